This is an optimization exercise on Yosys and OpenROAD, whose aim is small area, a short achievable clock period and few clock cycles, not a production implementation.
Where RTL was checked, it was by simulation tests only, not by an equivalence proof against the original.
Order is by start time. A run may have started before the one above it ended, and the first run may already hold edits.
Some runs may be left out. An edit can pass the tests and still lose a function that they never use.
Only the layout flow was run in runs 2 to 6 and 13; the RTL was not checked for function there.

## design.v

```verilog
`timescale 1ns/1ns
`default_nettype none
module feature_ram (
  input  wire                                    clk,
  input  wire                                    we,
  input  wire [4-1:0]                 waddr,
  input  wire [4*16-1:0]     wdata,
  input  wire [4-1:0]                 raddr,
  output logic [4*16-1:0]    rdata
);
  logic [4*16-1:0] mem [0:16-1];
  always_ff @(posedge clk) begin
    if (we) begin
      mem[waddr] <= wdata;
    end
    rdata <= mem[raddr];
  end
endmodule
`default_nettype wire
`timescale 1ns/1ns
`default_nettype none
module coef_rom (
  input  wire                                            clk,
  input  wire [2-1:0]                        stage,
  output logic [4*4*8-1:0] weights,
  output logic [4*16-1:0]            bias
);
  localparam int L = 4;
  localparam int W = 16;
  localparam int C = 8;
  function automatic logic [L*L*C-1:0] weights_of(int s);
    logic [L*L*C-1:0] w;
    int v;
    w = '0;
    for (int i = 0; i < L; i++) begin
      for (int j = 0; j < L; j++) begin
        v = ((7*s + 3*i + 5*j) % 11) - 5;
        w[(i*L+j)*C +: C] = v[C-1:0];
      end
    end
    weights_of = w;
  endfunction
  function automatic logic [L*W-1:0] bias_of(int s);
    logic [L*W-1:0] b;
    int v;
    b = '0;
    for (int i = 0; i < L; i++) begin
      v = ((13*s + 9*i) % 32) - 16;
      b[i*W +: W] = v[W-1:0];
    end
    bias_of = b;
  endfunction
  always_ff @(posedge clk) begin
    weights <= weights_of({30'd0, stage});
    bias    <= bias_of({30'd0, stage});
  end
endmodule
`default_nettype wire
`timescale 1ns/1ns
`default_nettype none
module mac_array (
  input  wire                                            clk,
  input  wire                                            reset,
  input  wire                                            valid_in,
  input  wire                                            relu_en,
  input  wire                                            skip_en,
  input  wire [4*16-1:0]             x,
  input  wire [4*4*8-1:0] weights,
  input  wire [4*16-1:0]             bias,
  input  wire [4*16-1:0]             skip,
  output logic [4*16-1:0]            y,
  output logic                                           valid_out
);
  localparam int L = 4;
  localparam int W = 16;
  localparam int C = 8;
  localparam int A = 32;
  localparam logic signed [A-1:0] ELEM_MAX = (1 <<< (W - 1)) - 1;
  localparam logic signed [A-1:0] ELEM_MIN = -(1 <<< (W - 1));
  logic signed [A-1:0] prod [0:L*L-1];
  logic signed [A-1:0] row_sum [0:L-1];
  logic [L*W-1:0] bias_q;
  logic [L*W-1:0] skip_q;
  logic relu_q;
  logic skip_en_q;
  logic valid_q;
  function automatic logic [W-1:0] finish_lane(logic signed [A-1:0] sum,
                                               logic signed [W-1:0] b,
                                               logic signed [W-1:0] s,
                                               logic relu, logic add_skip);
    logic signed [A-1:0] v;
    logic signed [A-1:0] bx;
    logic signed [A-1:0] sx;
    bx = b;
    sx = s;
    v = (sum >>> 2) + bx;
    if (add_skip) begin
      v = v + sx;
    end
    if (relu && v < 0) begin
      v = '0;
    end
    if (v > ELEM_MAX) begin
      v = ELEM_MAX;
    end else if (v < ELEM_MIN) begin
      v = ELEM_MIN;
    end
    finish_lane = v[W-1:0];
  endfunction
  always_ff @(posedge clk) begin
    for (int i = 0; i < L; i++) begin
      for (int j = 0; j < L; j++) begin
        prod[i*L+j] <= $signed(x[j*W +: W]) * $signed(weights[(i*L+j)*C +: C]);
      end
    end
    bias_q    <= bias;
    skip_q    <= skip;
    relu_q    <= relu_en;
    skip_en_q <= skip_en;
  end
  always_comb begin
    for (int i = 0; i < L; i++) begin
      row_sum[i] = '0;
      for (int j = 0; j < L; j++) begin
        row_sum[i] = row_sum[i] + prod[i*L+j];
      end
    end
  end
  always_ff @(posedge clk) begin
    for (int i = 0; i < L; i++) begin
      y[i*W +: W] <= finish_lane(row_sum[i], $signed(bias_q[i*W +: W]),
                                 $signed(skip_q[i*W +: W]), relu_q, skip_en_q);
    end
  end
  always_ff @(posedge clk) begin
    if (reset) begin
      valid_q   <= 1'b0;
      valid_out <= 1'b0;
    end else begin
      valid_q   <= valid_in;
      valid_out <= valid_q;
    end
  end
endmodule
`default_nettype wire
`timescale 1ns/1ns
`default_nettype none
module layer_sequencer (
  input  wire                       clk,
  input  wire                       reset,
  input  wire                       ld_req,
  input  wire [4-1:0]    ld_addr,
  input  wire                       start_req,
  output logic                      ld_ack,
  output logic                      start_ack,
  output logic [2-1:0]  stage,
  output logic [4-1:0]   rd_pos,
  output logic                      rd_bank_b,
  output logic                      issue,
  output logic [4-1:0]   wr_pos,
  output logic                      wr_en_a,
  output logic                      wr_en_b,
  output logic                      ld_we,
  output logic                      last_stage
);
  localparam logic [2:0] IDLE     = 3'd0;
  localparam logic [2:0] LOAD_ACK = 3'd1;
  localparam logic [2:0] RUN      = 3'd2;
  localparam logic [2:0] DRAIN    = 3'd3;
  localparam logic [2:0] DONE     = 3'd4;
  localparam logic [4-1:0]  LAST_POS   = 16 - 1;
  localparam logic [2-1:0] LAST_STAGE = 3 - 1;
  localparam logic [1:0] DRAIN_LAST = 2'd2;
  logic [2:0]               state;
  logic [2-1:0] stage_q;
  logic [4-1:0]  pos_q;
  logic [1:0]               drain_cnt;
  logic [1:3]               iss_p;
  logic [1:3]               rdb_p;
  logic [4-1:0]  pos_p [1:3];
  logic                     last_p1;
  always_ff @(posedge clk) begin
    if (reset) begin
      state     <= IDLE;
      stage_q   <= '0;
      pos_q     <= '0;
      drain_cnt <= '0;
    end else begin
      case (state)
        IDLE: begin
          if (start_req) begin
            state   <= RUN;
            stage_q <= '0;
            pos_q   <= '0;
          end else if (ld_req) begin
            state <= LOAD_ACK;
          end
        end
        LOAD_ACK: begin
          if (!ld_req) begin
            state <= IDLE;
          end
        end
        RUN: begin
          pos_q <= pos_q + 1'b1;
          if (pos_q == LAST_POS) begin
            state     <= DRAIN;
            drain_cnt <= '0;
          end
        end
        DRAIN: begin
          drain_cnt <= drain_cnt + 1'b1;
          if (drain_cnt == DRAIN_LAST) begin
            pos_q <= '0;
            if (stage_q == LAST_STAGE) begin
              state <= DONE;
            end else begin
              stage_q <= stage_q + 1'b1;
              state   <= RUN;
            end
          end
        end
        DONE: begin
          if (!start_req) begin
            state <= IDLE;
          end
        end
        default: begin
          state <= IDLE;
        end
      endcase
    end
  end
  always_ff @(posedge clk) begin
    if (reset) begin
      iss_p <= '0;
    end else begin
      iss_p <= {state == RUN, iss_p[1:2]};
    end
  end
  always_ff @(posedge clk) begin
    pos_p[1] <= pos_q;
    pos_p[2] <= pos_p[1];
    pos_p[3] <= pos_p[2];
    rdb_p    <= {stage_q[0], rdb_p[1:2]};
    last_p1  <= (stage_q == LAST_STAGE);
  end
  assign ld_ack    = (state == LOAD_ACK);
  assign start_ack = (state == DONE);
  assign ld_we     = (state == IDLE) && ld_req && !start_req;
  assign stage      = stage_q;
  assign rd_pos     = pos_q;
  assign issue      = iss_p[1];
  assign rd_bank_b  = rdb_p[1];
  assign last_stage = last_p1;
  assign wr_en_a = iss_p[3] && rdb_p[3];
  assign wr_en_b = iss_p[3] && !rdb_p[3];
  assign wr_pos  = ld_we ? ld_addr : pos_p[3];
endmodule
`default_nettype wire
`timescale 1ns/1ns
`default_nettype none
module conv_layer_top (
  input  wire                                 clk,
  input  wire                                 reset,
  input  wire                                 ld_req,
  input  wire [4-1:0]              ld_addr,
  input  wire [4*16-1:0]  ld_data,
  input  wire                                 start_req,
  input  wire [4-1:0]              rd_addr,
  output logic                                ld_ack,
  output logic                                start_ack,
  output logic [4*16-1:0] rd_data
);
  localparam logic RESULT_IN_B = (3 % 2) == 1;
  logic [2-1:0] stage;
  logic [4-1:0]  rd_pos;
  logic [4-1:0]  wr_pos;
  logic [4-1:0]  a_raddr;
  logic [4-1:0]  b_raddr;
  logic   rd_bank_b;
  logic   issue;
  logic   wr_en_a;
  logic   wr_en_b;
  logic   ld_we;
  logic   last_stage;
  logic   mac_valid;
  logic [4*4*8-1:0]  weights;
  logic [4*16-1:0]   bias;
  logic [4*16-1:0]   a_rdata;
  logic [4*16-1:0]   b_rdata;
  logic [4*16-1:0]   a_wdata;
  logic [4*16-1:0]   skip_rdata;
  logic [4*16-1:0]   mac_x;
  logic [4*16-1:0]   mac_y;
  layer_sequencer u_layer_sequencer (
    .clk        (clk),
    .reset      (reset),
    .ld_req     (ld_req),
    .ld_addr    (ld_addr),
    .start_req  (start_req),
    .ld_ack     (ld_ack),
    .start_ack  (start_ack),
    .stage      (stage),
    .rd_pos     (rd_pos),
    .rd_bank_b  (rd_bank_b),
    .issue      (issue),
    .wr_pos     (wr_pos),
    .wr_en_a    (wr_en_a),
    .wr_en_b    (wr_en_b),
    .ld_we      (ld_we),
    .last_stage (last_stage)
  );
  coef_rom u_coef_rom (
    .clk     (clk),
    .stage   (stage),
    .weights (weights),
    .bias    (bias)
  );
  assign a_raddr = (!RESULT_IN_B && !start_req) ? rd_addr : rd_pos;
  assign b_raddr = (RESULT_IN_B && !start_req) ? rd_addr : rd_pos;
  assign a_wdata = ld_we ? ld_data : mac_y;
  feature_ram u_bank_a (
    .clk   (clk),
    .we    (wr_en_a || ld_we),
    .waddr (wr_pos),
    .wdata (a_wdata),
    .raddr (a_raddr),
    .rdata (a_rdata)
  );
  feature_ram u_bank_b (
    .clk   (clk),
    .we    (wr_en_b),
    .waddr (wr_pos),
    .wdata (mac_y),
    .raddr (b_raddr),
    .rdata (b_rdata)
  );
  feature_ram u_skip (
    .clk   (clk),
    .we    (ld_we),
    .waddr (wr_pos),
    .wdata (ld_data),
    .raddr (rd_pos),
    .rdata (skip_rdata)
  );
  assign mac_x = rd_bank_b ? b_rdata : a_rdata;
  mac_array u_mac_array (
    .clk       (clk),
    .reset     (reset),
    .valid_in  (issue),
    .relu_en   (!last_stage),
    .skip_en   (last_stage),
    .x         (mac_x),
    .weights   (weights),
    .bias      (bias),
    .skip      (skip_rdata),
    .y         (mac_y),
    .valid_out (mac_valid)
  );
  assign rd_data = RESULT_IN_B ? b_rdata : a_rdata;
endmodule
`default_nettype wire
```

## run.sh

```bash
#!/bin/bash
# synth_recipe.tcl (not shown) runs the flow's synth.tcl, then flattens the netlist and writes it again
# the make line also repeats each setting of config.mk as NAME=value (left out here)
make -C /OpenROAD-flow-scripts/flow DESIGN_CONFIG=/design/flow/config.mk WORK_HOME=/design/flow/orfs CLKGATE_MAP_FILE= SYNTH_SCRIPT=/design/flow/synth_recipe.tcl finish
```

## config.mk

```make
export PLATFORM = sky130hd
export DESIGN_NAME = conv_layer_top
export DESIGN_NICKNAME = conv_layer_top
export VERILOG_FILES = /design/flow/design.v
export SDC_FILE = /design/flow/constraint.sdc
export NUM_CORES = 4
export LEC_CHECK = 0
export CAP_MARGIN = 20
export CORE_MARGIN = 2
export CORE_UTILIZATION = 40
export PLACE_DENSITY = 0.6
export SLEW_MARGIN = 20
```

## constraint.sdc

```tcl
create_clock -name core_clock -period 11.0 [get_ports {clk}]
set_input_delay 2.2000 -clock core_clock [delete_from_list [all_inputs] [get_ports {clk}]]
set_output_delay 2.2000 -clock core_clock [all_outputs]
set_load 0.01 [all_outputs]
```

==> impl_metrics.csv, run 1 <==
group,metric,value,unit
cts,postCtsSetupBuffers,0,
critical_path,cp_data_required_time,11820,ps
cts,postCtsHoldBufs,0,
synthesis,ys_seq_elements,3865,
sta,finalCritPeriodShare,91.55,%
cts,htreeDepth,5,
cts,clk_pin_slew,60,ps
critical_path,cp-startpoint,"u_mac_array.prod[15][2]",
cts,cts.sinks,3865,
synthesis,synthFlopType,"edfxtp_1",
critical_path,worstSetupPathType,"reg2reg",
sta,setup_violations,0,
sta,fmax,99.30,MHz
detailed_routing,postRouteAntennaNets,0,
critical_path,r2r-start,"u_mac_array.prod[15][2]",
synthesis,synth_cells,16720,
synthesis,ys_warn_count,7,
detailed_routing,wl,674000,um
synthesis,synthArstFlopShare,0,%
run,cap_violations,0,
place,io_buffers,141,
finish,fillers,50230,
run_status,status,"finished clean",
sta,fin_crit,10070,ps
finish,final_cells,24960,
finish,drive_gt1_share,11.36,%
synthesis,syn_area_per_cell,13.45,um^2
critical_path,cp-start-kind,"flop",
critical_path,crit_fanout,15,
synthesis,synth_edf_count,3072,
synthesis,yosysSeqAreaShare,48.09,%
hold_path,hp-start,"u_coef_rom.bias[31]",
cts,cts-root-buf,"clkbuf_16",
global_route,grt_max_degree,145,
sta,slew_viol_final,0,
cts,clk_latency,1040,ps
sta,finalHoldViolCount,0,
critical_path,end_kind,"flop",
cts,cts_tree,"built",
critical_path,cpPeakStageDelay,780,ps
sta,fin_skew,100.8,ps
global_route,antenna_found_initial,123,
global_route,grt_pass1_vias,136400,
detailed_routing,wl_per_cell,27.01,um
critical_path,critical_path_arrival,10890,ps
critical_path,critPathBufInv,2,
sta,rsz0062_at_grt,"no",
synthesis,ys_types,96,
critical_path,cpLargestDelayFamily,"compound AO/OA/AOI/OAI gates",
place,dp_hpwl,481500,um
critical_path,crit_path_top_delay_cell,"o41ai_4",
place,gp_congestion,0.9236,
floorplanning,dieArea,568100,um^2
critical_path,cp_common_cell,"a21oi_1",
floorplanning,num_rows,275,
detailed_routing,first_pass_iters,6,
sta,tightestPinTransition,1341,ps
cts,cts_buffers,397,
detailed_routing,vias,134700,
floorplanning,core-area,560500,um^2
cts,ctsLongestPathBuffers,4,
finish,multi_input_area,105700,um^2
cts,cts_resized,0,
global_route,gr-total-overflow,0,
place,place_inst,24100,
synthesis,syn_area,224800,um^2
global_route,grt_first_pass_wirelength,967800,um
hold_path,min_path_type,"reg2reg",
critical_path,r2r_slack,930,ps
detailed_routing,drt_iter0_drc,14080,
critical_path,crit_end,"u_mac_array.y[49]",
finish,final_nets,20020,
critical_path,r2r-end,"u_mac_array.y[49]",
floorplanning,die_h,753.7,um
finish,syn2layout_area_growth,11.10,%
finish,regArea,108200,um^2
critical_path,reg2reg_depth,34,
floorplanning,start_util,40.11,%
detailed_routing,avgViaCountPerCell,5.398,
sta,tns,0,ps
floorplanning,die_w,753.7,um
sta,slew_headroom,9.943,%
detailed_routing,drc,0,
floorplanning,io_pins,142,
critical_path,critical_path_cell_count,34,
global_route,track_usage,23.54,%
state kept, by name (all words and copies together) (netlist names), 2 cells and up:
| name | cells |
|---|---|
| u_bank_b.mem | 1024 |
| u_bank_b.rdata | 64 |
| u_layer_sequencer.pos_p | 12 |
| u_mac_array.skip_q | 64 |
| u_coef_rom.bias | 7 |
| u_skip.mem | 1024 |
| u_layer_sequencer.pos_q | 4 |
| u_layer_sequencer.drain_cnt | 2 |
| u_skip.rdata | 64 |
| u_layer_sequencer.iss_p | 3 |
| u_coef_rom.weights | 41 |
| u_bank_a.rdata | 64 |
| u_layer_sequencer.stage_q | 2 |
| u_bank_a.mem | 1024 |
| u_mac_array.prod | 383 |
| u_layer_sequencer.state | 3 |
| u_mac_array.y | 64 |
| u_mac_array.bias_q | 14 |
cell type report:
class	count	share of cell area, %
flip-flops and latches	3865	43.30
multi-input cells	9753	42.31
clock buffers	574	4.500
inverters	2614	3.928
well taps	7479	3.746
repair buffers	390	1.383
clock inverters	166	0.7142
diodes	115	0.1152
logic make-up (layout without fill, tap and decap cells):
| family | Yosys count | after routing | synth area share [%] |
|---|---|---|---|
| AOI/OAI and AO/OA | 1795 | 1795 | 5.219 |
| other | 2 | 179 | 0.003340 |
| buffers and inverters | 3166 | 3744 | 5.293 |
| and+or+nand+nor | 3271 | 3271 | 6.875 |
| xor gates and xnor gates | 624 | 624 | 2.431 |
| DFF | 3865 | 3865 | 48.09 |
| adders and majority gates | 2927 | 2927 | 22.41 |
| muxes | 1072 | 1072 | 9.677 |
cells in the final DEF, fill, tap and decap left out, types with 142 or more instances in the layout:
| master | Yosys | layout |
|---|---|---|
| a21oi_1 | 466 | 465 |
| xnor2_1 | 503 | 500 |
| clkbuf_16 | 0 | 398 |
| nand3_1 | 160 | 160 |
| o21ai_0 | 328 | 328 |
| a21o_1 | 142 | 142 |
| dfxtp_1 | 793 | 777 |
| nand2_1 | 1309 | 1309 |
| and2_1 | 608 | 608 |
| mux4_2 | 873 | 873 |
| nor2_1 | 586 | 556 |
| fa_1 | 1835 | 1835 |
| ha_1 | 1092 | 1092 |
| inv_1 | 2611 | 2610 |
| buf_4 | 0 | 235 |
| nor3_1 | 177 | 159 |
| edfxtp_1 | 3072 | 3072 |
cell usage after synthesis (55+ instances only):
master / number / area [um^2]
nand2b_1: 55 / 344.1
a21boi_0: 62 / 465.5
nor3_1: 177 / 885.9
nor2b_1: 134 / 838.3
fa_1: 1835 / 36740
a31oi_1: 138 / 863.3
dfxtp_1: 793 / 15880
inv_1: 2611 / 9801
mux2i_1: 115 / 1151
o21ai_0: 328 / 1642
buf_1: 94 / 352.8
mux4_2: 873 / 19660
and2_1: 608 / 3804
nand2_1: 1309 / 4913
o21bai_1: 58 / 435.4
a21oi_1: 466 / 2332
a21o_1: 142 / 1066
edfxtp_1: 3072 / 92250
xnor2_1: 503 / 4405
mux2_2: 84 / 945.9
and3_1: 60 / 375.4
ha_1: 1092 / 13660
clkbuf_1: 455 / 1708
xor2_1: 121 / 1060
nor2_1: 586 / 2200
o21a_1: 115 / 863.3
o211ai_1: 63 / 473.0
a211oi_1: 110 / 825.8
nand3_1: 160 / 800.8
how the worst min path moves through the flow:
stage | endpoint | slack, ps | cells after the start
2_1_floorplan | u_layer_sequencer.pos_p[2][0] | 310 | 0
3_3_place_gp | u_layer_sequencer.pos_p[2][0] | 310 | 0
3_5_place_dp | u_layer_sequencer.pos_p[3][2] | 310 | 0
4_1_cts | u_mac_array.bias_q[31] | 280 | 0
5_1_grt | u_mac_array.bias_q[31] | 290 | 0
6_report | u_mac_array.bias_q[31] | 280 | 0
metrics by stage:
stage	hold WS [ps]	instance area, um^2	setup WS (ps)	utilization [%]
finish	278.2	249800	929.7	44.57
floorplan	309.6	225100	2598	-
detailed placement	312.1	236500	1075	42.19
global placement	311.1	236400	1137	42.18
global route	285.4	249700	302.9	44.55
CTS	278.8	249500	1021	44.51
per-layer routing:
metal  share of wire [%]  global-route usage (%)  up-vias
met2                  46                   36.97     4969
met4                 5.0                   10.00       38
li1                    -                       -    58660
met1                  41                   32.43    70180
met3                 8.0                   4.030      875
met5               0.038                       0        -
Testbench counts, summed over its fixed seeds: cycles 6,784.
Power of run 1 is left out: the tool's default activity adds up to more than one toggle a clock period on the data nets, which glitch-free logic cannot reach.
==> run 2: too many edits to list; what changed since run 1 <==
design.v: 363 -> 3558 lines; modules unchanged: 0
  feature_ram: edited, 16 -> 22 lines
  conv_stage0: new, 1130 lines, not shown
  conv_stage1: new, 886 lines, not shown
  conv_stage2: new, 1275 lines, shown in part
  mac_array: edited, 84 -> 83 lines
  layer_sequencer: edited, 112 -> 75 lines
  conv_layer_top: edited, 100 -> 72 lines
  removed: coef_rom
==> module feature_ram as of run 2 <==
module feature_ram (
  input  wire                       clk,
  input  wire                       m_we,
  input  wire [4-1:0]    m_waddr,
  input  wire [59:0]                m_wdata,
  input  wire                       u_we,
  input  wire [4-1:0]    u_waddr,
  input  wire [71:0]                u_wdata,
  input  wire [4-1:0]    m_raddr,
  output logic [59:0]               m_rdata,
  input  wire [4-1:0]    u_raddr,
  output logic [71:0]               u_rdata
);
  logic [59:0] mem_m [0:16-1];
  logic [71:0] mem_u [0:16-1];
  always_ff @(posedge clk) begin
    if (m_we) mem_m[m_waddr] <= m_wdata;
    if (u_we) mem_u[u_waddr] <= u_wdata;
    u_rdata <= mem_u[u_raddr];
  end
  assign m_rdata = mem_m[m_raddr];
endmodule
==> module conv_stage2 as of run 2, first 110 of 1275 lines <==
module conv_stage2 (
  input  wire [63:0] x,    
  input  wire [63:0] a,    
  output logic [79:0] t    
);
  logic [19:0] t0, t1, t2, t3;
  logic t0_n1;
  logic t0_n2;
  logic t0_n3;
  logic t0_n4;
  logic t0_n5;
  logic t0_n6;
  logic t0_n7;
  logic t0_n8;
  logic t0_n9;
  logic t0_n10;
  logic t0_n11;
  logic t0_n12;
  logic t0_n13;
  logic t0_n14;
  logic t0_n15;
  logic t0_n16;
  logic t0_n17;
  logic t0_n18;
  logic t0_n19;
  logic t0_n20;
  logic t0_n21;
  logic t0_n22;
  logic t0_n23;
  logic t0_n24;
  logic t0_n25;
  logic t0_n26;
  logic t0_n27;
  logic t0_n28;
  logic t0_n29;
  logic t0_n30;
  logic t0_n31;
  logic t0_n32;
  logic t0_n33;
  logic t0_n34;
  logic t0_n35;
  logic t0_n36;
  logic t0_n37;
  logic t0_n38;
  logic t0_n39;
  logic t0_n40;
  logic t0_n41;
  logic t0_n42;
  logic t0_n43;
  logic t0_n44;
  logic t0_n45;
  logic t0_n46;
  logic t0_n47;
  logic t0_n48;
  logic t0_n49;
  logic t0_n50;
  logic t0_n51;
  logic t0_n52;
  logic t0_n53;
  logic t0_n54;
  logic t0_n55;
  logic t0_n56;
  logic t0_n57;
  logic t0_n58;
  logic t0_n59;
  logic t0_n60;
  logic t0_n61;
  logic t0_n62;
  logic t0_n63;
  logic t0_n64;
  logic t0_n65;
  logic t0_n66;
  logic t0_n67;
  logic t0_n68;
  logic t0_n69;
  logic t0_n70;
  logic t0_n71;
  logic t0_n72;
  logic t0_n73;
  logic t0_n74;
  logic t0_n75;
  logic t0_n76;
  logic t0_n77;
  logic t0_n78;
  logic t0_n79;
  logic t0_n80;
  logic t0_n81;
  logic t0_n82;
  logic t0_n83;
  logic t0_n84;
  logic t0_n85;
  logic t0_n86;
  logic t0_n87;
  logic t0_n88;
  logic t0_n89;
  logic t0_n90;
  logic t0_n91;
  logic t0_n92;
  logic t0_n93;
  logic t0_n94;
  logic t0_n95;
  logic t0_n96;
  logic t0_n97;
  logic t0_n98;
  logic t0_n99;
  logic t0_n100;
  logic t0_n101;
  logic t0_n102;
  logic t0_n103;
  logic t0_n104;
==> module mac_array as of run 2 <==
module mac_array (
  input  wire                         clk,
  input  wire                         reset,
  input  wire                         ld_we,      
  input  wire [4-1:0]      ld_addr,
  input  wire [63:0]                  ld_data,
  input  wire                         inject,     
  input  wire [4-1:0]      rc_pos,
  input  wire [59:0]                  rc_m,       
  input  wire [71:0]                  rc_u,       
  input  wire                         skip_sel,   
  output logic                        busy,       
  output logic                        m_we,
  output logic [4-1:0]     m_waddr,
  output logic [59:0]                 m_wdata,
  output logic                        u_we,
  output logic [4-1:0]     u_waddr,
  output logic [71:0]                 u_wdata
);
  localparam int L = 4;
  logic [63:0] x_q;
  logic [59:0] y0_q;
  logic [59:0] m_q;
  logic [63:0] s_q;
  logic [71:0] u_q;
  logic [3:0]  a0, a1, a2, a3;
  logic        v0, v1, v2, v3;
  logic [63:0] y0_x, m_x;
  logic [79:0] t0, t1, t2;
  logic [59:0] y0_d, m_d;
  logic [63:0] skip_rec;
  function automatic logic [14:0] relu_clamp(logic [19:0] t);
    if (t[19])             relu_clamp = 15'd0;
    else if (|t[18:17])    relu_clamp = 15'h7fff;
    else                   relu_clamp = t[16:2];
  endfunction
  for (genvar i = 0; i < L; i++) begin : g_lane
    assign y0_x[i*16 +: 16] = {1'b0, y0_q[i*15 +: 15]};
    assign m_x[i*16 +: 16]  = {1'b0, m_q[i*15 +: 15]};
    assign y0_d[i*15 +: 15] = relu_clamp(t0[i*20 +: 20]);
    assign m_d[i*15 +: 15]  = relu_clamp(t1[i*20 +: 20]);
    assign skip_rec[i*16 +: 16] = rc_u[i*18 +: 16] - u_q[i*18 +: 16];
  end
  conv_stage0 u_s0 (.x(x_q),  .t(t0));
  conv_stage1 u_s1 (.x(y0_x), .t(t1));
  conv_stage2 u_s2 (.x(m_x),  .a(s_q), .t(t2));
  always_ff @(posedge clk) begin
    if (ld_we) begin
      x_q <= ld_data;
      a0  <= ld_addr;
    end else if (inject) begin
      for (int i = 0; i < L; i++) x_q[i*16 +: 16] <= {1'b0, rc_m[i*15 +: 15]};
      a0  <= rc_pos;
    end
    y0_q <= y0_d;
    m_q  <= inject ? rc_m : m_d;
    s_q  <= skip_sel ? skip_rec : (inject ? '0 : x_q);
    for (int i = 0; i < L; i++) u_q[i*18 +: 18] <= t2[i*20 + 2 +: 18];
    a1 <= a0;
    a2 <= a1;
    a3 <= a2;
  end
  always_ff @(posedge clk) begin
    if (reset) begin
      v0 <= 1'b0;
      v1 <= 1'b0;
      v2 <= 1'b0;
      v3 <= 1'b0;
    end else begin
      v0 <= ld_we || inject;
      v1 <= v0;
      v2 <= v1;
      v3 <= v2;
    end
  end
  assign busy    = v0 || v1 || v2;
  assign m_we    = v2;
  assign m_waddr = a2;
  assign m_wdata = m_q;
  assign u_we    = v3;
  assign u_waddr = a3;
  assign u_wdata = u_q;
endmodule
==> module layer_sequencer as of run 2 <==
module layer_sequencer (
  input  wire                       clk,
  input  wire                       reset,
  input  wire                       ld_req,
  input  wire [4-1:0]    ld_addr,
  input  wire                       start_req,
  input  wire                       busy,
  output logic                      ld_ack,
  output logic                      start_ack,
  output logic                      ld_we,
  output logic                      inject,
  output logic                      skip_sel,
  output logic                      slow,
  output logic [4-1:0]   rc_pos
);
  localparam logic [1:0] IDLE = 2'd0;
  localparam logic [1:0] RUN  = 2'd1;
  localparam logic [1:0] DONE = 2'd2;
  logic [1:0]   state;
  logic [2:0]   ph;
  logic [4-1:0] pos;
  logic [16-1:0]  pending;
  logic         finish;
  logic         advance;
  assign ld_we = ld_req && !ld_ack;
  always_ff @(posedge clk) begin
    if (reset) ld_ack <= 1'b0;
    else       ld_ack <= ld_req;
  end
  assign inject   = (state == RUN) && (ph == 3'd0) && !pending[pos];
  assign skip_sel = (state == RUN) && (ph == 3'd2);
  assign advance  = (state == RUN) && ((ph == 3'd0 && pending[pos]) || ph == 3'd4);
  assign finish   = ((state == IDLE) && start_req && !busy && (&pending)) ||
                    (advance && pos == 4'(16 - 1));
  assign slow     = (state == RUN);
  assign rc_pos   = pos;
  always_ff @(posedge clk) begin
    if (reset) begin
      state     <= IDLE;
      start_ack <= 1'b0;
      pending   <= '0;
      ph        <= '0;
      pos       <= '0;
    end else begin
      if (ld_we) pending[ld_addr] <= 1'b1;
      case (state)
        IDLE: begin
          ph  <= '0;
          pos <= '0;
          if (start_req && !busy && !(&pending)) state <= RUN;
        end
        RUN: begin
          if (advance) begin
            ph  <= '0;
            pos <= pos + 1'b1;
          end else begin
            ph <= ph + 1'b1;
          end
        end
        DONE: begin
          if (!start_req) begin
            state     <= IDLE;
            start_ack <= 1'b0;
          end
        end
        default: state <= IDLE;
      endcase
      if (finish) begin
        state     <= DONE;
        start_ack <= 1'b1;
        pending   <= '0;
      end
    end
  end
endmodule
==> module conv_layer_top as of run 2 <==
module conv_layer_top (
  input  wire                                 clk,
  input  wire                                 reset,
  input  wire                                 ld_req,
  input  wire [4-1:0]              ld_addr,
  input  wire [4*16-1:0]  ld_data,
  input  wire                                 start_req,
  input  wire [4-1:0]              rd_addr,
  output logic                                ld_ack,
  output logic                                start_ack,
  output logic [4*16-1:0] rd_data
);
  logic        ld_we, inject, skip_sel, slow, busy;
  logic [3:0]  rc_pos;
  logic        m_we, u_we;
  logic [3:0]  m_waddr, u_waddr;
  logic [59:0] m_wdata, m_rdata;
  logic [71:0] u_wdata, u_rdata;
  layer_sequencer u_seq (
    .clk       (clk),
    .reset     (reset),
    .ld_req    (ld_req),
    .ld_addr   (ld_addr),
    .start_req (start_req),
    .busy      (busy),
    .ld_ack    (ld_ack),
    .start_ack (start_ack),
    .ld_we     (ld_we),
    .inject    (inject),
    .skip_sel  (skip_sel),
    .slow      (slow),
    .rc_pos    (rc_pos)
  );
  mac_array u_mac (
    .clk      (clk),
    .reset    (reset),
    .ld_we    (ld_we),
    .ld_addr  (ld_addr),
    .ld_data  (ld_data),
    .inject   (inject),
    .rc_pos   (rc_pos),
    .rc_m     (m_rdata),
    .rc_u     (u_rdata),
    .skip_sel (skip_sel),
    .busy     (busy),
    .m_we     (m_we),
    .m_waddr  (m_waddr),
    .m_wdata  (m_wdata),
    .u_we     (u_we),
    .u_waddr  (u_waddr),
    .u_wdata  (u_wdata)
  );
  feature_ram u_map (
    .clk     (clk),
    .m_we    (m_we),
    .m_waddr (m_waddr),
    .m_wdata (m_wdata),
    .u_we    (u_we),
    .u_waddr (u_waddr),
    .u_wdata (u_wdata),
    .m_raddr (rc_pos),
    .m_rdata (m_rdata),
    .u_raddr (slow ? rc_pos : rd_addr),
    .u_rdata (u_rdata)
  );
  for (genvar i = 0; i < 4; i++) begin : g_out
    logic [17:0] u;
    assign u = u_rdata[i*18 +: 18];
    assign rd_data[i*16 +: 16] = (u[17:15] == 3'b000 || u[17:15] == 3'b111) ? u[15:0] :
                                 (u[17] ? 16'h8000 : 16'h7fff);
  end
endmodule
--- a/config.mk
+++ b/config.mk
@@ -7,2 +7,3 @@
 export LEC_CHECK = 0
+export ABC_CLOCK_PERIOD_IN_PS = 4000
 export CAP_MARGIN = 20
@@ -11,2 +12,3 @@
 export PLACE_DENSITY = 0.6
+export SETUP_SLACK_MARGIN = 5
 export SLEW_MARGIN = 20
==> run 2 against run 1 <==
Still clean. Sequential share of layout area is 9.0 points higher. Via count is 48% lower. Global-route usage is 1.0 points lower. Maximum frequency is 74% higher. Non-clock buffer count is 104 lower. Die area is 45% lower. Cell count is 49% lower. Clock-buffer cell count is 200 lower. First-iteration DRC count is 48% lower. Setup slack better by 4300 ps. Register-to-register slack better by 4300 ps. Highest routed layer is now met4.
==> impl_metrics.csv, run 2 <==
group,metric,value,unit
run,cap_violations,0,
detailed_routing,wl_per_cell,27.77,um
synthesis,yosysTopAreaCell,"edfxtp_1",
floorplanning,core-area,308100,um^2
floorplanning,start_util,40.09,%
floorplanning,dieArea,313200,um^2
hold_path,hold_end,"u_mac.a2[0]",
hold_path,hp-start,"u_mac.a1[0]",
place,dp_hpwl,235500,um
synthesis,ys_top_cells_by_area,"edfxtp_1 (53%), mux4_2 (11%), fa_1 (9.4%), dfxtp_1 (6.1%), ha_1 (5.2%)",
global_route,grt_first_pass_wirelength,510100,um
synthesis,ys_warn_count,3,
critical_path,crit_fanout,19,
place,dp_slack,5044,ps
critical_path,r2r_slack,5220,ps
global_route,antenna_found_initial,10,
critical_path,worstSetupPathType,"reg2reg",
critical_path,end_kind,"flop",
finish,largest_reg_flops,1152,
sta,fmax,173.1,MHz
finish,syn2layout_area_growth,12.98,%
sta,tightestPinTransition,1246,ps
detailed_routing,wl,356100,um
floorplanning,num_rows,204,
sta,slew_headroom,16.91,%
sta,fin_crit,5778,ps
finish,reg.largest.list,"u_map.mem_u (1152), u_map.mem_m (960)",
critical_path,cp_data_required_time,11760,ps
global_route,grt_pass1_vias,71320,
cts,ctsLongestPathBuffers,4,
synthesis,synth_edf_count,2180,
detailed_routing,first_pass_iters,6,
finish,final_nets,9645,
hold_path,min_path_type,"reg2reg",
sta,tns,0,ps
cts,cts.sinks,2555,
cts,clk_latency,870,ps
synthesis,synthFlopType,"edfxtp_1",
sta,rsz0062_at_grt,"no",
synthesis,syn_area,123500,um^2
cts,cts-root-buf,"clkbuf_16",
sta,setup_violations,0,
sta,finalCritPeriodShare,52.53,%
detailed_routing,drt_iter0_drc,7364,
global_route,track_usage,22.52,%
synthesis,ys_types,78,
sta,finalHoldViolCount,0,
sta,fin_skew,66.00,ps
finish,layout_common_cells,"edfxtp_1 (2180), inv_1 (1356), mux4_2 (593)",
detailed_routing,avgViaCountPerCell,5.450,
global_route,gr-total-overflow,0,
run_status,status,"finished clean",
synthesis,synth_top_area_share,53.01,%
detailed_routing,postRouteAntennaNets,0,
cts,cts_tree,"built",
synthesis,syn_area_per_cell,15.09,um^2
finish,drive_gt1_share,14.01,%
critical_path,reg2reg_depth,17,
place,gp_congestion,0.9840,
floorplanning,die_w,559.7,um
cts,postCtsSetupBuffers,0,
finish,regMostFlops,"u_map.mem_u",
global_route,grt_max_degree,127,
floorplanning,die_h,559.7,um
detailed_routing,drc,0,
synthesis,synth_most_common_cell,"edfxtp_1",
cts,cts_buffers,280,
synthesis,synth_cells,8186,
hold_path,hold_depth,0,
floorplanning,io_pins,142,
cts,htreeDepth,5,
finish,layout_commonest_cell,"edfxtp_1",
critical_path,critical_path_arrival,6540,ps
critical_path,r2r-start,"u_mac.m_q[6]",
place,io_buffers,141,
synthesis,yosysSeqAreaShare,59.09,%
sta,slew_viol_final,0,
detailed_routing,vias,69890,
synthesis,synthArstFlopShare,0,%
critical_path,cp-start-kind,"flop",
synthesis,ys_seq_elements,2555,
synthesis,synth_commonest_cells,"edfxtp_1 (2180), inv_1 (1356), mux4_2 (593)",
cts,clk_pin_slew,60,ps
critical_path,r2r-end,"u_mac.u_q[16]",
sta,worst_slack,5222,ps
-- run 2: logic make-up after synthesis --
group                      Yosys count  synth area share, %
DFF                               2555                59.09
xor gates and xnor gates           189                1.340
muxes                              603                10.90
AOI/OAI and AO/OA                  820                4.412
and+or+nand+nor                   1293                4.643
adders and majority gates         1092                14.60
buffers and inverters             1634                5.019
-- run 2: cell type report --
cell class	instances	area (um^2)
timing repair buffer	286	2587
sequential	2555	73000
clock buffer	374	7642
antenna	9	22.52
tap	4120	5155
clock inverter	125	1359
fill	26780	168600
inverter	1357	5094
multi-input combinational	3997	44670
-- run 2: through the flow --
stage	instance area [um^2]	hold WS (ps)	std cells	utilization, %
5_1_grt	139500	337.3	12820	45.28
6_report	139500	329.3	12820	45.29
3_3_place_gp	130500	316.0	12320	42.36
3_5_place_dp	130500	313.5	12320	42.36
4_1_cts	139500	329.7	12810	45.28
2_1_floorplan	123500	309.6	8186	-
-- run 2: how the worst max path moves through the flow --
stage	slack, ps	startpoint	end
after detailed placement	5040	rd_addr[0]	u_map.u_rdata[6]
after CTS	5180	u_mac.m_q[19]	u_mac.u_q[16]
final	5220	u_mac.m_q[6]	u_mac.u_q[16]
after floorplan	5000	u_mac.a3[2]	u_map.mem_u[8][0]
after global placement	5080	rd_addr[0]	u_map.u_rdata[6]
after global routing	5030	u_mac.m_q[6]	u_mac.u_q[16]
-- run 2: routing by layer --
metal	track usage [%]	routed length, um	part of all wire, %	vias to the layer above
li1	-	-	-	29850
met1	30.64	146800	41	36870
met2	35.91	166100	47	2641
met3	4.123	27760	7.8	521
met4	8.811	15450	4.3	0
met5	0	0	0	-
-- run 2: timing repair --
action,in CTS,in global routing
resized for setup,0,3
setup endpoints to repair,0,3
hold buffers,0,0
-- run 2: critical path, cell delays in order (launching register included) --
cell and delay, ps:
dfxtp_1 900, inv_1 340, fa_1 520, fa_1 480, fa_1 510, inv_1 50, fa_1 480, inv_1 50
ha_1 350, a21o_1 190, a21o_1 180, a21oi_1 160, o31ai_1 170, a221o_1 400, a41oi_1 330, a21boi_0 160
or2_1 260, xor2_1 150
Power of run 2 is left out for the same reason.
==> run 3, diff against run 2 <==
--- a/design.v
+++ b/design.v
@@ -13,4 +13,7 @@
   input  wire [4-1:0]    u_raddr,
-  output logic [71:0]               u_rdata
+  output logic [71:0]               u_rdata,
+  output logic [3:0]                u_hi,      
+  output logic [3:0]                u_lo       
 );
+  logic [71:0] u_mux;
   logic [59:0] mem_m [0:16-1];
@@ -20,4 +23,9 @@
     if (u_we) mem_u[u_waddr] <= u_wdata;
-    u_rdata <= mem_u[u_raddr];
+    u_rdata <= u_mux;
+    for (int i = 0; i < 4; i++) begin
+      u_hi[i] <= !u_mux[i*18+17] && (u_mux[i*18+16] || u_mux[i*18+15]);
+      u_lo[i] <= u_mux[i*18+17] && !(u_mux[i*18+16] && u_mux[i*18+15]);
+    end
   end
+  assign u_mux = mem_u[u_raddr];
   assign m_rdata = mem_m[m_raddr];
@@ -27,7 +35,7 @@
 `default_nettype none
-module conv_stage0 (
+module conv_csa0 (
   input  wire [63:0] x,    
-  output logic [79:0] t    
+  output logic [159:0] r   
 );
-  logic [19:0] t0, t1, t2, t3;
+  logic [19:0] t0a, t0b, t1a, t1b, t2a, t2b, t3a, t3b;
   logic t0_n1;
@@ -268,4 +276,6 @@
   assign t0_n118 = (1'b1 & t0_n80) | (1'b1 & t0_n81) | (t0_n80 & t0_n81);
-  assign t0 = {1'b1, t0_n82, t0_n116, t0_n114, t0_n112, t0_n110, t0_n108, t0_n106, t0_n104, t0_n102, t0_n100, t0_n98, t0_n96, t0_n94, t0_n92, t0_n90, t0_n88, t0_n86, t0_n84, ~x[48]} + {1'b0, t0_n118, t0_n117, t0_n115, t0_n113, t0_n111, t0_n109, t0_n107, t0_n105, t0_n103, t0_n101, t0_n99, t0_n97, t0_n95, t0_n93, t0_n91, t0_n89, t0_n87, t0_n85, t0_n83};
-  assign t[0 +: 20] = t0;
+  assign t0a = {1'b1, t0_n82, t0_n116, t0_n114, t0_n112, t0_n110, t0_n108, t0_n106, t0_n104, t0_n102, t0_n100, t0_n98, t0_n96, t0_n94, t0_n92, t0_n90, t0_n88, t0_n86, t0_n84, ~x[48]};
+  assign t0b = {1'b0, t0_n118, t0_n117, t0_n115, t0_n113, t0_n111, t0_n109, t0_n107, t0_n105, t0_n103, t0_n101, t0_n99, t0_n97, t0_n95, t0_n93, t0_n91, t0_n89, t0_n87, t0_n85, t0_n83};
+  assign r[0 +: 20] = t0a;
+  assign r[20 +: 20] = t0b;
   logic t1_n1;
@@ -586,4 +596,6 @@
   assign t1_n158 = (t1_n88 & t1_n120) | (t1_n88 & t1_n121) | (t1_n120 & t1_n121);
-  assign t1 = {1'b1, t1_n122, t1_n156, t1_n154, t1_n152, t1_n150, t1_n148, t1_n146, t1_n144, t1_n142, t1_n140, t1_n138, t1_n136, t1_n134, t1_n132, t1_n130, t1_n128, t1_n126, t1_n124, 1'b1} + {1'b0, t1_n158, t1_n157, t1_n155, t1_n153, t1_n151, t1_n149, t1_n147, t1_n145, t1_n143, t1_n141, t1_n139, t1_n137, t1_n135, t1_n133, t1_n131, t1_n129, t1_n127, t1_n125, t1_n123};
-  assign t[20 +: 20] = t1;
+  assign t1a = {1'b1, t1_n122, t1_n156, t1_n154, t1_n152, t1_n150, t1_n148, t1_n146, t1_n144, t1_n142, t1_n140, t1_n138, t1_n136, t1_n134, t1_n132, t1_n130, t1_n128, t1_n126, t1_n124, 1'b1};
+  assign t1b = {1'b0, t1_n158, t1_n157, t1_n155, t1_n153, t1_n151, t1_n149, t1_n147, t1_n145, t1_n143, t1_n141, t1_n139, t1_n137, t1_n135, t1_n133, t1_n131, t1_n129, t1_n127, t1_n125, t1_n123};
+  assign r[40 +: 20] = t1a;
+  assign r[60 +: 20] = t1b;
   logic t2_n1;
@@ -840,4 +852,6 @@
   assign t2_n126 = (1'b1 & t2_n88) | (1'b1 & t2_n89) | (t2_n88 & t2_n89);
-  assign t2 = {1'b1, t2_n90, t2_n124, t2_n122, t2_n120, t2_n118, t2_n116, t2_n114, t2_n112, t2_n110, t2_n108, t2_n106, t2_n104, t2_n102, t2_n100, t2_n98, t2_n96, t2_n94, t2_n92, t2_n55} + {1'b0, t2_n126, t2_n125, t2_n123, t2_n121, t2_n119, t2_n117, t2_n115, t2_n113, t2_n111, t2_n109, t2_n107, t2_n105, t2_n103, t2_n101, t2_n99, t2_n97, t2_n95, t2_n93, t2_n91};
-  assign t[40 +: 20] = t2;
+  assign t2a = {1'b1, t2_n90, t2_n124, t2_n122, t2_n120, t2_n118, t2_n116, t2_n114, t2_n112, t2_n110, t2_n108, t2_n106, t2_n104, t2_n102, t2_n100, t2_n98, t2_n96, t2_n94, t2_n92, t2_n55};
+  assign t2b = {1'b0, t2_n126, t2_n125, t2_n123, t2_n121, t2_n119, t2_n117, t2_n115, t2_n113, t2_n111, t2_n109, t2_n107, t2_n105, t2_n103, t2_n101, t2_n99, t2_n97, t2_n95, t2_n93, t2_n91};
+  assign r[80 +: 20] = t2a;
+  assign r[100 +: 20] = t2b;
   logic t3_n1;
@@ -1154,10 +1168,12 @@
   assign t3_n156 = (t3_n86 & t3_n118) | (t3_n86 & t3_n119) | (t3_n118 & t3_n119);
-  assign t3 = {1'b1, t3_n120, t3_n154, t3_n152, t3_n150, t3_n148, t3_n146, t3_n144, t3_n142, t3_n140, t3_n138, t3_n136, t3_n134, t3_n132, t3_n130, t3_n128, t3_n126, t3_n124, t3_n122, 1'b1} + {1'b0, t3_n156, t3_n155, t3_n153, t3_n151, t3_n149, t3_n147, t3_n145, t3_n143, t3_n141, t3_n139, t3_n137, t3_n135, t3_n133, t3_n131, t3_n129, t3_n127, t3_n125, t3_n123, t3_n121};
-  assign t[60 +: 20] = t3;
+  assign t3a = {1'b1, t3_n120, t3_n154, t3_n152, t3_n150, t3_n148, t3_n146, t3_n144, t3_n142, t3_n140, t3_n138, t3_n136, t3_n134, t3_n132, t3_n130, t3_n128, t3_n126, t3_n124, t3_n122, 1'b1};
+  assign t3b = {1'b0, t3_n156, t3_n155, t3_n153, t3_n151, t3_n149, t3_n147, t3_n145, t3_n143, t3_n141, t3_n139, t3_n137, t3_n135, t3_n133, t3_n131, t3_n129, t3_n127, t3_n125, t3_n123, t3_n121};
+  assign r[120 +: 20] = t3a;
+  assign r[140 +: 20] = t3b;
 endmodule
-module conv_stage1 (
+module conv_csa1 (
   input  wire [63:0] x,    
-  output logic [79:0] t    
+  output logic [159:0] r   
 );
-  logic [19:0] t0, t1, t2, t3;
+  logic [19:0] t0a, t0b, t1a, t1b, t2a, t2b, t3a, t3b;
   logic t0_n1;
@@ -1398,4 +1414,6 @@
   assign t0_n118 = 1'b1 & t0_n82;
-  assign t0 = {1'b1, t0_n118, t0_n116, t0_n114, t0_n112, t0_n110, t0_n108, t0_n106, t0_n104, t0_n102, t0_n100, t0_n98, t0_n96, t0_n94, t0_n92, t0_n90, t0_n88, t0_n86, t0_n84, 1'b1} + {1'b0, 1'b0, t0_n117, t0_n115, t0_n113, t0_n111, t0_n109, t0_n107, t0_n105, t0_n103, t0_n101, t0_n99, t0_n97, t0_n95, t0_n93, t0_n91, t0_n89, t0_n87, t0_n85, t0_n83};
-  assign t[0 +: 20] = t0;
+  assign t0a = {1'b1, t0_n118, t0_n116, t0_n114, t0_n112, t0_n110, t0_n108, t0_n106, t0_n104, t0_n102, t0_n100, t0_n98, t0_n96, t0_n94, t0_n92, t0_n90, t0_n88, t0_n86, t0_n84, 1'b1};
+  assign t0b = {1'b0, 1'b0, t0_n117, t0_n115, t0_n113, t0_n111, t0_n109, t0_n107, t0_n105, t0_n103, t0_n101, t0_n99, t0_n97, t0_n95, t0_n93, t0_n91, t0_n89, t0_n87, t0_n85, t0_n83};
+  assign r[0 +: 20] = t0a;
+  assign r[20 +: 20] = t0b;
   logic t1_n1;
@@ -1640,4 +1658,6 @@
   assign t1_n120 = 1'b1 & t1_n84;
-  assign t1 = {1'b1, 1'b1, t1_n118, t1_n116, t1_n114, t1_n112, t1_n110, t1_n108, t1_n106, t1_n104, t1_n102, t1_n100, t1_n98, t1_n96, t1_n94, t1_n92, t1_n90, t1_n88, t1_n86, 1'b1} + {1'b0, t1_n120, t1_n119, t1_n117, t1_n115, t1_n113, t1_n111, t1_n109, t1_n107, t1_n105, t1_n103, t1_n101, t1_n99, t1_n97, t1_n95, t1_n93, t1_n91, t1_n89, t1_n87, t1_n85};
-  assign t[20 +: 20] = t1;
+  assign t1a = {1'b1, 1'b1, t1_n118, t1_n116, t1_n114, t1_n112, t1_n110, t1_n108, t1_n106, t1_n104, t1_n102, t1_n100, t1_n98, t1_n96, t1_n94, t1_n92, t1_n90, t1_n88, t1_n86, 1'b1};
+  assign t1b = {1'b0, t1_n120, t1_n119, t1_n117, t1_n115, t1_n113, t1_n111, t1_n109, t1_n107, t1_n105, t1_n103, t1_n101, t1_n99, t1_n97, t1_n95, t1_n93, t1_n91, t1_n89, t1_n87, t1_n85};
+  assign r[40 +: 20] = t1a;
+  assign r[60 +: 20] = t1b;
   logic t2_n1;
@@ -1866,4 +1886,6 @@
   assign t2_n112 = (~x[46] & t2_n48) | (~x[46] & t2_n78) | (t2_n48 & t2_n78);
-  assign t2 = {1'b1, 1'b1, t2_n112, t2_n110, t2_n108, t2_n106, t2_n104, t2_n102, t2_n100, t2_n98, t2_n96, t2_n94, t2_n92, t2_n90, t2_n88, t2_n86, t2_n84, t2_n82, t2_n80, 1'b1} + {1'b0, 1'b0, 1'b0, t2_n111, t2_n109, t2_n107, t2_n105, t2_n103, t2_n101, t2_n99, t2_n97, t2_n95, t2_n93, t2_n91, t2_n89, t2_n87, t2_n85, t2_n83, t2_n81, t2_n79};
-  assign t[40 +: 20] = t2;
+  assign t2a = {1'b1, 1'b1, t2_n112, t2_n110, t2_n108, t2_n106, t2_n104, t2_n102, t2_n100, t2_n98, t2_n96, t2_n94, t2_n92, t2_n90, t2_n88, t2_n86, t2_n84, t2_n82, t2_n80, 1'b1};
+  assign t2b = {1'b0, 1'b0, 1'b0, t2_n111, t2_n109, t2_n107, t2_n105, t2_n103, t2_n101, t2_n99, t2_n97, t2_n95, t2_n93, t2_n91, t2_n89, t2_n87, t2_n85, t2_n83, t2_n81, t2_n79};
+  assign r[80 +: 20] = t2a;
+  assign r[100 +: 20] = t2b;
   logic t3_n1;
@@ -2040,11 +2062,13 @@
   assign t3_n86 = 1'b1 & t3_n50;
-  assign t3 = {1'b1, 1'b1, t3_n84, t3_n82, t3_n80, t3_n78, t3_n76, t3_n74, t3_n72, t3_n70, t3_n68, t3_n66, t3_n64, t3_n62, t3_n60, t3_n58, t3_n56, t3_n54, t3_n52, 1'b1} + {1'b0, t3_n86, t3_n85, t3_n83, t3_n81, t3_n79, t3_n77, t3_n75, t3_n73, t3_n71, t3_n69, t3_n67, t3_n65, t3_n63, t3_n61, t3_n59, t3_n57, t3_n55, t3_n53, t3_n51};
-  assign t[60 +: 20] = t3;
+  assign t3a = {1'b1, 1'b1, t3_n84, t3_n82, t3_n80, t3_n78, t3_n76, t3_n74, t3_n72, t3_n70, t3_n68, t3_n66, t3_n64, t3_n62, t3_n60, t3_n58, t3_n56, t3_n54, t3_n52, 1'b1};
+  assign t3b = {1'b0, t3_n86, t3_n85, t3_n83, t3_n81, t3_n79, t3_n77, t3_n75, t3_n73, t3_n71, t3_n69, t3_n67, t3_n65, t3_n63, t3_n61, t3_n59, t3_n57, t3_n55, t3_n53, t3_n51};
+  assign r[120 +: 20] = t3a;
+  assign r[140 +: 20] = t3b;
 endmodule
-module conv_stage2 (
+module conv_csa2 (
   input  wire [63:0] x,    
   input  wire [63:0] a,    
-  output logic [79:0] t    
+  output logic [159:0] r   
 );
-  logic [19:0] t0, t1, t2, t3;
+  logic [19:0] t0a, t0b, t1a, t1b, t2a, t2b, t3a, t3b;
   logic t0_n1;
@@ -2413,4 +2437,6 @@
   assign t0_n182 = (t0_n112 & t0_n144) | (t0_n112 & t0_n145) | (t0_n144 & t0_n145);
-  assign t0 = {1'b1, t0_n146, t0_n180, t0_n178, t0_n176, t0_n174, t0_n172, t0_n170, t0_n168, t0_n166, t0_n164, t0_n162, t0_n160, t0_n158, t0_n156, t0_n154, t0_n152, t0_n150, t0_n148, 1'b1} + {1'b0, t0_n182, t0_n181, t0_n179, t0_n177, t0_n175, t0_n173, t0_n171, t0_n169, t0_n167, t0_n165, t0_n163, t0_n161, t0_n159, t0_n157, t0_n155, t0_n153, t0_n151, t0_n149, t0_n147};
-  assign t[0 +: 20] = t0;
+  assign t0a = {1'b1, t0_n146, t0_n180, t0_n178, t0_n176, t0_n174, t0_n172, t0_n170, t0_n168, t0_n166, t0_n164, t0_n162, t0_n160, t0_n158, t0_n156, t0_n154, t0_n152, t0_n150, t0_n148, 1'b1};
+  assign t0b = {1'b0, t0_n182, t0_n181, t0_n179, t0_n177, t0_n175, t0_n173, t0_n171, t0_n169, t0_n167, t0_n165, t0_n163, t0_n161, t0_n159, t0_n157, t0_n155, t0_n153, t0_n151, t0_n149, t0_n147};
+  assign r[0 +: 20] = t0a;
+  assign r[20 +: 20] = t0b;
   logic t1_n1;
@@ -2711,4 +2737,6 @@
   assign t1_n148 = (t1_n76 & t1_n110) | (t1_n76 & t1_n111) | (t1_n110 & t1_n111);
-  assign t1 = {1'b1, t1_n112, t1_n146, t1_n144, t1_n142, t1_n140, t1_n138, t1_n136, t1_n134, t1_n132, t1_n130, t1_n128, t1_n126, t1_n124, t1_n122, t1_n120, t1_n118, t1_n116, t1_n114, t1_n77} + {1'b0, t1_n148, t1_n147, t1_n145, t1_n143, t1_n141, t1_n139, t1_n137, t1_n135, t1_n133, t1_n131, t1_n129, t1_n127, t1_n125, t1_n123, t1_n121, t1_n119, t1_n117, t1_n115, t1_n113};
-  assign t[20 +: 20] = t1;
+  assign t1a = {1'b1, t1_n112, t1_n146, t1_n144, t1_n142, t1_n140, t1_n138, t1_n136, t1_n134, t1_n132, t1_n130, t1_n128, t1_n126, t1_n124, t1_n122, t1_n120, t1_n118, t1_n116, t1_n114, t1_n77};
+  assign t1b = {1'b0, t1_n148, t1_n147, t1_n145, t1_n143, t1_n141, t1_n139, t1_n137, t1_n135, t1_n133, t1_n131, t1_n129, t1_n127, t1_n125, t1_n123, t1_n121, t1_n119, t1_n117, t1_n115, t1_n113};
+  assign r[40 +: 20] = t1a;
+  assign r[60 +: 20] = t1b;
   logic t2_n1;
@@ -3073,4 +3101,6 @@
   assign t2_n180 = (t2_n110 & t2_n142) | (t2_n110 & t2_n143) | (t2_n142 & t2_n143);
-  assign t2 = {1'b1, t2_n144, t2_n178, t2_n176, t2_n174, t2_n172, t2_n170, t2_n168, t2_n166, t2_n164, t2_n162, t2_n160, t2_n158, t2_n156, t2_n154, t2_n152, t2_n150, t2_n148, t2_n146, 1'b1} + {1'b0, t2_n180, t2_n179, t2_n177, t2_n175, t2_n173, t2_n171, t2_n169, t2_n167, t2_n165, t2_n163, t2_n161, t2_n159, t2_n157, t2_n155, t2_n153, t2_n151, t2_n149, t2_n147, t2_n145};
-  assign t[40 +: 20] = t2;
+  assign t2a = {1'b1, t2_n144, t2_n178, t2_n176, t2_n174, t2_n172, t2_n170, t2_n168, t2_n166, t2_n164, t2_n162, t2_n160, t2_n158, t2_n156, t2_n154, t2_n152, t2_n150, t2_n148, t2_n146, 1'b1};
+  assign t2b = {1'b0, t2_n180, t2_n179, t2_n177, t2_n175, t2_n173, t2_n171, t2_n169, t2_n167, t2_n165, t2_n163, t2_n161, t2_n159, t2_n157, t2_n155, t2_n153, t2_n151, t2_n149, t2_n147, t2_n145};
+  assign r[80 +: 20] = t2a;
+  assign r[100 +: 20] = t2b;
   logic t3_n1;
@@ -3315,4 +3345,6 @@
   assign t3_n120 = (~a[63] & t3_n54) | (~a[63] & t3_n84) | (t3_n54 & t3_n84);
-  assign t3 = {1'b1, t3_n120, t3_n118, t3_n116, t3_n114, t3_n112, t3_n110, t3_n108, t3_n106, t3_n104, t3_n102, t3_n100, t3_n98, t3_n96, t3_n94, t3_n92, t3_n90, t3_n88, t3_n86, 1'b1} + {1'b0, 1'b0, t3_n119, t3_n117, t3_n115, t3_n113, t3_n111, t3_n109, t3_n107, t3_n105, t3_n103, t3_n101, t3_n99, t3_n97, t3_n95, t3_n93, t3_n91, t3_n89, t3_n87, t3_n85};
-  assign t[60 +: 20] = t3;
+  assign t3a = {1'b1, t3_n120, t3_n118, t3_n116, t3_n114, t3_n112, t3_n110, t3_n108, t3_n106, t3_n104, t3_n102, t3_n100, t3_n98, t3_n96, t3_n94, t3_n92, t3_n90, t3_n88, t3_n86, 1'b1};
+  assign t3b = {1'b0, 1'b0, t3_n119, t3_n117, t3_n115, t3_n113, t3_n111, t3_n109, t3_n107, t3_n105, t3_n103, t3_n101, t3_n99, t3_n97, t3_n95, t3_n93, t3_n91, t3_n89, t3_n87, t3_n85};
+  assign r[120 +: 20] = t3a;
+  assign r[140 +: 20] = t3b;
 endmodule
@@ -3327,2 +3359,3 @@
   input  wire [63:0]                  ld_data,
+  input  wire                         m_ld,       
   input  wire                         inject,     
@@ -3331,2 +3364,3 @@
   input  wire [71:0]                  rc_u,       
+  input  wire                         zero_s,     
   input  wire                         skip_sel,   
@@ -3341,13 +3375,12 @@
   localparam int L = 4;
-  logic [63:0] x_q;
-  logic [59:0] y0_q;
-  logic [59:0] m_q;
-  logic [63:0] s_q;
-  logic [71:0] u_q;
-  logic [3:0]  a0, a1, a2, a3;
-  logic        v0, v1, v2, v3;
-  logic [63:0] y0_x, m_x;
-  logic [79:0] t0, t1, t2;
-  logic [59:0] y0_d, m_d;
-  logic [63:0] skip_rec;
+  logic [159:0] c0_q, c1_q, c2_q;
+  logic [59:0]  y0_q, m_q;
+  logic [63:0]  s1, s2, s3;
+  logic [3:0]   a0, a1, a2, a3, a4;
+  logic         v0, v1, v2, v3, v4;
+  logic [63:0]  x_in, y0_x, m_x, s_in;
+  logic [159:0] c0_d, c1_d, c2_d;
+  logic [59:0]  y0_d, m_d;
+  logic [71:0]  u_d;
+  logic [63:0]  skip_rec;
   function automatic logic [14:0] relu_clamp(logic [19:0] t);
@@ -3358,23 +3391,31 @@
   for (genvar i = 0; i < L; i++) begin : g_lane
+    logic [19:0] t0, t1, t2;
+    logic [17:0] rec;
+    assign t0 = c0_q[i*40 +: 20] + c0_q[i*40+20 +: 20];
+    assign t1 = c1_q[i*40 +: 20] + c1_q[i*40+20 +: 20];
+    assign t2 = c2_q[i*40 +: 20] + c2_q[i*40+20 +: 20];
+    assign y0_d[i*15 +: 15] = relu_clamp(t0);
+    assign m_d[i*15 +: 15]  = relu_clamp(t1);
+    assign u_d[i*18 +: 18]  = t2[19:2];
     assign y0_x[i*16 +: 16] = {1'b0, y0_q[i*15 +: 15]};
     assign m_x[i*16 +: 16]  = {1'b0, m_q[i*15 +: 15]};
-    assign y0_d[i*15 +: 15] = relu_clamp(t0[i*20 +: 20]);
-    assign m_d[i*15 +: 15]  = relu_clamp(t1[i*20 +: 20]);
-    assign skip_rec[i*16 +: 16] = rc_u[i*18 +: 16] - u_q[i*18 +: 16];
+    assign x_in[i*16 +: 16] = inject ? m_x[i*16 +: 16] : ld_data[i*16 +: 16];
+    assign rec = {rc_u[i*18 +: 16], 2'b00} - c2_q[i*40 +: 18] - c2_q[i*40+20 +: 18] + 18'd3;
+    assign skip_rec[i*16 +: 16] = rec[17:2];
   end
-  conv_stage0 u_s0 (.x(x_q),  .t(t0));
-  conv_stage1 u_s1 (.x(y0_x), .t(t1));
-  conv_stage2 u_s2 (.x(m_x),  .a(s_q), .t(t2));
+  assign s_in = zero_s ? '0 : s3;
+  conv_csa0 u_s0 (.x(x_in), .r(c0_d));
+  conv_csa1 u_s1 (.x(y0_x), .r(c1_d));
+  conv_csa2 u_s2 (.x(m_x),  .a(s_in), .r(c2_d));
   always_ff @(posedge clk) begin
-    if (ld_we) begin
-      x_q <= ld_data;
-      a0  <= ld_addr;
-    end else if (inject) begin
-      for (int i = 0; i < L; i++) x_q[i*16 +: 16] <= {1'b0, rc_m[i*15 +: 15]};
-      a0  <= rc_pos;
-    end
+    if (ld_we)         s1 <= ld_data;
+    else if (skip_sel) s1 <= skip_rec;
+    a0   <= inject ? rc_pos : ld_addr;
+    c0_q <= c0_d;
     y0_q <= y0_d;
-    m_q  <= inject ? rc_m : m_d;
-    s_q  <= skip_sel ? skip_rec : (inject ? '0 : x_q);
-    for (int i = 0; i < L; i++) u_q[i*18 +: 18] <= t2[i*20 + 2 +: 18];
+    c1_q <= c1_d;
+    m_q  <= m_ld ? rc_m : m_d;
+    c2_q <= c2_d;
+    s2   <= s1;
+    s3   <= s2;
     a1 <= a0;
@@ -3382,2 +3423,3 @@
     a3 <= a2;
+    a4 <= a3;
   end
@@ -3385,6 +3427,3 @@
     if (reset) begin
-      v0 <= 1'b0;
-      v1 <= 1'b0;
-      v2 <= 1'b0;
-      v3 <= 1'b0;
+      {v0, v1, v2, v3, v4} <= '0;
     end else begin
@@ -3394,11 +3433,12 @@
       v3 <= v2;
+      v4 <= v3;
     end
   end
-  assign busy    = v0 || v1 || v2;
-  assign m_we    = v2;
-  assign m_waddr = a2;
+  assign busy    = v0 || v1 || v2 || v3;
+  assign m_we    = v3;
+  assign m_waddr = a3;
   assign m_wdata = m_q;
-  assign u_we    = v3;
-  assign u_waddr = a3;
-  assign u_wdata = u_q;
+  assign u_we    = v4;
+  assign u_waddr = a4;
+  assign u_wdata = u_d;
 endmodule
@@ -3417,3 +3457,5 @@
   output logic                      ld_we,
+  output logic                      m_ld,
   output logic                      inject,
+  output logic                      zero_s,
   output logic                      skip_sel,
@@ -3436,5 +3478,7 @@
   end
-  assign inject   = (state == RUN) && (ph == 3'd0) && !pending[pos];
+  assign m_ld     = (state == RUN) && (ph == 3'd0) && !pending[pos];
+  assign inject   = (state == RUN) && (ph == 3'd1);
+  assign zero_s   = (state == RUN) && (ph == 3'd1);
   assign skip_sel = (state == RUN) && (ph == 3'd2);
-  assign advance  = (state == RUN) && ((ph == 3'd0 && pending[pos]) || ph == 3'd4);
+  assign advance  = (state == RUN) && ((ph == 3'd0 && pending[pos]) || ph == 3'd6);
   assign finish   = ((state == IDLE) && start_req && !busy && (&pending)) ||
@@ -3497,3 +3541,3 @@
 );
-  logic        ld_we, inject, skip_sel, slow, busy;
+  logic        ld_we, m_ld, inject, zero_s, skip_sel, slow, busy;
   logic [3:0]  rc_pos;
@@ -3503,2 +3547,3 @@
   logic [71:0] u_wdata, u_rdata;
+  logic [3:0]  u_hi, u_lo;
   layer_sequencer u_seq (
@@ -3513,3 +3558,5 @@
     .ld_we     (ld_we),
+    .m_ld      (m_ld),
     .inject    (inject),
+    .zero_s    (zero_s),
     .skip_sel  (skip_sel),
@@ -3524,2 +3571,3 @@
     .ld_data  (ld_data),
+    .m_ld     (m_ld),
     .inject   (inject),
@@ -3528,2 +3576,3 @@
     .rc_u     (u_rdata),
+    .zero_s   (zero_s),
     .skip_sel (skip_sel),
@@ -3548,9 +3597,9 @@
     .u_raddr (slow ? rc_pos : rd_addr),
-    .u_rdata (u_rdata)
+    .u_rdata (u_rdata),
+    .u_hi    (u_hi),
+    .u_lo    (u_lo)
   );
   for (genvar i = 0; i < 4; i++) begin : g_out
-    logic [17:0] u;
-    assign u = u_rdata[i*18 +: 18];
-    assign rd_data[i*16 +: 16] = (u[17:15] == 3'b000 || u[17:15] == 3'b111) ? u[15:0] :
-                                 (u[17] ? 16'h8000 : 16'h7fff);
+    assign rd_data[i*16 +: 16] = u_hi[i] ? 16'h7fff :
+                                 u_lo[i] ? 16'h8000 : u_rdata[i*18 +: 16];
   end
==> flow/run.sh (new file) <==
#!/bin/bash
# Standard layout flow, logged.
set -o pipefail
bash standard.sh > standard.log 2>&1
==> standard.sh (new file) <==
#!/bin/bash
# synth_recipe.tcl (not shown) runs the flow's synth.tcl, then flattens the netlist and writes it again
# the make line also repeats each setting of config.mk as NAME=value (left out here)
make -C /OpenROAD-flow-scripts/flow DESIGN_CONFIG=/design/flow/config.mk WORK_HOME=/design/flow/orfs CLKGATE_MAP_FILE= SYNTH_SCRIPT=/design/flow/synth_recipe.tcl "${@:-finish}"
removed: run.sh
==> run 3 against run 2 <==
Flip-flop and latch count grew 432. Still clean. Setup slack gained 230 ps. Global-route usage shrank 1.0 points. Area after synthesis grew 8.2%. Hold slack lost 28 ps. Clock-buffer cell count grew 54. Critical path depth shrank 6. Non-clock buffer count grew 54.
==> impl_metrics.csv, run 3 <==
group,metric,value,unit
synthesis,synth_cells,8312,
sta,tightestPinTransition,1203,ps
critical_path,r2r_slack,5450,ps
detailed_routing,wl,364600,um
sta,fin_skew,69.86,ps
detailed_routing,vias,71250,
critical_path,cpPeakStageDelay,830,ps
floorplanning,die_h,582,um
global_route,grt_pass1_vias,74860,
synthesis,synth_top_area_share,48.90,%
place,gp_congestion,0.9140,
cts,postCtsSetupBuffers,0,
synthesis,ys_warn_count,3,
critical_path,cp-start-kind,"flop",
synthesis,synth_commonest_cells,"edfxtp_1 (2176), inv_1 (1118), dfxtp_1 (811)",
floorplanning,core-area,332900,um^2
cts,clk_latency,920,ps
critical_path,critical_path_cell_count,11,
critical_path,r2r-start,"u_seq.state[1]",
global_route,gr-total-overflow,0,
finish,final_nets,10080,
floorplanning,num_rows,212,
place,io_buffers,141,
finish,largest_reg_flops,1152,
finish,syn2layout_area_growth,13.98,%
global_route,grt_first_pass_wirelength,527100,um
synthesis,yosysTopAreaCell,"edfxtp_1",
cts,clk_pin_slew,60,ps
sta,fmax,180.2,MHz
synthesis,yosysSeqAreaShare,61.05,%
sta,finalCritPeriodShare,50.46,%
critical_path,crit_fanout,48,
global_route,track_usage,21.51,%
place,dp_slack,4783,ps
critical_path,critPathBufInv,4,
floorplanning,die_w,582,um
sta,rsz0062_at_grt,"no",
cts,cts_tree,"built",
cts,cts.sinks,2987,
hold_path,hold_end,"u_mac.s2[11]",
global_route,grt_max_degree,111,
critical_path,cp-startpoint,"u_seq.state[1]",
finish,layout_common_cells,"edfxtp_1 (2176), inv_1 (1118), dfxtp_1 (801)",
critical_path,cpLargestDelayFamily,"adder cells",
sta,slew_viol_final,0,
detailed_routing,wl_per_cell,27.22,um
critical_path,reg2reg_depth,11,
synthesis,synth_most_common_cell,"edfxtp_1",
sta,tns,0,ps
hold_path,hp-start,"u_mac.s1[11]",
finish,reg.largest.list,"u_map.mem_u (1152), u_map.mem_m (960), u_mac.c0_q (149)",
run,cap_violations,0,
detailed_routing,drt_iter0_drc,6434,
finish,fin_util,45.76,%
critical_path,worstSetupPathType,"reg2reg",
cts,ctsLongestPathBuffers,4,
critical_path,crit_path_top_delay_cell,"mux2i_1",
cts,htreeDepth,5,
critical_path,cp_data_required_time,11770,ps
synthesis,synthArstFlopShare,0,%
finish,regMostFlops,"u_map.mem_u",
synthesis,synthFlopType,"edfxtp_1",
critical_path,r2r-end,"u_mac.c0_q[66]",
sta,setup_violations,0,
critical_path,critical_path_arrival,6320,ps
floorplanning,io_pins,142,
run_status,status,"finished clean",
sta,finalHoldViolCount,0,
detailed_routing,first_pass_iters,6,
floorplanning,start_util,40.14,%
detailed_routing,drc,0,
synthesis,ys_seq_elements,2987,
global_route,antenna_found_initial,19,
finish,drive_gt1_share,15.55,%
place,dp_hpwl,240700,um
synthesis,ys_top_cells_by_area,"edfxtp_1 (49%), dfxtp_1 (12%), mux4_2 (10%), fa_1 (9.6%), ha_1 (6.0%)",
synthesis,ys_types,79,
synthesis,syn_area,133600,um^2
synthesis,synth_edf_count,2176,
finish,fillers,28450,
sta,slew_headroom,17.74,%
cts,cts_buffers,319,
hold_path,min_path_type,"reg2reg",
sta,fin_crit,5550,ps
detailed_routing,avgViaCountPerCell,5.320,
sta,worst_slack,5450,ps
floorplanning,dieArea,338700,um^2
critical_path,path_cells,"nand2b_1 > nor2_1 > and2_4 > buf_6 > mux2i_1 > inv_1 > fa_1 > inv_1 > fa_1 > inv_1 > fa_1",
synthesis,syn_area_per_cell,16.08,um^2
finish,layout_commonest_cell,"edfxtp_1",
detailed_routing,postRouteAntennaNets,0,
critical_path,end_kind,"flop",
cts,cts-root-buf,"clkbuf_16",
hold_path,hold_depth,0,
## run 3: cell count changes after synthesis, moves of 19 or more
| cell | before | now |
|---|---|---|
| mux2i_1 | 7 | 63 |
| nand2_1 | 538 | 360 |
| xnor2_1 | 119 | 141 |
| dfxtp_1 | 375 | 811 |
| clkbuf_1 | 193 | 160 |
| inv_1 | 1356 | 1118 |
| ha_1 | 510 | 636 |
| a221o_1 | 30 | 7 |
| nor2_1 | 369 | 250 |
| o22ai_1 | 42 | 0 |
| fa_1 | 582 | 642 |
| a21o_1 | 48 | 109 |
| buf_4 | 0 | 19 |
## run 3: cell families after synthesis
group | after synthesis | synth area share (%)
mux | 661 | 10.51
simple gates | 987 | 3.405
compound gates | 820 | 4.138
fa+ha+maj | 1278 | 15.57
xor+xnor | 212 | 1.389
flops | 2987 | 61.05
buf+inv | 1367 | 3.937
## run 3: worst reg2reg max path, cell delays in order, from the launching register on
cell and delay [ps]:
dfxtp_1 410, nand2b_1 550, nor2_1 480, and2_4 470, buf_6 640, mux2i_1 900
inv_1 310, fa_1 640, inv_1 70, fa_1 490, inv_1 60, fa_1 440
## run 3: per-layer routing
layer / wire length [um] / share of wire (%) / vias to the layer above / track usage (%)
met5: 50 / 0.014 / - / 0
met4: 18290 / 5.0 / 8 / 9.711
met3: 21410 / 5.9 / 582 / 2.962
met2: 176000 / 48 / 2276 / 35.50
met1: 148800 / 41 / 37640 / 28.32
li1: - / - / 30740 / -
## run 3: final cells by class
type	instances	area [um^2]	area share, %
Antenna cell	13	32.53	0.02136
Clock buffer	428	8886	5.834
Clock inverter	160	1815	1.192
Inverter	1119	4200	2.758
Multi-Input combinational cell	3958	47310	31.06
Sequential cell	2987	81600	53.57
Tap cell	4387	5489	3.604
Timing Repair Buffer	340	2992	1.964
## run 3: how the worst max path moves through the flow
stage                         endpoint  slack (ps)
detailed placement       u_map.u_hi[0]        4780
floorplan           u_map.mem_u[12][0]        5040
CTS                     u_mac.c0_q[66]        5200
global route            u_mac.c0_q[66]        5240
finish                  u_mac.c0_q[66]        5450
global placement         u_map.u_hi[0]        4840
## run 3: per-stage QoR
stage                     hold slack [ps]  instances  cell area [um^2]
final                               301.2      13390            152300
after global routing                311.0      13380            152300
after CTS                           303.6      13380            152200
after detailed placement            312.1      12790            141500
after global placement              310.2      12790            141400
after floorplan                     309.6       8312            133600
## run 3: repair_timing
| item | CTS | global route |
|---|---|---|
| gates resized for setup | 0 | 1 |
| hold buffers | 0 | 0 |
| setup endpoints to repair | 0 | 1 |
| hold endpoints to repair | 0 | 0 |
Power of run 3 is not shown: the default activity estimate is doubtful for this run.
==> run 4, diff against run 3 <==
==> flow/run.sh (replaced) <==
#!/bin/bash
set -euo pipefail
MARGIN=7
sed -e "s/ SETUP_SLACK_MARGIN=[0-9.]*//" -e "s/ \"\${@:-finish}\"/ SETUP_SLACK_MARGIN=${MARGIN} \"\${@:-finish}\"/" standard.sh > standard_margin.sh
grep -q "SETUP_SLACK_MARGIN=${MARGIN}" standard_margin.sh
bash standard_margin.sh > standard.log 2>&1
==> run 4 against run 3 <==
Still clean. Die area is the same. Design area up 1.7%. Setup slack improved by 1400 ps. Register-to-register slack better by 1700 ps. Critical endpoint is now rd_data[9].
==> impl_metrics.csv, run 4 <==
group,metric,value,unit
finish,drive_gt1_share,20.21,%
detailed_routing,drt_iter0_drc,6634,
critical_path,reg2reg_depth,15,
cts,ctsLongestPathBuffers,4,
global_route,grt_first_pass_wirelength,532800,um
detailed_routing,wl,374400,um
floorplanning,start_util,40.14,%
floorplanning,io_pins,142,
synthesis,synth_cells,8312,
run,cap_violations,0,
critical_path,cp-start-kind,"flop",
synthesis,ys_top_cells_by_area,"edfxtp_1 (49%), dfxtp_1 (12%), mux4_2 (10%), fa_1 (9.6%), ha_1 (6.0%)",
detailed_routing,first_pass_iters,6,
synthesis,yosysSeqAreaShare,61.05,%
finish,regMostFlops,"u_map.mem_u",
cts,cts_tree,"built",
sta,tns,0,ps
synthesis,synth_commonest_cells,"edfxtp_1 (2176), inv_1 (1118), dfxtp_1 (811)",
hold_path,min_path_type,"reg2reg",
critical_path,crit_end,"rd_data[9]",
run_status,status,"finished clean",
synthesis,ys_warn_count,3,
sta,fmax,238.7,MHz
synthesis,synth_most_common_cell,"edfxtp_1",
detailed_routing,wl_per_cell,27.74,um
sta,tightestPinTransition,1181,ps
sta,rsz0062_at_grt,"yes",
global_route,track_usage,21.82,%
synthesis,synthFlopType,"edfxtp_1",
sta,finalHoldViolCount,0,
place,io_buffers,141,
synthesis,syn_area,133600,um^2
finish,syn2layout_area_growth,15.98,%
finish,layout_commonest_cell,"edfxtp_1",
sta,fin_skew,78.93,ps
synthesis,synth_top_area_share,48.90,%
sta,setup_violations,0,
critical_path,cp_data_required_time,8800,ps
cts,cts.sinks,2987,
detailed_routing,avgViaCountPerCell,5.355,
synthesis,yosysTopAreaCell,"edfxtp_1",
cts,htreeDepth,5,
synthesis,ys_seq_elements,2987,
cts,cts_buffers,317,
global_route,antenna_found_initial,23,
synthesis,syn_area_per_cell,16.08,um^2
hold_path,hp-start,"u_mac.s2[6]",
finish,final_nets,10210,
detailed_routing,drc,0,
sta,fin_crit,4190,ps
floorplanning,die_h,582,um
global_route,grt_pass1_vias,75470,
critical_path,worstSetupPathType,"reg2out",
global_route,grt_max_degree,103,
floorplanning,core-area,332900,um^2
place,dp_hpwl,245500,um
detailed_routing,vias,72280,
finish,layout_common_cells,"edfxtp_1 (2176), inv_1 (1060), dfxtp_1 (778)",
floorplanning,num_rows,212,
detailed_routing,postRouteAntennaNets,0,
critical_path,cp-startpoint,"u_map.u_lo[0]",
cts,clk_latency,920,ps
cts,postCtsHoldBufs,0,
sta,slew_headroom,21.17,%
place,gp_congestion,0.8841,
synthesis,synthArstFlopShare,0,%
finish,largest_reg_flops,1152,
cts,clk_pin_slew,60,ps
global_route,gr-total-overflow,0,
finish,reg.largest.list,"u_map.mem_u (1152), u_map.mem_m (960), u_mac.c0_q (149)",
sta,slew_viol_final,0,
sta,finalCritPeriodShare,38.09,%
floorplanning,dieArea,338700,um^2
critical_path,r2r-start,"u_map.u_rdata[1]",
cts,cts-root-buf,"clkbuf_16",
critical_path,end_kind,"output pin",
floorplanning,die_w,582,um
synthesis,synth_edf_count,2176,
finish,fillers,28340,
critical_path,crit_fanout,6,
critical_path,r2r-end,"u_mac.s1[15]",
critical_path,r2r_slack,7120,ps
synthesis,ys_types,79,
critical_path,critical_path_arrival,1990,ps
[run 4: cell counts after synthesis]
Identical to the previous run, type by type.
[run 4: what timing repair did]
item / in CTS / in global routing
setup buffers: 57 / 52
pin swaps: 5 / 12
gates cloned: 8 / 11
endpoints found under the hold margin: 0 / 0
setup endpoints to repair: 565 / 317
resized for setup: 458 / 77
[run 4: final cells by class]
| cell class | instances | area, um^2 | share of cell area [%] |
|---|---|---|---|
| Tap cell | 4387 | 5489 | 3.542 |
| Timing Repair Buffer | 469 | 4512 | 2.911 |
| Clock buffer | 424 | 8816 | 5.688 |
| Antenna cell | 6 | 15.01 | 0.009688 |
| Sequential cell | 2987 | 81650 | 52.68 |
| Clock inverter | 146 | 1658 | 1.070 |
| Multi-Input combinational cell | 3959 | 48630 | 31.38 |
| Inverter | 1119 | 4215 | 2.720 |
[run 4: cells by family after synthesis]
family,count (synthesis),synth area share (%)
and+or+nand+nor,987,3.405
muxes,661,10.51
adders and majority gates,1278,15.57
AOI/OAI and AO/OA,820,4.138
buffers and inverters,1367,3.937
xor gates and xnor gates,212,1.389
DFF,2987,61.05
[run 4: critical path: stages, from the launching register on]
cell and delay (ps):
dfxtp_4 390, clkinvlp_4 120, bufbuf_16 290, a21o_1 150, buf_2 130
[run 4: worst min path at each step]
stage | endpoint | slack [ps] | cells after the start
2_1_floorplan | u_mac.a1[0] | 310 | 0
3_3_place_gp | u_mac.s3[5] | 310 | 0
3_5_place_dp | u_mac.s3[23] | 310 | 0
4_1_cts | u_mac.s3[6] | 310 | 0
5_1_grt | u_mac.a1[1] | 330 | 0
6_report | u_mac.s3[6] | 320 | 0
[run 4: metal layers]
metal,up-vias,GRT usage (%),wire [um]
li1,31030,-,-
met1,38110,28.77,149500
met2,2538,36.69,183500
met3,599,2.245,22250
met4,2,9.537,19210
met5,-,0,13
[run 4: through the flow]
stage,setup WS (ps),utilization [%],hold WS (ps),instance area (um^2),instances
2_1_floorplan,6607,-,309.6,134700,8312
3_3_place_gp,4841,42.73,310.5,142200,12790
3_5_place_dp,4840,42.76,312.1,142400,12790
4_1_cts,6762,46.22,307.5,153900,13430
5_1_grt,6758,46.55,325.7,155000,13490
6_report,6810,46.56,316.9,155000,13500
Power of run 4 is not shown: the default activity estimate is doubtful for this run.
==> run 5, diff against run 4 <==
--- a/design.v
+++ b/design.v
@@ -13,9 +13,8 @@
   input  wire [4-1:0]    u_raddr,
-  output logic [71:0]               u_rdata,
-  output logic [3:0]                u_hi,      
-  output logic [3:0]                u_lo       
+  input  wire                       u_raw,     
+  output logic [71:0]               u_rdata    
 );
-  logic [71:0] u_mux;
   logic [59:0] mem_m [0:16-1];
   logic [71:0] mem_u [0:16-1];
+  logic [71:0] u_mux;
   always_ff @(posedge clk) begin
@@ -23,10 +22,20 @@
     if (u_we) mem_u[u_waddr] <= u_wdata;
-    u_rdata <= u_mux;
     for (int i = 0; i < 4; i++) begin
-      u_hi[i] <= !u_mux[i*18+17] && (u_mux[i*18+16] || u_mux[i*18+15]);
-      u_lo[i] <= u_mux[i*18+17] && !(u_mux[i*18+16] && u_mux[i*18+15]);
+      u_rdata[i*18+16 +: 2] <= u_mux[i*18+16 +: 2];
+      if (!u_raw && !u_mux[i*18+17] && (u_mux[i*18+16] || u_mux[i*18+15]))
+        u_rdata[i*18 +: 16] <= 16'h7fff;
+      else if (!u_raw && u_mux[i*18+17] && !(u_mux[i*18+16] && u_mux[i*18+15]))
+        u_rdata[i*18 +: 16] <= 16'h8000;
+      else
+        u_rdata[i*18 +: 16] <= u_mux[i*18 +: 16];
+    end
+  end
+  always_comb begin
+    u_mux   = '0;
+    m_rdata = '0;
+    for (int k = 0; k < 16; k++) begin
+      u_mux   = u_mux   | (mem_u[k] & {72{u_raddr == 4'(k)}});
+      m_rdata = m_rdata | (mem_m[k] & {60{m_raddr == 4'(k)}});
     end
   end
-  assign u_mux = mem_u[u_raddr];
-  assign m_rdata = mem_m[m_raddr];
 endmodule
@@ -3547,3 +3556,2 @@
   logic [71:0] u_wdata, u_rdata;
-  logic [3:0]  u_hi, u_lo;
   layer_sequencer u_seq (
@@ -3597,9 +3605,7 @@
     .u_raddr (slow ? rc_pos : rd_addr),
-    .u_rdata (u_rdata),
-    .u_hi    (u_hi),
-    .u_lo    (u_lo)
+    .u_raw   (slow),
+    .u_rdata (u_rdata)
   );
   for (genvar i = 0; i < 4; i++) begin : g_out
-    assign rd_data[i*16 +: 16] = u_hi[i] ? 16'h7fff :
-                                 u_lo[i] ? 16'h8000 : u_rdata[i*18 +: 16];
+    assign rd_data[i*16 +: 16] = u_rdata[i*18 +: 16];
   end
--- a/config.mk
+++ b/config.mk
@@ -11,2 +11,3 @@
 export CORE_UTILIZATION = 40
+export CTS_BUF_LIST = sky130_fd_sc_hd__clkbuf_4 sky130_fd_sc_hd__clkbuf_8
 export PLACE_DENSITY = 0.6
==> run 5 against run 4 <==
Critical path type is now reg2reg. Area after synthesis is 3.8% lower. Cell count is 5.7% higher. Register-to-register slack worse by 100 ps. Via count is 10% higher. Still clean on timing, DRC and antenna. Non-clock buffer count is 74 higher. Highest routed layer unchanged. Design area is 3.3% lower. Flip-flop and latch count is 12 lower. Global-route usage is 3.8 points higher. Synthesized cell count is 6.4% higher. Setup slack better by 210 ps. Utilization is 0.22 points higher.
==> impl_metrics.csv, run 5 <==
group,metric,value,unit
floorplanning,core-area,320400,um^2
sta,finalCritPeriodShare,36.19,%
critical_path,critical_path_arrival,4900,ps
detailed_routing,drt_iter0_drc,9598,
synthesis,ys_seq_elements,2975,
cts,clk_latency,1160,ps
detailed_routing,postRouteAntennaNets,0,
sta,worst_slack,7019,ps
global_route,grt_pass1_vias,80740,
critical_path,crit_fanout,10,
finish,fillers,27860,
sta,setup_violations,0,
floorplanning,die_h,571,um
run_status,status,"finished clean",
sta,slew_viol_final,0,
cts,cts-root-buf,"clkbuf_8",
sta,tns,0,ps
sta,slew_headroom,14.16,%
critical_path,cpPeakStageDelay,540,ps
sta,rsz0062_at_grt,"yes",
detailed_routing,wl_per_cell,29.68,um
synthesis,syn_area,128600,um^2
sta,tightestPinTransition,1283,ps
detailed_routing,drc,0,
critical_path,critPathBufInv,0,
critical_path,cp_common_cell,"o21ai_0",
sta,fin_skew,162.8,ps
sta,fin_crit,3981,ps
finish,drive_gt1_share,17.66,%
detailed_routing,wl,423400,um
cts,clk_pin_slew,70,ps
synthesis,synthArstFlopShare,0,%
detailed_routing,vias,79580,
hold_path,hp-start,"u_mac.s2[21]",
critical_path,crit_path_top_delay_cell,"o21ai_0",
cts,ctsLongestPathBuffers,4,
sta,fmax,251.2,MHz
global_route,gr-total-overflow,0,
critical_path,cp_data_required_time,11920,ps
floorplanning,dieArea,326000,um^2
synthesis,yosysTopAreaCell,"edfxtp_1",
critical_path,end_kind,"flop",
place,io_buffers,141,
finish,syn2layout_area_growth,16.52,%
cts,cts_buffers,463,
global_route,grt_first_pass_wirelength,592700,um
floorplanning,num_rows,208,
floorplanning,die_w,571,um
cts,cts_tree,"built",
synthesis,ys_top_cells_by_area,"edfxtp_1 (51%), dfxtp_1 (12%), fa_1 (10%), ha_1 (6.2%), a22oi_1 (4.9%)",
finish,layout_commonest_cell,"edfxtp_1",
finish,reg.largest.list,"u_map.mem_u (1152), u_map.mem_m (960), u_mac.c0_q (149)",
synthesis,ys_warn_count,3,
sta,finalHoldViolCount,0,
synthesis,synth_most_common_cell,"edfxtp_1",
synthesis,synthFlopType,"edfxtp_1",
place,gp_congestion,0.8949,
critical_path,worstSetupPathType,"reg2reg",
finish,regMostFlops,"u_map.mem_u",
floorplanning,start_util,40.14,%
place,dp_hpwl,270400,um
hold_path,min_path_type,"reg2reg",
cts,htreeDepth,5,
cts,postCtsHoldBufs,0,
finish,layout_common_cells,"edfxtp_1 (2176), inv_1 (924), a22oi_1 (831)",
global_route,grt_max_degree,66,
global_route,track_usage,25.58,%
run,cap_violations,0,
detailed_routing,first_pass_iters,8,
finish,final_nets,10910,
synthesis,synth_commonest_cells,"edfxtp_1 (2176), inv_1 (961), a22oi_1 (834)",
critical_path,cp-startpoint,"u_mac.c1_q[2]",
synthesis,yosysSeqAreaShare,63.25,%
cts,cts.sinks,2975,
finish,largest_reg_flops,1152,
synthesis,syn_area_per_cell,14.54,um^2
place,dp_slack,4470,ps
critical_path,path_cells,"ha_1 > o21ai_0 > o21ai_0 > a311oi_2 > o311a_1 > o31ai_2 > xnor2_1 > nand2_1 > nor2_1 > o22ai_1",
critical_path,cp-start-kind,"flop",
critical_path,r2r-start,"u_mac.c1_q[2]",
synthesis,synth_edf_count,2176,
floorplanning,io_pins,142,
global_route,antenna_found_initial,37,
critical_path,cpLargestDelayFamily,"compound AO/OA/AOI/OAI gates",
finish,fin_util,46.77,%
detailed_routing,avgViaCountPerCell,5.578,
synthesis,synth_cells,8842,
synthesis,synth_top_area_share,50.81,%
synthesis,ys_types,90,
==> run 5: changes by cell type after synthesis, moves of 71 or more <==
cell / previous run / this run
a22oi_1: 13 / 834
mux4_2: 593 / 5
inv_1: 1118 / 961
nor2_1: 250 / 362
a22o_1: 0 / 102
a221oi_1: 3 / 92
nand3_1: 41 / 129
a211oi_1: 108 / 24
o21ai_0: 79 / 151
nand4_1: 16 / 87
==> run 5: cell families after synthesis <==
logic type               Yosys count  synth area share [%]
AO/OA/AOI/OAI                   1766                 9.992
XOR/XNOR                         208                 1.417
adder cells (fa/ha/maj)         1281                 16.21
buffers and inverters           1262                 3.762
flip-flops                      2975                 63.25
multiplexers                      77                0.6879
AND/OR/NAND/NOR                 1273                 4.678
==> run 5: stage by stage <==
step / std cells / cell area [um^2] / hold WS [ps]
after global placement: 13210 / 137300 / 310.3
after floorplan: 8842 / 129600 / 309.6
after CTS: 14230 / 149100 / 288.8
final: 14270 / 149800 / 273.0
after global routing: 14260 / 149800 / 296.8
after detailed placement: 13210 / 137400 / 312.1
==> run 5: worst paths after layout <==
check             endpoint  slack (ps)  depth (start not counted)
min           u_mac.s3[21]         270                          0
max          u_mac.m_q[12]        7020                         10
max reg2reg  u_mac.m_q[12]        7020                         10
min reg2reg   u_mac.s3[21]         270                          0
==> run 5: final cells by class <==
class | count | area (um^2) | area share [%]
diodes | 9 | 22.52 | 0.01503
clock buffers | 718 | 8643 | 5.768
clock inverters | 147 | 1095 | 0.7306
inverters | 961 | 3607 | 2.407
multi-input cells | 4609 | 44490 | 29.69
flip-flops and latches | 2975 | 81590 | 54.45
well taps | 4305 | 5386 | 3.595
repair buffers | 543 | 5015 | 3.347
==> run 5: what timing repair did <==
action,in CTS,in global routing
resized for setup,519,89
pin swaps,26,20
gates cloned,7,2
setup buffers,141,31
setup endpoints to repair,423,277
==> run 5: per-layer routing <==
metal  track usage [%]  share of wire (%)  up-vias
met5                 0              0.027        -
met4             10.74                4.7       20
met3             5.330                9.2      791
met2             40.97                 46     4162
met1             33.77                 40    40850
li1                  -                  -    33760
Power of run 5 is not shown: the default activity estimate is doubtful for this run.
==> run 6, diff against run 5 <==
--- a/flow/run.sh
+++ b/flow/run.sh
@@ -2,3 +2,3 @@
 set -euo pipefail
-MARGIN=7
+MARGIN=8
 sed -e "s/ SETUP_SLACK_MARGIN=[0-9.]*//" -e "s/ \"\${@:-finish}\"/ SETUP_SLACK_MARGIN=${MARGIN} \"\${@:-finish}\"/" standard.sh > standard_margin.sh
==> run 6 against run 5 <==
Still clean. Global-route usage rose by 1.6 points. Area after synthesis unchanged. Setup slack better by 70 ps. Non-clock buffer count increased by 464. Sequential share of layout area fell by 3.7 points. Via count grew 5.0%. Critical endpoint is now rd_data[7]. Highest routed layer unchanged.
==> impl_metrics.csv, run 6 <==
group,metric,value,unit
run_status,status,"finished clean",
critical_path,worstSetupPathType,"reg2out",
critical_path,reg2reg_depth,19,
sta,tightestPinTransition,1262,ps
synthesis,ys_types,90,
synthesis,ys_top_cells_by_area,"edfxtp_1 (51%), dfxtp_1 (12%), fa_1 (10%), ha_1 (6.2%), a22oi_1 (4.9%)",
critical_path,cp_data_required_time,8800,ps
synthesis,synthArstFlopShare,0,%
finish,regArea,81720,um^2
finish,drive_gt1_share,29.08,%
critical_path,path_cells,"buf_6",
global_route,antenna_found_initial,32,
synthesis,ys_warn_count,3,
synthesis,syn_area_per_cell,14.54,um^2
sta,finalHoldViolCount,0,
synthesis,ys_seq_elements,2975,
critical_path,critPathBufInv,1,
cts,clk_pin_slew,60,ps
critical_path,r2r_slack,7240,ps
finish,syn2layout_area_growth,25.28,%
detailed_routing,postRouteAntennaNets,0,
sta,finalCritPeriodShare,35.55,%
sta,rsz0062_at_grt,"yes",
global_route,grt_first_pass_wirelength,625500,um
sta,setup_violations,0,
floorplanning,dieArea,326000,um^2
critical_path,cpLargestDelayFamily,"flip-flops",
synthesis,yosysSeqAreaShare,63.25,%
detailed_routing,drc,0,
critical_path,critical_path_arrival,1710,ps
sta,slew_headroom,15.74,%
floorplanning,num_rows,208,
finish,multi_input_area,48620,um^2
critical_path,end_kind,"output pin",
detailed_routing,first_pass_iters,8,
place,gp_congestion,0.8981,
floorplanning,start_util,40.14,%
floorplanning,core-area,320400,um^2
detailed_routing,avgViaCountPerCell,5.660,
run,cap_violations,0,
cts,clk_latency,1080,ps
critical_path,cp-startpoint,"u_map.u_rdata[7]",
finish,final_nets,11400,
sta,fin_skew,97.92,ps
floorplanning,io_pins,142,
finish,layout_commonest_cell,"edfxtp_1",
synthesis,synth_cells,8842,
hold_path,min_path_type,"reg2reg",
finish,fillers,26450,
cts,cts_buffers,469,
global_route,track_usage,27.16,%
sta,tns,0,ps
critical_path,crit_fanout,2,
floorplanning,die_h,571,um
sta,fmax,255.7,MHz
global_route,grt_pass1_vias,83910,
critical_path,r2r-start,"u_map.u_rdata[0]",
cts,postCtsHoldBufs,0,
finish,final_cells,14760,
cts,cts_tree,"built",
finish,largest_reg_flops,1152,
synthesis,synth_commonest_cells,"edfxtp_1 (2176), inv_1 (961), a22oi_1 (834)",
critical_path,cpPeakStageDelay,500,ps
place,io_buffers,141,
synthesis,yosysTopAreaCell,"edfxtp_1",
finish,layout_common_cells,"edfxtp_1 (2176), a22oi_1 (826), inv_1 (799)",
sta,fin_crit,3911,ps
cts,cts.sinks,2975,
critical_path,crit_end,"rd_data[7]",
synthesis,synth_top_area_share,50.81,%
synthesis,synthFlopType,"edfxtp_1",
synthesis,synth_most_common_cell,"edfxtp_1",
finish,reg.largest.list,"u_map.mem_u (1152), u_map.mem_m (960), u_mac.c0_q (149)",
global_route,gr-total-overflow,0,
global_route,grt_max_degree,65,
cts,cts-root-buf,"clkbuf_8",
critical_path,cp-start-kind,"flop",
floorplanning,die_w,571,um
detailed_routing,drt_iter0_drc,10030,
place,dp_hpwl,267300,um
place,place_inst,13200,
sta,slew_viol_final,0,
synthesis,synth_edf_count,2176,
critical_path,critical_path_cell_count,1,
sta,hold_slack,287.6,ps
critical_path,crit_path_top_delay_cell,"dfxtp_4",
detailed_routing,wl_per_cell,30.68,um
finish,regMostFlops,"u_map.mem_u",
synthesis,syn_area,128600,um^2
cts,ctsLongestPathBuffers,4,
detailed_routing,vias,83540,
critical_path,r2r-end,"u_mac.s1[10]",
cts,htreeDepth,5,
detailed_routing,wl,452900,um
-- run 6: cell types whose count changed in the layout (fill, tap and decap cells not counted), sizes merged, moves of 18 or more --
cell / change
bufbuf: +22
bufinv: +20
buf: +495
clkinvlp: +18
clkdlybuf4s50: -57
-- run 6: layout make-up --
class	instances	area share [%]
multi-input cells	4624	30.18
diodes	10	0.01553
well taps	4305	3.343
flip-flops and latches	2975	50.73
clock inverters	163	1.052
repair buffers	1007	6.952
inverters	961	2.302
clock buffers	716	5.429
-- run 6: worst reg2reg max path, cell delays in order, from the launching register on --
cell	delay, ps
dfxtp_4	460
buf_6	140
buf_6	80
buf_6	80
buf_6	100
inv_4	30
fa_1	450
inv_2	90
ha_4	150
inv_2	40
fa_2	420
nor2b_2	150
o21ai_2	80
a21oi_2	180
o21ai_2	100
a21oi_4	280
a21o_1	160
a21oi_1	70
xnor2_1	180
mux2_2	280
-- run 6: worst min-delay path by stage --
stage / startpoint / to / slack (ps) / cells past startpoint
detailed placement: u_mac.s2[55] / u_mac.s3[55] / 310 / 0
CTS: u_mac.s2[15] / u_mac.s3[15] / 280 / 0
global route: u_mac.s1[59] / u_mac.s2[59] / 300 / 0
global placement: u_mac.s2[3] / u_mac.s3[3] / 310 / 0
floorplan: u_mac.a0[0] / u_mac.a1[0] / 310 / 0
finish: u_mac.s1[59] / u_mac.s2[59] / 290 / 0
-- run 6: layer usage --
layer | wire [um] | GRT usage (%) | vias to the layer above
li1 | - | - | 34770
met4 | 28790 | 14.14 | 18
met1 | 170100 | 35.00 | 42870
met3 | 45210 | 5.526 | 1142
met5 | 101 | 0 | -
met2 | 208700 | 43.36 | 4740
-- run 6: what timing repair did --
action | CTS | global route
setup endpoints to repair | 1772 | 1231
resized for setup | 1682 | 505
pin swaps | 308 | 314
gates cloned | 50 | 5
setup buffers | 460 | 158
-- run 6: stage by stage --
step | setup WS, ps | util, % | area (um^2)
after global routing | 7080 | 50.28 | 161100
after floorplan | 6713 | - | 130300
after detailed placement | 4322 | 43.02 | 137800
after global placement | 4120 | 42.98 | 137700
final | 7089 | 50.29 | 161100
after CTS | 7050 | 49.18 | 157600
-- run 6: cell families (layout without fill, tap and decap cells) --
logic type	Yosys count	after routing	synth area share, %
DFF	2975	2975	63.25
buffers and inverters	1262	2847	3.762
muxes	77	77	0.6879
xor gates and xnor gates	208	210	1.417
and+or+nand+nor	1273	1286	4.678
other	0	10	0
adders and majority gates	1281	1281	16.21
AOI/OAI and AO/OA	1766	1770	9.992
Power of run 6 is not shown: the default activity estimate is doubtful for this run.
==> run 7, diff against run 6 <==
--- a/design.v
+++ b/design.v
@@ -10,3 +10,3 @@
   input  wire [71:0]                u_wdata,
-  input  wire [4-1:0]    m_raddr,
+  input  wire [16-1:0]     m_rsel,    
   output logic [59:0]               m_rdata,
@@ -33,7 +33,7 @@
   always_comb begin
-    u_mux   = '0;
+    u_mux   = u_wdata & {72{u_we && u_raddr == u_waddr}};
     m_rdata = '0;
     for (int k = 0; k < 16; k++) begin
-      u_mux   = u_mux   | (mem_u[k] & {72{u_raddr == 4'(k)}});
-      m_rdata = m_rdata | (mem_m[k] & {60{m_raddr == 4'(k)}});
+      u_mux   = u_mux   | (mem_u[k] & {72{u_raddr == 4'(k) && !(u_we && u_waddr == 4'(k))}});
+      m_rdata = m_rdata | (mem_m[k] & {60{m_rsel[k]}});
     end
@@ -3376,2 +3376,3 @@
   output logic                        busy,       
+  output logic                        busy_rd,    
   output logic                        m_we,
@@ -3384,5 +3385,7 @@
   localparam int L = 4;
-  logic [159:0] c0_q, c1_q, c2_q;
+  logic [159:0] c0_q;
+  logic [115:0] c1_q, c2_q;
+  logic [115:0] c1_p, c2_p;
   logic [59:0]  y0_q, m_q;
-  logic [63:0]  s1, s2, s3;
+  logic [63:0]  s1, s2;         
   logic [3:0]   a0, a1, a2, a3, a4;
@@ -3394,2 +3397,10 @@
   logic [63:0]  skip_rec;
+  function automatic logic [28:0] half_add(logic [19:0] a, logic [19:0] b);
+    logic [10:0] lo;
+    lo = {1'b0, a[9:0]} + {1'b0, b[9:0]};
+    half_add = {b[19:10], a[19:10], lo[10], lo[9:2]};
+  endfunction
+  function automatic logic [17:0] half_rest(logic [28:0] p);
+    half_rest = {p[18:9] + p[28:19] + {9'd0, p[8]}, p[7:0]};
+  endfunction
   function automatic logic [14:0] relu_clamp(logic [19:0] t);
@@ -3400,10 +3411,12 @@
   for (genvar i = 0; i < L; i++) begin : g_lane
-    logic [19:0] t0, t1, t2;
-    logic [17:0] rec;
+    logic [19:0] t0;
+    logic [17:0] t1, t2;    
     assign t0 = c0_q[i*40 +: 20] + c0_q[i*40+20 +: 20];
-    assign t1 = c1_q[i*40 +: 20] + c1_q[i*40+20 +: 20];
-    assign t2 = c2_q[i*40 +: 20] + c2_q[i*40+20 +: 20];
+    assign t1 = half_rest(c1_q[i*29 +: 29]);
+    assign t2 = half_rest(c2_q[i*29 +: 29]);
+    assign c1_p[i*29 +: 29] = half_add(c1_d[i*40 +: 20], c1_d[i*40+20 +: 20]);
+    assign c2_p[i*29 +: 29] = half_add(c2_d[i*40 +: 20], c2_d[i*40+20 +: 20]);
     assign y0_d[i*15 +: 15] = relu_clamp(t0);
-    assign m_d[i*15 +: 15]  = relu_clamp(t1);
-    assign u_d[i*18 +: 18]  = t2[19:2];
+    assign m_d[i*15 +: 15]  = relu_clamp({t1, 2'b00});
+    assign u_d[i*18 +: 18]  = t2;
     assign y0_x[i*16 +: 16] = {1'b0, y0_q[i*15 +: 15]};
@@ -3411,6 +3424,5 @@
     assign x_in[i*16 +: 16] = inject ? m_x[i*16 +: 16] : ld_data[i*16 +: 16];
-    assign rec = {rc_u[i*18 +: 16], 2'b00} - c2_q[i*40 +: 18] - c2_q[i*40+20 +: 18] + 18'd3;
-    assign skip_rec[i*16 +: 16] = rec[17:2];
+    assign skip_rec[i*16 +: 16] = rc_u[i*18 +: 16] - t2[15:0];
   end
-  assign s_in = zero_s ? '0 : s3;
+  assign s_in = zero_s ? '0 : s2;
   conv_csa0 u_s0 (.x(x_in), .r(c0_d));
@@ -3424,7 +3436,6 @@
     y0_q <= y0_d;
-    c1_q <= c1_d;
+    c1_q <= c1_p;
     m_q  <= m_ld ? rc_m : m_d;
-    c2_q <= c2_d;
-    s2   <= s1;
-    s3   <= s2;
+    c2_q <= c2_p;
+    if (v1) s2 <= s1;
     a1 <= a0;
@@ -3445,3 +3456,4 @@
   end
-  assign busy    = v0 || v1 || v2 || v3;
+  assign busy    = v0 || v1 || v2 || v3 || v4;
+  assign busy_rd = v0 || v1 || v2;
   assign m_we    = v3;
@@ -3463,2 +3475,3 @@
   input  wire                       busy,
+  input  wire                       busy_rd,
   output logic                      ld_ack,
@@ -3471,3 +3484,4 @@
   output logic                      slow,
-  output logic [4-1:0]   rc_pos
+  output logic [4-1:0]   rc_pos,
+  output logic [16-1:0]    rc_sel      
 );
@@ -3479,2 +3493,3 @@
   logic [4-1:0] pos;
+  logic [16-1:0]  pos_oh;
   logic [16-1:0]  pending;
@@ -3482,2 +3497,3 @@
   logic         advance;
+  logic         iss, iss_d;    
   assign ld_we = ld_req && !ld_ack;
@@ -3488,7 +3504,7 @@
   assign m_ld     = (state == RUN) && (ph == 3'd0) && !pending[pos];
-  assign inject   = (state == RUN) && (ph == 3'd1);
-  assign zero_s   = (state == RUN) && (ph == 3'd1);
-  assign skip_sel = (state == RUN) && (ph == 3'd2);
+  assign inject   = iss;
+  assign zero_s   = iss;
+  assign skip_sel = iss_d;
   assign advance  = (state == RUN) && ((ph == 3'd0 && pending[pos]) || ph == 3'd6);
-  assign finish   = ((state == IDLE) && start_req && !busy && (&pending)) ||
+  assign finish   = ((state == IDLE) && start_req && !busy_rd && (&pending)) ||
                     (advance && pos == 4'(16 - 1));
@@ -3496,2 +3512,12 @@
   assign rc_pos   = pos;
+  assign rc_sel   = pos_oh;
+  always_ff @(posedge clk) begin
+    if (reset) begin
+      iss   <= 1'b0;
+      iss_d <= 1'b0;
+    end else begin
+      iss   <= m_ld;
+      iss_d <= iss;
+    end
+  end
   always_ff @(posedge clk) begin
@@ -3503,2 +3529,3 @@
       pos       <= '0;
+      pos_oh    <= 16'(1);
     end else begin
@@ -3507,4 +3534,5 @@
         IDLE: begin
-          ph  <= '0;
-          pos <= '0;
+          ph     <= '0;
+          pos    <= '0;
+          pos_oh <= 16'(1);
           if (start_req && !busy && !(&pending)) state <= RUN;
@@ -3513,4 +3541,5 @@
           if (advance) begin
-            ph  <= '0;
-            pos <= pos + 1'b1;
+            ph     <= '0;
+            pos    <= pos + 1'b1;
+            pos_oh <= {pos_oh[16-2:0], pos_oh[16-1]};
           end else begin
@@ -3550,4 +3579,5 @@
 );
-  logic        ld_we, m_ld, inject, zero_s, skip_sel, slow, busy;
+  logic        ld_we, m_ld, inject, zero_s, skip_sel, slow, busy, busy_rd;
   logic [3:0]  rc_pos;
+  logic [15:0] rc_sel;
   logic        m_we, u_we;
@@ -3563,2 +3593,3 @@
     .busy      (busy),
+    .busy_rd   (busy_rd),
     .ld_ack    (ld_ack),
@@ -3571,3 +3602,4 @@
     .slow      (slow),
-    .rc_pos    (rc_pos)
+    .rc_pos    (rc_pos),
+    .rc_sel    (rc_sel)
   );
@@ -3587,2 +3619,3 @@
     .busy     (busy),
+    .busy_rd  (busy_rd),
     .m_we     (m_we),
@@ -3602,3 +3635,3 @@
     .u_wdata (u_wdata),
-    .m_raddr (rc_pos),
+    .m_rsel  (rc_sel),
     .m_rdata (m_rdata),
--- a/flow/run.sh
+++ b/flow/run.sh
@@ -2,3 +2,3 @@
 set -euo pipefail
-MARGIN=8
+MARGIN=7
 sed -e "s/ SETUP_SLACK_MARGIN=[0-9.]*//" -e "s/ \"\${@:-finish}\"/ SETUP_SLACK_MARGIN=${MARGIN} \"\${@:-finish}\"/" standard.sh > standard_margin.sh
==> run 7 against run 6 <==
Clock-buffer cell count decreased by 16. Non-clock buffer count is 487 lower. Clock skew decreased by 7.4 ps. Utilization shrank 3.4 points. Critical path depth up 7. Design area decreased by 10%. Highest routed layer unchanged. Synthesized cell count fell by 5.7%. Flip-flop and latch count down 125.
==> impl_metrics.csv, run 7 <==
group,metric,value,unit
run_status,status,"finished clean",
cts,clk_pin_slew,60,ps
cts,htreeDepth,5,
global_route,gr-total-overflow,0,
synthesis,synthArstFlopShare,0,%
floorplanning,start_util,40.23,%
floorplanning,die_h,561.4,um
place,io_buffers,141,
critical_path,cp_data_required_time,11960,ps
finish,syn2layout_area_growth,16.56,%
run,cap_violations,0,
cts,cts_buffers,451,
critical_path,critical_path_arrival,4970,ps
sta,tns,0,ps
finish,layout_commonest_cell,"edfxtp_1",
critical_path,cp-start-kind,"input pin",
detailed_routing,first_pass_iters,6,
sta,rsz0062_at_grt,"yes",
floorplanning,core-area,308800,um^2
sta,finalCritPeriodShare,36.42,%
sta,fmax,249.6,MHz
place,place_inst,12460,
floorplanning,num_rows,204,
synthesis,synth_most_common_cell,"edfxtp_1",
global_route,grt_max_degree,63,
synthesis,synth_edf_count,2240,
finish,drive_gt1_share,17.50,%
critical_path,worstSetupPathType,"in2reg",
sta,finalHoldViolCount,0,
critical_path,end_kind,"flop",
place,dp_hpwl,249000,um
synthesis,ys_seq_elements,2850,
sta,slew_headroom,23.74,%
synthesis,ys_warn_count,3,
cts,ctsLongestPathBuffers,4,
floorplanning,dieArea,315100,um^2
finish,final_nets,10180,
critical_path,crit_fanout,4,
global_route,track_usage,26.03,%
sta,setup_violations,0,
hold_path,min_path_type,"reg2reg",
finish,final_cells,13520,
cts,cts.sinks,2850,
sta,fin_skew,90.49,ps
cts,clk_latency,1070,ps
synthesis,ys_top_cells_by_area,"edfxtp_1 (54%), dfxtp_1 (9.8%), fa_1 (9.6%), ha_1 (5.1%), inv_1 (2.9%)",
detailed_routing,vias,77700,
finish,layout_common_cells,"edfxtp_1 (2240), inv_1 (900), fa_1 (560)",
synthesis,yosysSeqAreaShare,63.96,%
detailed_routing,drc,0,
sta,slew_viol_final,0,
global_route,grt_pass1_vias,79260,
synthesis,synthFlopType,"edfxtp_1",
detailed_routing,wl,417100,um
place,gp_congestion,0.8913,
floorplanning,die_w,561.4,um
synthesis,synth_commonest_cells,"edfxtp_1 (2240), inv_1 (966), dfxtp_1 (610)",
finish,reg.largest.list,"u_map.mem_u (1152), u_map.mem_m (960), u_mac.c0_q (149)",
floorplanning,io_pins,142,
synthesis,ys_types,80,
global_route,grt_first_pass_wirelength,582700,um
synthesis,synth_cells,8339,
finish,largest_reg_flops,1152,
finish,fillers,26970,
cts,cts-root-buf,"clkbuf_8",
sta,fin_crit,4006,ps
synthesis,syn_area_per_cell,14.90,um^2
synthesis,synth_top_area_share,54.13,%
cts,cts_tree,"built",
synthesis,syn_area,124300,um^2
sta,tightestPinTransition,1144,ps
global_route,antenna_found_initial,34,
detailed_routing,wl_per_cell,30.86,um
detailed_routing,avgViaCountPerCell,5.748,
synthesis,yosysTopAreaCell,"edfxtp_1",
detailed_routing,drt_iter0_drc,9299,
finish,regMostFlops,"u_map.mem_u",
detailed_routing,postRouteAntennaNets,0,
run 7: cell types whose count changed in the layout (fill, tap and decap cells not counted), moves of 165 or more:
cell and delta:
dfxtp_1 -169, a221oi_1 +248, a22oi_1 -487, a22o_1 +305
nand2_1 -184, buf_4 -165, buf_6 -294
run 7: kinds of logic after synthesis:
| logic type | after synthesis | share of synthesized area (%) |
|---|---|---|
| compound gates | 1811 | 10.97 |
| xor+xnor | 198 | 1.396 |
| fa+ha+maj | 1105 | 14.74 |
| buf+inv | 1301 | 4.060 |
| flops | 2850 | 63.96 |
| mux | 72 | 0.6334 |
| simple gates | 1002 | 4.234 |
run 7: layout make-up:
class	instances	area, um^2	share of cell area, %
flip-flops and latches	2850	79790	55.09
repair buffers	520	5120	3.535
diodes	15	37.54	0.02592
clock buffers	700	8571	5.918
well taps	4120	5155	3.559
clock inverters	137	1079	0.7447
multi-input cells	4209	41350	28.55
inverters	966	3736	2.580
run 7: worst paths after layout:
path,startpoint,end,slack (ps),cells after the start
worst min register to register,u_mac.a1[2],u_mac.a2[2],320,0
worst max-delay path,ld_data[9],u_mac.c0_q[71],6990,8
worst min-delay path,u_mac.a1[2],u_mac.a2[2],320,0
worst max register to register,u_mac.v4,u_map.u_rdata[61],7030,12
run 7: per-layer routing:
layer	global-route usage (%)	up-vias	part of all wire [%]
li1	-	32500	-
met1	32.35	39700	37
met2	42.46	4471	47
met3	5.404	1013	9.9
met4	14.46	20	6.5
met5	0	-	0.032
run 7: repair_timing:
action | CTS | global route
hold buffers | 0 | 0
setup buffers | 139 | 34
setup endpoints to repair | 285 | 87
gates cloned | 27 | 3
gates resized for setup | 441 | 98
pin swaps | 28 | 32
run 7: stage by stage:
step	hold slack, ps	utilization [%]	cell area [um^2]	worst slack [ps]
CTS	316.4	46.66	144100	6915
global placement	317.8	42.78	132100	4188
finish	318.2	46.90	144800	6994
floorplan	309.6	-	125300	6685
global route	327.7	46.89	144800	6917
detailed placement	313.2	42.78	132100	4219
run 7: worst max-delay path, cell delays in order:
cell and delay [ps]:
clkdlybuf4s50_1 600, mux2i_4 340, inv_2 110, fa_1 480, ha_2 190, fa_1 490
inv_1 50, fa_2 500
Testbench counts for the RTL of run 7, summed over its fixed seeds: cycles 3,264.
Power of run 7 is not shown: the default activity estimate is doubtful for this run.
==> run 8, diff against run 7 <==
--- a/config.mk
+++ b/config.mk
@@ -11,3 +11,5 @@
 export CORE_UTILIZATION = 40
-export CTS_BUF_LIST = sky130_fd_sc_hd__clkbuf_4 sky130_fd_sc_hd__clkbuf_8
+export CTS_BUF_LIST = sky130_fd_sc_hd__clkbuf_8 sky130_fd_sc_hd__clkbuf_16
+export CTS_CLUSTER_DIAMETER = 60
+export CTS_CLUSTER_SIZE = 20
 export PLACE_DENSITY = 0.6
==> run 8 against run 7 <==
Still clean on timing, DRC and antenna. Via count is 1.7% lower. Hold slack better by 10 ps. Critical path depth unchanged.
==> impl_metrics.csv, run 8 <==
group,metric,value,unit
run_status,status,"finished clean",
floorplanning,io_pins,142,
critical_path,critical_path_arrival,4770,ps
place,io_buffers,141,
critical_path,crit_path_top_delay_cell,"clkdlybuf4s50_1",
synthesis,ys_top_cells_by_area,"edfxtp_1 (54%), dfxtp_1 (9.8%), fa_1 (9.6%), ha_1 (5.1%), inv_1 (2.9%)",
floorplanning,num_rows,204,
floorplanning,start_util,40.23,%
finish,layout_commonest_cell,"edfxtp_1",
critical_path,path_cells,"clkdlybuf4s50_1 > mux2i_4 > ha_4 > fa_2 > inv_1 > fa_1 > inv_1 > fa_2",
hold_path,min_path_type,"reg2reg",
detailed_routing,first_pass_iters,6,
critical_path,cp_data_required_time,11760,ps
synthesis,ys_seq_elements,2850,
global_route,track_usage,25.72,%
synthesis,ys_types,80,
critical_path,cpPeakStageDelay,470,ps
cts,cts_tree,"built",
global_route,grt_max_degree,63,
sta,setup_violations,0,
synthesis,synth_edf_count,2240,
synthesis,syn_area_per_cell,14.90,um^2
critical_path,crit_fanout,4,
place,dp_hpwl,249000,um
synthesis,yosysTopAreaCell,"edfxtp_1",
finish,multi_input_area,41430,um^2
floorplanning,die_w,561.4,um
sta,fin_skew,100.1,ps
critical_path,cpLargestDelayFamily,"adder cells",
global_route,gr-total-overflow,0,
sta,rsz0062_at_grt,"yes",
synthesis,yosysSeqAreaShare,63.96,%
cts,cts-root-buf,"clkbuf_16",
finish,fin_util,45.86,%
sta,tightestPinTransition,1154,ps
synthesis,synthArstFlopShare,0,%
detailed_routing,postRouteAntennaNets,0,
sta,slew_headroom,23.08,%
cts,cts.sinks,2850,
sta,tns,0,ps
synthesis,syn_area,124300,um^2
hold_path,hp-start,"u_mac.a2[0]",
detailed_routing,wl_per_cell,31.74,um
detailed_routing,wl,413800,um
finish,regArea,79780,um^2
finish,largest_reg_flops,1152,
cts,postCtsHoldBufs,0,
finish,reg.largest.list,"u_map.mem_u (1152), u_map.mem_m (960), u_mac.c0_q (149)",
detailed_routing,vias,76410,
finish,fillers,27060,
synthesis,synth_most_common_cell,"edfxtp_1",
sta,fin_crit,4015,ps
cts,clk_pin_slew,80,ps
synthesis,synth_cells,8339,
sta,fmax,249.1,MHz
finish,regMostFlops,"u_map.mem_u",
synthesis,ys_warn_count,3,
cts,clk_latency,970,ps
critical_path,end_kind,"flop",
cts,htreeDepth,4,
detailed_routing,drc,0,
cts,ctsLongestPathBuffers,4,
place,gp_congestion,0.8913,
floorplanning,die_h,561.4,um
sta,finalHoldViolCount,0,
finish,syn2layout_area_growth,13.99,%
run,cap_violations,0,
critical_path,cp-start-kind,"input pin",
critical_path,cp-startpoint,"ld_data[19]",
global_route,grt_pass1_vias,76650,
synthesis,synth_top_area_share,54.13,%
global_route,grt_first_pass_wirelength,574100,um
global_route,antenna_found_initial,37,
detailed_routing,drt_iter0_drc,9441,
critical_path,critPathBufInv,3,
detailed_routing,avgViaCountPerCell,5.861,
critical_path,r2r-start,"u_mac.m_q[31]",
finish,final_nets,9918,
critical_path,r2r_slack,7060,ps
sta,finalCritPeriodShare,36.50,%
synthesis,synthFlopType,"edfxtp_1",
finish,layout_common_cells,"edfxtp_1 (2240), inv_1 (977), fa_1 (559)",
synthesis,synth_commonest_cells,"edfxtp_1 (2240), inv_1 (966), dfxtp_1 (610)",
cts,cts_buffers,202,
floorplanning,dieArea,315100,um^2
finish,drive_gt1_share,12.54,%
sta,slew_viol_final,0,
floorplanning,core-area,308800,um^2
critical_path,worstSetupPathType,"in2reg",
-- run 8: repair_timing --
action | in CTS | in global routing
gates resized for setup | 403 | 94
endpoints found under the setup margin | 291 | 98
pin swaps | 29 | 28
cloned | 26 | 7
setup buffers | 132 | 27
-- run 8: area by class of cell --
cell class / count / share of cell area, %
Tap cell: 4120 / 3.640
Clock buffer: 208 / 3.635
Multi-Input combinational cell: 4209 / 29.25
Antenna cell: 21 / 0.03710
Clock inverter: 154 / 0.8905
Sequential cell: 2850 / 56.33
Inverter: 966 / 2.630
Timing Repair Buffer: 508 / 3.592
-- run 8: cells by family (layout without fill, tap and decap cells) --
| kind of cell | Yosys count | in the layout | share of synthesized area, % |
|---|---|---|---|
| multiplexers | 72 | 72 | 0.6334 |
| flip-flops | 2850 | 2850 | 63.96 |
| other | 0 | 21 | 0 |
| AO/OA/AOI/OAI | 1811 | 1811 | 10.97 |
| adder cells (fa/ha/maj) | 1105 | 1105 | 14.74 |
| buffers and inverters | 1301 | 1836 | 4.060 |
| AND/OR/NAND/NOR | 1002 | 1023 | 4.234 |
| XOR/XNOR | 198 | 198 | 1.396 |
-- run 8: stage by stage --
stage                     instances  worst slack, ps  hold slack, ps  instance area, um^2
after floorplan                8339             6685           309.6               125300
after global routing          13020             6954           332.3               141600
final                         13040             6985           328.2               141600
after CTS                     12980             6911           330.8               140900
after global placement        12460             4188           317.8               132100
after detailed placement      12460             4219           313.2               132100
-- run 8: final timing paths --
kind	endpoint	cells past startpoint
min reg2reg	u_mac.a3[0]	0
min	u_mac.a3[0]	0
max	u_mac.c0_q[65]	8
max reg2reg	u_mac.c2_q[64]	16
-- run 8: routing by layer --
| layer | track usage, % | wire length, um | vias to the layer above |
|---|---|---|---|
| met5 | 0 | 101 | - |
| met1 | 32.40 | 153300 | 39320 |
| met3 | 4.775 | 39910 | 875 |
| li1 | - | - | 31830 |
| met2 | 42.39 | 195700 | 4374 |
| met4 | 13.21 | 24710 | 16 |
-- run 8: worst reg2reg max path: cells and delay by family (launching register included) --
family | cells | cell delay (ps)
flops | 1 | 360
simple gates | 1 | 130
buf+inv | 5 | 620
fa+ha+maj | 4 | 1810
compound gates | 6 | 920
Power of run 8 is not shown: the default activity estimate is doubtful for this run.
==> run 9, diff against run 8 <==
--- a/config.mk
+++ b/config.mk
@@ -7,2 +7,3 @@
 export LEC_CHECK = 0
+export ABC_AREA = 1
 export ABC_CLOCK_PERIOD_IN_PS = 4000
==> run 9 against run 8 <==
Sequential share of layout area fell by 2.3 points. Critical path type unchanged. Die area rose by 3.9%. Global-route usage rose by 0.15 points. Clock-buffer cell count rose by 6. Utilization rose by 0.12 points. Maximum frequency fell by 0.41%. Still clean on timing, DRC and antenna. Hold slack got worse by 1.2 ps. First-iteration DRC count rose by 7.9%. Register-to-register slack got worse by 60 ps. Synthesized cell count rose by 33%. Area after synthesis rose by 4.0%. Non-clock buffer count rose by 16.
==> impl_metrics.csv, run 9 <==
group,metric,value,unit
hold_path,min_path_type,"reg2reg",
finish,layout_commonest_cell,"nand2_1",
critical_path,worstSetupPathType,"in2reg",
cts,clk_latency,960,ps
run,cap_violations,0,
cts,ctsLongestPathBuffers,4,
sta,fmax,248.0,MHz
detailed_routing,avgViaCountPerCell,5.400,
place,post_dp_cell_area,136900,um^2
cts,postCtsHoldBufs,0,
synthesis,syn_area_per_cell,11.67,um^2
place,io_buffers,141,
detailed_routing,first_pass_iters,6,
floorplanning,die_w,572.3,um
global_route,grt_first_pass_wirelength,604900,um
finish,final_nets,12670,
critical_path,crit_fanout,4,
global_route,grt_max_degree,63,
critical_path,end_kind,"flop",
sta,slew_viol_final,0,
critical_path,cp-start-kind,"input pin",
floorplanning,start_util,40.23,%
sta,rsz0062_at_grt,"yes",
cts,clk_pin_slew,80,ps
global_route,track_usage,25.87,%
synthesis,synthArstFlopShare,0,%
sta,tns,0,ps
critical_path,r2r-start,"u_mac.m_q[3]",
sta,slew_headroom,19.76,%
synthesis,ys_types,52,
synthesis,ys_warn_count,3,
synthesis,yosysSeqAreaShare,61.52,%
floorplanning,num_rows,208,
synthesis,synthFlopType,"edfxtp_1",
synthesis,synth_cells,11070,
global_route,gr-total-overflow,0,
finish,regMostFlops,"u_map.mem_u",
detailed_routing,postRouteAntennaNets,0,
cts,cts_buffers,206,
detailed_routing,drt_iter0_drc,10190,
critical_path,reg2reg_depth,13,
synthesis,ys_top_cells_by_area,"edfxtp_1 (52%), dfxtp_1 (9.5%), fa_1 (9.3%), nand2_1 (8.7%), ha_1 (4.9%)",
detailed_routing,wl_per_cell,27.16,um
finish,syn2layout_area_growth,14.29,%
cts,htreeDepth,4,
global_route,grt_pass1_vias,84330,
hold_path,hold_depth,0,
critical_path,cp_data_required_time,11760,ps
synthesis,ys_seq_elements,2850,
critical_path,crit_path_top_delay_cell,"fa_1",
detailed_routing,vias,86290,
finish,drive_gt1_share,10.09,%
run_status,status,"finished clean",
synthesis,synth_edf_count,2240,
place,dp_hpwl,278400,um
cts,cts-root-buf,"clkbuf_16",
synthesis,syn_area,129200,um^2
synthesis,synth_commonest_cells,"nand2_1 (3003), edfxtp_1 (2240), inv_1 (1279)",
finish,fin_area,147700,um^2
critical_path,cp-startpoint,"ld_data[13]",
cts,cts.sinks,2850,
sta,fin_crit,4032,ps
floorplanning,io_pins,142,
synthesis,synth_most_common_cell,"nand2_1",
critical_path,path_cells,"dlygate4sd2_1 > o21ai_4 > inv_2 > fa_1 > ha_1 > fa_1 > inv_1 > fa_1",
critical_path,cpPeakStageDelay,500,ps
detailed_routing,wl,434100,um
global_route,antenna_found_initial,34,
finish,layout_common_cells,"nand2_1 (2990), edfxtp_1 (2240), inv_1 (1293)",
detailed_routing,drc,0,
critical_path,critical_path_arrival,4800,ps
floorplanning,die_h,572.3,um
hold_path,hp-start,"u_mac.a0[2]",
sta,finalCritPeriodShare,36.65,%
place,gp_congestion,0.9543,
floorplanning,dieArea,327600,um^2
finish,largest_reg_flops,1152,
finish,reg.largest.list,"u_map.mem_u (1152), u_map.mem_m (960), u_mac.c0_q (149)",
sta,fin_skew,73.31,ps
floorplanning,core-area,321100,um^2
sta,tightestPinTransition,1201,ps
synthesis,yosysTopAreaCell,"edfxtp_1",
sta,finalHoldViolCount,0,
cts,cts_tree,"built",
synthesis,synth_top_area_share,52.06,%
sta,setup_violations,0,
critical_path,cp_common_cell,"fa_1",
==> run 9: cell types whose count changed after synthesis, moves of 74 or more <==
cell,delta
nand4_1,+196
a22oi_1,-342
nand2b_1,-87
o21ai_0,+189
a221oi_1,-320
a21oi_1,+75
a22o_1,-365
nor2_1,+195
nand3_1,+358
inv_1,+313
nand2_1,+2879
o21a_1,-74
==> run 9: logic make-up after synthesis <==
group,after synthesis,share of synthesized area [%]
buf+inv,1613,4.785
flops,2850,61.52
mux,1,0.007748
xor+xnor,175,1.186
fa+ha+maj,1105,14.18
simple gates,4464,14.53
compound gates,864,3.795
==> run 9: final cells by class <==
type                    count  area (um^2)
clock buffers             214         5310
clock inverters           169         1577
repair inverters            4        35.03
diodes                      9        22.52
inverters                1292         5036
well taps                4305         5386
fillers                 29070       173500
repair buffers            524         5336
multi-input cells        6613        45230
flip-flops and latches   2850        79720
==> run 9: stage by stage <==
step                      std cells  hold slack (ps)  utilization, %  setup WS (ps)
after floorplan               11070            309.6               -           6731
final                         15980            327.1           45.98           6968
after global placement        15380            312.9           42.64           4684
after detailed placement      15380            312.1           42.64           4664
after CTS                     15870            327.9           45.44           6763
after global routing          15970            324.6           45.97           6887
==> run 9: final timing paths <==
kind                          to  slack [ps]
hold reg to reg      u_mac.a1[2]         330
setup / recovery  u_mac.c0_q[75]        6970
hold / removal       u_mac.a1[2]         330
setup reg to reg   u_mac.c2_q[7]        7000
==> run 9: layer usage <==
layer / global-route usage, % / routed length [um] / up-vias / share of wire, %
met5: 0 / 55 / - / 0.013
met4: 11.15 / 21600 / 10 / 5.0
met3: 3.264 / 36530 / 760 / 8.4
met2: 42.88 / 205100 / 4135 / 47
met1: 34.18 / 170800 / 43450 / 39
li1: - / - / 37940 / -
==> run 9: what timing repair did <==
item,CTS,global route
gates cloned,14,13
setup buffers,87,91
setup endpoints to repair,300,111
pin swaps,47,45
gates resized for setup,417,202
==> run 9: critical path, delay by kind of cell <==
family / cells / cell delay, ps
fa+ha+maj: 4 / 1620
buf+inv: 3 / 620
compound gates: 1 / 340
Power of run 9 is not shown: the default activity estimate is doubtful for this run.
==> run 10, diff against run 9 <==
--- a/config.mk
+++ b/config.mk
@@ -7,3 +7,2 @@
 export LEC_CHECK = 0
-export ABC_AREA = 1
 export ABC_CLOCK_PERIOD_IN_PS = 4000
@@ -11,3 +10,3 @@
 export CORE_MARGIN = 2
-export CORE_UTILIZATION = 40
+export CORE_UTILIZATION = 60
 export CTS_BUF_LIST = sky130_fd_sc_hd__clkbuf_8 sky130_fd_sc_hd__clkbuf_16
@@ -15,3 +14,3 @@
 export CTS_CLUSTER_SIZE = 20
-export PLACE_DENSITY = 0.6
+export PLACE_DENSITY = 0.72
 export SETUP_SLACK_MARGIN = 5
==> run 10 against run 9 <==
Clock skew is 27 ps lower. Setup slack worse by 21 ps. Synthesized cell count is 25% lower. Maximum frequency is 0.52% lower. Non-clock buffer count is 10 higher. Flip-flop and latch count stayed put. Highest routed layer unchanged. Area after synthesis is 3.8% lower. Cell count is 27% lower. Hold slack better by 2.5 ps. Design area is 5.4% lower.
==> impl_metrics.csv, run 10 <==
group,metric,value,unit
run_status,status,"finished clean",
critical_path,end_kind,"flop",
floorplanning,io_pins,142,
cts,clk_latency,870,ps
cts,cts.sinks,2850,
synthesis,ys_seq_elements,2850,
synthesis,synth_edf_count,2240,
global_route,grt_first_pass_wirelength,549700,um
sta,finalCritPeriodShare,36.85,%
synthesis,synth_top_area_share,54.13,%
detailed_routing,wl_per_cell,33.64,um
critical_path,worstSetupPathType,"in2reg",
detailed_routing,postRouteAntennaNets,0,
hold_path,min_path_type,"reg2reg",
cts,htreeDepth,4,
global_route,grt_max_degree,65,
detailed_routing,avgViaCountPerCell,6.649,
floorplanning,die_h,459.1,um
cts,cts_tree,"built",
place,gp_congestion,0.9397,
sta,slew_viol_final,0,
detailed_routing,first_pass_iters,8,
detailed_routing,drc,0,
global_route,gr-total-overflow,0,
critical_path,reg2reg_depth,15,
synthesis,syn_area,124300,um^2
place,io_buffers,141,
critical_path,cp-start-kind,"input pin",
global_route,antenna_found_initial,35,
floorplanning,core-area,206400,um^2
synthesis,yosysSeqAreaShare,63.96,%
synthesis,syn_area_per_cell,14.90,um^2
cts,clk_pin_slew,80,ps
place,dp_hpwl,235000,um
floorplanning,start_util,60.19,%
finish,regMostFlops,"u_map.mem_u",
run,cap_violations,0,
synthesis,yosysTopAreaCell,"edfxtp_1",
synthesis,synth_most_common_cell,"edfxtp_1",
detailed_routing,drt_iter0_drc,10770,
sta,tns,0,ps
sta,slew_headroom,15.56,%
global_route,grt_pass1_vias,77510,
synthesis,ys_warn_count,3,
critical_path,cp_data_required_time,11810,ps
sta,fin_crit,4053,ps
hold_path,hold_depth,0,
floorplanning,num_rows,167,
finish,layout_commonest_cell,"edfxtp_1",
sta,fin_skew,46.74,ps
finish,final_nets,9928,
synthesis,synth_cells,8339,
cts,postCtsHoldBufs,0,
detailed_routing,wl,391500,um
finish,syn2layout_area_growth,12.47,%
sta,rsz0062_at_grt,"yes",
sta,tightestPinTransition,1267,ps
detailed_routing,vias,77380,
synthesis,ys_top_cells_by_area,"edfxtp_1 (54%), dfxtp_1 (9.8%), fa_1 (9.6%), ha_1 (5.1%), inv_1 (2.9%)",
cts,cts-root-buf,"clkbuf_16",
critical_path,crit_fanout,4,
synthesis,synth_commonest_cells,"edfxtp_1 (2240), inv_1 (966), dfxtp_1 (610)",
finish,reg.largest.list,"u_map.mem_u (1152), u_map.mem_m (960), u_mac.c0_q (149)",
cts,cts_buffers,190,
synthesis,synthFlopType,"edfxtp_1",
finish,fillers,13980,
floorplanning,dieArea,210800,um^2
sta,setup_violations,0,
sta,fmax,246.7,MHz
finish,largest_reg_flops,1152,
cts,ctsLongestPathBuffers,3,
critical_path,critical_path_arrival,4870,ps
sta,finalHoldViolCount,0,
synthesis,synthArstFlopShare,0,%
synthesis,ys_types,80,
finish,layout_common_cells,"edfxtp_1 (2240), inv_1 (970), fa_1 (558)",
global_route,track_usage,37.04,%
floorplanning,die_w,459.1,um
finish,drive_gt1_share,12.46,%
[run 10: kinds of logic after synthesis]
family	after synthesis	share of synthesized area (%)
fa+ha+maj	1105	14.74
compound gates	1811	10.97
simple gates	1002	4.234
flops	2850	63.96
buf+inv	1301	4.060
mux	72	0.6334
xor+xnor	198	1.396
[run 10: metal layers]
layer / vias up / track usage [%] / share of wire, % / routed length [um]
li1: 31820 / - / - / -
met1: 38930 / 45.36 / 34 / 133200
met2: 5311 / 57.52 / 45 / 177600
met3: 1305 / 8.936 / 11 / 44730
met4: 16 / 27.63 / 9.2 / 35880
met5: - / 0 / 0.024 / 94
[run 10: final timing paths]
check                           slack, ps             end          from
worst min-delay path                  330     u_mac.a2[0]   u_mac.a1[0]
worst min register to register        330     u_mac.a2[0]   u_mac.a1[0]
worst max-delay path                 6950  u_mac.c0_q[70]   ld_data[24]
worst max register to register       7030  u_mac.c2_q[65]  u_mac.m_q[0]
[run 10: through the flow]
stage	setup slack, ps	instance area (um^2)	utilization (%)	hold slack, ps	instances
finish	6947	139700	67.69	329.5	11640
global route	6887	139700	67.68	343.6	11630
CTS	6912	138900	67.27	329.7	11560
detailed placement	4474	130300	63.13	312.1	11040
global placement	4452	130300	63.12	316.4	11040
floorplan	6685	125300	-	309.6	8339
[run 10: worst max-delay path: stages]
cell           delay, ps
dlygate4sd2_1        560
mux2i_4              160
buf_4                200
fa_1                 490
ha_2                 200
fa_1                 500
inv_1                 50
fa_2                 500
[run 10: repair_timing]
action                     4_1_cts  5_1_grt
setup buffers                  140       51
cloned                          25        4
pin swaps                       32       30
gates resized for setup        351      102
setup endpoints to repair      287      105
[run 10: layout make-up]
type	instances	area (um^2)	share of cell area, %
flip-flops and latches	2850	79710	57.04
multi-input cells	4205	41340	29.58
repair buffers	534	5214	3.731
clock buffers	204	5004	3.580
inverters	966	3756	2.688
well taps	2704	3383	2.421
clock inverters	153	1286	0.9204
diodes	22	55.05	0.03939
Power of run 10 is not shown: the default activity estimate is doubtful for this run.
==> run 11, diff against run 10 <==
--- a/flow/run.sh
+++ b/flow/run.sh
@@ -3,2 +3,3 @@
 MARGIN=7
+export BUFFER_PORTS_ARGS="-buffer_cell sky130_fd_sc_hd__buf_4"
 sed -e "s/ SETUP_SLACK_MARGIN=[0-9.]*//" -e "s/ \"\${@:-finish}\"/ SETUP_SLACK_MARGIN=${MARGIN} \"\${@:-finish}\"/" standard.sh > standard_margin.sh
--- a/config.mk
+++ b/config.mk
@@ -10,3 +10,3 @@
 export CORE_MARGIN = 2
-export CORE_UTILIZATION = 60
+export CORE_UTILIZATION = 40
 export CTS_BUF_LIST = sky130_fd_sc_hd__clkbuf_8 sky130_fd_sc_hd__clkbuf_16
@@ -14,3 +14,3 @@
 export CTS_CLUSTER_SIZE = 20
-export PLACE_DENSITY = 0.72
+export PLACE_DENSITY = 0.6
 export SETUP_SLACK_MARGIN = 5
==> run 11 against run 10 <==
Global-route usage down 12 points. Clock-buffer cell count up 8. Clock skew up 50 ps. Largest cell class unchanged.
==> impl_metrics.csv, run 11 <==
group,metric,value,unit
run_status,status,"finished clean",
cts,clk_latency,960,ps
critical_path,critical_path_arrival,4730,ps
detailed_routing,wl_per_cell,31.79,um
finish,layout_commonest_cell,"edfxtp_1",
sta,slew_viol_final,0,
synthesis,synth_most_common_cell,"edfxtp_1",
synthesis,synth_edf_count,2240,
finish,final_nets,9861,
sta,setup_violations,0,
floorplanning,dieArea,315100,um^2
floorplanning,die_h,561.4,um
global_route,gr-total-overflow,0,
critical_path,cp-start-kind,"input pin",
synthesis,ys_seq_elements,2850,
finish,layout_common_cells,"edfxtp_1 (2240), inv_1 (981), fa_1 (560)",
critical_path,cpLargestDelayFamily,"compound AO/OA/AOI/OAI gates",
synthesis,synth_cells,8339,
detailed_routing,first_pass_iters,6,
sta,fmax,251.9,MHz
global_route,grt_first_pass_wirelength,570400,um
detailed_routing,vias,76000,
detailed_routing,avgViaCountPerCell,5.861,
cts,cts-root-buf,"clkbuf_16",
synthesis,ys_types,80,
sta,hold_slack,328.3,ps
place,dp_hpwl,248900,um
sta,finalHoldViolCount,0,
synthesis,syn_area_per_cell,14.90,um^2
cts,htreeDepth,4,
cts,cts.sinks,2850,
sta,finalCritPeriodShare,36.09,%
place,io_buffers,141,
finish,regMostFlops,"u_map.mem_u",
place,gp_congestion,0.8903,
sta,fin_crit,3970,ps
sta,tightestPinTransition,1195,ps
synthesis,synthArstFlopShare,0,%
floorplanning,io_pins,142,
critical_path,cp-startpoint,"rd_addr[1]",
critical_path,critPathBufInv,5,
synthesis,ys_top_cells_by_area,"edfxtp_1 (54%), dfxtp_1 (9.8%), fa_1 (9.6%), ha_1 (5.1%), inv_1 (2.9%)",
floorplanning,die_w,561.4,um
sta,tns,0,ps
sta,rsz0062_at_grt,"yes",
critical_path,r2r_slack,7080,ps
finish,drive_gt1_share,12.83,%
critical_path,path_cells,"buf_4 > inv_1 > o31ai_2 > buf_6 > and3_4 > buf_12 > a22o_1 > a221oi_2 > nand3_1 > a211o_4 > a211oi_4 > buf_6 > o21ai_2",
sta,fin_skew,97.04,ps
finish,largest_reg_flops,1152,
synthesis,yosysTopAreaCell,"edfxtp_1",
synthesis,syn_area,124300,um^2
finish,fillers,27010,
finish,reg.largest.list,"u_map.mem_u (1152), u_map.mem_m (960), u_mac.c0_q (149)",
run,cap_violations,0,
floorplanning,core-area,308800,um^2
hold_path,min_path_type,"reg2reg",
detailed_routing,postRouteAntennaNets,0,
critical_path,critical_path_cell_count,13,
synthesis,synthFlopType,"edfxtp_1",
synthesis,ys_warn_count,3,
detailed_routing,drc,0,
detailed_routing,drt_iter0_drc,9783,
synthesis,synth_top_area_share,54.13,%
global_route,antenna_found_initial,26,
cts,ctsLongestPathBuffers,4,
global_route,grt_max_degree,56,
critical_path,crit_end,"u_map.u_rdata[67]",
detailed_routing,wl,412100,um
critical_path,cp_common_cell,"buf_6",
cts,clk_pin_slew,80,ps
critical_path,crit_fanout,33,
cts,cts_tree,"built",
floorplanning,start_util,40.23,%
critical_path,reg2reg_depth,14,
finish,syn2layout_area_growth,12.98,%
cts,cts_buffers,197,
critical_path,cpPeakStageDelay,320,ps
critical_path,r2r-end,"u_mac.c2_q[36]",
global_route,grt_pass1_vias,76380,
sta,slew_headroom,20.08,%
synthesis,synth_commonest_cells,"edfxtp_1 (2240), inv_1 (966), dfxtp_1 (610)",
critical_path,r2r-start,"u_mac.m_q[47]",
critical_path,end_kind,"flop",
critical_path,worstSetupPathType,"in2reg",
global_route,track_usage,25.50,%
critical_path,crit_path_top_delay_cell,"a211o_4",
floorplanning,num_rows,204,
synthesis,yosysSeqAreaShare,63.96,%
critical_path,cp_data_required_time,11760,ps
## run 11: cell counts after synthesis
No cell type changed its count.
## run 11: routing by layer
| layer | up-vias | wire length [um] | GRT usage, % | share of wire, % |
|---|---|---|---|---|
| met5 | - | 103 | 0 | 0.025 |
| met4 | 16 | 24500 | 12.98 | 5.9 |
| met3 | 822 | 39790 | 4.850 | 9.7 |
| met2 | 4228 | 193900 | 41.57 | 47 |
| met1 | 39250 | 153800 | 32.50 | 37 |
| li1 | 31680 | - | - | - |
## run 11: repair_timing
action / 4_1_cts / 5_1_grt
cloned: 22 / 13
resized for setup: 122 / 110
hold buffers: 0 / 0
endpoints found under the setup margin: 135 / 83
pin swaps: 26 / 30
setup buffers: 67 / 45
## run 11: worst register-to-register path: stages (launching register included)
cell	delay (ps)
dfxtp_4	400
buf_12	170
clkinvlp_4	140
buf_4	160
fa_1	490
inv_1	50
fa_1	490
fa_1	420
ha_1	300
o21a_1	130
o21a_1	200
o21a_1	210
o311a_1	340
nor2_2	140
xnor2_2	150
## run 11: cells by family after synthesis
| group | Yosys count | synth area share [%] |
|---|---|---|
| xor gates and xnor gates | 198 | 1.396 |
| AOI/OAI and AO/OA | 1811 | 10.97 |
| adders and majority gates | 1105 | 14.74 |
| DFF | 2850 | 63.96 |
| and+or+nand+nor | 1002 | 4.234 |
| muxes | 72 | 0.6334 |
| buffers and inverters | 1301 | 4.060 |
## run 11: worst min-delay path by stage
stage / from / endpoint / slack, ps / cells after the start
after floorplan: u_mac.a0[0] / u_mac.a1[0] / 310 / 0
after global placement: u_mac.a2[3] / u_mac.a3[3] / 320 / 0
after detailed placement: u_mac.a2[0] / u_mac.a3[0] / 310 / 0
after CTS: u_mac.a2[1] / u_mac.a3[1] / 330 / 0
after global routing: u_mac.a2[0] / u_mac.a3[0] / 340 / 0
final: u_mac.a2[0] / u_mac.a3[0] / 330 / 0
## run 11: cell type report
| class | instances | area (um^2) | share of cell area (%) |
|---|---|---|---|
| clock inverter | 145 | 1190 | 0.8476 |
| timing repair buffer | 456 | 4178 | 2.976 |
| antenna | 8 | 20.02 | 0.01426 |
| tap | 4120 | 5155 | 3.672 |
| sequential | 2850 | 79600 | 56.70 |
| clock buffer | 212 | 5170 | 3.683 |
| multi-input combinational | 4209 | 41340 | 29.45 |
| inverter | 966 | 3732 | 2.659 |
## run 11: per-stage QoR
stage | area (um^2) | setup slack, ps | instances | utilization, %
after detailed placement | 131700 | 4639 | 12450 | 42.64
after floorplan | 125300 | 6685 | 8339 | -
after global routing | 140400 | 6970 | 12960 | 45.45
after global placement | 131700 | 4695 | 12450 | 42.64
final | 140400 | 7030 | 12970 | 45.46
after CTS | 139300 | 7002 | 12900 | 45.10
Power of run 11 is not shown: the default activity estimate is doubtful for this run.
==> run 12, diff against run 11 <==
--- a/config.mk
+++ b/config.mk
@@ -10,3 +10,3 @@
 export CORE_MARGIN = 2
-export CORE_UTILIZATION = 40
+export CORE_UTILIZATION = 60
 export CTS_BUF_LIST = sky130_fd_sc_hd__clkbuf_8 sky130_fd_sc_hd__clkbuf_16
@@ -14,3 +14,3 @@
 export CTS_CLUSTER_SIZE = 20
-export PLACE_DENSITY = 0.6
+export PLACE_DENSITY = 0.72
 export SETUP_SLACK_MARGIN = 5
==> run 12 against run 11 <==
Clock-buffer cell count shrank 17. Setup slack lost 95 ps. Die area shrank 33%. Global-route usage grew 11 points. Via count grew 0.98%. Non-clock buffer count grew 14. Synthesized cell count is the same.
==> impl_metrics.csv, run 12 <==
group,metric,value,unit
run_status,status,"finished clean",
hold_path,min_path_type,"reg2reg",
run,cap_violations,0,
synthesis,synth_cells,8339,
sta,rsz0062_at_grt,"yes",
synthesis,syn_area_per_cell,14.90,um^2
cts,postCtsHoldBufs,0,
synthesis,synth_fa_ha_area_share,14.74,%
finish,drive_gt1_share,12.50,%
synthesis,yosysTopAreaCell,"edfxtp_1",
synthesis,synth_comb_area_leader,"adder cells",
critical_path,cp_data_required_time,11800,ps
critical_path,critical_path_cell_count,13,
floorplanning,dieArea,210800,um^2
sta,fin_skew,41.83,ps
finish,multi_input_area,41240,um^2
finish,syn2layout_area_growth,11.60,%
sta,tightestPinTransition,1261,ps
place,dp_slack,4715,ps
sta,finalHoldViolCount,0,
critical_path,reg2reg_depth,12,
synthesis,ys_warn_count,3,
cts,ctsLongestPathBuffers,3,
detailed_routing,drt_iter0_drc,10500,
synthesis,synthMuxAreaShare,0.6334,%
detailed_routing,wl_per_cell,33.68,um
cts,cts-root-buf,"clkbuf_16",
global_route,track_usage,36.84,%
global_route,gr-total-overflow,0,
sta,tns,0,ps
detailed_routing,avgViaCountPerCell,6.639,
sta,slew_viol_final,0,
cts,cts_buffers,188,
global_route,grt_pass1_vias,76570,
synthesis,yosysSeqAreaShare,63.96,%
synthesis,synth-xor-area-share,1.396,%
critical_path,cp-start-kind,"input pin",
global_route,antenna_found_initial,24,
finish,largest_reg_flops,1152,
critical_path,path_cells,"buf_4 > inv_2 > o31ai_2 > buf_6 > and3_4 > buf_4 > a22o_1 > a221oi_1 > nand3_1 > nor4_2 > o21ai_4 > buf_12 > o21ai_1",
cts,htreeDepth,4,
synthesis,synthArstFlopShare,0,%
critical_path,cp_common_cell,"buf_4",
cts,clk_pin_slew,80,ps
finish,fin_util,67.17,%
synthesis,synthSimpleGateAreaFrac,4.234,%
cts,cts_tree,"built",
finish,layout_common_cells,"edfxtp_1 (2240), inv_1 (981), dfxtp_1 (567)",
synthesis,syn_area,124300,um^2
detailed_routing,vias,76740,
synthesis,synth_top_area_share,54.13,%
floorplanning,io_pins,142,
detailed_routing,drc,0,
place,post_dp_cell_area,130000,um^2
critical_path,cpLargestDelayFamily,"simple AND/OR/NAND/NOR gates",
synthesis,synth-compound-area-share,10.97,%
floorplanning,die_w,459.1,um
synthesis,synth_most_common_cell,"edfxtp_1",
floorplanning,die_h,459.1,um
global_route,grt_first_pass_wirelength,544800,um
synthesis,ys_types,80,
finish,final_nets,9858,
floorplanning,num_rows,167,
global_route,grt_max_degree,67,
critical_path,critPathBufInv,5,
finish,regMostFlops,"u_map.mem_u",
finish,regArea,79570,um^2
cts,cts.sinks,2850,
sta,finalCritPeriodShare,36.95,%
critical_path,end_kind,"flop",
hold_path,hold_depth,0,
critical_path,worstSetupPathType,"in2reg",
synthesis,synth_commonest_cells,"edfxtp_1 (2240), inv_1 (966), dfxtp_1 (610)",
place,io_buffers,141,
finish,fin_area,138700,um^2
place,gp_congestion,0.9464,
sta,fin_crit,4065,ps
critical_path,critical_path_arrival,4870,ps
cts,clk_latency,900,ps
critical_path,crit_fanout,18,
place,dp_hpwl,236100,um
sta,setup_violations,0,
detailed_routing,wl,389400,um
synthesis,ys_seq_elements,2850,
synthesis,synthFlopType,"edfxtp_1",
synthesis,ys_top_cells_by_area,"edfxtp_1 (54%), dfxtp_1 (9.8%), fa_1 (9.6%), ha_1 (5.1%), inv_1 (2.9%)",
finish,reg.largest.list,"u_map.mem_u (1152), u_map.mem_m (960), u_mac.c0_q (149)",
floorplanning,start_util,60.19,%
sta,slew_headroom,15.54,%
critical_path,cpPeakStageDelay,440,ps
finish,fillers,13930,
floorplanning,core-area,206400,um^2
finish,layout_commonest_cell,"edfxtp_1",
sta,fmax,246.0,MHz
critical_path,crit_path_top_delay_cell,"nor4_2",
detailed_routing,postRouteAntennaNets,0,
sta,worst_slack,6935,ps
detailed_routing,first_pass_iters,9,
synthesis,synth_edf_count,2240,
## run 12: cell counts after synthesis
No cell type changed its count.
## run 12: what timing repair did
item	CTS	global route
cloned	20	7
setup buffers	89	38
resized for setup	130	93
endpoints found under the setup margin	116	97
pin swaps	25	27
## run 12: stage by stage
step / hold WS (ps) / cells
final: 330.8 / 11560
after floorplan: 309.6 / 8339
after global routing: 337.6 / 11550
after CTS: 330.8 / 11500
after detailed placement: 312.1 / 11040
after global placement: 311.3 / 11030
## run 12: cell type report
cell class	instances	area share (%)
Sequential cell	2850	57.38
Multi-Input combinational cell	4201	29.74
Clock buffer	195	3.487
Timing Repair Buffer	470	3.227
Inverter	966	2.694
Tap cell	2704	2.440
Clock inverter	159	1.004
Antenna cell	14	0.02526
## run 12: cell families after synthesis
kind of cell / count (synthesis)
adders and majority gates: 1105
and+or+nand+nor: 1002
AOI/OAI and AO/OA: 1811
muxes: 72
DFF: 2850
xor gates and xnor gates: 198
buffers and inverters: 1301
## run 12: worst paths after layout
check | start | slack (ps) | endpoint
max | rd_addr[1] | 6940 | u_map.u_rdata[54]
min | u_mac.a2[0] | 330 | u_mac.a3[0]
max reg2reg | u_seq.iss | 6990 | u_mac.c2_q[94]
min reg2reg | u_mac.a2[0] | 330 | u_mac.a3[0]
## run 12: metal layers
layer	wire length (um)	global-route usage, %	up-vias
met3	45730	9.269	1245
met5	44	0	-
li1	-	-	31660
met1	130100	44.42	38540
met2	177500	57.75	5287
met4	36030	27.31	8
Power of run 12 is not shown: the default activity estimate is doubtful for this run.
==> run 13, diff against run 12 <==
--- a/design.v
+++ b/design.v
@@ -33,6 +33,6 @@
   always_comb begin
-    u_mux   = u_wdata & {72{u_we && u_raddr == u_waddr}};
+    u_mux   = '0;
     m_rdata = '0;
     for (int k = 0; k < 16; k++) begin
-      u_mux   = u_mux   | (mem_u[k] & {72{u_raddr == 4'(k) && !(u_we && u_waddr == 4'(k))}});
+      u_mux   = u_mux   | (mem_u[k] & {72{u_raddr == 4'(k)}});
       m_rdata = m_rdata | (mem_m[k] & {60{m_rsel[k]}});
@@ -3456,3 +3456,3 @@
   end
-  assign busy    = v0 || v1 || v2 || v3 || v4;
+  assign busy    = v0 || v1 || v2 || v3;
   assign busy_rd = v0 || v1 || v2;
@@ -3508,3 +3508,3 @@
   assign advance  = (state == RUN) && ((ph == 3'd0 && pending[pos]) || ph == 3'd6);
-  assign finish   = ((state == IDLE) && start_req && !busy_rd && (&pending)) ||
+  assign finish   = ((state == IDLE) && start_req && !busy && (&pending)) ||
                     (advance && pos == 4'(16 - 1));
--- a/config.mk
+++ b/config.mk
@@ -10,3 +10,3 @@
 export CORE_MARGIN = 2
-export CORE_UTILIZATION = 60
+export CORE_UTILIZATION = 40
 export CTS_BUF_LIST = sky130_fd_sc_hd__clkbuf_8 sky130_fd_sc_hd__clkbuf_16
@@ -14,3 +14,3 @@
 export CTS_CLUSTER_SIZE = 20
-export PLACE_DENSITY = 0.72
+export PLACE_DENSITY = 0.6
 export SETUP_SLACK_MARGIN = 5
==> run 13 against run 12 <==
Flip-flop and latch count did not move. Register-to-register slack got worse by 180 ps. Global-route usage down 12 points. Critical path depth increased by 1. Still clean. Sequential share of layout area decreased by 0.50 points. Maximum frequency fell by 2.9%. Design area up 0.93%. Cell count rose by 13%. Critical endpoint is now u_mac.c2_q[65].
==> impl_metrics.csv, run 13 <==
group,metric,value,unit
floorplanning,die_h,560.6,um
synthesis,yosysTopAreaCell,"edfxtp_1",
detailed_routing,wl_per_cell,30.58,um
detailed_routing,wl,399900,um
cts,clk_pin_slew,80,ps
detailed_routing,vias,75240,
critical_path,critPathBufInv,2,
detailed_routing,drc,0,
sta,tns,0,ps
floorplanning,die_w,560.6,um
detailed_routing,drt_iter0_drc,9473,
synthesis,yosysSeqAreaShare,64.14,%
finish,final_cells,13080,
synthesis,syn_area_per_cell,14.65,um^2
run_status,status,"finished clean",
critical_path,cp_common_cell,"o21a_1",
finish,final_nets,9981,
place,io_buffers,141,
synthesis,syn_area,123900,um^2
finish,drive_gt1_share,12.56,%
critical_path,cp-start-kind,"flop",
global_route,gr-total-overflow,0,
synthesis,synth_cells,8456,
cts,cts-root-buf,"clkbuf_16",
synthesis,synthFlopType,"edfxtp_1",
synthesis,synth_top_area_share,54.28,%
floorplanning,dieArea,314300,um^2
hold_path,min_path_type,"reg2reg",
finish,fillers,26750,
sta,hold_slack,323.5,ps
cts,cts_tree,"built",
place,place_inst,12610,
global_route,antenna_found_initial,17,
synthesis,synth_commonest_cells,"edfxtp_1 (2240), inv_1 (942), a22oi_1 (734)",
global_route,grt_pass1_vias,74660,
critical_path,cpPeakStageDelay,580,ps
cts,cts.sinks,2850,
detailed_routing,avgViaCountPerCell,5.753,
synthesis,synth_edf_count,2240,
finish,reg.largest.list,"u_map.mem_u (1152), u_map.mem_m (960), u_mac.c0_q (149)",
sta,finalHoldViolCount,0,
sta,setup_violations,0,
synthesis,ys_seq_elements,2850,
cts,ctsLongestPathBuffers,4,
finish,layout_commonest_cell,"edfxtp_1",
critical_path,crit_path_top_delay_cell,"fa_1",
synthesis,ys_warn_count,3,
synthesis,ys_top_cells_by_area,"edfxtp_1 (54%), dfxtp_1 (9.9%), fa_1 (9.7%), ha_1 (5.1%), a22oi_1 (4.4%)",
critical_path,worstSetupPathType,"reg2reg",
sta,fmax,238.9,MHz
sta,slew_headroom,19.71,%
critical_path,critical_path_arrival,4990,ps
critical_path,crit_fanout,4,
run,cap_violations,0,
floorplanning,num_rows,204,
finish,layout_common_cells,"edfxtp_1 (2240), inv_1 (964), a22oi_1 (734)",
synthesis,synthArstFlopShare,0,%
cts,cts_buffers,197,
critical_path,cpLargestDelayFamily,"adder cells",
cts,htreeDepth,4,
sta,slew_viol_final,0,
cts,clk_latency,920,ps
place,dp_hpwl,250300,um
critical_path,end_kind,"flop",
global_route,grt_first_pass_wirelength,557300,um
floorplanning,start_util,40.16,%
floorplanning,core-area,308600,um^2
finish,largest_reg_flops,1152,
place,gp_congestion,0.8899,
sta,fin_crit,4186,ps
critical_path,path_cells,"buf_4 > buf_4 > fa_1 > fa_1 > fa_1 > ha_1 > nor2b_2 > o21a_1 > o21a_1 > o21a_1 > o21a_1 > o31ai_2 > nor2b_4 > xnor2_2",
detailed_routing,first_pass_iters,7,
global_route,track_usage,24.88,%
finish,regMostFlops,"u_map.mem_u",
finish,syn2layout_area_growth,12.94,%
sta,fin_skew,55.91,ps
finish,fin_util,45.35,%
detailed_routing,postRouteAntennaNets,0,
sta,rsz0062_at_grt,"yes",
synthesis,ys_types,89,
synthesis,synth_most_common_cell,"edfxtp_1",
sta,tightestPinTransition,1198,ps
cts,postCtsHoldBufs,0,
critical_path,cp_data_required_time,11810,ps
global_route,grt_max_degree,65,
sta,finalCritPeriodShare,38.06,%
floorplanning,io_pins,142,
==> run 13: what timing repair did <==
action                                  CTS  global route
pin swaps                                20            31
cloned                                   10             3
endpoints found under the setup margin  187            86
resized for setup                       109            55
setup buffers                            55            42
==> run 13: path summary, 6_finish.rpt <==
check,from,endpoint,slack [ps],cells after the start
worst min register to register,u_mac.a1[2],u_mac.a2[2],320,0
worst min-delay path,u_mac.a1[2],u_mac.a2[2],320,0
worst max-delay path,u_mac.m_q[32],u_mac.c2_q[65],6810,14
worst max register to register,u_mac.m_q[32],u_mac.c2_q[65],6810,14
==> run 13: routing by layer <==
layer  up-vias  global-route usage [%]  part of all wire (%)
met3       671                   3.586                   8.6
met1     39020                   32.90                    39
li1      31770                       -                     -
met5         -                       0                0.0080
met4         4                   10.79                   4.9
met2      3785                   40.89                    48
==> run 13: kinds of logic after synthesis <==
family	share of synthesized area, %
mux	0.7502
simple gates	4.744
flops	64.14
fa+ha+maj	14.78
xor+xnor	1.180
compound gates	10.54
buf+inv	3.870
==> run 13: area by class of cell <==
class                           count  area [um^2]  area share (%)
Antenna cell                        8        20.02         0.01430
Clock buffer                      210         5165           3.690
Clock inverter                    139         1110          0.7930
Inverter                          942         3567           2.549
Multi-Input combinational cell   4356        41310           29.52
Sequential cell                  2850        79600           56.88
Tap cell                         4120         5155           3.683
Timing Repair Buffer              453         4026           2.877
==> run 13: stage by stage <==
| step | cell area [um^2] | setup slack, ps |
|---|---|---|
| floorplan | 124900 | 5494 |
| global placement | 131800 | 5248 |
| detailed placement | 131900 | 5201 |
| CTS | 139300 | 6836 |
| global route | 139900 | 6660 |
| finish | 140000 | 6814 |
Power of run 13 is not shown: the default activity estimate is doubtful for this run.
==> run 14, diff against run 13 <==
--- a/design.v
+++ b/design.v
@@ -33,6 +33,6 @@
   always_comb begin
-    u_mux   = '0;
+    u_mux   = u_wdata & {72{u_we && u_raddr == u_waddr}};
     m_rdata = '0;
     for (int k = 0; k < 16; k++) begin
-      u_mux   = u_mux   | (mem_u[k] & {72{u_raddr == 4'(k)}});
+      u_mux   = u_mux   | (mem_u[k] & {72{u_raddr == 4'(k) && !(u_we && u_waddr == 4'(k))}});
       m_rdata = m_rdata | (mem_m[k] & {60{m_rsel[k]}});
@@ -3386,4 +3386,4 @@
   logic [159:0] c0_q;
-  logic [115:0] c1_q, c2_q;
-  logic [115:0] c1_p, c2_p;
+  logic [115:0] c1_q, c1_p;
+  logic [131:0] c2_q, c2_p;
   logic [59:0]  y0_q, m_q;
@@ -3405,2 +3405,10 @@
   endfunction
+  function automatic logic [32:0] half_add6(logic [19:0] a, logic [19:0] b);
+    logic [6:0] lo;
+    lo = {1'b0, a[5:0]} + {1'b0, b[5:0]};
+    half_add6 = {b[19:6], a[19:6], lo[6], lo[5:2]};
+  endfunction
+  function automatic logic [17:0] half_rest6(logic [32:0] p);
+    half_rest6 = {p[18:5] + p[32:19] + {13'd0, p[4]}, p[3:0]};
+  endfunction
   function automatic logic [14:0] relu_clamp(logic [19:0] t);
@@ -3415,5 +3423,5 @@
     assign t1 = half_rest(c1_q[i*29 +: 29]);
-    assign t2 = half_rest(c2_q[i*29 +: 29]);
+    assign t2 = half_rest6(c2_q[i*33 +: 33]);
     assign c1_p[i*29 +: 29] = half_add(c1_d[i*40 +: 20], c1_d[i*40+20 +: 20]);
-    assign c2_p[i*29 +: 29] = half_add(c2_d[i*40 +: 20], c2_d[i*40+20 +: 20]);
+    assign c2_p[i*33 +: 33] = half_add6(c2_d[i*40 +: 20], c2_d[i*40+20 +: 20]);
     assign y0_d[i*15 +: 15] = relu_clamp(t0);
@@ -3456,3 +3464,3 @@
   end
-  assign busy    = v0 || v1 || v2 || v3;
+  assign busy    = v0 || v1 || v2 || v3 || v4;
   assign busy_rd = v0 || v1 || v2;
@@ -3508,3 +3516,3 @@
   assign advance  = (state == RUN) && ((ph == 3'd0 && pending[pos]) || ph == 3'd6);
-  assign finish   = ((state == IDLE) && start_req && !busy && (&pending)) ||
+  assign finish   = ((state == IDLE) && start_req && !busy_rd && (&pending)) ||
                     (advance && pos == 4'(16 - 1));
==> run 14 against run 13 <==
Sequential share of layout area shrank 0.45 points. Design area grew 1.1%. Maximum frequency shrank 1.6%. Clock-buffer cell count increased by 10. Routed wire length increased by 3.7%. Synthesized cell count rose by 0.45%. Setup slack worse by 70 ps.
==> impl_metrics.csv, run 14 <==
group,metric,value,unit
run,cap_violations,0,
floorplanning,core-area,311400,um^2
finish,regMostFlops,"u_map.mem_u",
sta,slew_viol_final,0,
detailed_routing,vias,77060,
synthesis,synth_most_common_cell,"edfxtp_1",
detailed_routing,avgViaCountPerCell,5.870,
detailed_routing,wl,414900,um
global_route,grt_first_pass_wirelength,576600,um
detailed_routing,drt_iter0_drc,9770,
floorplanning,die_h,562.7,um
synthesis,synthMuxAreaShare,0.6623,%
sta,fin_crit,4256,ps
synthesis,ys_warn_count,3,
finish,layout_commonest_cell,"edfxtp_1",
synthesis,yosysSeqAreaShare,63.90,%
cts,clk_pin_slew,80,ps
sta,setup_violations,0,
detailed_routing,drc,0,
cts,cts.sinks,2866,
sta,finalHoldViolCount,0,
synthesis,ys_top_cells_by_area,"edfxtp_1 (54%), dfxtp_1 (10%), fa_1 (9.6%), ha_1 (5.1%), a22oi_1 (3.7%)",
critical_path,worstSetupPathType,"in2reg",
floorplanning,num_rows,205,
cts,postCtsHoldBufs,0,
critical_path,r2r-start,"u_mac.a4[3]",
finish,syn2layout_area_growth,13.34,%
sta,tns,0,ps
critical_path,critical_path_arrival,5070,ps
synthesis,synthSimpleGateAreaFrac,4.419,%
finish,layout_common_cells,"edfxtp_1 (2240), inv_1 (1010), a22oi_1 (616)",
sta,fin_skew,82.12,ps
hold_path,hold_end,"u_mac.a3[2]",
synthesis,synth_comb_area_leader,"adder cells",
synthesis,synth_commonest_cells,"edfxtp_1 (2240), inv_1 (1008), dfxtp_1 (626)",
synthesis,synth-compound-area-share,10.95,%
place,dp_hpwl,254600,um
sta,finalCritPeriodShare,38.69,%
detailed_routing,first_pass_iters,6,
sta,slew_headroom,22.95,%
global_route,track_usage,25.72,%
floorplanning,start_util,40.10,%
detailed_routing,postRouteAntennaNets,0,
synthesis,synthArstFlopShare,0,%
cts,clk_latency,960,ps
hold_path,min_path_type,"reg2reg",
synthesis,ys_seq_elements,2866,
critical_path,crit_fanout,8,
finish,final_nets,9981,
critical_path,r2r-end,"u_map.u_rdata[8]",
synthesis,synth_top_area_share,53.87,%
finish,drive_gt1_share,12.92,%
finish,fillers,27240,
finish,multi_input_area,41900,um^2
critical_path,cp-start-kind,"input pin",
finish,regArea,79870,um^2
sta,fmax,234.9,MHz
hold_path,hp-start,"u_mac.a2[2]",
synthesis,yosysTopAreaCell,"edfxtp_1",
synthesis,synth_cells,8494,
run_status,status,"finished clean",
cts,ctsLongestPathBuffers,4,
finish,reg.largest.list,"u_map.mem_u (1152), u_map.mem_m (960), u_mac.c0_q (149)",
global_route,gr-total-overflow,0,
floorplanning,die_w,562.7,um
synthesis,ys_types,84,
critical_path,cp_data_required_time,11820,ps
cts,cts-root-buf,"clkbuf_16",
cts,cts_tree,"built",
place,io_buffers,141,
global_route,antenna_found_initial,33,
floorplanning,dieArea,316700,um^2
synthesis,syn_area,124900,um^2
floorplanning,io_pins,142,
synthesis,synth-xor-area-share,1.262,%
synthesis,syn_area_per_cell,14.70,um^2
critical_path,end_kind,"flop",
global_route,grt_max_degree,65,
critical_path,reg2reg_depth,10,
finish,largest_reg_flops,1152,
sta,tightestPinTransition,1154,ps
hold_path,hold_depth,0,
cts,cts_buffers,210,
detailed_routing,wl_per_cell,31.60,um
place,gp_congestion,0.8931,
synthesis,synthFlopType,"edfxtp_1",
synthesis,synth_edf_count,2240,
cts,htreeDepth,4,
synthesis,synth_fa_ha_area_share,14.67,%
sta,rsz0062_at_grt,"yes",
global_route,grt_pass1_vias,76810,
critical_path,r2r_slack,6840,ps
run 14: cell count changes in the layout (fill, tap and decap cells not counted), moves of 36 or more:
cell,change
a21o_1,+62
a221oi_1,+71
a22o_1,+57
a22oi_1,-118
buf_4,-53
inv_1,+46
nand2_1,-200
nand3_1,+63
nand4_1,+98
nor3_1,-70
o21a_1,-38
o21ai_0,+51
o21ai_1,-36
run 14: cell type report:
cell class	instances	share of cell area (%)
multi-input combinational	4298	29.60
antenna	11	0.01945
timing repair buffer	416	2.631
inverter	1008	2.722
tap	4140	3.660
clock inverter	168	1.083
clock buffer	220	3.850
sequential	2866	56.43
run 14: cells by family after synthesis:
| logic type | count (synthesis) |
|---|---|
| muxes | 76 |
| xor gates and xnor gates | 180 |
| DFF | 2866 |
| buffers and inverters | 1349 |
| AOI/OAI and AO/OA | 1874 |
| adders and majority gates | 1105 |
| and+or+nand+nor | 1044 |
run 14: per-stage QoR:
step / util [%] / instances / setup slack (ps) / hold slack, ps / area [um^2]
floorplan: - / 8494 / 6685 / 309.6 / 125900
global placement: 42.49 / 12610 / 4673 / 316.7 / 132300
detailed placement: 42.51 / 12610 / 4704 / 312.1 / 132400
CTS: 45.16 / 13080 / 6987 / 330.0 / 140600
global route: 45.44 / 13120 / 6786 / 335.6 / 141500
finish: 45.45 / 13130 / 6744 / 328.1 / 141500
run 14: worst max-delay path, stage by stage:
cell and delay [ps]:
buf_12 120, inv_8 60, o31ai_4 80, buf_6 160
buf_6 120, nand4_1 80, nand4_1 200, nor4_4 960
o31ai_4 160, a2111o_1 400, nand4_1 210, buf_6 210
o21ai_1 80
run 14: worst max path at each step:
stage / from / to / slack [ps] / depth (start not counted)
after global placement: rd_addr[3] / u_map.u_rdata[12] / 4670 / 10
final: rd_addr[3] / u_map.u_rdata[8] / 6740 / 13
after CTS: rd_addr[3] / u_map.u_rdata[12] / 6990 / 13
after floorplan: ld_data[21] / u_mac.c0_q[66] / 6690 / 8
after global routing: rd_addr[0] / u_map.u_rdata[14] / 6790 / 12
after detailed placement: rd_addr[3] / u_map.u_rdata[12] / 4700 / 10
run 14: what timing repair did:
item,CTS,global route
setup endpoints to repair,233,101
pin swaps,28,18
gates cloned,20,5
resized for setup,103,115
setup buffers,62,29
run 14: layer usage:
| metal | routed length [um] | global-route usage [%] | share of wire [%] | vias up |
|---|---|---|---|---|
| met3 | 42660 | 5.196 | 10 | 872 |
| met4 | 28430 | 15.32 | 6.9 | 18 |
| met2 | 190400 | 40.55 | 46 | 4580 |
| met1 | 153300 | 32.88 | 37 | 39440 |
| li1 | - | - | - | 32150 |
| met5 | 108 | 0 | 0.026 | - |
Testbench counts for the RTL of run 14, summed over its fixed seeds: cycles 3,264.
Power of run 14 is not shown: the default activity estimate is doubtful for this run.
==> run 15, diff against run 14 <==
--- a/flow/run.sh
+++ b/flow/run.sh
@@ -2,3 +2,3 @@
 set -euo pipefail
-MARGIN=7
+MARGIN=7.2
 export BUFFER_PORTS_ARGS="-buffer_cell sky130_fd_sc_hd__buf_4"
==> run 15 against run 14 <==
Sequential share of layout area fell by 0.79 points. Cell count increased by 0.93%. Synthesized cell count unchanged. Die area stayed put. Global-route usage about the same. Maximum frequency is 4.1% higher.
==> impl_metrics.csv, run 15 <==
group,metric,value,unit
critical_path,path_cells,"and3b_1 > nand3_1 > nand4_1 > o2111ai_4 > nor4_4 > buf_4 > o31ai_4 > a2111o_1 > nand4_1 > buf_6 > buf_12 > o21ai_2",
finish,drive_gt1_share,15.78,%
synthesis,synthFlopType,"edfxtp_1",
cts,cts.sinks,2866,
run,cap_violations,0,
hold_path,hp-start,"u_mac.a2[1]",
critical_path,crit_path_top_delay_cell,"nand3_1",
detailed_routing,wl,423000,um
global_route,antenna_found_initial,23,
detailed_routing,postRouteAntennaNets,0,
sta,fin_crit,4090,ps
place,gp_congestion,0.9059,
critical_path,critPathBufInv,3,
synthesis,synth_cells,8494,
sta,slew_viol_final,0,
critical_path,cpLargestDelayFamily,"simple AND/OR/NAND/NOR gates",
detailed_routing,avgViaCountPerCell,5.907,
finish,final_nets,10120,
floorplanning,num_rows,205,
floorplanning,dieArea,316700,um^2
floorplanning,die_h,562.7,um
hold_path,min_path_type,"reg2reg",
cts,htreeDepth,4,
critical_path,cp-start-kind,"flop",
cts,cts_buffers,202,
synthesis,synthArstFlopShare,0,%
critical_path,r2r-end,"u_map.u_rdata[9]",
synthesis,synth_commonest_cells,"edfxtp_1 (2240), inv_1 (1008), dfxtp_1 (626)",
floorplanning,io_pins,142,
finish,syn2layout_area_growth,15.11,%
detailed_routing,drt_iter0_drc,10470,
critical_path,cp_common_cell,"nand4_1",
detailed_routing,first_pass_iters,7,
synthesis,ys_types,84,
place,io_buffers,141,
detailed_routing,drc,0,
cts,clk_latency,950,ps
floorplanning,core-area,311400,um^2
critical_path,cp_data_required_time,11790,ps
global_route,track_usage,25.73,%
critical_path,cpPeakStageDelay,780,ps
synthesis,ys_top_cells_by_area,"edfxtp_1 (54%), dfxtp_1 (10%), fa_1 (9.6%), ha_1 (5.1%), a22oi_1 (3.7%)",
floorplanning,die_w,562.7,um
critical_path,r2r-start,"u_mac.a4[0]",
critical_path,reg2reg_depth,12,
critical_path,cp-startpoint,"u_mac.a4[0]",
critical_path,crit_fanout,8,
hold_path,hold_depth,0,
finish,layout_commonest_cell,"edfxtp_1",
cts,clk_pin_slew,80,ps
critical_path,critical_path_arrival,4880,ps
sta,finalHoldViolCount,0,
place,dp_hpwl,250600,um
finish,largest_reg_flops,1152,
finish,regMostFlops,"u_map.mem_u",
finish,layout_common_cells,"edfxtp_1 (2240), inv_1 (1015), a22oi_1 (615)",
hold_path,hold_end,"u_mac.a3[1]",
finish,reg.largest.list,"u_map.mem_u (1152), u_map.mem_m (960), u_mac.c0_q (149)",
sta,setup_violations,0,
critical_path,worstSetupPathType,"reg2reg",
sta,fin_skew,100.6,ps
cts,ctsLongestPathBuffers,4,
run_status,status,"finished clean",
critical_path,end_kind,"flop",
synthesis,syn_area,124900,um^2
cts,cts-root-buf,"clkbuf_16",
sta,tns,0,ps
synthesis,synth_edf_count,2240,
global_route,gr-total-overflow,0,
global_route,grt_first_pass_wirelength,577000,um
detailed_routing,vias,78270,
sta,tightestPinTransition,1114,ps
floorplanning,start_util,40.10,%
global_route,grt_pass1_vias,76880,
sta,slew_headroom,25.72,%
synthesis,yosysTopAreaCell,"edfxtp_1",
synthesis,synth_top_area_share,53.87,%
synthesis,ys_warn_count,3,
sta,fmax,244.5,MHz
cts,postCtsHoldBufs,0,
global_route,grt_max_degree,65,
cts,cts_tree,"built",
sta,finalCritPeriodShare,37.18,%
detailed_routing,wl_per_cell,31.93,um
synthesis,yosysSeqAreaShare,63.90,%
sta,rsz0062_at_grt,"yes",
synthesis,syn_area_per_cell,14.70,um^2
synthesis,ys_seq_elements,2866,
synthesis,synth_most_common_cell,"edfxtp_1",
critical_path,r2r_slack,6910,ps
run 15: logic make-up after synthesis:
group	count (synthesis)	share of synthesized area (%)
adders and majority gates	1105	14.67
muxes	76	0.6623
and+or+nand+nor	1044	4.419
DFF	2866	63.90
buffers and inverters	1349	4.141
AOI/OAI and AO/OA	1874	10.95
xor gates and xnor gates	180	1.262
run 15: how the worst max path moves through the flow:
stage	endpoint	slack, ps	cells past startpoint
4_1_cts	u_map.u_rdata[5]	7000	10
2_1_floorplan	u_mac.c0_q[66]	6690	8
6_report	u_map.u_rdata[9]	6910	12
3_3_place_gp	u_map.u_rdata[0]	4660	9
3_5_place_dp	u_map.u_rdata[7]	4640	9
5_1_grt	u_map.u_rdata[14]	6990	13
run 15: metal layers:
metal | vias to the layer above | track usage, % | part of all wire, %
met3 | 1021 | 5.460 | 11
met4 | 14 | 14.47 | 6.9
met5 | - | 0 | 0.026
met1 | 39970 | 32.87 | 37
met2 | 4865 | 40.80 | 46
li1 | 32400 | - | -
run 15: worst register-to-register path, delay by kind of cell (launching register included):
family / cells / cell delay [ps]
flops: 1 / 490
buf+inv: 3 / 540
simple gates: 5 / 2140
compound gates: 4 / 750
run 15: cell type report:
type | count | area [um^2]
Antenna cell | 13 | 32.53
Clock buffer | 213 | 5229
Clock inverter | 150 | 1266
Fill cell | 27080 | 167600
Inverter | 1008 | 3861
Multi-Input combinational cell | 4302 | 42580
Sequential cell | 2866 | 79990
Tap cell | 4140 | 5180
Timing Repair Buffer | 557 | 5608
run 15: what timing repair did:
item	CTS	global route
pin swaps	36	59
gates cloned	28	20
resized for setup	258	205
setup buffers	117	97
endpoints found under the setup margin	397	200
run 15: through the flow:
stage,instances,hold slack (ps),util (%),area (um^2),setup slack (ps)
6_report,13250,324.2,46.16,143700,6910
3_3_place_gp,12610,313.8,42.53,132400,4661
5_1_grt,13240,326.5,46.16,143700,6988
4_1_cts,13120,327.9,45.44,141500,7002
3_5_place_dp,12610,312.1,42.54,132500,4637
2_1_floorplan,8494,309.6,-,126100,6685
Power of run 15 is not shown: the default activity estimate is doubtful for this run.
==> run 16, diff against run 15 <==
--- a/design.v
+++ b/design.v
@@ -24,5 +24,5 @@
       u_rdata[i*18+16 +: 2] <= u_mux[i*18+16 +: 2];
-      if (!u_raw && !u_mux[i*18+17] && (u_mux[i*18+16] || u_mux[i*18+15]))
+      if (!u_raw && u_mux[i*18+16])
         u_rdata[i*18 +: 16] <= 16'h7fff;
-      else if (!u_raw && u_mux[i*18+17] && !(u_mux[i*18+16] && u_mux[i*18+15]))
+      else if (!u_raw && u_mux[i*18+17])
         u_rdata[i*18 +: 16] <= 16'h8000;
@@ -3386,4 +3386,4 @@
   logic [159:0] c0_q;
-  logic [115:0] c1_q, c1_p;
-  logic [131:0] c2_q, c2_p;
+  logic [115:0] c1_q, c2_q;
+  logic [115:0] c1_p, c2_p;
   logic [59:0]  y0_q, m_q;
@@ -3405,10 +3405,2 @@
   endfunction
-  function automatic logic [32:0] half_add6(logic [19:0] a, logic [19:0] b);
-    logic [6:0] lo;
-    lo = {1'b0, a[5:0]} + {1'b0, b[5:0]};
-    half_add6 = {b[19:6], a[19:6], lo[6], lo[5:2]};
-  endfunction
-  function automatic logic [17:0] half_rest6(logic [32:0] p);
-    half_rest6 = {p[18:5] + p[32:19] + {13'd0, p[4]}, p[3:0]};
-  endfunction
   function automatic logic [14:0] relu_clamp(logic [19:0] t);
@@ -3423,8 +3415,10 @@
     assign t1 = half_rest(c1_q[i*29 +: 29]);
-    assign t2 = half_rest6(c2_q[i*33 +: 33]);
+    assign t2 = half_rest(c2_q[i*29 +: 29]);
     assign c1_p[i*29 +: 29] = half_add(c1_d[i*40 +: 20], c1_d[i*40+20 +: 20]);
-    assign c2_p[i*33 +: 33] = half_add6(c2_d[i*40 +: 20], c2_d[i*40+20 +: 20]);
+    assign c2_p[i*29 +: 29] = half_add(c2_d[i*40 +: 20], c2_d[i*40+20 +: 20]);
     assign y0_d[i*15 +: 15] = relu_clamp(t0);
     assign m_d[i*15 +: 15]  = relu_clamp({t1, 2'b00});
-    assign u_d[i*18 +: 18]  = t2;
+    assign u_d[i*18 +: 18]  = {t2[17] && !(t2[16] && t2[15]),
+                               !t2[17] && (t2[16] || t2[15]),
+                               t2[15:0]};
     assign y0_x[i*16 +: 16] = {1'b0, y0_q[i*15 +: 15]};
--- a/flow/run.sh
+++ b/flow/run.sh
@@ -2,3 +2,3 @@
 set -euo pipefail
-MARGIN=7.2
+MARGIN=7
 export BUFFER_PORTS_ARGS="-buffer_cell sky130_fd_sc_hd__buf_4"
==> run 16 against run 15 <==
Still clean on timing, DRC and antenna. Utilization fell by 0.40 points. Via count fell by 4.7%. First-iteration DRC count fell by 16%. Clock-buffer cell count rose by 14. Maximum frequency fell by 0.12%. Critical path depth rose by 4. Critical path type unchanged. Largest cell class unchanged. Highest routed layer is now met4.
==> impl_metrics.csv, run 16 <==
group,metric,value,unit
finish,regMostFlops,"u_map.mem_u",
detailed_routing,vias,74610,
detailed_routing,wl_per_cell,30.59,um
critical_path,cp_data_required_time,11830,ps
global_route,track_usage,24.94,%
sta,rsz0062_at_grt,"yes",
place,dp_slack,5326,ps
critical_path,end_kind,"flop",
synthesis,synth_edf_count,2240,
floorplanning,core-area,308800,um^2
sta,hold_slack,321.7,ps
synthesis,ys_seq_elements,2850,
cts,cts_buffers,215,
floorplanning,die_w,561.1,um
finish,fillers,26970,
detailed_routing,avgViaCountPerCell,5.737,
finish,largest_reg_flops,1152,
synthesis,synth_fa_ha_area_share,14.75,%
sta,slew_headroom,21.61,%
hold_path,min_path_type,"reg2reg",
synthesis,synth_most_common_cell,"edfxtp_1",
synthesis,synthMuxAreaShare,0.6581,%
floorplanning,io_pins,142,
finish,reg.largest.list,"u_map.mem_u (1152), u_map.mem_m (960), u_mac.c0_q (149)",
critical_path,cpPeakStageDelay,550,ps
synthesis,synthFlopType,"edfxtp_1",
critical_path,path_cells,"buf_12 > clkinvlp_4 > fa_1 > inv_2 > fa_1 > inv_2 > fa_1 > ha_4 > a21oi_4 > nor2b_2 > o21a_1 > o21a_1 > o21a_1 > o31a_1 > nor2_2 > xnor2_1",
synthesis,synth-compound-area-share,11.17,%
synthesis,syn_area_per_cell,14.85,um^2
sta,tns,0,ps
synthesis,yosysTopAreaCell,"edfxtp_1",
detailed_routing,wl,397800,um
finish,multi_input_area,41890,um^2
hold_path,hp-start,"u_mac.a1[1]",
synthesis,synth_commonest_cells,"edfxtp_1 (2240), inv_1 (941), dfxtp_1 (610)",
critical_path,cp-start-kind,"flop",
critical_path,r2r-start,"u_mac.m_q[32]",
sta,slew_viol_final,0,
detailed_routing,drt_iter0_drc,8757,
global_route,grt_pass1_vias,75880,
cts,cts-root-buf,"clkbuf_16",
sta,fin_crit,4094,ps
synthesis,synth-xor-area-share,1.164,%
detailed_routing,first_pass_iters,6,
run_status,status,"finished clean",
place,dp_hpwl,248200,um
synthesis,synth_top_area_share,54.18,%
place,gp_congestion,0.9028,
cts,cts.sinks,2850,
critical_path,worstSetupPathType,"reg2reg",
floorplanning,start_util,40.20,%
synthesis,ys_top_cells_by_area,"edfxtp_1 (54%), dfxtp_1 (9.8%), fa_1 (9.6%), ha_1 (5.1%), a22oi_1 (3.3%)",
synthesis,synth_cells,8359,
cts,clk_latency,940,ps
global_route,grt_max_degree,73,
sta,tightestPinTransition,1168,ps
finish,fin_area,141300,um^2
synthesis,synth_comb_area_leader,"adder cells",
finish,syn2layout_area_growth,13.84,%
run,cap_violations,0,
place,post_dp_cell_area,132400,um^2
sta,finalHoldViolCount,0,
synthesis,ys_types,89,
finish,layout_commonest_cell,"edfxtp_1",
cts,ctsLongestPathBuffers,4,
floorplanning,dieArea,314900,um^2
cts,clk_pin_slew,80,ps
synthesis,synthArstFlopShare,0,%
critical_path,crit_fanout,4,
sta,setup_violations,0,
floorplanning,die_h,561.1,um
sta,fmax,244.2,MHz
cts,htreeDepth,4,
synthesis,yosysSeqAreaShare,64.01,%
cts,cts_tree,"built",
sta,worst_slack,6906,ps
finish,layout_common_cells,"edfxtp_1 (2240), inv_1 (940), dfxtp_1 (558)",
finish,final_nets,9878,
synthesis,syn_area,124200,um^2
finish,drive_gt1_share,13.80,%
critical_path,crit_path_top_delay_cell,"fa_1",
finish,regArea,79580,um^2
critical_path,cp-startpoint,"u_mac.m_q[32]",
sta,finalCritPeriodShare,37.22,%
global_route,grt_first_pass_wirelength,561400,um
detailed_routing,drc,0,
place,io_buffers,141,
critical_path,critical_path_arrival,4920,ps
detailed_routing,postRouteAntennaNets,0,
synthesis,synthSimpleGateAreaFrac,4.369,%
sta,fin_skew,64.96,ps
synthesis,ys_warn_count,3,
global_route,antenna_found_initial,15,
global_route,gr-total-overflow,0,
floorplanning,num_rows,204,
## run 16: worst max-delay path: cells and delay by family, from the launching register on
kind / cells / cell delay, ps
AO/OA/AOI/OAI: 5 / 1090
flip-flops: 1 / 360
buffers and inverters: 4 / 360
XOR/XNOR: 1 / 140
AND/OR/NAND/NOR: 2 / 200
adder cells (fa/ha/maj): 4 / 1830
## run 16: area by class of cell
cell class | count | share of cell area (%)
sequential | 2850 | 56.31
timing repair buffer | 434 | 2.758
antenna | 5 | 0.008852
tap | 4120 | 3.647
clock buffer | 227 | 3.947
multi-input combinational | 4255 | 29.64
clock inverter | 173 | 1.164
inverter | 941 | 2.527
## run 16: final timing paths
path                                 endpoint  slack, ps  depth (start not counted)
worst max register to register  u_mac.c2_q[7]       6910                         16
worst min-delay path              u_mac.a2[1]        320                          0
worst max-delay path            u_mac.c2_q[7]       6910                         16
worst min register to register    u_mac.a2[1]        320                          0
## run 16: routing by layer
layer  vias up  GRT usage [%]  wire length [um]
met5         -              0                 0
met3       685          3.308             28910
met4         0          12.11             22690
met1     38870          32.15            155200
met2      3315          41.60            191000
li1      31740              -                 -
## run 16: kinds of logic (layout without fill, tap and decap cells)
family | count (synthesis) | count (layout)
other | 0 | 5
AND/OR/NAND/NOR | 1066 | 1067
buffers and inverters | 1255 | 1775
multiplexers | 74 | 74
adder cells (fa/ha/maj) | 1105 | 1105
XOR/XNOR | 165 | 165
flip-flops | 2850 | 2850
AO/OA/AOI/OAI | 1844 | 1844
## run 16: repair_timing
action | CTS | global route
hold buffers | 0 | 0
cloned | 8 | 1
setup buffers | 55 | 26
resized for setup | 118 | 65
pin swaps | 9 | 31
setup endpoints to repair | 215 | 97
endpoints found under the hold margin | 0 | 0
## run 16: through the flow
step	util (%)	std cells
2_1_floorplan	-	8359
3_3_place_gp	42.87	12510
3_5_place_dp	42.87	12510
4_1_cts	45.57	12970
5_1_grt	45.76	13000
6_report	45.76	13010
Testbench counts for the RTL of run 16, summed over its fixed seeds: cycles 3,264.
Power of run 16 is not shown: the default activity estimate is doubtful for this run.
==> run 17, diff against run 16 <==
--- a/flow/run.sh
+++ b/flow/run.sh
@@ -2,3 +2,3 @@
 set -euo pipefail
-MARGIN=7
+MARGIN=7.15
 export BUFFER_PORTS_ARGS="-buffer_cell sky130_fd_sc_hd__buf_4"
==> run 17 against run 16 <==
Hold slack gained 7.8 ps. Die area stayed put. Cell count increased by 0.65%. Global-route usage up 0.35 points. Area after synthesis did not move. Clock-buffer cell count fell by 6. First-iteration DRC count is 12% higher. Design area up 1.2%. Critical path type unchanged. Highest routed layer is now met5.
==> impl_metrics.csv, run 17 <==
group,metric,value,unit
sta,finalCritPeriodShare,37.41,%
synthesis,yosysSeqAreaShare,64.01,%
place,dp_hpwl,250200,um
cts,cts-root-buf,"clkbuf_16",
run_status,status,"finished clean",
synthesis,ys_types,89,
finish,regMostFlops,"u_map.mem_u",
critical_path,crit_fanout,3,
finish,drive_gt1_share,15.64,%
critical_path,crit_path_top_delay_cell,"fa_2",
global_route,grt_first_pass_wirelength,567900,um
detailed_routing,drt_iter0_drc,9792,
critical_path,cp_common_cell,"o21a_1",
critical_path,path_cells,"clkinvlp_4 > fa_2 > inv_2 > fa_2 > fa_1 > fa_1 > ha_1 > o21a_1 > o21a_1 > o21a_1 > buf_6 > buf_6 > o21a_1 > buf_6 > nor2_4",
sta,fin_skew,76.26,ps
synthesis,syn_area,124200,um^2
finish,layout_common_cells,"edfxtp_1 (2240), inv_1 (947), dfxtp_1 (536)",
detailed_routing,vias,76010,
finish,reg.largest.list,"u_map.mem_u (1152), u_map.mem_m (960), u_mac.c0_q (149)",
sta,tns,0,ps
cts,cts_tree,"built",
sta,slew_headroom,14.18,%
floorplanning,io_pins,142,
sta,slew_viol_final,0,
place,io_buffers,141,
finish,syn2layout_area_growth,15.23,%
global_route,grt_pass1_vias,76220,
synthesis,ys_seq_elements,2850,
critical_path,critPathBufInv,5,
floorplanning,die_h,561.1,um
cts,cts_buffers,213,
floorplanning,core-area,308800,um^2
global_route,gr-total-overflow,0,
synthesis,yosysTopAreaCell,"edfxtp_1",
detailed_routing,drc,0,
sta,fin_crit,4116,ps
synthesis,ys_top_cells_by_area,"edfxtp_1 (54%), dfxtp_1 (9.8%), fa_1 (9.6%), ha_1 (5.1%), a22oi_1 (3.3%)",
synthesis,synth_commonest_cells,"edfxtp_1 (2240), inv_1 (941), dfxtp_1 (610)",
global_route,grt_max_degree,73,
critical_path,critical_path_arrival,4970,ps
critical_path,cp_data_required_time,11850,ps
critical_path,end_kind,"flop",
floorplanning,num_rows,204,
critical_path,cpLargestDelayFamily,"adder cells",
floorplanning,start_util,40.20,%
detailed_routing,postRouteAntennaNets,0,
sta,finalHoldViolCount,0,
detailed_routing,wl_per_cell,31.77,um
critical_path,cpPeakStageDelay,550,ps
sta,tightestPinTransition,1274,ps
hold_path,min_path_type,"reg2reg",
detailed_routing,wl,415900,um
cts,htreeDepth,4,
global_route,antenna_found_initial,18,
finish,layout_commonest_cell,"edfxtp_1",
synthesis,synth_cells,8359,
global_route,track_usage,25.29,%
critical_path,worstSetupPathType,"reg2reg",
detailed_routing,avgViaCountPerCell,5.807,
run,cap_violations,0,
sta,rsz0062_at_grt,"yes",
cts,clk_latency,930,ps
floorplanning,die_w,561.1,um
synthesis,synth_edf_count,2240,
cts,ctsLongestPathBuffers,4,
place,gp_congestion,0.9069,
critical_path,cp-start-kind,"flop",
floorplanning,dieArea,314900,um^2
sta,setup_violations,0,
cts,postCtsHoldBufs,0,
synthesis,ys_warn_count,3,
cts,clk_pin_slew,80,ps
finish,final_nets,9954,
sta,fmax,243.0,MHz
cts,cts.sinks,2850,
detailed_routing,first_pass_iters,8,
synthesis,synthFlopType,"edfxtp_1",
synthesis,syn_area_per_cell,14.85,um^2
synthesis,synthArstFlopShare,0,%
finish,largest_reg_flops,1152,
synthesis,synth_top_area_share,54.18,%
synthesis,synth_most_common_cell,"edfxtp_1",
==> run 17: cell counts after synthesis <==
No cell type changed its count.
==> run 17: worst reg2reg max path, cell delays in order (launching register included) <==
cell and delay, ps:
dfxtp_4 470, clkinvlp_4 180, fa_2 550, inv_2 40, fa_2 320, fa_1 500, fa_1 420, ha_1 300
o21a_1 130, o21a_1 200, o21a_1 220, buf_6 120, buf_6 110, o21a_1 210, buf_6 120, nor2_4 150
==> run 17: kinds of logic (layout without fill, tap and decap cells) <==
kind of cell / after synthesis / after routing / share of synthesized area [%]
multiplexers: 74 / 74 / 0.6580
flip-flops: 2850 / 2850 / 64.01
other: 0 / 14 / 0
AND/OR/NAND/NOR: 1066 / 1067 / 4.369
adder cells (fa/ha/maj): 1105 / 1105 / 14.75
buffers and inverters: 1255 / 1849 / 3.875
XOR/XNOR: 165 / 165 / 1.164
AO/OA/AOI/OAI: 1844 / 1845 / 11.17
==> run 17: area by class of cell <==
cell class	count	area, um^2
Fill cell	26710	165800
Sequential cell	2850	79620
Multi-Input combinational cell	4256	42390
Clock buffer	221	5463
Tap cell	4120	5155
Timing Repair Buffer	511	4877
Inverter	941	3575
Clock inverter	176	1956
Antenna cell	14	35.03
==> run 17: routing by layer <==
| metal | track usage, % | routed length [um] |
|---|---|---|
| met5 | 0 | 64 |
| met4 | 13.35 | 27450 |
| met3 | 3.731 | 36170 |
| met2 | 41.84 | 196600 |
| met1 | 32.22 | 155600 |
==> run 17: per-stage QoR <==
| step | utilization, % | instances | setup WS (ps) | hold WS [ps] | cell area (um^2) |
|---|---|---|---|---|---|
| floorplan | - | 8359 | 6685 | 309.6 | 125800 |
| global placement | 42.90 | 12500 | 5465 | 314.4 | 132500 |
| global route | 46.32 | 13090 | 6770 | 336.5 | 143100 |
| finish | 46.32 | 13090 | 6884 | 329.4 | 143100 |
| detailed placement | 42.91 | 12500 | 5464 | 312.1 | 132500 |
| CTS | 45.77 | 12980 | 6876 | 330.3 | 141400 |
==> run 17: path summary, 6_finish.rpt <==
path	to	depth (start not counted)	slack, ps	start
worst min register to register	u_mac.a3[2]	0	330	u_mac.a2[2]
worst min-delay path	u_mac.a3[2]	0	330	u_mac.a2[2]
worst max-delay path	u_mac.c2_q[5]	15	6880	u_mac.m_q[17]
worst max register to register	u_mac.c2_q[5]	15	6880	u_mac.m_q[17]
==> run 17: what timing repair did <==
item / CTS / global route
resized for setup: 171 / 157
gates cloned: 3 / 18
setup buffers: 75 / 77
pin swaps: 38 / 57
endpoints found under the setup margin: 230 / 143
Power of run 17 is not shown: the default activity estimate is doubtful for this run.
==> run 18, diff against run 17 <==
--- a/design.v
+++ b/design.v
@@ -3386,4 +3386,4 @@
   logic [159:0] c0_q;
-  logic [115:0] c1_q, c2_q;
-  logic [115:0] c1_p, c2_p;
+  logic [115:0] c1_q, c1_p;
+  logic [131:0] c2_q, c2_p;
   logic [59:0]  y0_q, m_q;
@@ -3405,2 +3405,10 @@
   endfunction
+  function automatic logic [32:0] half_add6(logic [19:0] a, logic [19:0] b);
+    logic [6:0] lo;
+    lo = {1'b0, a[5:0]} + {1'b0, b[5:0]};
+    half_add6 = {b[19:6], a[19:6], lo[6], lo[5:2]};
+  endfunction
+  function automatic logic [17:0] half_rest6(logic [32:0] p);
+    half_rest6 = {p[18:5] + p[32:19] + {13'd0, p[4]}, p[3:0]};
+  endfunction
   function automatic logic [14:0] relu_clamp(logic [19:0] t);
@@ -3415,5 +3423,5 @@
     assign t1 = half_rest(c1_q[i*29 +: 29]);
-    assign t2 = half_rest(c2_q[i*29 +: 29]);
+    assign t2 = half_rest6(c2_q[i*33 +: 33]);
     assign c1_p[i*29 +: 29] = half_add(c1_d[i*40 +: 20], c1_d[i*40+20 +: 20]);
-    assign c2_p[i*29 +: 29] = half_add(c2_d[i*40 +: 20], c2_d[i*40+20 +: 20]);
+    assign c2_p[i*33 +: 33] = half_add6(c2_d[i*40 +: 20], c2_d[i*40+20 +: 20]);
     assign y0_d[i*15 +: 15] = relu_clamp(t0);
--- a/flow/run.sh
+++ b/flow/run.sh
@@ -2,3 +2,3 @@
 set -euo pipefail
-MARGIN=7.15
+MARGIN=7.3
 export BUFFER_PORTS_ARGS="-buffer_cell sky130_fd_sc_hd__buf_4"
==> run 18 against run 17 <==
Via count grew 2.6%. Register-to-register slack gained 300 ps. Design area grew 1.4%. Die area grew 0.50%. Critical path depth shrank 2. Setup slack gained 270 ps. Sequential share of layout area shrank 0.43 points. Clock skew is essentially flat. Non-clock buffer count grew 162. Maximum frequency grew 7.1%. Clock-buffer cell count shrank 13. Routed wire length grew 2.4%. Still clean.
==> impl_metrics.csv, run 18 <==
group,metric,value,unit
synthesis,synthArstFlopShare,0,%
floorplanning,start_util,40.11,%
hold_path,hold_end,"u_mac.a1[1]",
finish,layout_common_cells,"edfxtp_1 (2240), inv_1 (985), a22oi_1 (794)",
finish,drive_gt1_share,17.63,%
critical_path,r2r-start,"u_mac.c2_q[4]",
sta,setup_violations,0,
finish,largest_reg_flops,1152,
finish,multi_input_area,43110,um^2
detailed_routing,first_pass_iters,9,
finish,regArea,80120,um^2
detailed_routing,postRouteAntennaNets,0,
cts,cts_buffers,193,
sta,fmax,260.2,MHz
critical_path,critical_path_arrival,4610,ps
synthesis,synth_top_area_share,53.90,%
cts,cts_tree,"built",
global_route,grt_first_pass_wirelength,588500,um
sta,slew_headroom,19.86,%
sta,tightestPinTransition,1202,ps
detailed_routing,avgViaCountPerCell,5.847,
global_route,grt_max_degree,63,
critical_path,r2r_slack,7180,ps
floorplanning,dieArea,316500,um^2
critical_path,cp_data_required_time,11770,ps
synthesis,syn_area_per_cell,14.71,um^2
synthesis,yosysSeqAreaShare,63.94,%
synthesis,syn_area,124800,um^2
critical_path,r2r-end,"u_mac.s1[13]",
critical_path,worstSetupPathType,"in2reg",
hold_path,hp-start,"u_mac.a0[1]",
hold_path,hold_depth,0,
sta,fin_crit,3843,ps
finish,regMostFlops,"u_map.mem_u",
global_route,grt_pass1_vias,77500,
synthesis,synth_commonest_cells,"edfxtp_1 (2240), inv_1 (964), a22oi_1 (828)",
detailed_routing,wl,425800,um
synthesis,synthFlopType,"edfxtp_1",
global_route,gr-total-overflow,0,
synthesis,ys_top_cells_by_area,"edfxtp_1 (54%), dfxtp_1 (10%), fa_1 (9.6%), ha_1 (5.1%), a22oi_1 (5.0%)",
place,dp_slack,4925,ps
sta,worst_slack,7157,ps
critical_path,crit_fanout,5,
critical_path,cp-startpoint,"rd_addr[0]",
sta,rsz0062_at_grt,"yes",
sta,finalHoldViolCount,0,
critical_path,reg2reg_depth,18,
floorplanning,io_pins,142,
cts,ctsLongestPathBuffers,4,
sta,fin_skew,76.52,ps
cts,cts-root-buf,"clkbuf_16",
synthesis,ys_warn_count,3,
floorplanning,die_w,562.5,um
cts,htreeDepth,4,
critical_path,cp-start-kind,"input pin",
place,gp_congestion,0.8955,
place,io_buffers,141,
place,dp_hpwl,253400,um
floorplanning,die_h,562.5,um
finish,syn2layout_area_growth,16.26,%
sta,tns,0,ps
floorplanning,core-area,311100,um^2
sta,finalCritPeriodShare,34.94,%
finish,fin_area,145100,um^2
place,post_dp_cell_area,133000,um^2
detailed_routing,drc,0,
run_status,status,"finished clean",
detailed_routing,vias,78010,
cts,clk_pin_slew,80,ps
finish,final_nets,10220,
synthesis,yosysTopAreaCell,"edfxtp_1",
synthesis,ys_types,96,
finish,reg.largest.list,"u_map.mem_u (1152), u_map.mem_m (960), u_mac.c0_q (149)",
cts,clk_latency,930,ps
synthesis,ys_seq_elements,2866,
run,cap_violations,0,
cts,cts.sinks,2866,
detailed_routing,wl_per_cell,31.92,um
sta,slew_viol_final,0,
synthesis,synth_most_common_cell,"edfxtp_1",
hold_path,min_path_type,"reg2reg",
synthesis,synth_edf_count,2240,
finish,fillers,26740,
detailed_routing,drt_iter0_drc,9967,
critical_path,end_kind,"flop",
finish,layout_commonest_cell,"edfxtp_1",
cts,postCtsHoldBufs,0,
global_route,antenna_found_initial,19,
synthesis,synth_cells,8484,
floorplanning,num_rows,205,
global_route,track_usage,26.32,%
==> run 18: cell types whose count changed in the layout (fill, tap and decap cells not counted), sizes merged, moves of 34 or more <==
cell    change
a22oi     +278
a22o      -144
a221oi    -141
buf       +140
nand2      -75
o21ai      +68
nor3       -66
nor2       +62
nand3      +57
nand4      +43
a221o      -41
o21a       -34
==> run 18: critical path, stage by stage <==
cell and delay [ps]:
buf_12 90, clkinvlp_4 120, a31oi_4 180, buf_6 130, buf_6 110, buf_6 100
nor4b_4 30, a2111o_1 430, or4_4 580, a211o_1 290, a21oi_2 110, o21bai_4 120
o211ai_1 90
==> run 18: layout make-up <==
cell class              instances  area share, %
diodes                         11        0.01897
clock buffers                 208          3.518
clock inverters               137         0.6365
inverters                     965          2.518
multi-input cells            4341          29.71
flip-flops and latches       2866          55.23
well taps                    4140          3.570
repair buffers                673          4.798
==> run 18: cells by family after synthesis <==
| kind of cell | after synthesis | synth area share, % |
|---|---|---|
| buffers and inverters | 1280 | 3.907 |
| xor gates and xnor gates | 193 | 1.355 |
| muxes | 73 | 0.6387 |
| AOI/OAI and AO/OA | 1873 | 10.93 |
| and+or+nand+nor | 1094 | 4.550 |
| adders and majority gates | 1105 | 14.68 |
| DFF | 2866 | 63.94 |
==> run 18: worst max path at each step <==
stage / endpoint / depth (start not counted)
after global placement: u_map.u_rdata[15] / 11
after floorplan: u_map.u_rdata[69] / 9
after CTS: u_mac.s1[30] / 17
final: u_map.u_rdata[69] / 13
after detailed placement: u_map.u_rdata[15] / 11
after global routing: u_map.u_rdata[69] / 12
==> run 18: repair_timing <==
action	4_1_cts	5_1_grt
endpoints found under the setup margin	456	212
setup buffers	186	107
pin swaps	84	103
resized for setup	411	187
cloned	36	7
==> run 18: per-stage QoR <==
step	utilization (%)	instances	hold slack, ps
3_5_place_dp	42.75	12650	312.1
4_1_cts	46.06	13220	331.9
2_1_floorplan	-	8484	309.6
6_report	46.63	13340	330.2
5_1_grt	46.62	13330	337.0
3_3_place_gp	42.75	12650	311.0
==> run 18: routing by layer <==
metal / vias to the layer above / track usage [%] / share of wire (%)
li1: 32500 / - / -
met1: 40200 / 34.09 / 38
met2: 4385 / 41.93 / 46
met3: 920 / 4.966 / 9.5
met4: 8 / 14.19 / 6.4
met5: - / 0 / 0.013
Testbench counts for the RTL of run 18, summed over its fixed seeds: cycles 3,264.
Power of run 18 is not shown: the default activity estimate is doubtful for this run.
==> run 19, diff against run 18 <==
--- a/flow/run.sh
+++ b/flow/run.sh
@@ -2,3 +2,3 @@
 set -euo pipefail
-MARGIN=7.3
+MARGIN=7.5
 export BUFFER_PORTS_ARGS="-buffer_cell sky130_fd_sc_hd__buf_4"
==> run 19 against run 18 <==
Still clean. Sequential share of layout area fell by 1.2 points. Non-clock buffer count rose by 161. Register-to-register slack got worse by 20 ps. Critical path type unchanged.
==> impl_metrics.csv, run 19 <==
group,metric,value,unit
cts,cts_buffers,198,
finish,fin_util,47.71,%
place,io_buffers,141,
place,dp_hpwl,246600,um
sta,fmax,253.4,MHz
sta,finalHoldViolCount,0,
synthesis,syn_area_per_cell,14.71,um^2
critical_path,critical_path_arrival,4700,ps
synthesis,synth_commonest_cells,"edfxtp_1 (2240), inv_1 (964), a22oi_1 (828)",
finish,largest_reg_flops,1152,
cts,clk_latency,930,ps
sta,finalCritPeriodShare,35.87,%
floorplanning,core-area,311100,um^2
finish,syn2layout_area_growth,18.94,%
synthesis,yosysTopAreaCell,"edfxtp_1",
detailed_routing,drc,0,
sta,fin_skew,85.85,ps
synthesis,ys_seq_elements,2866,
critical_path,r2r-start,"u_mac.a4[1]",
detailed_routing,wl_per_cell,31.51,um
detailed_routing,drt_iter0_drc,10640,
cts,clk_pin_slew,80,ps
global_route,grt_first_pass_wirelength,592300,um
finish,fin_area,148400,um^2
detailed_routing,wl,425800,um
global_route,track_usage,26.41,%
cts,htreeDepth,4,
synthesis,yosysSeqAreaShare,63.94,%
floorplanning,io_pins,142,
cts,postCtsHoldBufs,0,
synthesis,ys_warn_count,3,
global_route,gr-total-overflow,0,
finish,fillers,26430,
synthesis,synthFlopType,"edfxtp_1",
global_route,grt_max_degree,65,
detailed_routing,vias,78990,
floorplanning,die_h,562.5,um
floorplanning,num_rows,205,
cts,cts-root-buf,"clkbuf_16",
detailed_routing,avgViaCountPerCell,5.844,
critical_path,worstSetupPathType,"in2reg",
sta,setup_violations,0,
sta,tns,0,ps
critical_path,cp_data_required_time,11750,ps
global_route,grt_pass1_vias,78600,
finish,layout_common_cells,"edfxtp_1 (2240), inv_1 (941), a22oi_1 (798)",
critical_path,cp-start-kind,"input pin",
synthesis,synth_cells,8484,
sta,fin_crit,3946,ps
place,gp_congestion,0.8879,
hold_path,hp-start,"u_mac.a0[3]",
synthesis,synth_edf_count,2240,
synthesis,syn_area,124800,um^2
detailed_routing,first_pass_iters,6,
critical_path,crit_fanout,3,
floorplanning,dieArea,316500,um^2
critical_path,cp-startpoint,"rd_addr[0]",
cts,cts.sinks,2866,
sta,tightestPinTransition,1156,ps
finish,reg.largest.list,"u_map.mem_u (1152), u_map.mem_m (960), u_mac.c0_q (149)",
place,dp_slack,5215,ps
finish,final_nets,10390,
hold_path,min_path_type,"reg2reg",
cts,ctsLongestPathBuffers,4,
sta,worst_slack,7054,ps
finish,drive_gt1_share,20.90,%
synthesis,synth_top_area_share,53.90,%
sta,slew_headroom,22.92,%
floorplanning,die_w,562.5,um
run_status,status,"finished clean",
sta,rsz0062_at_grt,"yes",
critical_path,end_kind,"flop",
finish,layout_commonest_cell,"edfxtp_1",
synthesis,synthArstFlopShare,0,%
synthesis,ys_top_cells_by_area,"edfxtp_1 (54%), dfxtp_1 (10%), fa_1 (9.6%), ha_1 (5.1%), a22oi_1 (5.0%)",
cts,cts_tree,"built",
sta,slew_viol_final,0,
run,cap_violations,0,
finish,regMostFlops,"u_map.mem_u",
synthesis,synth_most_common_cell,"edfxtp_1",
global_route,antenna_found_initial,18,
detailed_routing,postRouteAntennaNets,0,
place,post_dp_cell_area,133000,um^2
floorplanning,start_util,40.11,%
synthesis,ys_types,96,
==> run 19: cell counts after synthesis <==
No cell type changed its count.
==> run 19: routing by layer <==
layer | share of wire [%] | GRT usage (%)
met5 | 0.021 | 0
met4 | 6.2 | 13.25
met3 | 9.7 | 4.579
met2 | 46 | 42.50
met1 | 38 | 34.48
==> run 19: cell families after synthesis <==
group | share of synthesized area, %
and+or+nand+nor | 4.550
AOI/OAI and AO/OA | 10.93
adders and majority gates | 14.68
DFF | 63.94
muxes | 0.6387
buffers and inverters | 3.907
xor gates and xnor gates | 1.355
==> run 19: cell type report <==
cell class / instances / area, um^2 / area share [%]
Antenna cell: 11 / 27.53 / 0.01855
Clock buffer: 207 / 5135 / 3.460
Clock inverter: 152 / 1130 / 0.7612
Inverter: 965 / 3721 / 2.507
Multi-Input combinational cell: 4341 / 44000 / 29.65
Sequential cell: 2866 / 80170 / 54.01
Tap cell: 4140 / 5180 / 3.490
Timing Repair Buffer: 834 / 9062 / 6.106
==> run 19: what timing repair did <==
item	CTS	global route
cloned	43	2
gates resized for setup	720	255
setup endpoints to repair	552	353
setup buffers	356	104
pin swaps	177	181
==> run 19: path summary, 6_finish.rpt <==
path,to,slack [ps],cells after the start
min reg2reg,u_mac.a1[3],330,0
max,u_map.u_rdata[69],7050,12
min,u_mac.a1[3],330,0
max reg2reg,u_map.u_rdata[69],7160,10
==> run 19: critical path, stage by stage <==
cell,delay [ps]
buf_12,90
clkinvlp_4,120
a31oi_4,220
buf_6,150
nor3_4,50
buf_12,160
a2111o_1,370
or4_4,620
a211o_1,310
a21oi_2,130
o21bai_4,140
o211ai_1,120
==> run 19: per-stage QoR <==
| step | hold slack (ps) | cells |
|---|---|---|
| floorplan | 309.6 | 8484 |
| global placement | 312.0 | 12640 |
| detailed placement | 312.1 | 12640 |
| CTS | 327.9 | 13400 |
| global route | 336.4 | 13510 |
| finish | 329.3 | 13520 |
Power of run 19 is not shown: the default activity estimate is doubtful for this run.

separate check: timing with driven ports:
No port has a modelled driver above. Below, the same layouts with a new extraction and two added sets of constraints.
Step 1 (the two cells are an assumption about what drives the block):
set clk [get_ports {clk}]
set_driving_cell -lib_cell sky130_fd_sc_hd__clkbuf_16 $clk
set_driving_cell -lib_cell sky130_fd_sc_hd__buf_2 [delete_from_list [all_inputs] $clk]
Step 2 also shifts input and output timing later by t, the mid clock arrival at the registers, as if the neighbouring blocks saw the same clock.
Slacks: no drivers / after step 1 / after step 2; pairs: no drivers / after step 1.
run | t, ns | setup slack, ns | latest minus earliest clock arrival (ns) | pins driven straight from the clock port
run 1 | 1.104 | 0.930 / 0.930 / 0.930 | 0.102 / 0.102 | 1
run 2 | 0.951 | 5.222 / 5.222 / 4.984 | 0.074 / 0.073 | 1
run 3 | 0.983 | 5.450 / 5.450 / 4.788 | 0.072 / 0.072 | 1
run 4 | 0.985 | 6.810 / 6.705 / 6.068 | 0.087 / 0.088 | 1
run 5 | 1.176 | 7.019 / 6.931 / 5.804 | 0.169 / 0.169 | 1
run 6 | 1.127 | 7.089 / 6.994 / 6.155 | 0.104 / 0.103 | 1
run 7 | 1.137 | 6.994 / 6.938 / 5.851 | 0.133 / 0.133 | 1
run 8 | 1.007 | 6.985 / 6.936 / 5.929 | 0.144 / 0.144 | 1
run 9 | 1.026 | 6.968 / 6.926 / 6.001 | 0.093 / 0.093 | 1
run 10 | 0.954 | 6.947 / 7.000 / 6.047 | 0.059 / 0.059 | 1
run 11 | 1.010 | 7.030 / 6.930 / 5.968 | 0.109 / 0.109 | 1
run 12 | 0.964 | 6.935 / 6.945 / 6.009 | 0.058 / 0.059 | 1
run 13 | 0.992 | 6.814 / 6.814 / 6.016 | 0.064 / 0.065 | 1
run 14 | 1.004 | 6.744 / 6.746 / 5.741 | 0.098 / 0.099 | 1
run 15 | 1.002 | 6.910 / 6.910 / 5.973 | 0.104 / 0.104 | 1
run 16 | 1.005 | 6.906 / 6.906 / 6.012 | 0.073 / 0.074 | 1
run 17 | 0.996 | 6.884 / 6.884 / 6.180 | 0.081 / 0.081 | 1
run 18 | 0.996 | 7.157 / 7.119 / 6.123 | 0.091 / 0.090 | 1
run 19 | 0.995 | 7.054 / 7.070 / 6.075 | 0.103 / 0.102 | 1
After both steps setup and hold are still met in every run listed. For run 5, which loses most, drivers alone change the setup slack by -0.088 ns; drivers and shift together by -1.215 ns.
